Background: an optimization exercise with open tools, aiming at small area, a short achievable clock period and few clock cycles per item. Do not read the settings as production practice.
At most, simulation tests tie the RTL to the original design; equivalence was not proved.
Runs are listed by start time; runs that overlapped did not see each other's results, and the first one shown may already differ from the original design.
Some runs may be left out. An edit can pass the tests and still lose a function that they never use.
The RTL of runs 2 and 3 was laid out without a check of its function.

### flow/run.sh
#!/bin/bash
# synth_recipe.tcl (not shown) runs the flow's synth.tcl, then flattens the netlist and writes it again
# the make line also repeats each setting of config.mk as NAME=value (left out here)
make -C /OpenROAD-flow-scripts/flow DESIGN_CONFIG=/design/flow/config.mk WORK_HOME=/design/flow/orfs CLKGATE_MAP_FILE= SYNTH_SCRIPT=/design/flow/synth_recipe.tcl finish
### flow/config.mk
export PLATFORM = sky130hd
export DESIGN_NAME = des_pipeline
export DESIGN_NICKNAME = des_pipeline
export VERILOG_FILES = /design/flow/design.v
export SDC_FILE = /design/flow/constraint.sdc
export NUM_CORES = 4
export LEC_CHECK = 0
export CAP_MARGIN = 20
export CORE_MARGIN = 2
export CORE_UTILIZATION = 40
export SLEW_MARGIN = 20
### flow/constraint.sdc
create_clock -name core_clock -period 4.5 [get_ports {clk_i}]
set_input_delay 0.9000 -clock core_clock [delete_from_list [all_inputs] [get_ports {clk_i}]]
set_output_delay 0.9000 -clock core_clock [all_outputs]
set_load 0.01 [all_outputs]
### flow/design.v
package des_pkg;
    typedef logic [0:64-1]  block_t;
    typedef logic [0:32-1]   half_t;
    typedef logic [0:28-1]     cd_t;
    typedef logic [0:48-1] subkey_t;
    typedef enum logic {
        DES_ENCRYPT = 1'b0,
        DES_DECRYPT = 1'b1
    } des_mode_e;
    localparam logic [511:0] IP_TAB = {
        8'd58, 8'd50, 8'd42, 8'd34, 8'd26, 8'd18, 8'd10, 8'd2,
        8'd60, 8'd52, 8'd44, 8'd36, 8'd28, 8'd20, 8'd12, 8'd4,
        8'd62, 8'd54, 8'd46, 8'd38, 8'd30, 8'd22, 8'd14, 8'd6,
        8'd64, 8'd56, 8'd48, 8'd40, 8'd32, 8'd24, 8'd16, 8'd8,
        8'd57, 8'd49, 8'd41, 8'd33, 8'd25, 8'd17, 8'd9, 8'd1,
        8'd59, 8'd51, 8'd43, 8'd35, 8'd27, 8'd19, 8'd11, 8'd3,
        8'd61, 8'd53, 8'd45, 8'd37, 8'd29, 8'd21, 8'd13, 8'd5,
        8'd63, 8'd55, 8'd47, 8'd39, 8'd31, 8'd23, 8'd15, 8'd7
    };
    localparam logic [511:0] FP_TAB = {
        8'd40, 8'd8, 8'd48, 8'd16, 8'd56, 8'd24, 8'd64, 8'd32,
        8'd39, 8'd7, 8'd47, 8'd15, 8'd55, 8'd23, 8'd63, 8'd31,
        8'd38, 8'd6, 8'd46, 8'd14, 8'd54, 8'd22, 8'd62, 8'd30,
        8'd37, 8'd5, 8'd45, 8'd13, 8'd53, 8'd21, 8'd61, 8'd29,
        8'd36, 8'd4, 8'd44, 8'd12, 8'd52, 8'd20, 8'd60, 8'd28,
        8'd35, 8'd3, 8'd43, 8'd11, 8'd51, 8'd19, 8'd59, 8'd27,
        8'd34, 8'd2, 8'd42, 8'd10, 8'd50, 8'd18, 8'd58, 8'd26,
        8'd33, 8'd1, 8'd41, 8'd9, 8'd49, 8'd17, 8'd57, 8'd25
    };
    localparam logic [223:0] PC1_C_TAB = {
        8'd57, 8'd49, 8'd41, 8'd33, 8'd25, 8'd17, 8'd9, 8'd1,
        8'd58, 8'd50, 8'd42, 8'd34, 8'd26, 8'd18, 8'd10, 8'd2,
        8'd59, 8'd51, 8'd43, 8'd35, 8'd27, 8'd19, 8'd11, 8'd3,
        8'd60, 8'd52, 8'd44, 8'd36
    };
    localparam logic [223:0] PC1_D_TAB = {
        8'd63, 8'd55, 8'd47, 8'd39, 8'd31, 8'd23, 8'd15, 8'd7,
        8'd62, 8'd54, 8'd46, 8'd38, 8'd30, 8'd22, 8'd14, 8'd6,
        8'd61, 8'd53, 8'd45, 8'd37, 8'd29, 8'd21, 8'd13, 8'd5,
        8'd28, 8'd20, 8'd12, 8'd4
    };
    localparam logic [383:0] PC2_TAB = {
        8'd14, 8'd17, 8'd11, 8'd24, 8'd1, 8'd5, 8'd3, 8'd28,
        8'd15, 8'd6, 8'd21, 8'd10, 8'd23, 8'd19, 8'd12, 8'd4,
        8'd26, 8'd8, 8'd16, 8'd7, 8'd27, 8'd20, 8'd13, 8'd2,
        8'd41, 8'd52, 8'd31, 8'd37, 8'd47, 8'd55, 8'd30, 8'd40,
        8'd51, 8'd45, 8'd33, 8'd48, 8'd44, 8'd49, 8'd39, 8'd56,
        8'd34, 8'd53, 8'd46, 8'd42, 8'd50, 8'd36, 8'd29, 8'd32
    };
    localparam logic [255:0] P_TAB = {
        8'd16, 8'd7, 8'd20, 8'd21, 8'd29, 8'd12, 8'd28, 8'd17,
        8'd1, 8'd15, 8'd23, 8'd26, 8'd5, 8'd18, 8'd31, 8'd10,
        8'd2, 8'd8, 8'd24, 8'd14, 8'd32, 8'd27, 8'd3, 8'd9,
        8'd19, 8'd13, 8'd30, 8'd6, 8'd22, 8'd11, 8'd4, 8'd25
    };
    localparam logic [2047:0] SBOX_TAB = {
        {64'hE4D12FB83A6C5907, 64'h0F74E2D1A6CB9538,
         64'h41E8D62BFC973A50, 64'hFC8249175B3EA06D},
        {64'hF18E6B34972DC05A, 64'h3D47F28EC01A69B5,
         64'h0E7BA4D158C6932F, 64'hD8A13F42B67C05E9},
        {64'hA09E63F51DC7B428, 64'hD709346A285ECBF1,
         64'hD6498F30B12C5AE7, 64'h1AD069874FE3B52C},
        {64'h7DE3069A1285BC4F, 64'hD8B56F03472C1AE9,
         64'hA690CB7DF13E5284, 64'h3F06A1D8945BC72E},
        {64'h2C417AB6853FD0E9, 64'hEB2C47D150FA3986,
         64'h421BAD78F9C5630E, 64'hB8C71E2D6F09A453},
        {64'hC1AF92680D34E75B, 64'hAF427C9561DE0B38,
         64'h9EF528C3704A1DB6, 64'h432C95FABE17608D},
        {64'h4B2EF08D3C975A61, 64'hD0B7491AE35C2F86,
         64'h14BDC37EAF680592, 64'h6BD814A7950FE23C},
        {64'hD2846FB1A93E50C7, 64'h1FD8A374C56B0E92,
         64'h7B419CE206ADF358, 64'h21E74A8DFC90356B}
    };
    function automatic block_t ip_perm(input block_t d);
        block_t p;
        for (int i = 0; i < 64; i++) begin
            p[i] = d[IP_TAB[511 - 8*i -: 8] - 1];
        end
        ip_perm = p;
    endfunction
    function automatic block_t fp_perm(input block_t d);
        block_t p;
        for (int i = 0; i < 64; i++) begin
            p[i] = d[FP_TAB[511 - 8*i -: 8] - 1];
        end
        fp_perm = p;
    endfunction
    function automatic cd_t pc1_c(input logic [0:64-1] key);
        cd_t c;
        for (int i = 0; i < 28; i++) begin
            c[i] = key[PC1_C_TAB[223 - 8*i -: 8] - 1];
        end
        pc1_c = c;
    endfunction
    function automatic cd_t pc1_d(input logic [0:64-1] key);
        cd_t d;
        for (int i = 0; i < 28; i++) begin
            d[i] = key[PC1_D_TAB[223 - 8*i -: 8] - 1];
        end
        pc1_d = d;
    endfunction
    function automatic subkey_t pc2_perm(input cd_t c, input cd_t d);
        logic [0:2*28-1] cd;
        subkey_t k;
        cd = {c, d};
        for (int i = 0; i < 48; i++) begin
            k[i] = cd[PC2_TAB[383 - 8*i -: 8] - 1];
        end
        pc2_perm = k;
    endfunction
    function automatic subkey_t e_expand(input half_t r);
        subkey_t e;
        for (int i = 0; i < 8; i++) begin
            e[6*i +: 6] = {r[(4*i + 31) % 32], r[4*i +: 4], r[(4*i + 4) % 32]};
        end
        e_expand = e;
    endfunction
    function automatic half_t p_perm(input half_t s);
        half_t p;
        for (int i = 0; i < 32; i++) begin
            p[i] = s[P_TAB[255 - 8*i -: 8] - 1];
        end
        p_perm = p;
    endfunction
    function automatic logic [3:0] sbox(input int unsigned n, input logic [0:5] x);
        logic [255:0] row;
        logic [5:0]   idx;
        row  = SBOX_TAB[2047 - 256*n -: 256];
        idx  = {x[0], x[5], x[1:4]};
        sbox = row[{~idx, 2'b00} +: 4];
    endfunction
    function automatic half_t feistel_f(input half_t r, input subkey_t k);
        subkey_t x;
        half_t s;
        x = e_expand(r) ^ k;
        for (int i = 0; i < 8; i++) begin
            s[4*i +: 4] = sbox(i, x[6*i +: 6]);
        end
        feistel_f = p_perm(s);
    endfunction
    function automatic int round_shift(input int round, input logic dec);
        int amount;
        amount = (round == 1 || round == 2 || round == 9 || round == 16) ? 1 : 2;
        if (!dec) begin
            round_shift = amount;
        end else if (round == 1) begin
            round_shift = 0;
        end else begin
            round_shift = -amount;
        end
    endfunction
endpackage
`timescale 1ns/1ps
module des_input_stage (
    input  logic                clk_i,
    input  logic                reset_i,
    input  logic                valid_i,
    input  logic                mode_i,
    input  des_pkg::block_t     key_i,
    input  des_pkg::block_t     data_i,
    output logic                accept_o,
    output logic                valid_o,
    output logic                mode_o,
    output des_pkg::half_t      l_o,
    output des_pkg::half_t      r_o,
    output des_pkg::cd_t        c_o,
    output des_pkg::cd_t        d_o
);
    des_pkg::block_t ip_data;
    assign ip_data = des_pkg::ip_perm(data_i);
    always_ff @(posedge clk_i or negedge reset_i) begin
        if (!reset_i) begin
            accept_o <= 1'b0;
            valid_o  <= 1'b0;
            mode_o   <= des_pkg::DES_ENCRYPT;
            l_o      <= '0;
            r_o      <= '0;
            c_o      <= '0;
            d_o      <= '0;
        end else begin
            accept_o <= 1'b1;
            valid_o  <= valid_i;
            mode_o   <= mode_i;
            l_o      <= ip_data[0 +: 32];
            r_o      <= ip_data[32 +: 32];
            c_o      <= des_pkg::pc1_c(key_i);
            d_o      <= des_pkg::pc1_d(key_i);
        end
    end
endmodule
`timescale 1ns/1ps
module des_round #(
    parameter int ROUND = 1
) (
    input  logic                clk_i,
    input  logic                reset_i,
    input  logic                valid_i,
    input  logic                mode_i,
    input  des_pkg::half_t      l_i,
    input  des_pkg::half_t      r_i,
    input  des_pkg::cd_t        c_i,
    input  des_pkg::cd_t        d_i,
    output logic                valid_o,
    output logic                mode_o,
    output des_pkg::half_t      l_o,
    output des_pkg::half_t      r_o,
    output des_pkg::cd_t        c_o,
    output des_pkg::cd_t        d_o
);
    localparam int ENC_ROT = des_pkg::round_shift(ROUND, 1'b0);
    localparam int DEC_ROT = -des_pkg::round_shift(ROUND, 1'b1);
    des_pkg::cd_t    c_rot;
    des_pkg::cd_t    d_rot;
    des_pkg::subkey_t subkey;
    always_comb begin
        if (mode_i == des_pkg::DES_DECRYPT) begin
            c_rot = (c_i >> DEC_ROT) | (c_i << (28 - DEC_ROT));
            d_rot = (d_i >> DEC_ROT) | (d_i << (28 - DEC_ROT));
        end else begin
            c_rot = (c_i << ENC_ROT) | (c_i >> (28 - ENC_ROT));
            d_rot = (d_i << ENC_ROT) | (d_i >> (28 - ENC_ROT));
        end
    end
    assign subkey = des_pkg::pc2_perm(c_rot, d_rot);
    always_ff @(posedge clk_i or negedge reset_i) begin
        if (!reset_i) begin
            valid_o <= 1'b0;
            mode_o  <= des_pkg::DES_ENCRYPT;
            l_o     <= '0;
            r_o     <= '0;
            c_o     <= '0;
            d_o     <= '0;
        end else begin
            valid_o <= valid_i;
            mode_o  <= mode_i;
            l_o     <= r_i;
            r_o     <= l_i ^ des_pkg::feistel_f(r_i, subkey);
            c_o     <= c_rot;
            d_o     <= d_rot;
        end
    end
endmodule
`timescale 1ns/1ps
module des_output_stage (
    input  logic             clk_i,
    input  logic             reset_i,
    input  logic             valid_i,
    input  des_pkg::half_t   l_i,
    input  des_pkg::half_t   r_i,
    output des_pkg::block_t  data_o,
    output logic             valid_o
);
    des_pkg::block_t fp_data;
    assign fp_data = des_pkg::fp_perm({r_i, l_i});
    always_ff @(posedge clk_i or negedge reset_i) begin
        if (!reset_i) begin
            valid_o <= 1'b0;
            data_o  <= '0;
        end else begin
            valid_o <= valid_i;
            if (valid_i) begin
                data_o <= fp_data;
            end
        end
    end
endmodule
`timescale 1ns/1ps
module des_pipeline (
    input  logic                clk_i,
    input  logic                reset_i,
    input  logic                valid_i,
    input  logic                mode_i,
    input  logic [0:63]         key_i,
    input  logic [0:63]         data_i,
    output logic                accept_o,
    output logic [0:63]         data_o,
    output logic                valid_o
);
    logic               valid_s [0:16];
    logic               mode_s  [0:16];
    des_pkg::half_t     l_s     [0:16];
    des_pkg::half_t     r_s     [0:16];
    des_pkg::cd_t       c_s     [0:16];
    des_pkg::cd_t       d_s     [0:16];
    des_input_stage u_input (
        .clk_i    (clk_i),
        .reset_i  (reset_i),
        .valid_i  (valid_i),
        .mode_i   (mode_i),
        .key_i    (key_i),
        .data_i   (data_i),
        .accept_o (accept_o),
        .valid_o  (valid_s[0]),
        .mode_o   (mode_s[0]),
        .l_o      (l_s[0]),
        .r_o      (r_s[0]),
        .c_o      (c_s[0]),
        .d_o      (d_s[0])
    );
    for (genvar i = 1; i <= 16; i++) begin : g_round
        des_round #(
            .ROUND (i)
        ) u_round (
            .clk_i   (clk_i),
            .reset_i (reset_i),
            .valid_i (valid_s[i-1]),
            .mode_i  (mode_s[i-1]),
            .l_i     (l_s[i-1]),
            .r_i     (r_s[i-1]),
            .c_i     (c_s[i-1]),
            .d_i     (d_s[i-1]),
            .valid_o (valid_s[i]),
            .mode_o  (mode_s[i]),
            .l_o     (l_s[i]),
            .r_o     (r_s[i]),
            .c_o     (c_s[i]),
            .d_o     (d_s[i])
        );
    end
    des_output_stage u_output (
        .clk_i   (clk_i),
        .reset_i (reset_i),
        .valid_i (valid_s[16]),
        .l_i     (l_s[16]),
        .r_i     (r_s[16]),
        .data_o  (data_o),
        .valid_o (valid_o)
    );
endmodule
==> impl_summary.log, run 1 <==
[metrics] maximum buffer depth of the clock tree: 4
[metrics] actual slew at the worst max-slew pin: about 1.2 ns
[metrics] critical path depth in cells: 11
[metrics] achievable clock frequency: 248.3 MHz
[metrics] CTS tree: built
[metrics] final hold vios: 0
[metrics] leading register cell type out of synthesis: dfrtp_1
[metrics] total standard cell area after synthesis: 154100 um2
[metrics] number of sinks driven by the clock tree: ~2.1k
[metrics] port bufs: 189
[metrics] per-cell via count in the routed design: about 5.5
[metrics] Clock Pin Slew Worst Setup and Hold Paths: 0.06 ns
[metrics] Arrival @ worst endpoint: 4.83 ns
[metrics] # IOs: between 150 and 200
[metrics] Worst Path Buf+Inv: 2
[metrics] Area Growth Syn to Fin: 11.95%
[metrics] largest net degree at the start of global routing: around 140
[metrics] flop2flop setup slack: approximately 0.47 ns
[metrics] kind of critical path: flip-flop to flip-flop
[metrics] Final Routed Wirelength: between 400000 and 500000 um
[metrics] depth of the most critical reg-to-reg path: 11
[metrics] final period utilization: 0.8951
[metrics] global-route wire length before repair: 690700 um
[metrics] Final GP Congestion: about 0.96
[metrics] worst clock skew: between 0.05 and 0.06 ns
[metrics] number of enable-type register cells in the synthesized netlist: 0
[metrics] Final Hold Slack: around 0.35 ns
[metrics] most frequent cells in the layout: dfrtp_1 (2066), mux2i_1 (1370), inv_1 (1322)
[metrics] RSZ-0062 raised after global routing: false
[metrics] placed wire-length estimate after detailed placement: between 300000 and 400000 um
[metrics] crit-path max cell delay: around 0.72 ns
[metrics] Synth warnings: 25
[metrics] detailed-routing iteration count for the pre-antenna-repair pass: 8
[metrics] via count of the first global-routing pass: approximately 110k
[metrics] number of levels in the clock H-tree: 4
[metrics] Max stage delay cell, worst path: dfrtp_4
[metrics] WL per Instance: between 20 and 25 um
[metrics] die outline width: 624.7 um
[metrics] fraction of layout cells with a size suffix above 1: 0.1429
[metrics] commonest non-fill, non-tap cell in the layout: dfrtp_1
[metrics] iteration-0 DRC count of the detailed router: 9539
[metrics] post-synthesis cell count: approximately 15k
[metrics] part of the Yosys area used for sequential elements: 0.3382
[metrics] Overflow after GRT: 0
[metrics] total track usage: 0.2285
[metrics] number of design rule violations left after detail routing: 0
[metrics] mean instance size in the synthesized netlist: between 10 and 15 um2
[metrics] count of filler cells inserted in the layout: between 30k and 40k
[metrics] total number of vias: 115.3k
[metrics] sum of negative setup slack: 0 ns
[metrics] number of library cell types mapped by synthesis: 98
[metrics] result of the run: finished clean
[metrics] capturing element type of the critical path: flip-flop
[metrics] crit path max fanout: 23
[metrics] starting density of the core: 0.4025
[metrics] CTS buffer count: approximately 220
[metrics] number of nets in the final layout: about 17k
[metrics] Seq cells post-synth: approximately 2.1k
[metrics] fraction of registers with async set/reset: 1.000
[metrics] total number of placement rows: between 200 and 250
[metrics] Top Family by Delay on Critical Path: compound AO/OA/AOI/OAI gates
[metrics] final number of setup-violating endpoints: 0
[metrics] WHS Path Cells: 0
[metrics] remaining antenna violation count after routing: 0
[metrics] final worst path period need: 4.028 ns
[metrics] clock latency reported for the late side of the worst-skew pair: between 0.9 and 1 ns
[metrics] max-cap violations: 0
[metrics] required time of the critical path: ~5.3 ns
[metrics] post_cts resized: 0
[metrics] standard cell core area: around 380000 um2
[metrics] Slew Viols, Final: 0
[metrics] relative slew slack: 0.2052
[metrics] class of the most critical hold timing path: flip-flop to flip-flop
[metrics] Clock Root Buffer: clkbuf_16
[metrics] Vert. Die Dim: about 620 um
[metrics] Worst setup SP type: flip-flop
[metrics] area enclosed by the die boundary: ~390000 um2
[metrics] Syn Nets: approximately 16k
[metrics] number of antenna violations at the first check in global routing: 8
[metrics] critical path cell sequence: buf_4, mux2i_1, xnor2_1, inv_1, ha_1, nor2_1, mux2i_1, o21a_1, o22ai_1, o21a_1, xnor2_1
-- Yosys cell counts (all sizes together), types with 73 or more instances --
cell	instances	area [um2]
o311ai	73	639.4
o21ai	585	2928
xnor2	1215	11880
clkbuf	316	1187
nand2	939	3525
buf	428	2669
nand3	365	1827
a2111oi	107	944.7
o2111ai	97	849.6
a311oi	107	937.2
a211oi	325	2445
nor3	390	1952
ha	992	12410
o31ai	94	710.7
a21oi	628	3143
dfrtp	2083	52120
mux2	319	3592
o221ai	80	700.7
o211ai	314	2362
mux4	407	9178
xor2	719	6853
mux2i	1434	14850
nor2	859	3224
inv	1358	5097
a31oi	210	1314
-- state kept, by name (all words and copies together) (netlist names) --
signal                   flops
g_round.u_round.c_o        420
g_round.u_round.d_o        420
g_round.u_round.l_o        512
g_round.u_round.mode_o      15
g_round.u_round.r_o        512
g_round.u_round.valid_o     16
u_input.accept_o             1
u_input.c_o                 28
u_input.d_o                 28
u_input.l_o                 32
u_input.mode_o               1
u_input.r_o                 32
u_input.valid_o              1
u_output.data_o             64
u_output.valid_o             1
-- kinds of logic (layout without fill, tap and decap cells) --
| family | after synthesis | after routing | share of synthesized area |
|---|---|---|---|
| compound gates | 3130 | 3130 | 0.1384 |
| xor+xnor | 1936 | 1936 | 0.1218 |
| fa+ha+maj | 992 | 992 | 0.08054 |
| buf+inv | 2127 | 2707 | 0.05871 |
| flops | 2083 | 2083 | 0.3382 |
| mux | 2160 | 2160 | 0.1792 |
| other cells | 1 | 10 | 0.00002433 |
| simple gates | 2900 | 2900 | 0.08298 |
-- layout make-up --
class	instances	area, um2	share of cell area
sequential	2083	52160	0.3023
clock buffer	297	6314	0.03659
multi-input combinational	11120	93200	0.5402
timing repair buffer	923	7760	0.04498
antenna	9	22.52	0.0001305
inverter	1383	5191	0.03009
clock inverter	104	1582	0.009167
tap	5038	6304	0.03654
-- repair_timing --
item,CTS,global route
endpoints found under the hold margin,52,0
hold buffers,1,0
setup buffers,0,0
-- through the flow --
| step | cells | utilization | instance area, um2 | setup slack [ns] |
|---|---|---|---|---|
| floorplan | 15330 | - | 154100 | 1.158 |
| global placement | 20540 | 0.4294 | 164400 | 0.6570 |
| detailed placement | 20540 | 0.4295 | 164400 | 0.6043 |
| CTS | 20950 | 0.4502 | 172400 | 0.6142 |
| global route | 20960 | 0.4506 | 172500 | 0.2628 |
| finish | 20960 | 0.4506 | 172500 | 0.4722 |
-- worst paths after layout --
kind | start | endpoint
setup / recovery | g_round[14].u_round.mode_o | g_round[15].u_round.r_o[27]
hold / removal | g_round[10].u_round.valid_o | g_round[11].u_round.valid_o
setup reg to reg | g_round[14].u_round.mode_o | g_round[15].u_round.r_o[27]
hold reg to reg | g_round[10].u_round.valid_o | g_round[11].u_round.valid_o
max in group asynchronous | reset_i | g_round[6].u_round.l_o[22]
min in group asynchronous | reset_i | g_round[9].u_round.r_o[4]
-- routing by layer --
metal	vias up	share of wire	GRT usage
li1	55330	-	-
met1	55390	0.37	0.2564
met2	3501	0.47	0.3755
met3	1087	0.037	0.02190
met4	4	0.12	0.2300
met5	-	0.000063	0
Testbench counts, summed over its fixed seeds: cycles 2,184, items 2,048.
Power of run 1 is left out: the tool's default activity adds up to more than one toggle a clock period on the data nets, which glitch-free logic cannot reach.
==> inputs of run 2 (changes only) <==
==> flow/design.v (replaced) <==
package des_pkg;
    typedef logic [0:64-1]  block_t;
    typedef logic [0:32-1]   half_t;
    typedef logic [0:28-1]     cd_t;
    typedef logic [0:2*28-1]   key56_t;
    typedef logic [0:48-1] subkey_t;
    localparam logic DES_ENCRYPT = 1'b0;
    localparam logic DES_DECRYPT = 1'b1;
    localparam logic [511:0] IP_TAB = {
        8'd58, 8'd50, 8'd42, 8'd34, 8'd26, 8'd18, 8'd10, 8'd2,
        8'd60, 8'd52, 8'd44, 8'd36, 8'd28, 8'd20, 8'd12, 8'd4,
        8'd62, 8'd54, 8'd46, 8'd38, 8'd30, 8'd22, 8'd14, 8'd6,
        8'd64, 8'd56, 8'd48, 8'd40, 8'd32, 8'd24, 8'd16, 8'd8,
        8'd57, 8'd49, 8'd41, 8'd33, 8'd25, 8'd17, 8'd9, 8'd1,
        8'd59, 8'd51, 8'd43, 8'd35, 8'd27, 8'd19, 8'd11, 8'd3,
        8'd61, 8'd53, 8'd45, 8'd37, 8'd29, 8'd21, 8'd13, 8'd5,
        8'd63, 8'd55, 8'd47, 8'd39, 8'd31, 8'd23, 8'd15, 8'd7
    };
    localparam logic [511:0] FP_TAB = {
        8'd40, 8'd8, 8'd48, 8'd16, 8'd56, 8'd24, 8'd64, 8'd32,
        8'd39, 8'd7, 8'd47, 8'd15, 8'd55, 8'd23, 8'd63, 8'd31,
        8'd38, 8'd6, 8'd46, 8'd14, 8'd54, 8'd22, 8'd62, 8'd30,
        8'd37, 8'd5, 8'd45, 8'd13, 8'd53, 8'd21, 8'd61, 8'd29,
        8'd36, 8'd4, 8'd44, 8'd12, 8'd52, 8'd20, 8'd60, 8'd28,
        8'd35, 8'd3, 8'd43, 8'd11, 8'd51, 8'd19, 8'd59, 8'd27,
        8'd34, 8'd2, 8'd42, 8'd10, 8'd50, 8'd18, 8'd58, 8'd26,
        8'd33, 8'd1, 8'd41, 8'd9, 8'd49, 8'd17, 8'd57, 8'd25
    };
    localparam logic [447:0] PC1_TAB = {
        8'd57, 8'd49, 8'd41, 8'd33, 8'd25, 8'd17, 8'd9, 8'd1,
        8'd58, 8'd50, 8'd42, 8'd34, 8'd26, 8'd18, 8'd10, 8'd2,
        8'd59, 8'd51, 8'd43, 8'd35, 8'd27, 8'd19, 8'd11, 8'd3,
        8'd60, 8'd52, 8'd44, 8'd36,
        8'd63, 8'd55, 8'd47, 8'd39, 8'd31, 8'd23, 8'd15, 8'd7,
        8'd62, 8'd54, 8'd46, 8'd38, 8'd30, 8'd22, 8'd14, 8'd6,
        8'd61, 8'd53, 8'd45, 8'd37, 8'd29, 8'd21, 8'd13, 8'd5,
        8'd28, 8'd20, 8'd12, 8'd4
    };
    localparam logic [383:0] PC2_TAB = {
        8'd14, 8'd17, 8'd11, 8'd24, 8'd1, 8'd5, 8'd3, 8'd28,
        8'd15, 8'd6, 8'd21, 8'd10, 8'd23, 8'd19, 8'd12, 8'd4,
        8'd26, 8'd8, 8'd16, 8'd7, 8'd27, 8'd20, 8'd13, 8'd2,
        8'd41, 8'd52, 8'd31, 8'd37, 8'd47, 8'd55, 8'd30, 8'd40,
        8'd51, 8'd45, 8'd33, 8'd48, 8'd44, 8'd49, 8'd39, 8'd56,
        8'd34, 8'd53, 8'd46, 8'd42, 8'd50, 8'd36, 8'd29, 8'd32
    };
    localparam logic [255:0] P_TAB = {
        8'd16, 8'd7, 8'd20, 8'd21, 8'd29, 8'd12, 8'd28, 8'd17,
        8'd1, 8'd15, 8'd23, 8'd26, 8'd5, 8'd18, 8'd31, 8'd10,
        8'd2, 8'd8, 8'd24, 8'd14, 8'd32, 8'd27, 8'd3, 8'd9,
        8'd19, 8'd13, 8'd30, 8'd6, 8'd22, 8'd11, 8'd4, 8'd25
    };
    function automatic block_t ip_perm(input block_t d);
        for (int i = 0; i < 64; i++) ip_perm[i] = d[IP_TAB[511 - 8*i -: 8] - 1];
    endfunction
    function automatic block_t fp_perm(input block_t d);
        for (int i = 0; i < 64; i++) fp_perm[i] = d[FP_TAB[511 - 8*i -: 8] - 1];
    endfunction
    function automatic key56_t pc1_perm(input block_t key);
        for (int i = 0; i < 56; i++) pc1_perm[i] = key[PC1_TAB[447 - 8*i -: 8] - 1];
    endfunction
    function automatic int enc_rot(input int n);
        int s;
        s = 0;
        for (int i = 1; i <= n; i++) s = s + ((i == 1 || i == 2 || i == 9 || i == 16) ? 1 : 2);
        enc_rot = s % 28;
    endfunction
    function automatic subkey_t subkey(input key56_t cd, input int n);
        int rot;
        int src;
        rot = enc_rot(n);
        for (int i = 0; i < 48; i++) begin
            src = PC2_TAB[383 - 8*i -: 8] - 1;
            if (src < 28) subkey[i] = cd[(src + rot) % 28];
            else          subkey[i] = cd[28 + (src - 28 + rot) % 28];
        end
    endfunction
    function automatic subkey_t e_expand(input half_t r);
        for (int i = 0; i < 8; i++) begin
            e_expand[6*i +: 6] = {r[(4*i + 31) % 32], r[4*i +: 4], r[(4*i + 4) % 32]};
        end
    endfunction
    function automatic half_t p_perm(input half_t s);
        for (int i = 0; i < 32; i++) p_perm[i] = s[P_TAB[255 - 8*i -: 8] - 1];
    endfunction
    function automatic logic [0:3] sbox1(input logic [0:5] x);
        logic [0:3] y;
        logic t0;
        logic t1;
        logic t2;
        logic t3;
        logic t4;
        logic t5;
        logic t6;
        logic t7;
        logic t8;
        logic t9;
        logic t10;
        logic t11;
        logic t12;
        logic t13;
        logic t14;
        logic t15;
        logic t16;
        logic t17;
        logic t18;
        logic t19;
        logic t20;
        logic t21;
        logic t22;
        logic t23;
        logic t24;
        logic t25;
        logic t26;
        logic t27;
        logic t28;
        logic t29;
        logic t30;
        logic t31;
        logic t32;
        logic t33;
        logic t34;
        logic t35;
        logic t36;
        logic t37;
        logic t38;
        logic t39;
        logic t40;
        logic t41;
        logic t42;
        logic t43;
        logic t44;
        logic t45;
        logic t46;
        logic t47;
        logic t48;
        logic t49;
        logic t50;
        logic t51;
        logic t52;
        logic t53;
        logic t54;
        logic t55;
        logic t56;
        logic t57;
        logic t58;
        logic t59;
        logic t60;
        logic t61;
        logic t62;
        logic t63;
        logic t64;
        logic t65;
        logic t66;
        logic t67;
        logic t68;
        logic t69;
        logic t70;
        logic t71;
        logic t72;
        logic t73;
        logic t74;
        logic t75;
        logic t76;
        logic t77;
        logic t78;
        logic t79;
        logic t80;
        logic t81;
        logic t82;
        logic t83;
        logic t84;
        logic t85;
        logic t86;
        logic t87;
        logic t88;
        logic t89;
        logic t90;
        logic t91;
        logic t92;
        logic t93;
        logic t94;
        logic t95;
        logic t96;
        logic t97;
        logic t98;
        logic t99;
        logic t100;
        logic t101;
        logic t102;
        logic t103;
        logic t104;
        logic t105;
        logic t106;
        logic t107;
        logic t108;
        logic t109;
        logic t110;
        logic t111;
        logic t112;
        logic t113;
        logic t114;
        t104 = ~x[1];
        t103 = ~x[5];
        t102 = ~x[2];
        t101 = ~(x[0] & x[3]);
        t100 = ~(x[0] | x[3]);
        t99 = t101 & ~(t100);
        t98 = ~(t99 & t102);
        t97 = t98 | t103;
        t96 = ~x[4];
        t95 = x[2] ^ x[5];
        t94 = t95 | t96;
        t93 = ~(t95 | x[0]);
        t92 = ~(x[2] | x[5]);
        t91 = x[3] | ~(x[0]);
        t90 = t91 & ~(t92);
        t89 = t90 & ~(t93);
        t88 = t94 & ~(t89);
        t87 = t97 & ~(t88);
        t86 = t104 & ~(t87);
        t85 = x[3] & ~(x[0]);
        t84 = t85 & ~(x[5]);
        t83 = x[5] & ~(x[3]);
        t82 = x[0] & ~(x[2]);
        t81 = ~(t82 | t83);
        t80 = t91 & ~(t81);
        t79 = t80 | t84;
        t78 = ~(x[1] & x[4]);
        t77 = t79 & ~(t78);
        t76 = x[1] & ~(x[4]);
        t75 = t83 | t102;
        t74 = t75 | t99;
        t73 = t76 & ~(t74);
        t72 = x[5] & x[4];
        t71 = t101 | t102;
        t70 = t72 & ~(t71);
        t69 = x[2] & x[5];
        t68 = x[1] | ~(x[4]);
        t67 = t100 & ~(t68);
        t66 = t67 & ~(t69);
        t65 = t66 | t70;
        t64 = x[1] & ~(x[2]);
        t63 = t72 | ~(t64);
        t62 = t99 & ~(t63);
        t61 = t62 | t65;
        t60 = t61 | t73;
        t59 = t60 | t77;
        y[1] = t59 | t86;
        t58 = t70 | t104;
        t57 = ~x[3];
        t56 = t93 | t103;
        t55 = t56 | t82;
        t54 = t91 | x[5];
        t53 = t102 & ~(t54);
        t52 = t55 & ~(t53);
        t51 = t57 & ~(t52);
        t50 = t71 & ~(t51);
        t49 = t50 | t96;
        t48 = x[0] | x[4];
        t47 = ~(t48 & t95);
        t46 = t82 | t57;
        t45 = t47 & ~(t46);
        t44 = t49 & ~(t45);
        t43 = t58 & ~(t44);
        t42 = t84 | ~(t76);
        t41 = t42 | ~(t55);
        t40 = x[4] & ~(t64);
        t39 = t40 | t91;
        t38 = t85 & ~(t78);
        t37 = t38 | t67;
        t36 = t39 & ~(t37);
        t35 = t95 & ~(t36);
        t34 = x[1] & x[2];
        t33 = t34 & t100;
        t32 = t103 & ~(t101);
        t31 = t32 & t64;
        t30 = t31 | t33;
        t29 = ~(t30 | t35);
        t28 = ~(t29 & t41);
        y[3] = t28 | t43;
        t27 = x[1] | x[4];
        t26 = t27 | t52;
        t25 = t95 & ~(t41);
        t24 = t48 | x[5];
        t23 = x[1] & ~(t24);
        t22 = t83 & ~(t82);
        t21 = t22 | t32;
        t20 = t21 & ~(t78);
        t19 = t20 | t23;
        t18 = ~t68;
        t17 = t54 & ~(t93);
        t16 = t18 & ~(t17);
        t15 = t34 | t72;
        t14 = t72 & ~(t104);
        t13 = t14 | t57;
        t12 = t15 & ~(t13);
        t11 = t96 & ~(t74);
        t10 = t11 | t12;
        t9 = t10 | t16;
        t8 = t9 | t19;
        t7 = t8 | t25;
        y[0] = t26 & ~(t7);
        t6 = t97 & ~(t32);
        t5 = t76 & ~(t6);
        t4 = t99 & ~(t76);
        t3 = t4 & ~(t95);
        t2 = ~(t3 | t5);
        t1 = ~(t56 | t99);
        t0 = t54 & ~(t1);
        t114 = t0 | t27;
        t113 = t85 | t92;
        t112 = t98 & ~(t113);
        t111 = t18 & ~(t112);
        t110 = t72 | t100;
        t109 = t110 | t32;
        t108 = t24 & ~(t109);
        t107 = t34 & ~(t108);
        t106 = ~(t107 | t111);
        t105 = ~(t106 & t114);
        y[2] = t2 & ~(t105);
        sbox1 = y;
    endfunction
    function automatic logic [0:3] sbox2(input logic [0:5] x);
        logic [0:3] y;
        logic t0;
        logic t1;
        logic t2;
        logic t3;
        logic t4;
        logic t5;
        logic t6;
        logic t7;
        logic t8;
        logic t9;
        logic t10;
        logic t11;
        logic t12;
        logic t13;
        logic t14;
        logic t15;
        logic t16;
        logic t17;
        logic t18;
        logic t19;
        logic t20;
        logic t21;
        logic t22;
        logic t23;
        logic t24;
        logic t25;
        logic t26;
        logic t27;
        logic t28;
        logic t29;
        logic t30;
        logic t31;
        logic t32;
        logic t33;
        logic t34;
        logic t35;
        logic t36;
        logic t37;
        logic t38;
        logic t39;
        logic t40;
        logic t41;
        logic t42;
        logic t43;
        logic t44;
        logic t45;
        logic t46;
        logic t47;
        logic t48;
        logic t49;
        logic t50;
        logic t51;
        logic t52;
        logic t53;
        logic t54;
        logic t55;
        logic t56;
        logic t57;
        logic t58;
        logic t59;
        logic t60;
        logic t61;
        logic t62;
        logic t63;
        logic t64;
        logic t65;
        logic t66;
        logic t67;
        logic t68;
        logic t69;
        logic t70;
        logic t71;
        logic t72;
        logic t73;
        logic t74;
        logic t75;
        logic t76;
        logic t77;
        logic t78;
        logic t79;
        logic t80;
        logic t81;
        logic t82;
        logic t83;
        logic t84;
        logic t85;
        logic t86;
        logic t87;
        logic t88;
        logic t89;
        logic t90;
        logic t91;
        logic t92;
        logic t93;
        logic t94;
        logic t95;
        logic t96;
        logic t97;
        logic t98;
        logic t99;
        logic t100;
        logic t101;
        logic t102;
        logic t103;
        logic t104;
        logic t105;
        t95 = x[4] | x[3];
        t94 = x[1] | ~(x[5]);
        t93 = t94 | ~(t95);
        t92 = ~x[3];
        t91 = x[0] | ~(x[2]);
        t90 = t91 ^ t92;
        t89 = t90 | t93;
        t88 = ~(x[3] & x[1]);
        t87 = x[2] & ~(t88);
        t86 = ~(x[5] ^ x[4]);
        t85 = t87 & ~(t86);
        t84 = x[2] | ~(x[4]);
        t83 = ~x[5];
        t82 = x[0] | ~(x[3]);
        t81 = t83 & ~(t82);
        t80 = t81 & ~(t84);
        t79 = t80 | t85;
        t78 = t89 & ~(t79);
        t77 = ~(x[4] | x[1]);
        t76 = x[5] ^ x[2];
        t75 = t76 ^ x[0];
        t74 = t77 & ~(t75);
        t73 = t92 & ~(t91);
        t72 = x[3] & ~(x[2]);
        t71 = t72 | t73;
        t70 = ~(x[5] | x[1]);
        t69 = x[5] & x[1];
        t68 = t69 | t70;
        t67 = ~(t68 & x[4]);
        t66 = t71 & ~(t67);
        t65 = t66 | t74;
        t64 = t78 & ~(t65);
        t63 = ~x[2];
        t62 = x[2] | ~(x[5]);
        t61 = x[4] ^ x[0];
        t60 = t61 | ~(t62);
        t59 = t60 | x[3];
        t58 = x[4] | ~(x[0]);
        t57 = t58 | t88;
        t56 = t62 & ~(t57);
        t55 = t59 & ~(t56);
        t54 = t63 & ~(t55);
        t53 = x[1] & ~(x[5]);
        t52 = x[3] & ~(t53);
        t51 = t52 & ~(t60);
        t50 = t95 | ~(t76);
        t49 = t50 & ~(t51);
        t48 = x[1] & ~(t49);
        t47 = t48 | t54;
        y[0] = t47 | ~(t64);
        t46 = x[2] | ~(x[0]);
        t45 = ~(t46 & t91);
        t44 = t53 & ~(t45);
        t43 = t44 & ~(y[0]);
        t42 = t46 | x[3];
        t41 = ~x[4];
        t40 = t41 & ~(t91);
        t39 = t42 & ~(t40);
        t38 = t69 & ~(t39);
        t37 = t61 | ~(t70);
        t36 = t45 & ~(t37);
        t35 = t36 | t85;
        t34 = t35 | t38;
        t33 = ~(t53 ^ t61);
        t32 = t72 & ~(t33);
        t31 = ~(x[5] & x[4]);
        t30 = t31 | t63;
        t29 = t46 & ~(t95);
        t28 = t29 | t73;
        t27 = t28 | ~(t30);
        t26 = t27 & ~(x[1]);
        t25 = t26 | t32;
        t24 = t25 | t34;
        y[2] = t24 | t43;
        t23 = x[4] | x[0];
        t22 = t63 & ~(t68);
        t21 = t22 & t23;
        t20 = ~(t22 | t61);
        t19 = t20 | t52;
        t18 = t19 | t21;
        t17 = ~x[0];
        t16 = t93 | t17;
        t15 = t69 & ~(t82);
        t14 = t16 & ~(t15);
        t13 = t63 & ~(t14);
        t12 = t53 | x[3];
        t11 = x[4] & x[0];
        t10 = ~(t11 & t88);
        t9 = t12 & ~(t10);
        t8 = t9 | t51;
        t7 = t8 | t13;
        y[1] = t18 & ~(t7);
        t6 = t68 | t41;
        t5 = t83 & ~(t95);
        t4 = t6 & ~(t5);
        t3 = t91 & ~(t4);
        t2 = t81 & ~(t40);
        t1 = t4 & ~(t2);
        t0 = t1 | t3;
        t105 = t84 & ~(t29);
        t104 = t69 & ~(t105);
        t103 = t84 & ~(t70);
        t102 = x[1] | ~(x[3]);
        t101 = t102 & ~(t17);
        t100 = t101 & ~(t103);
        t99 = t103 & ~(t102);
        t98 = t99 | t56;
        t97 = t98 | t100;
        t96 = t97 | t104;
        y[3] = t0 & ~(t96);
        sbox2 = y;
    endfunction
    function automatic logic [0:3] sbox3(input logic [0:5] x);
        logic [0:3] y;
        logic t0;
        logic t1;
        logic t2;
        logic t3;
        logic t4;
        logic t5;
        logic t6;
        logic t7;
        logic t8;
        logic t9;
        logic t10;
        logic t11;
        logic t12;
        logic t13;
        logic t14;
        logic t15;
        logic t16;
        logic t17;
        logic t18;
        logic t19;
        logic t20;
        logic t21;
        logic t22;
        logic t23;
        logic t24;
        logic t25;
        logic t26;
        logic t27;
        logic t28;
        logic t29;
        logic t30;
        logic t31;
        logic t32;
        logic t33;
        logic t34;
        logic t35;
        logic t36;
        logic t37;
        logic t38;
        logic t39;
        logic t40;
        logic t41;
        logic t42;
        logic t43;
        logic t44;
        logic t45;
        logic t46;
        logic t47;
        logic t48;
        logic t49;
        logic t50;
        logic t51;
        logic t52;
        logic t53;
        logic t54;
        logic t55;
        logic t56;
        logic t57;
        logic t58;
        logic t59;
        logic t60;
        logic t61;
        logic t62;
        logic t63;
        logic t64;
        logic t65;
        logic t66;
        logic t67;
        logic t68;
        logic t69;
        logic t70;
        logic t71;
        logic t72;
        logic t73;
        logic t74;
        logic t75;
        logic t76;
        logic t77;
        logic t78;
        logic t79;
        logic t80;
        logic t81;
        logic t82;
        logic t83;
        logic t84;
        logic t85;
        logic t86;
        logic t87;
        logic t88;
        logic t89;
        logic t90;
        logic t91;
        logic t92;
        logic t93;
        logic t94;
        logic t95;
        logic t96;
        logic t97;
        logic t98;
        logic t99;
        logic t100;
        logic t101;
        logic t102;
        logic t103;
        logic t104;
        logic t105;
        logic t106;
        logic t107;
        logic t108;
        logic t109;
        logic t110;
        t100 = x[1] | x[0];
        t99 = x[1] & x[0];
        t98 = t100 & ~(t99);
        t97 = x[2] ^ x[5];
        t96 = t97 & ~(x[4]);
        t95 = ~x[0];
        t94 = ~x[5];
        t93 = x[3] | ~(x[4]);
        t92 = t94 & ~(t93);
        t91 = ~x[3];
        t90 = x[2] ^ x[4];
        t89 = t90 | t91;
        t88 = t89 & ~(t92);
        t87 = t95 & ~(t88);
        t86 = t87 | ~(t96);
        t85 = ~x[4];
        t84 = x[3] ^ x[5];
        t83 = t84 & ~(t85);
        t82 = x[4] | ~(x[5]);
        t81 = x[2] & ~(x[0]);
        t80 = t81 & ~(t82);
        t79 = t80 & ~(t91);
        t78 = t79 | t83;
        t77 = t78 | ~(t86);
        t76 = t77 & ~(t98);
        t75 = x[3] & ~(x[0]);
        t74 = t89 & ~(t75);
        t73 = t74 | x[2];
        t72 = t80 | t92;
        t71 = t73 & ~(t72);
        t70 = t98 & ~(t71);
        t69 = ~(x[2] & x[4]);
        t68 = ~(x[0] & x[3]);
        t67 = ~(t68 | t97);
        t66 = t67 & ~(t69);
        t65 = ~(x[0] | x[5]);
        t64 = t65 | x[2];
        t63 = t98 & ~(t64);
        t62 = x[3] & ~(x[5]);
        t61 = t62 | t85;
        t60 = x[1] | ~(x[2]);
        t59 = t60 | t95;
        t58 = t61 & ~(t59);
        t57 = t58 | t63;
        t56 = t97 | x[3];
        t55 = t57 & ~(t56);
        t54 = t55 | t66;
        t53 = t54 | t70;
        y[1] = t53 | t76;
        t52 = ~(x[2] | x[4]);
        t51 = t93 & ~(t60);
        t50 = t51 | t52;
        t49 = x[3] & ~(t82);
        t48 = ~(x[0] ^ x[3]);
        t47 = t94 & ~(t48);
        t46 = t47 | t49;
        t45 = t50 & ~(t46);
        t44 = t100 & ~(t45);
        t43 = t64 & ~(t44);
        t42 = x[1] | ~(t93);
        t41 = t42 | t43;
        t40 = t60 & t87;
        t39 = t97 | t85;
        t38 = t96 | ~(t39);
        t37 = x[0] | x[3];
        t36 = x[1] & ~(t37);
        t35 = t36 & ~(t38);
        t34 = t60 | ~(t83);
        t33 = t99 & ~(t39);
        t32 = x[3] | ~(x[0]);
        t31 = t96 & ~(t32);
        t30 = ~(t31 | t33);
        t29 = ~(t30 & t34);
        t28 = t29 | t35;
        t27 = t28 | t40;
        y[2] = t41 & ~(t27);
        t26 = t91 & ~(t52);
        t25 = t49 | t100;
        t24 = t25 | t26;
        t23 = t34 & ~(t24);
        t22 = t23 | t44;
        t21 = t85 & ~(t84);
        t20 = t91 & ~(t39);
        t19 = t20 | t21;
        t18 = t52 | ~(t99);
        t17 = t19 & ~(t18);
        t16 = t48 | ~(x[2]);
        t15 = t16 & ~(t85);
        t14 = x[2] & x[5];
        t13 = t84 | t95;
        t12 = t13 & ~(x[2]);
        t11 = t12 | t14;
        t10 = t15 & ~(t11);
        t9 = ~(t75 & x[1]);
        t8 = t38 & ~(t9);
        t7 = t8 | t10;
        t6 = t7 | t17;
        y[0] = t22 & ~(t6);
        t5 = t62 & ~(t15);
        t4 = t43 | ~(t5);
        t3 = x[0] & x[2];
        t2 = t75 | t82;
        t1 = t2 | t3;
        t0 = t92 & x[2];
        t110 = t0 | t67;
        t109 = t1 & ~(t110);
        t108 = x[1] & ~(t109);
        t107 = t58 & ~(t5);
        t106 = t63 & ~(t61);
        t105 = t21 | ~(t39);
        t104 = t105 & ~(t100);
        t103 = t104 | t106;
        t102 = t103 | t107;
        t101 = t102 | t108;
        y[3] = t4 & ~(t101);
        sbox3 = y;
    endfunction
    function automatic logic [0:3] sbox4(input logic [0:5] x);
        logic [0:3] y;
        logic t0;
        logic t1;
        logic t2;
        logic t3;
        logic t4;
        logic t5;
        logic t6;
        logic t7;
        logic t8;
        logic t9;
        logic t10;
        logic t11;
        logic t12;
        logic t13;
        logic t14;
        logic t15;
        logic t16;
        logic t17;
        logic t18;
        logic t19;
        logic t20;
        logic t21;
        logic t22;
        logic t23;
        logic t24;
        logic t25;
        logic t26;
        logic t27;
        logic t28;
        logic t29;
        logic t30;
        logic t31;
        logic t32;
        logic t33;
        logic t34;
        logic t35;
        logic t36;
        logic t37;
        logic t38;
        logic t39;
        logic t40;
        logic t41;
        logic t42;
        logic t43;
        logic t44;
        logic t45;
        logic t46;
        logic t47;
        logic t48;
        logic t49;
        logic t50;
        logic t51;
        logic t52;
        logic t53;
        logic t54;
        logic t55;
        logic t56;
        logic t57;
        logic t58;
        logic t59;
        logic t60;
        logic t61;
        logic t62;
        logic t63;
        logic t64;
        logic t65;
        logic t66;
        logic t67;
        logic t68;
        logic t69;
        logic t70;
        logic t71;
        logic t72;
        logic t73;
        logic t74;
        logic t75;
        logic t76;
        logic t77;
        logic t78;
        logic t79;
        logic t80;
        logic t81;
        logic t82;
        logic t83;
        logic t84;
        logic t85;
        logic t86;
        logic t87;
        logic t88;
        logic t89;
        logic t90;
        logic t91;
        logic t92;
        logic t93;
        logic t94;
        logic t95;
        logic t96;
        logic t97;
        logic t98;
        logic t99;
        logic t100;
        logic t101;
        logic t102;
        logic t103;
        logic t104;
        logic t105;
        logic t106;
        logic t107;
        logic t108;
        logic t109;
        logic t110;
        logic t111;
        logic t112;
        logic t113;
        logic t114;
        logic t115;
        t105 = x[0] | ~(x[2]);
        t104 = x[1] | ~(x[3]);
        t103 = t104 | t105;
        t102 = ~x[4];
        t101 = x[1] & ~(x[3]);
        t100 = ~(t101 & x[0]);
        t99 = x[3] & ~(x[1]);
        t98 = t99 & ~(x[2]);
        t97 = t100 & ~(t98);
        t96 = t97 | t102;
        t95 = x[0] | ~(x[1]);
        t94 = ~(x[2] | x[3]);
        t93 = t94 & ~(t95);
        t92 = t93 | ~(t96);
        t91 = t92 & ~(x[5]);
        t90 = t103 & ~(t91);
        t89 = x[4] | ~(x[3]);
        t88 = x[1] | ~(x[0]);
        t87 = t88 & t95;
        t86 = x[2] & ~(t87);
        t85 = ~(t86 & t89);
        t84 = x[0] | ~(x[4]);
        t83 = x[4] | ~(x[0]);
        t82 = ~(t83 & t84);
        t81 = ~(t82 & t94);
        t80 = x[2] | ~(x[5]);
        t79 = t80 | t87;
        t78 = t79 & ~(t81);
        t77 = t85 & ~(t78);
        t76 = x[5] & ~(t77);
        t75 = x[3] & ~(x[2]);
        t74 = x[0] & ~(x[2]);
        t73 = t74 | ~(t84);
        t72 = ~(x[1] & x[3]);
        t71 = t72 | t73;
        t70 = t94 & ~(t88);
        t69 = t101 & ~(t84);
        t68 = t69 | t70;
        t67 = t68 | ~(t71);
        t66 = t67 | t75;
        t65 = x[1] & ~(t80);
        t64 = t65 | t83;
        t63 = t66 & ~(t64);
        t62 = t63 | t76;
        t61 = x[2] | x[5];
        t60 = ~(x[2] & x[5]);
        t59 = ~(t60 & t61);
        t58 = t59 & ~(t82);
        t57 = t79 & ~(t58);
        t56 = t57 | t102;
        t55 = ~(x[1] | x[5]);
        t54 = t55 | ~(t75);
        t53 = x[2] & ~(x[3]);
        t52 = t53 & ~(x[5]);
        t51 = t54 & ~(t52);
        t50 = t51 | t82;
        t49 = t56 & ~(t50);
        t48 = t49 | t62;
        y[1] = t90 & ~(t48);
        t47 = t53 & ~(x[1]);
        t46 = t79 & ~(t47);
        t45 = t46 | x[4];
        t44 = t45 | t67;
        t43 = t75 | t102;
        t42 = t43 | t59;
        t41 = t102 & ~(t60);
        t40 = t42 & ~(t41);
        t39 = t87 & ~(t40);
        t38 = t71 & ~(t68);
        t37 = t46 & ~(t38);
        t36 = x[3] & ~(t57);
        t35 = t36 | t37;
        t34 = t35 | t39;
        y[3] = t44 & ~(t34);
        t33 = x[5] & ~(t38);
        t32 = t47 & ~(t40);
        t31 = t32 | t33;
        t30 = t99 | t102;
        t29 = t30 | t73;
        t28 = t29 | t31;
        t27 = x[5] & ~(t103);
        t26 = t74 | ~(t60);
        t25 = ~(t88 & t95);
        t24 = t25 | t89;
        t23 = t26 & ~(t24);
        t22 = t23 | t27;
        t21 = t22 | t92;
        t20 = t25 & ~(t53);
        t19 = t20 | t59;
        t18 = ~(x[0] | x[3]);
        t17 = t59 & ~(t18);
        t16 = t17 | x[4];
        t15 = t19 & ~(t16);
        t14 = x[4] & ~(t87);
        t13 = t14 | t53;
        t12 = t86 | x[5];
        t11 = t13 & ~(t12);
        t10 = t11 | t15;
        t9 = t10 | t21;
        y[0] = t28 & ~(t9);
        t8 = t105 & ~(t74);
        t7 = t8 & t101;
        t6 = t8 | t101;
        t5 = t95 & ~(t6);
        t4 = t5 | t7;
        t3 = t55 | t102;
        t2 = t4 & ~(t3);
        t1 = t6 | x[4];
        t0 = x[3] & ~(t105);
        t115 = x[4] & ~(t0);
        t114 = ~(t104 & t105);
        t113 = ~(t114 & t60);
        t112 = t113 | t115;
        t111 = t1 & ~(t112);
        t110 = t61 | t25;
        t109 = t30 & ~(t110);
        t108 = t109 | t70;
        t107 = t108 | t111;
        t106 = t107 | t31;
        y[2] = t106 | t2;
        sbox4 = y;
    endfunction
    function automatic logic [0:3] sbox5(input logic [0:5] x);
        logic [0:3] y;
        logic t0;
        logic t1;
        logic t2;
        logic t3;
        logic t4;
        logic t5;
        logic t6;
        logic t7;
        logic t8;
        logic t9;
        logic t10;
        logic t11;
        logic t12;
        logic t13;
        logic t14;
        logic t15;
        logic t16;
        logic t17;
        logic t18;
        logic t19;
        logic t20;
        logic t21;
        logic t22;
        logic t23;
        logic t24;
        logic t25;
        logic t26;
        logic t27;
        logic t28;
        logic t29;
        logic t30;
        logic t31;
        logic t32;
        logic t33;
        logic t34;
        logic t35;
        logic t36;
        logic t37;
        logic t38;
        logic t39;
        logic t40;
        logic t41;
        logic t42;
        logic t43;
        logic t44;
        logic t45;
        logic t46;
        logic t47;
        logic t48;
        logic t49;
        logic t50;
        logic t51;
        logic t52;
        logic t53;
        logic t54;
        logic t55;
        logic t56;
        logic t57;
        logic t58;
        logic t59;
        logic t60;
        logic t61;
        logic t62;
        logic t63;
        logic t64;
        logic t65;
        logic t66;
        logic t67;
        logic t68;
        logic t69;
        logic t70;
        logic t71;
        logic t72;
        logic t73;
        logic t74;
        logic t75;
        logic t76;
        logic t77;
        logic t78;
        logic t79;
        logic t80;
        logic t81;
        logic t82;
        logic t83;
        logic t84;
        logic t85;
        logic t86;
        logic t87;
        logic t88;
        logic t89;
        logic t90;
        logic t91;
        logic t92;
        logic t93;
        logic t94;
        logic t95;
        logic t96;
        logic t97;
        logic t98;
        logic t99;
        logic t100;
        logic t101;
        logic t102;
        logic t103;
        logic t104;
        logic t105;
        logic t106;
        logic t107;
        logic t108;
        logic t109;
        logic t110;
        logic t111;
        logic t112;
        logic t113;
        logic t114;
        logic t115;
        logic t116;
        logic t117;
        t107 = x[2] | ~(x[5]);
        t106 = x[2] & ~(x[5]);
        t105 = t106 | ~(t107);
        t104 = x[1] ^ x[5];
        t103 = x[0] | x[4];
        t102 = t103 | t104;
        t101 = t105 & ~(t102);
        t100 = ~x[5];
        t99 = x[1] & x[0];
        t98 = t99 | t100;
        t97 = x[1] | x[3];
        t96 = x[2] | ~(x[4]);
        t95 = t96 | ~(t97);
        t94 = t98 & ~(t95);
        t93 = x[1] | x[0];
        t92 = t93 & ~(t99);
        t91 = x[5] | ~(x[3]);
        t90 = t92 & ~(t91);
        t89 = ~x[2];
        t88 = t103 | t89;
        t87 = ~(x[0] & x[4]);
        t86 = ~(t87 & t88);
        t85 = t90 & ~(t86);
        t84 = t85 | t94;
        t83 = t84 | t101;
        t82 = x[1] & x[3];
        t81 = t82 & x[4];
        t80 = t81 & ~(t83);
        t79 = t97 & ~(t82);
        t78 = t79 | x[2];
        t77 = ~(t78 | t103);
        t76 = ~(x[3] | x[5]);
        t75 = ~(t76 & t99);
        t74 = t105 & ~(t93);
        t73 = t75 & ~(t74);
        t72 = t96 & ~(t73);
        t71 = t72 | t77;
        t70 = ~(x[1] | x[4]);
        t69 = t89 & ~(t70);
        t68 = ~(t69 & t92);
        t67 = x[1] ^ x[4];
        t66 = t67 | t89;
        t65 = x[5] & ~(x[3]);
        t64 = ~(t65 & t66);
        t63 = t68 & ~(t64);
        t62 = x[0] & ~(x[1]);
        t61 = t62 | t90;
        t60 = x[2] & ~(x[4]);
        t59 = t96 & ~(t60);
        t58 = t59 | t65;
        t57 = t61 & ~(t58);
        t56 = t57 | t63;
        t55 = t56 | t71;
        y[2] = t55 | t80;
        t54 = x[3] & ~(t92);
        t53 = x[1] & ~(t98);
        t52 = x[3] | ~(x[2]);
        t51 = t53 & ~(t52);
        t50 = ~(x[0] & x[3]);
        t49 = t106 & ~(t50);
        t48 = t49 | t51;
        t47 = ~(t48 | t54);
        t46 = t47 | t100;
        t45 = ~(t87 & t103);
        t44 = t45 & t76;
        t43 = t46 & ~(t44);
        t42 = x[2] & ~(t43);
        t41 = t45 | t97;
        t40 = x[3] & ~(t87);
        t39 = t41 & ~(t40);
        t38 = x[5] & ~(t39);
        t37 = t89 & ~(t75);
        t36 = t37 | t38;
        t35 = t36 | t83;
        y[3] = t35 | t42;
        t34 = ~x[0];
        t33 = t60 & ~(t34);
        t32 = ~(t33 & t75);
        t31 = t32 | y[3];
        t30 = x[5] | x[4];
        t29 = t54 & ~(t30);
        t28 = t97 | t34;
        t27 = t59 | ~(t28);
        t26 = t27 | t53;
        t25 = t26 | t29;
        t24 = x[5] | ~(x[1]);
        t23 = t24 & ~(t76);
        t22 = t23 | x[0];
        t21 = ~(t22 & t59);
        t20 = t46 & ~(t21);
        t19 = t25 & ~(t20);
        t18 = ~(t78 | t98);
        t17 = t18 | t94;
        t16 = x[1] | ~(t103);
        t15 = t17 & ~(t16);
        t14 = x[4] & ~(t75);
        t13 = ~(t50 | t60);
        t12 = t13 & ~(t104);
        t11 = t12 | t14;
        t10 = t11 | t15;
        t9 = t10 | t19;
        y[1] = t31 & ~(t9);
        t8 = t92 | t107;
        t7 = t8 & ~(t90);
        t6 = t7 & ~(t48);
        t5 = x[4] & ~(t6);
        t4 = t106 & ~(t28);
        t3 = x[3] & ~(t88);
        t2 = t3 | t4;
        t1 = t2 | t18;
        t0 = x[0] & x[2];
        t117 = t0 | t76;
        t116 = x[0] & ~(x[5]);
        t115 = ~(t116 | t82);
        t114 = ~(t115 & t67);
        t113 = t117 & ~(t114);
        t112 = x[0] & ~(x[2]);
        t111 = t112 & t104;
        t110 = t111 & ~(t40);
        t109 = t110 | t113;
        t108 = t109 | t1;
        y[0] = t108 | t5;
        sbox5 = y;
    endfunction
    function automatic logic [0:3] sbox6(input logic [0:5] x);
        logic [0:3] y;
        logic t0;
        logic t1;
        logic t2;
        logic t3;
        logic t4;
        logic t5;
        logic t6;
        logic t7;
        logic t8;
        logic t9;
        logic t10;
        logic t11;
        logic t12;
        logic t13;
        logic t14;
        logic t15;
        logic t16;
        logic t17;
        logic t18;
        logic t19;
        logic t20;
        logic t21;
        logic t22;
        logic t23;
        logic t24;
        logic t25;
        logic t26;
        logic t27;
        logic t28;
        logic t29;
        logic t30;
        logic t31;
        logic t32;
        logic t33;
        logic t34;
        logic t35;
        logic t36;
        logic t37;
        logic t38;
        logic t39;
        logic t40;
        logic t41;
        logic t42;
        logic t43;
        logic t44;
        logic t45;
        logic t46;
        logic t47;
        logic t48;
        logic t49;
        logic t50;
        logic t51;
        logic t52;
        logic t53;
        logic t54;
        logic t55;
        logic t56;
        logic t57;
        logic t58;
        logic t59;
        logic t60;
        logic t61;
        logic t62;
        logic t63;
        logic t64;
        logic t65;
        logic t66;
        logic t67;
        logic t68;
        logic t69;
        logic t70;
        logic t71;
        logic t72;
        logic t73;
        logic t74;
        logic t75;
        logic t76;
        logic t77;
        logic t78;
        logic t79;
        logic t80;
        logic t81;
        logic t82;
        logic t83;
        logic t84;
        logic t85;
        logic t86;
        logic t87;
        logic t88;
        logic t89;
        logic t90;
        logic t91;
        logic t92;
        logic t93;
        logic t94;
        logic t95;
        logic t96;
        logic t97;
        logic t98;
        logic t99;
        logic t100;
        logic t101;
        logic t102;
        logic t103;
        logic t104;
        logic t105;
        logic t106;
        logic t107;
        logic t108;
        logic t109;
        logic t110;
        logic t111;
        logic t112;
        logic t113;
        t103 = x[5] | ~(x[0]);
        t102 = x[2] & ~(x[0]);
        t101 = t103 & ~(t102);
        t100 = x[1] | x[3];
        t99 = t100 | t101;
        t98 = ~x[2];
        t97 = ~x[5];
        t96 = ~(x[0] & x[3]);
        t95 = t96 & ~(x[1]);
        t94 = t95 & ~(t97);
        t93 = ~(x[3] | x[5]);
        t92 = t96 & ~(t93);
        t91 = x[1] & ~(t92);
        t90 = t91 | t94;
        t89 = t90 | t98;
        t88 = ~(x[0] | x[3]);
        t87 = x[5] & ~(t88);
        t86 = t87 & ~(t89);
        t85 = t99 & ~(t86);
        t84 = x[1] & ~(x[3]);
        t83 = t84 | t97;
        t82 = x[2] & ~(t83);
        t81 = ~(t82 & t85);
        t80 = t96 & ~(t83);
        t79 = ~(x[1] & x[3]);
        t78 = t88 | ~(t96);
        t77 = t79 & ~(t78);
        t76 = t77 | t98;
        t75 = t76 | t80;
        t74 = ~(x[1] & x[4]);
        t73 = ~(t74 & x[3]);
        t72 = ~(x[1] | x[4]);
        t71 = x[2] & ~(t72);
        t70 = t73 & ~(t71);
        t69 = t78 | x[2];
        t68 = ~(t69 & x[4]);
        t67 = t68 | t70;
        t66 = t75 & ~(t67);
        t65 = x[0] | x[5];
        t64 = t70 & ~(t65);
        t63 = x[1] & ~(x[2]);
        t62 = x[4] & ~(t63);
        t61 = ~(x[2] | x[4]);
        t60 = t61 & x[1];
        t59 = ~(t60 | t62);
        t58 = x[5] & ~(x[0]);
        t57 = t58 | ~(t103);
        t56 = ~(t57 & t84);
        t55 = t59 & ~(t56);
        t54 = t55 | t64;
        t53 = t54 | t66;
        t52 = t95 & ~(t88);
        t51 = t79 & ~(t52);
        t50 = t65 & ~(t51);
        t49 = ~(t50 & t61);
        t48 = x[4] | ~(x[2]);
        t47 = t97 & ~(t48);
        t46 = t47 & ~(t95);
        t45 = t90 | ~(t46);
        t44 = ~(t45 & t49);
        t43 = t44 | t53;
        y[2] = t81 & ~(t43);
        t42 = t61 | t84;
        t41 = ~(t42 & x[0]);
        t40 = t41 & ~(t63);
        t39 = t63 & ~(t78);
        t38 = t39 | t40;
        t37 = x[3] & ~(x[1]);
        t36 = t48 | ~(t37);
        t35 = t48 & ~(t37);
        t34 = t35 | x[0];
        t33 = t36 & ~(t34);
        t32 = t61 | x[1];
        t31 = t48 & ~(t78);
        t30 = t31 & ~(t32);
        t29 = t30 | t97;
        t28 = t29 | t33;
        t27 = t38 & ~(t28);
        t26 = t78 & ~(t62);
        t25 = t26 | t31;
        t24 = t60 | x[5];
        t23 = t24 | t39;
        t22 = t25 & ~(t23);
        y[0] = t22 | t27;
        t21 = ~x[4];
        t20 = t101 & ~(t63);
        t19 = ~(t20 | t88);
        t18 = t32 & ~(t19);
        t17 = t21 & ~(t18);
        t16 = t39 | t21;
        t15 = t85 & ~(t16);
        t14 = t15 | t17;
        t13 = ~(t48 & t79);
        t12 = x[1] & ~(t48);
        t11 = t12 | t103;
        t10 = t13 & ~(t11);
        t9 = ~(t65 & x[2]);
        t8 = x[2] | x[5];
        t7 = ~(t8 & t37);
        t6 = t9 & ~(t7);
        t5 = t6 | t10;
        y[3] = t14 & ~(t5);
        t4 = t90 & ~(t69);
        t3 = t89 & ~(t4);
        t2 = t3 | t21;
        t1 = t50 & ~(t48);
        t0 = t61 & t100;
        t113 = t0 | t58;
        t112 = t42 & ~(t0);
        t111 = t57 & ~(t112);
        t110 = t113 & ~(t111);
        t109 = t37 | t103;
        t108 = t59 & ~(t109);
        t107 = t64 & ~(t32);
        t106 = t107 | t108;
        t105 = t106 | t110;
        t104 = t105 | t1;
        y[1] = t2 & ~(t104);
        sbox6 = y;
    endfunction
    function automatic logic [0:3] sbox7(input logic [0:5] x);
        logic [0:3] y;
        logic t0;
        logic t1;
        logic t2;
        logic t3;
        logic t4;
        logic t5;
        logic t6;
        logic t7;
        logic t8;
        logic t9;
        logic t10;
        logic t11;
        logic t12;
        logic t13;
        logic t14;
        logic t15;
        logic t16;
        logic t17;
        logic t18;
        logic t19;
        logic t20;
        logic t21;
        logic t22;
        logic t23;
        logic t24;
        logic t25;
        logic t26;
        logic t27;
        logic t28;
        logic t29;
        logic t30;
        logic t31;
        logic t32;
        logic t33;
        logic t34;
        logic t35;
        logic t36;
        logic t37;
        logic t38;
        logic t39;
        logic t40;
        logic t41;
        logic t42;
        logic t43;
        logic t44;
        logic t45;
        logic t46;
        logic t47;
        logic t48;
        logic t49;
        logic t50;
        logic t51;
        logic t52;
        logic t53;
        logic t54;
        logic t55;
        logic t56;
        logic t57;
        logic t58;
        logic t59;
        logic t60;
        logic t61;
        logic t62;
        logic t63;
        logic t64;
        logic t65;
        logic t66;
        logic t67;
        logic t68;
        logic t69;
        logic t70;
        logic t71;
        logic t72;
        logic t73;
        logic t74;
        logic t75;
        logic t76;
        logic t77;
        logic t78;
        logic t79;
        logic t80;
        logic t81;
        logic t82;
        logic t83;
        logic t84;
        logic t85;
        logic t86;
        logic t87;
        logic t88;
        logic t89;
        logic t90;
        logic t91;
        logic t92;
        logic t93;
        logic t94;
        logic t95;
        logic t96;
        logic t97;
        logic t98;
        logic t99;
        logic t100;
        logic t101;
        logic t102;
        logic t103;
        logic t104;
        logic t105;
        logic t106;
        logic t107;
        logic t108;
        t98 = ~(x[1] & x[0]);
        t97 = x[3] & ~(x[4]);
        t96 = ~x[5];
        t95 = x[4] & ~(x[3]);
        t94 = t96 & ~(t95);
        t93 = t94 | t97;
        t92 = t93 | t98;
        t91 = x[5] & x[4];
        t90 = t95 | x[2];
        t89 = t91 | ~(t90);
        t88 = t89 | t92;
        t87 = x[2] ^ x[5];
        t86 = ~x[4];
        t85 = x[1] | x[0];
        t84 = ~(t85 & t98);
        t83 = t84 | t86;
        t82 = x[0] & ~(x[2]);
        t81 = ~(t97 & x[1]);
        t80 = t82 & ~(t81);
        t79 = t83 & ~(t80);
        t78 = t79 | t87;
        t77 = ~(t78 & t88);
        t76 = ~x[2];
        t75 = t87 & ~(t84);
        t74 = ~x[3];
        t73 = t74 & ~(t85);
        t72 = t73 | t75;
        t71 = t72 | ~(t91);
        t70 = t76 & ~(t71);
        t69 = t72 | x[4];
        t68 = x[1] ^ x[5];
        t67 = t68 | t74;
        t66 = t67 & ~(t86);
        t65 = t69 & ~(t66);
        t64 = t65 | t70;
        y[1] = t64 | t77;
        t63 = ~x[0];
        t62 = t63 & ~(t71);
        t61 = ~(t93 & x[0]);
        t60 = x[5] & ~(t82);
        t59 = x[0] | ~(x[2]);
        t58 = x[4] & ~(t59);
        t57 = x[2] | x[5];
        t56 = x[0] | ~(x[4]);
        t55 = t56 & ~(t57);
        t54 = t55 | t58;
        t53 = t54 | t60;
        t52 = x[1] & ~(x[3]);
        t51 = x[1] | ~(x[3]);
        t50 = x[5] | ~(x[4]);
        t49 = ~(t50 & t51);
        t48 = t49 | t52;
        t47 = t48 | t53;
        t46 = t61 & ~(t47);
        t45 = t52 & t53;
        t44 = x[2] & ~(x[0]);
        t43 = t44 | t82;
        t42 = t43 | t52;
        t41 = t49 & ~(t42);
        t40 = t97 & ~(t63);
        t39 = t40 & ~(t87);
        t38 = t39 | t41;
        t37 = t38 | t45;
        t36 = t37 | t46;
        y[2] = t36 | t62;
        t35 = x[3] | ~(x[4]);
        t34 = x[5] & ~(t35);
        t33 = t34 | t94;
        t32 = t59 | t97;
        t31 = t33 & ~(t32);
        t30 = t93 & ~(t84);
        t29 = t92 & ~(t30);
        t28 = t76 & ~(t29);
        t27 = t28 | t31;
        t26 = t53 | t35;
        t25 = t26 | ~(t78);
        t24 = x[5] & ~(x[1]);
        t23 = t34 | t24;
        t22 = t97 | x[1];
        t21 = t90 & ~(t22);
        t20 = t21 | x[0];
        t19 = t23 & ~(t20);
        t18 = ~(x[0] & x[2]);
        t17 = t35 & ~(t18);
        t16 = ~(t24 ^ t97);
        t15 = t17 & ~(t16);
        t14 = ~(t15 | t19);
        t13 = ~(t14 & t25);
        y[3] = t13 | t27;
        t12 = t19 | t48;
        t11 = t96 & ~(t82);
        t10 = t11 | t44;
        t9 = t52 & ~(t56);
        t8 = ~(t9 & t10);
        t7 = t86 & ~(t10);
        t6 = t8 & ~(t7);
        t5 = t12 & ~(t6);
        t4 = t63 & ~(t87);
        t3 = t4 | t51;
        t2 = t14 & ~(t3);
        t1 = t44 | t67;
        t0 = t68 & t82;
        t108 = t1 & ~(t0);
        t107 = x[4] & ~(t108);
        t106 = x[4] & ~(x[1]);
        t105 = t81 & ~(t106);
        t104 = t4 & ~(t105);
        t103 = t48 | ~(t11);
        t102 = t20 & ~(t103);
        t101 = t102 | t104;
        t100 = t101 | t107;
        t99 = t100 | t2;
        y[0] = t99 | t5;
        sbox7 = y;
    endfunction
    function automatic logic [0:3] sbox8(input logic [0:5] x);
        logic [0:3] y;
        logic t0;
        logic t1;
        logic t2;
        logic t3;
        logic t4;
        logic t5;
        logic t6;
        logic t7;
        logic t8;
        logic t9;
        logic t10;
        logic t11;
        logic t12;
        logic t13;
        logic t14;
        logic t15;
        logic t16;
        logic t17;
        logic t18;
        logic t19;
        logic t20;
        logic t21;
        logic t22;
        logic t23;
        logic t24;
        logic t25;
        logic t26;
        logic t27;
        logic t28;
        logic t29;
        logic t30;
        logic t31;
        logic t32;
        logic t33;
        logic t34;
        logic t35;
        logic t36;
        logic t37;
        logic t38;
        logic t39;
        logic t40;
        logic t41;
        logic t42;
        logic t43;
        logic t44;
        logic t45;
        logic t46;
        logic t47;
        logic t48;
        logic t49;
        logic t50;
        logic t51;
        logic t52;
        logic t53;
        logic t54;
        logic t55;
        logic t56;
        logic t57;
        logic t58;
        logic t59;
        logic t60;
        logic t61;
        logic t62;
        logic t63;
        logic t64;
        logic t65;
        logic t66;
        logic t67;
        logic t68;
        logic t69;
        logic t70;
        logic t71;
        logic t72;
        logic t73;
        logic t74;
        logic t75;
        logic t76;
        logic t77;
        logic t78;
        logic t79;
        logic t80;
        logic t81;
        logic t82;
        logic t83;
        logic t84;
        logic t85;
        logic t86;
        logic t87;
        logic t88;
        logic t89;
        logic t90;
        logic t91;
        logic t92;
        logic t93;
        logic t94;
        logic t95;
        logic t96;
        logic t97;
        logic t98;
        logic t99;
        logic t100;
        logic t101;
        logic t102;
        logic t103;
        logic t104;
        logic t105;
        logic t106;
        logic t107;
        logic t108;
        logic t109;
        logic t110;
        logic t111;
        logic t112;
        logic t113;
        logic t114;
        logic t115;
        t105 = x[3] | x[4];
        t104 = ~t105;
        t103 = x[2] & ~(x[0]);
        t102 = ~(x[1] & x[5]);
        t101 = x[4] & ~(t102);
        t100 = x[1] | x[4];
        t99 = t100 & ~(t101);
        t98 = t99 | ~(t103);
        t97 = ~(x[3] ^ x[5]);
        t96 = t105 & ~(t97);
        t95 = x[1] | ~(x[2]);
        t94 = t95 & t96;
        t93 = x[0] & ~(t94);
        t92 = x[1] & ~(x[2]);
        t91 = x[5] | x[4];
        t90 = t91 & ~(x[3]);
        t89 = t92 & ~(t90);
        t88 = ~(x[3] & x[5]);
        t87 = ~x[5];
        t86 = x[0] & x[4];
        t85 = t87 & ~(t86);
        t84 = t85 | ~(t88);
        t83 = t84 & t89;
        t82 = t83 & ~(t93);
        t81 = t98 & ~(t82);
        t80 = t104 & ~(t81);
        t79 = x[3] & x[4];
        t78 = ~(x[0] ^ x[2]);
        t77 = t87 & ~(t78);
        t76 = x[0] | x[1];
        t75 = t76 & ~(t87);
        t74 = t75 | t77;
        t73 = t79 & ~(t74);
        t72 = x[0] | x[2];
        t71 = x[1] | x[5];
        t70 = t105 & ~(t71);
        t69 = t70 & ~(t72);
        t68 = t101 & ~(t78);
        t67 = t68 | t69;
        t66 = t67 | t73;
        t65 = x[2] & ~(x[3]);
        t64 = ~x[4];
        t63 = x[1] & ~(x[3]);
        t62 = t63 | t64;
        t61 = t62 | t65;
        t60 = ~(x[1] & x[2]);
        t59 = t88 & ~(t60);
        t58 = ~x[2];
        t57 = t58 & ~(t102);
        t56 = t57 | t59;
        t55 = t56 | ~(t61);
        t54 = ~(t71 | t105);
        t53 = x[0] & ~(t54);
        t52 = t53 & ~(t55);
        t51 = ~(x[3] | x[5]);
        t50 = t51 ^ x[4];
        t49 = t50 | x[0];
        t48 = t55 & ~(t49);
        t47 = t48 | t52;
        t46 = ~(t47 | t66);
        y[3] = t46 & ~(t80);
        t45 = t105 & ~(t103);
        t44 = x[1] | ~(x[5]);
        t43 = t44 | t45;
        t42 = t43 | t80;
        t41 = t64 & ~(t65);
        t40 = t41 | x[5];
        t39 = t41 & ~(t87);
        t38 = x[1] | ~(x[0]);
        t37 = t38 | t39;
        t36 = t40 & ~(t37);
        t35 = t36 & ~(x[2]);
        t34 = t72 | t64;
        t33 = ~(t34 | t97);
        t32 = t105 | t58;
        t31 = t32 & ~(t33);
        t30 = t74 & ~(t31);
        t29 = x[0] & ~(t60);
        t28 = t29 & t90;
        t27 = t28 | t30;
        t26 = t79 | ~(t34);
        t25 = x[5] & ~(t78);
        t24 = t71 & ~(t103);
        t23 = t24 & ~(t25);
        t22 = t26 & ~(t23);
        t21 = t78 | t51;
        t20 = x[4] | ~(x[3]);
        t19 = ~(t20 & t78);
        t18 = ~(t19 & x[1]);
        t17 = t21 & ~(t18);
        t16 = t17 | t22;
        t15 = t16 | t27;
        t14 = t15 | t35;
        y[0] = t42 & ~(t14);
        t13 = t95 & ~(t89);
        t12 = t13 | t96;
        t11 = t12 & t93;
        t10 = x[1] | ~(x[3]);
        t9 = x[0] | ~(t10);
        t8 = ~(t9 | t62);
        t7 = t8 | t11;
        y[2] = t7 | ~(t81);
        t6 = x[3] | ~(x[4]);
        t5 = t60 | ~(t85);
        t4 = ~(t5 & t6);
        t3 = t4 | t36;
        t2 = t6 | ~(t102);
        t1 = t12 & ~(t2);
        t0 = t3 & ~(t1);
        t115 = t84 & ~(t48);
        t114 = t92 & ~(t115);
        t113 = t25 & ~(t10);
        t112 = t29 & ~(t20);
        t111 = t76 | x[4];
        t110 = t97 & ~(t111);
        t109 = t110 | t33;
        t108 = t109 | t112;
        t107 = t108 | t113;
        t106 = t107 | t114;
        y[1] = t106 | t0;
        sbox8 = y;
    endfunction
    function automatic half_t feistel_f(input half_t r, input subkey_t k);
        subkey_t x;
        half_t   s;
        x = e_expand(r) ^ k;
        s[0:3]   = sbox1(x[0:5]);
        s[4:7]   = sbox2(x[6:11]);
        s[8:11]  = sbox3(x[12:17]);
        s[12:15] = sbox4(x[18:23]);
        s[16:19] = sbox5(x[24:29]);
        s[20:23] = sbox6(x[30:35]);
        s[24:27] = sbox7(x[36:41]);
        s[28:31] = sbox8(x[42:47]);
        feistel_f = p_perm(s);
    endfunction
endpackage
`timescale 1ns/1ps
module des_input_stage (
    input  logic                clk_i,
    input  logic                reset_i,
    input  logic                valid_i,
    input  logic                mode_i,
    input  des_pkg::block_t     key_i,
    input  des_pkg::block_t     data_i,
    output logic                accept_o,
    output logic                valid_o,
    output logic                mode_o,
    output des_pkg::half_t      l_o,
    output des_pkg::half_t      r_o,
    output des_pkg::key56_t     cd_o
);
    des_pkg::block_t ip_data;
    assign ip_data = des_pkg::ip_perm(data_i);
    always_ff @(posedge clk_i or negedge reset_i) begin
        if (!reset_i) begin
            accept_o <= 1'b0;
            valid_o  <= 1'b0;
        end else begin
            accept_o <= 1'b1;
            valid_o  <= valid_i;
        end
    end
    always_ff @(posedge clk_i) begin
        mode_o <= mode_i;
        l_o    <= ip_data[0 +: 32];
        r_o    <= ip_data[32 +: 32];
        cd_o   <= des_pkg::pc1_perm(key_i);
    end
endmodule
`timescale 1ns/1ps
module des_round #(
    parameter int ROUND = 1
) (
    input  logic                clk_i,
    input  logic                reset_i,
    input  logic                valid_i,
    input  logic                mode_i,
    input  des_pkg::half_t      l_i,
    input  des_pkg::half_t      r_i,
    input  des_pkg::key56_t     cd_i,
    output logic                valid_o,
    output logic                mode_o,
    output des_pkg::half_t      l_o,
    output des_pkg::half_t      r_o,
    output des_pkg::key56_t     cd_o
);
    des_pkg::subkey_t enc_key;
    des_pkg::subkey_t dec_key;
    des_pkg::subkey_t subkey;
    assign enc_key = des_pkg::subkey(cd_i, ROUND);
    assign dec_key = des_pkg::subkey(cd_i, 17 - ROUND);
    assign subkey  = (mode_i == des_pkg::DES_DECRYPT) ? dec_key : enc_key;
    always_ff @(posedge clk_i or negedge reset_i) begin
        if (!reset_i) valid_o <= 1'b0;
        else          valid_o <= valid_i;
    end
    always_ff @(posedge clk_i) begin
        mode_o <= mode_i;
        l_o    <= r_i;
        r_o    <= l_i ^ des_pkg::feistel_f(r_i, subkey);
        cd_o   <= cd_i;
    end
endmodule
`timescale 1ns/1ps
module des_output_stage (
    input  logic             valid_i,
    input  des_pkg::half_t   l_i,
    input  des_pkg::half_t   r_i,
    output des_pkg::block_t  data_o,
    output logic             valid_o
);
    assign data_o  = des_pkg::fp_perm({r_i, l_i});
    assign valid_o = valid_i;
endmodule
`timescale 1ns/1ps
module des_pipeline (
    input  logic                clk_i,
    input  logic                reset_i,
    input  logic                valid_i,
    input  logic                mode_i,
    input  logic [0:63]         key_i,
    input  logic [0:63]         data_i,
    output logic                accept_o,
    output logic [0:63]         data_o,
    output logic                valid_o
);
    logic               valid_s [0:16];
    logic               mode_s  [0:16];
    des_pkg::half_t     l_s     [0:16];
    des_pkg::half_t     r_s     [0:16];
    des_pkg::key56_t    cd_s    [0:16];
    des_input_stage u_input (
        .clk_i    (clk_i),
        .reset_i  (reset_i),
        .valid_i  (valid_i),
        .mode_i   (mode_i),
        .key_i    (key_i),
        .data_i   (data_i),
        .accept_o (accept_o),
        .valid_o  (valid_s[0]),
        .mode_o   (mode_s[0]),
        .l_o      (l_s[0]),
        .r_o      (r_s[0]),
        .cd_o     (cd_s[0])
    );
    for (genvar i = 1; i <= 16; i++) begin : g_round
        des_round #(
            .ROUND (i)
        ) u_round (
            .clk_i   (clk_i),
            .reset_i (reset_i),
            .valid_i (valid_s[i-1]),
            .mode_i  (mode_s[i-1]),
            .l_i     (l_s[i-1]),
            .r_i     (r_s[i-1]),
            .cd_i    (cd_s[i-1]),
            .valid_o (valid_s[i]),
            .mode_o  (mode_s[i]),
            .l_o     (l_s[i]),
            .r_o     (r_s[i]),
            .cd_o    (cd_s[i])
        );
    end
    des_output_stage u_output (
        .valid_i (valid_s[16]),
        .l_i     (l_s[16]),
        .r_i     (r_s[16]),
        .data_o  (data_o),
        .valid_o (valid_o)
    );
endmodule
==> run 2 against run 1 <==
- sequential cell count is 65 lower
- register-to-register slack better by 0.31 ns
- synthesized cell count fell by 7.2%
- utilization increased by 0.17 points
- first-iteration DRC count grew 11%
- sequential share of layout area down 1.7 points
- final cell count shrank 9.3%
- area after synthesis down 18%
- maximum frequency increased by 8.3%
- critical path depth is 3 lower
- non-clock buffer count shrank 305
- clock skew is 0.038 ns higher
- critical path type unchanged
==> impl_summary.log, run 2 <==
[metrics] result of the run: finished clean
[metrics] Worst setup SP type: flip-flop
[metrics] remaining antenna violation count after routing: 0 (unchanged)
[metrics] placed wire-length estimate after detailed placement: 330000 um (-7.4%)
[metrics] number of sinks driven by the clock tree: 2018 (-3.1%)
[metrics] number of nets in the final layout: 15.87k (-5.9%)
[metrics] number of antenna violations at the first check in global routing: 0 (-8)
[metrics] largest net degree at the start of global routing: 53 (-61%)
[metrics] max FFs per register: 840
[metrics] final hold vios: 0 (unchanged)
[metrics] depth of the most critical reg-to-reg path: 8 (-3)
[metrics] RSZ-0062 raised after global routing: false
[metrics] most common cell in the netlist: dfxtp_1
[metrics] leading register cell type out of synthesis: dfxtp_1
[metrics] mean instance size in the synthesized netlist: 8.875 um2 (-12%)
[metrics] via count of the first global-routing pass: 102.1k (-8.3%)
[metrics] fraction of registers with async set/reset: 0.008920 (-0.9911)
[metrics] Top Family by Delay on Critical Path: compound AO/OA/AOI/OAI gates
[metrics] count of filler cells inserted in the layout: 30.20k (-16%)
[metrics] part of the Yosys area used for sequential elements: 0.3208 (-0.01745)
[metrics] post_cts resized: 0 (unchanged)
[metrics] busiest layer in global routing: met2
[metrics] iteration-0 DRC count of the detailed router: 10.55k (+11%)
[metrics] total track usage: 0.2507 (+0.02217)
[metrics] final period utilization: 0.8263 (-0.06875)
[metrics] Area Growth Syn to Fin: 12.69%
[metrics] Overflow after GRT: 0 (unchanged)
[metrics] CTS tree: built
[metrics] port bufs: 189 (unchanged)
[metrics] leading cell types by total area after synthesis: dfxtp_1 (32%), ha_1 (11%), mux2i_1 (6.6%), xnor2_1 (5.7%), nand2_1 (3.8%)
[metrics] achievable clock frequency: 268.9 MHz (+8.3%)
[metrics] CTS buffer count: 221 (-1.3%)
[metrics] Worst Min Path Start: g_round[10].u_round.cd_o[27]
[metrics] post-synthesis cell count: 14.22k (-7.2%)
[metrics] worst flop-to-flop path endpoint: g_round[15].u_round.r_o[23]
[metrics] global routing met1 resource utilization: 0.2798 (+0.02336)
[metrics] flop2flop setup slack: 0.78 ns (+0.31 ns)
[metrics] crit path max fanout: 23 (unchanged)
[metrics] class of the most critical hold timing path: flip-flop to flip-flop
[metrics] final worst path period need: 3.718 ns (-0.3094 ns)
[metrics] number of enable-type register cells in the synthesized netlist: 0 (unchanged)
[metrics] Final Routed Wirelength: 418700 um (-8.4%)
[metrics] Slew Viols, Final: 0 (unchanged)
[metrics] global-route wire length before repair: 625500 um (-9.4%)
[metrics] Seq cells post-synth: 2018 (-3.1%)
[metrics] # IOs: 198 (unchanged)
[metrics] most frequent cells in the layout: dfxtp_1 (1984), nand2_1 (1269), ha_1 (1088)
[metrics] end point of the worst hold path: g_round[11].u_round.cd_o[27]
[metrics] final number of setup-violating endpoints: 0 (unchanged)
[metrics] per-cell via count in the routed design: 5.763 (+4.7%)
[metrics] commonest non-fill, non-tap cell in the layout: dfxtp_1
[metrics] kind of critical path: flip-flop to flip-flop
[metrics] Arrival @ worst endpoint: 4.53 ns (-0.30 ns)
[metrics] total standard cell area after synthesis: 126200 um2 (-18%)
[metrics] WHS Path Cells: 0 (unchanged)
[metrics] sum of negative setup slack: 0 ns (unchanged)
[metrics] Final GP Congestion: 0.9825 (+2.7%)
[metrics] critical path cell sequence: buf_12, mux2i_1, xnor2_1, ha_1, nor3_1, a31oi_1, o211ai_1, xnor2_1
[metrics] Worst Path Buf+Inv: 1 (-1)
[metrics] Clock Pin Slew Worst Setup and Hold Paths: 0.06 ns (about the same)
[metrics] setup bufs post-CTS: 0 (unchanged)
[metrics] Worst R2R Start: g_round[14].u_round.mode_o
[metrics] WL per Instance: 22.04 um (+1.1%)
[metrics] most area-hungry cell type in the Yosys netlist: dfxtp_1
[metrics] capturing element type of the critical path: flip-flop
[metrics] Clock Root Buffer: clkbuf_16
[metrics] maximum buffer depth of the clock tree: 4 (unchanged)
[metrics] crit-path max cell delay: 0.88 ns (+0.16 ns)
[metrics] starting density of the core: 0.4014 (-0.001127)
[metrics] fraction of layout cells with a size suffix above 1: 0.09025 (-0.05262)
[metrics] required time of the critical path: 5.31 ns (about the same)
[metrics] area enclosed by the die boundary: 320100 um2 (-18%)
[metrics] max-cap violations: 0 (unchanged)
[metrics] most repeated library cell on the critical path: xnor2_1
[metrics] clock latency reported for the late side of the worst-skew pair: 0.96 ns (+0.03 ns)
[metrics] actual slew at the worst max-slew pin: 1.177 ns (-0.002701 ns)
[metrics] standard cell core area: 314500 um2 (-18%)
[metrics] number of library cell types mapped by synthesis: 107 (+9.2%)
[metrics] Synth warnings: 24 (-4.0%)
[metrics] number of design rule violations left after detail routing: 0 (unchanged)
[metrics] register ranked first by flip-flop count: g_round.u_round.cd_o
[metrics] met2 usage: 0.4188 (+0.04337)
[metrics] GR Layer Usage met3: 0.02361 (+0.001717)
[metrics] relative slew slack: 0.2070 (+0.001819)
[metrics] largest registers: g_round.u_round.cd_o: 840 flops, g_round.u_round.l_o: 512 flops, g_round.u_round.r_o: 512 flops
[metrics] Vert. Die Dim: 565.7 um (-9.4%)
[metrics] number of levels in the clock H-tree: 4 (unchanged)
[metrics] leading post-synthesis cells by instance count: dfxtp_1 (2000), nand2_1 (1269), ha_1 (1088), nor2_1 (1071), a21oi_1 (947)
[metrics] number of hold-repair buffers added at the cts stage: 0 (-1)
[metrics] total number of placement rows: 206 (-9.3%)
[metrics] die outline width: 565.7 um (-9.4%)
[metrics] detailed-routing iteration count for the pre-antenna-repair pass: 9 (+1)
[metrics] Syn Nets: 15.44k (-6.2%)
[metrics] worst clock skew: 0.08960 ns (+0.03816 ns)
[metrics] area fraction of the dominant cell type after synthesis: 0.3172 (-0.02102)
[metrics] Max stage delay cell, worst path: o211ai_1
[metrics] total number of vias: 109.5k (-5.1%)
## run 2: how the worst max path moves through the flow
stage,start,to,slack (ns),cells after the start
2_1_floorplan,g_round[3].u_round.mode_o,g_round[4].u_round.r_o[22],1.51,14
3_3_place_gp,g_round[9].u_round.mode_o,g_round[10].u_round.r_o[11],0.81,12
3_5_place_dp,g_round[9].u_round.mode_o,g_round[10].u_round.r_o[11],0.79,12
4_1_cts,g_round[9].u_round.mode_o,g_round[10].u_round.r_o[11],0.80,12
5_1_grt,g_round[14].u_round.mode_o,g_round[15].u_round.r_o[13],0.62,11
6_report,g_round[14].u_round.mode_o,g_round[15].u_round.r_o[23],0.78,8
## run 2: cells by family after synthesis
family	share of synthesized area
compound gates	0.2027
simple gates	0.1285
flops	0.3208
buf+inv	0.04132
mux	0.07365
xor+xnor	0.1239
other cells	0.00002971
fa+ha+maj	0.1091
## run 2: layout make-up
class / count / area (um2) / area share
flip-flops and latches: 2018 / 40510 / 0.2848
repair buffers: 618 / 5250 / 0.03691
clock inverters: 133 / 1818 / 0.01278
multi-input cells: 11010 / 80530 / 0.5662
diodes: 2 / 5.005 / 0.00003519
clock buffers: 275 / 5997 / 0.04216
inverters: 778 / 2920 / 0.02053
well taps: 4160 / 5205 / 0.03659
## run 2: metrics by stage
| step | setup WS, ns | instances | instance area (um2) | hold slack [ns] | utilization |
|---|---|---|---|---|---|
| floorplan | 1.511 | 14220 | 126200 | 0.3096 | - |
| global placement | 0.8067 | 18590 | 134400 | 0.3124 | 0.4274 |
| detailed placement | 0.7944 | 18590 | 134400 | 0.3144 | 0.4274 |
| CTS | 0.8018 | 19000 | 142200 | 0.3125 | 0.4523 |
| global route | 0.6231 | 19000 | 142200 | 0.3313 | 0.4523 |
| finish | 0.7816 | 19000 | 142200 | 0.3263 | 0.4523 |
## run 2: layer usage
| layer | share of wire | vias to the layer above |
|---|---|---|
| met1 | 0.38 | 50590 |
| met5 | 0 | - |
| met4 | 0.11 | 0 |
| met3 | 0.049 | 1167 |
| met2 | 0.46 | 4888 |
| li1 | - | 52840 |
Power of run 2 is not shown: the default activity estimate is doubtful for this run.
==> inputs of run 3 (changes only) <==
--- a/flow/config.mk
+++ b/flow/config.mk
@@ -8,4 +8,5 @@
 export CAP_MARGIN = 20
 export CORE_MARGIN = 2
 export CORE_UTILIZATION = 40
+export SETUP_SLACK_MARGIN = 2.8
 export SLEW_MARGIN = 20
==> run 3 against run 2 <==
- sequential share of layout area shrank 9.7 points
- clock-buffer cell count grew 10
- critical path depth grew 3
- die area is the same
- non-clock buffer count grew 3325
- worst setup slack gained 0.67 ns
- clock skew shrank 0.0097 ns
- register-to-register slack gained 0.67 ns
- maximum frequency grew 22%
- highest routed layer is now met5
==> impl_summary.log, run 3 <==
[metrics] result of the run: finished clean
[metrics] crit path max fanout: 5 (-78%)
[metrics] largest registers: g_round.u_round.cd_o: 840 flops, g_round.u_round.l_o: 512 flops, g_round.u_round.r_o: 512 flops
[metrics] RSZ-0062 raised after global routing: true
[metrics] leading register cell type out of synthesis: dfxtp_1
[metrics] achievable clock frequency: 327.7 MHz (+22%)
[metrics] count of filler cells inserted in the layout: 20.62k (-32%)
[metrics] most area-hungry cell type in the Yosys netlist: dfxtp_1
[metrics] fraction of layout cells with a size suffix above 1: 0.5136 (+0.4234)
[metrics] worst clock skew: 0.07992 ns (-0.009679 ns)
[metrics] final hold vios: 0 (unchanged)
[metrics] kind of critical path: flip-flop to flip-flop
[metrics] area fraction of the dominant cell type after synthesis: 0.3172 (unchanged)
[metrics] die outline width: 565.7 um (unchanged)
[metrics] Seq cells post-synth: 2018 (unchanged)
[metrics] final number of setup-violating endpoints: 0 (unchanged)
[metrics] fraction of registers with async set/reset: 0.008920 (unchanged)
[metrics] final worst path period need: 3.052 ns (-0.6667 ns)
[metrics] largest net degree at the start of global routing: 19 (-64%)
[metrics] leading cell types by total area after synthesis: dfxtp_1 (32%), ha_1 (11%), mux2i_1 (6.6%), xnor2_1 (5.7%), nand2_1 (3.8%)
[metrics] total number of vias: 134.3k (+23%)
[metrics] number of nets in the final layout: 19.21k (+21%)
[metrics] global-route wire length before repair: 774000 um (+24%)
[metrics] number of enable-type register cells in the synthesized netlist: 0 (unchanged)
[metrics] most common cell in the netlist: dfxtp_1
[metrics] # IOs: 198 (unchanged)
[metrics] mean instance size in the synthesized netlist: 8.875 um2 (unchanged)
[metrics] part of the Yosys area used for sequential elements: 0.3208 (unchanged)
[metrics] placed wire-length estimate after detailed placement: 344800 um (+4.5%)
[metrics] iteration-0 DRC count of the detailed router: 13.92k (+32%)
[metrics] max FFs per register: 840 (unchanged)
[metrics] leading post-synthesis cells by instance count: dfxtp_1 (2000), nand2_1 (1269), ha_1 (1088), nor2_1 (1071), a21oi_1 (947)
[metrics] CTS tree: built
[metrics] required time of the critical path: 5.27 ns (-0.04 ns)
[metrics] critical path cell sequence: buf_12, buf_8, mux2i_4, xnor2_4, inv_2, ha_4, a2111oi_4, a311oi_2, o21ai_2, o211ai_1, xnor2_1
[metrics] Clock Pin Slew Worst Setup and Hold Paths: 0.06 ns (about the same)
[metrics] via count of the first global-routing pass: 125.1k (+23%)
[metrics] Overflow after GRT: 0 (unchanged)
[metrics] most frequent cells in the layout: buf_4 (2552), dfxtp_1 (1934), nand2_1 (1023)
[metrics] CTS buffer count: 230 (+4.1%)
[metrics] number of design rule violations left after detail routing: 0 (unchanged)
[metrics] Synth warnings: 24 (unchanged)
[metrics] WL per Instance: 25.48 um (+16%)
[metrics] Slew Viols, Final: 0 (unchanged)
[metrics] number of library cell types mapped by synthesis: 107 (unchanged)
[metrics] Arrival @ worst endpoint: 3.82 ns (-0.71 ns)
[metrics] register ranked first by flip-flop count: g_round.u_round.cd_o
[metrics] total standard cell area after synthesis: 126200 um2 (unchanged)
[metrics] post-synthesis cell count: 14.22k (unchanged)
[metrics] detailed-routing iteration count for the pre-antenna-repair pass: 10 (+1)
[metrics] area enclosed by the die boundary: 320100 um2 (unchanged)
[metrics] port bufs: 189 (unchanged)
[metrics] Area Growth Syn to Fin: 71.31%
[metrics] Final GP Congestion: 0.9489 (-3.4%)
[metrics] final period utilization: 0.6782 (-0.1482)
[metrics] crit-path max cell delay: 0.67 ns (-0.21 ns)
[metrics] max-cap violations: 0 (unchanged)
[metrics] per-cell via count in the routed design: 6.007 (+4.2%)
[metrics] Max stage delay cell, worst path: o211ai_1
[metrics] maximum buffer depth of the clock tree: 4 (unchanged)
[metrics] actual slew at the worst max-slew pin: 1.038 ns (-0.1386 ns)
[metrics] commonest non-fill, non-tap cell in the layout: buf_4
[metrics] sum of negative setup slack: 0 ns (unchanged)
[metrics] standard cell core area: 314500 um2 (unchanged)
[metrics] Syn Nets: 15.44k (unchanged)
[metrics] Final Routed Wirelength: 569500 um (+36%)
[metrics] relative slew slack: 0.3047 (+0.09767)
[metrics] number of antenna violations at the first check in global routing: 13 (+13)
[metrics] number of sinks driven by the clock tree: 2018 (unchanged)
[metrics] number of levels in the clock H-tree: 4 (unchanged)
[metrics] clock latency reported for the late side of the worst-skew pair: 0.97 ns (about the same)
[metrics] Clock Root Buffer: clkbuf_16
[metrics] remaining antenna violation count after routing: 0 (unchanged)
[metrics] Vert. Die Dim: 565.7 um (unchanged)
[metrics] total number of placement rows: 206 (unchanged)
[metrics] total track usage: 0.3117 (+0.06105)
[metrics] starting density of the core: 0.4014 (unchanged)
[metrics] Worst setup SP type: flip-flop
[metrics] class of the most critical hold timing path: flip-flop to flip-flop
[metrics] capturing element type of the critical path: flip-flop
-- run 3: cell counts after synthesis --
No cell type changed its count.
-- run 3: final timing paths --
check                                        startpoint                            to  slack, ns  cells after the start
min in group asynchronous                       reset_i   g_round[16].u_round.valid_o       0.40                      1
max in group asynchronous                       reset_i    g_round[5].u_round.valid_o       3.63                      1
setup / recovery              g_round[9].u_round.mode_o   g_round[10].u_round.r_o[13]       1.45                     11
hold / removal             g_round[10].u_round.cd_o[44]  g_round[11].u_round.cd_o[44]       0.33                      0
setup reg to reg              g_round[9].u_round.mode_o   g_round[10].u_round.r_o[13]       1.45                     11
hold reg to reg            g_round[10].u_round.cd_o[44]  g_round[11].u_round.cd_o[44]       0.33                      0
-- run 3: stage by stage --
| stage | setup WS [ns] | utilization | cells | hold WS, ns | cell area [um2] |
|---|---|---|---|---|---|
| after floorplan | 1.698 | - | 14220 | 0.3096 | 141100 |
| after global placement | 1.003 | 0.4662 | 18460 | 0.3099 | 146600 |
| after detailed placement | 0.9853 | 0.4662 | 18460 | 0.3121 | 146600 |
| after CTS | 1.588 | 0.6227 | 21280 | 0.3268 | 195800 |
| after global routing | 1.268 | 0.6876 | 22350 | 0.3317 | 216200 |
| final | 1.448 | 0.6876 | 22350 | 0.3284 | 216200 |
-- run 3: cell type report --
cell class,instances,area (um2),area share
inverter,778,3840,0.01776
tap,4160,5205,0.02407
sequential,2018,40610,0.1878
antenna,7,17.52,0.00008101
timing repair buffer,3943,37930,0.1754
multi-input combinational,11020,120500,0.5571
clock inverter,145,1800,0.008327
clock buffer,285,6347,0.02936
timing repair inverter,1,8.758,0.00004051
-- run 3: kinds of logic (layout without fill, tap and decap cells) --
logic type,count (synthesis),count (layout),share of synthesized area
and+or+nand+nor,3626,3626,0.1285
DFF,2018,2018,0.3208
other,1,8,0.00002971
muxes,899,899,0.07365
AOI/OAI and AO/OA,3831,3831,0.2027
xor gates and xnor gates,1553,1556,0.1239
buffers and inverters,1189,5152,0.04132
adders and majority gates,1104,1104,0.1091
-- run 3: critical path, delay by kind of cell (launching register included) --
kind | cells | cell delay, ns
compound gates | 4 | 1.24
xor+xnor | 2 | 0.29
fa+ha+maj | 1 | 0.19
buf+inv | 3 | 0.44
flops | 1 | 0.42
mux | 1 | 0.27
-- run 3: timing repair --
item / 4_1_cts / 5_1_grt
pin swaps: 1682 / 1901
resized for setup: 4031 / 2370
setup buffers: 2344 / 1063
setup endpoints to repair: 578 / 578
cloned: 42 / 4
hold buffers: 0 / 0
-- run 3: routing by layer --
metal	track usage	up-vias	wire (um)
met2	0.5273	8111	269500
met4	0.3229	8	71750
met1	0.3275	63620	192400
met5	0	-	59
li1	-	59760	-
met3	0.03918	2784	35840
Power of run 3 is not shown: the default activity estimate is doubtful for this run.
==> inputs of run 4 (changes only) <==
--- a/flow/design.v
+++ b/flow/design.v
@@ -59,22 +59,23 @@
     function automatic key56_t pc1_perm(input block_t key);
         for (int i = 0; i < 56; i++) pc1_perm[i] = key[PC1_TAB[447 - 8*i -: 8] - 1];
     endfunction
-    function automatic int enc_rot(input int n);
-        int s;
-        s = 0;
-        for (int i = 1; i <= n; i++) s = s + ((i == 1 || i == 2 || i == 9 || i == 16) ? 1 : 2);
-        enc_rot = s % 28;
+    function automatic int next_rot(input int n, input logic dec);
+        int k;
+        k = dec ? 17 - n : n + 1;
+        next_rot = (k == 1 || k == 2 || k == 9 || k == 16) ? 1 : 2;
+        if (dec) next_rot = -next_rot;
     endfunction
-    function automatic subkey_t subkey(input key56_t cd, input int n);
-        int rot;
-        int src;
-        rot = enc_rot(n);
-        for (int i = 0; i < 48; i++) begin
-            src = PC2_TAB[383 - 8*i -: 8] - 1;
-            if (src < 28) subkey[i] = cd[(src + rot) % 28];
-            else          subkey[i] = cd[28 + (src - 28 + rot) % 28];
+    function automatic key56_t rot_cd(input key56_t cd, input int amt);
+        int s;
+        s = (amt + 28) % 28;
+        for (int i = 0; i < 28; i++) begin
+            rot_cd[i]      = cd[(i + s) % 28];
+            rot_cd[28 + i] = cd[28 + (i + s) % 28];
         end
     endfunction
+    function automatic subkey_t pc2_perm(input key56_t cd);
+        for (int i = 0; i < 48; i++) pc2_perm[i] = cd[PC2_TAB[383 - 8*i -: 8] - 1];
+    endfunction
     function automatic subkey_t e_expand(input half_t r);
         for (int i = 0; i < 8; i++) begin
             e_expand[6*i +: 6] = {r[(4*i + 31) % 32], r[4*i +: 4], r[(4*i + 4) % 32]};
@@ -1988,7 +1989,9 @@
     output des_pkg::key56_t     cd_o
 );
     des_pkg::block_t ip_data;
+    des_pkg::key56_t cd0;
     assign ip_data = des_pkg::ip_perm(data_i);
+    assign cd0     = des_pkg::pc1_perm(key_i);
     always_ff @(posedge clk_i or negedge reset_i) begin
         if (!reset_i) begin
             accept_o <= 1'b0;
@@ -2002,7 +2005,7 @@
         mode_o <= mode_i;
         l_o    <= ip_data[0 +: 32];
         r_o    <= ip_data[32 +: 32];
-        cd_o   <= des_pkg::pc1_perm(key_i);
+        cd_o   <= (mode_i == des_pkg::DES_DECRYPT) ? cd0 : des_pkg::rot_cd(cd0, 1);
     end
 endmodule
 `timescale 1ns/1ps
@@ -2022,12 +2025,12 @@
     output des_pkg::half_t      r_o,
     output des_pkg::key56_t     cd_o
 );
-    des_pkg::subkey_t enc_key;
-    des_pkg::subkey_t dec_key;
     des_pkg::subkey_t subkey;
-    assign enc_key = des_pkg::subkey(cd_i, ROUND);
-    assign dec_key = des_pkg::subkey(cd_i, 17 - ROUND);
-    assign subkey  = (mode_i == des_pkg::DES_DECRYPT) ? dec_key : enc_key;
+    des_pkg::key56_t  cd_next;
+    assign subkey  = des_pkg::pc2_perm(cd_i);
+    assign cd_next = (mode_i == des_pkg::DES_DECRYPT) ?
+                     des_pkg::rot_cd(cd_i, des_pkg::next_rot(ROUND, 1'b1)) :
+                     des_pkg::rot_cd(cd_i, des_pkg::next_rot(ROUND, 1'b0));
     always_ff @(posedge clk_i or negedge reset_i) begin
         if (!reset_i) valid_o <= 1'b0;
         else          valid_o <= valid_i;
@@ -2036,7 +2039,7 @@
         mode_o <= mode_i;
         l_o    <= r_i;
         r_o    <= l_i ^ des_pkg::feistel_f(r_i, subkey);
-        cd_o   <= cd_i;
+        cd_o   <= cd_next;
     end
 endmodule
 `timescale 1ns/1ps
--- a/flow/config.mk
+++ b/flow/config.mk
@@ -7,6 +7,5 @@
 export LEC_CHECK = 0
 export CAP_MARGIN = 20
 export CORE_MARGIN = 2
-export CORE_UTILIZATION = 40
-export SETUP_SLACK_MARGIN = 2.8
+export CORE_UTILIZATION = 60
 export SLEW_MARGIN = 20
==> run 4 against run 3 <==
- clock skew decreased by 0.047 ns
- global-route usage increased by 7.1 points
- first-iteration DRC count decreased by 0.90%
- sequential share of layout area increased by 11 points
- maximum frequency decreased by 15%
- critical endpoint is now g_round[4].u_round.r_o[29]
- critical path type unchanged
- routed wire length decreased by 26%
==> impl_summary.log, run 4 <==
[metrics] result of the run: finished clean
[metrics] global-route wire length before repair: 636700 um (-18%)
[metrics] number of antenna violations at the first check in global routing: 3 (-10)
[metrics] # IOs: 198 (unchanged)
[metrics] sum of negative setup slack: 0 ns (unchanged)
[metrics] setup bufs post-CTS: 0 (-100%)
[metrics] clock latency reported for the late side of the worst-skew pair: 0.89 ns (-0.08 ns)
[metrics] port bufs: 189 (unchanged)
[metrics] mean instance size in the synthesized netlist: 8.868 um2 (about the same)
[metrics] fraction of registers with async set/reset: 0.008960 (+0.00003996)
[metrics] area fraction of the dominant cell type after synthesis: 0.3195 (+0.002272)
[metrics] relative slew slack: 0.1456 (-0.1591)
[metrics] post-synthesis cell count: 14.07k (-1.1%)
[metrics] largest registers: g_round.u_round.cd_o: 832 flops, g_round.u_round.l_o: 512 flops, g_round.u_round.r_o: 512 flops
[metrics] max-cap violations: 0 (unchanged)
[metrics] area enclosed by the die boundary: 211600 um2 (-34%)
[metrics] Synth warnings: 24 (unchanged)
[metrics] final worst path period need: 3.589 ns (+0.5372 ns)
[metrics] commonest non-fill, non-tap cell in the layout: dfxtp_1
[metrics] largest net degree at the start of global routing: 58 (+39)
[metrics] total number of vias: 112.8k (-16%)
[metrics] number of library cell types mapped by synthesis: 96 (-10%)
[metrics] leading post-synthesis cells by instance count: dfxtp_1 (1991), ha_1 (1088), nand2_1 (1075), nor2_1 (1074), mux2_2 (897)
[metrics] termination of the worst setup path: g_round[4].u_round.r_o[29]
[metrics] total number of placement rows: 167 (-19%)
[metrics] starting density of the core: 0.6031 (+0.2017)
[metrics] count of filler cells inserted in the layout: 16.42k (-20%)
[metrics] required time of the critical path: 5.22 ns (-0.05 ns)
[metrics] number of nets in the final layout: 15.55k (-19%)
[metrics] Storage cell area: 40330 um2 (-0.69%)
[metrics] iteration-0 DRC count of the detailed router: 13.79k (-0.90%)
[metrics] Clock Root Buffer: clkbuf_16
[metrics] part of the Yosys area used for sequential elements: 0.3231 (+0.002314)
[metrics] Area Growth Syn to Fin: 10.22%
[metrics] most area-hungry cell type in the Yosys netlist: dfxtp_1
[metrics] Final GP Congestion: 1.060 (+12%)
[metrics] placed wire-length estimate after detailed placement: 324600 um (-5.9%)
[metrics] depth of the most critical reg-to-reg path: 8 (-3)
[metrics] fraction of layout cells with a size suffix above 1: 0.1221 (-0.3915)
[metrics] worst clock skew: 0.03325 ns (-0.04667 ns)
[metrics] crit path max fanout: 7 (+2)
[metrics] most common cell in the netlist: dfxtp_1
[metrics] number of enable-type register cells in the synthesized netlist: 0 (unchanged)
[metrics] class of the most critical hold timing path: flip-flop to flip-flop
[metrics] via count of the first global-routing pass: 107.8k (-14%)
[metrics] leading cell types by total area after synthesis: dfxtp_1 (32%), ha_1 (11%), mux2_2 (8.1%), xor2_1 (6.1%), xnor2_1 (3.9%)
[metrics] most frequent cells in the layout: dfxtp_1 (1976), ha_1 (1088), nand2_1 (1075)
[metrics] detailed-routing iteration count for the pre-antenna-repair pass: 9 (-1)
[metrics] Final Routed Wirelength: 423300 um (-26%)
[metrics] maximum buffer depth of the clock tree: 3 (-1)
[metrics] actual slew at the worst max-slew pin: 1.280 ns (+0.2419 ns)
[metrics] achievable clock frequency: 278.6 MHz (-15%)
[metrics] total track usage: 0.3825 (+0.07082)
[metrics] total standard cell area after synthesis: 124800 um2 (-1.2%)
[metrics] max FFs per register: 832 (-0.95%)
[metrics] Slew Viols, Final: 0 (unchanged)
[metrics] kind of critical path: flip-flop to flip-flop
[metrics] Worst setup SP type: flip-flop
[metrics] Worst R2R Start: g_round[3].u_round.r_o[10]
[metrics] CP startpoint: g_round[3].u_round.r_o[10]
[metrics] standard cell core area: 206900 um2 (-34%)
[metrics] Syn Nets: 15.29k (-0.99%)
[metrics] final period utilization: 0.7975 (+0.1194)
[metrics] Clock Pin Slew Worst Setup and Hold Paths: 0.06 ns (about the same)
[metrics] number of sinks driven by the clock tree: 2009 (-0.45%)
[metrics] leading register cell type out of synthesis: dfxtp_1
[metrics] capturing element type of the critical path: flip-flop
[metrics] Seq cells post-synth: 2009 (-0.45%)
[metrics] post_cts resized: 0 (-100%)
[metrics] RSZ-0062 raised after global routing: false
[metrics] per-cell via count in the routed design: 6.555 (+9.1%)
[metrics] remaining antenna violation count after routing: 0 (unchanged)
[metrics] number of design rule violations left after detail routing: 0 (unchanged)
[metrics] worst flop-to-flop path endpoint: g_round[4].u_round.r_o[29]
[metrics] flop2flop setup slack: 0.91 ns (-0.54 ns)
[metrics] total area of multi-input combinational cells: 80390 um2 (-33%)
[metrics] Overflow after GRT: 0 (unchanged)
[metrics] CTS buffer count: 206 (-10%)
[metrics] final hold vios: 0 (unchanged)
[metrics] die outline width: 460.0 um (-19%)
[metrics] Arrival @ worst endpoint: 4.31 ns (+0.49 ns)
[metrics] WL per Instance: 24.59 um (-3.5%)
[metrics] register ranked first by flip-flop count: g_round.u_round.cd_o
[metrics] number of levels in the clock H-tree: 4 (unchanged)
[metrics] number of hold-repair buffers added at the cts stage: 0 (unchanged)
[metrics] Vert. Die Dim: 460.0 um (-19%)
[metrics] final number of setup-violating endpoints: 0 (unchanged)
[metrics] CTS tree: built
-- run 4: worst min path at each step --
stage                                startpoint                          end  slack, ns  cells past startpoint
detailed placement  g_round[11].u_round.valid_o  g_round[12].u_round.valid_o       0.34                      0
finish              g_round[12].u_round.valid_o  g_round[13].u_round.valid_o       0.35                      0
global placement    g_round[13].u_round.valid_o  g_round[14].u_round.valid_o       0.33                      0
CTS                 g_round[11].u_round.valid_o  g_round[12].u_round.valid_o       0.35                      0
floorplan            g_round[9].u_round.valid_o  g_round[10].u_round.valid_o       0.33                      0
global route        g_round[10].u_round.valid_o  g_round[11].u_round.valid_o       0.36                      0
-- run 4: area by class of cell --
type / instances / area share
multi-input combinational: 10970 / 0.5846
clock buffer: 262 / 0.04092
tap: 2704 / 0.02460
clock inverter: 120 / 0.01063
sequential: 2009 / 0.2933
antenna: 6 / 0.0001092
timing repair buffer: 405 / 0.02551
inverter: 744 / 0.02033
-- run 4: metrics by stage --
step / cell area [um2] / util / worst slack (ns) / hold WS [ns] / std cells
4_1_cts: 137400 / 0.6644 / 1.151 / 0.3496 / 17210
3_5_place_dp: 130400 / 0.6302 / 1.172 / 0.3358 / 16830
2_1_floorplan: 124800 / - / 1.904 / 0.3312 / 14070
3_3_place_gp: 130400 / 0.6302 / 1.168 / 0.3326 / 16830
6_report: 137500 / 0.6647 / 0.9111 / 0.3469 / 17220
5_1_grt: 137500 / 0.6647 / 0.8051 / 0.3581 / 17210
-- run 4: logic make-up after synthesis --
family	synth area share
AOI/OAI and AO/OA	0.2040
xor gates and xnor gates	0.1141
adders and majority gates	0.1093
buffers and inverters	0.03319
DFF	0.3231
muxes	0.08982
other	0.00003006
and+or+nand+nor	0.1265
-- run 4: layer usage --
metal  track usage  up-vias  wire length, um
li1              -    52170                -
met1        0.3928    52150           145200
met2        0.6383     6708           194600
met3       0.04842     1822            25770
met4        0.4361        0            57730
met5             0        -                0
-- run 4: critical path: stages, from the launching register on --
cell     delay (ns)
dfxtp_1        0.86
xor2_1         0.57
inv_1          0.22
nand2_1        0.19
a21o_1         0.13
a31oi_1        0.09
or2_1          0.28
a31oi_1        0.91
xor2_1         0.15
Testbench counts for the RTL of run 4, summed over its fixed seeds: cycles 2,176, items 2,048.
Power of run 4 is not shown: default switching activity piles up to over one toggle a cycle in this logic, so the estimate is an artifact.
==> inputs of run 5 (changes only) <==
--- a/flow/config.mk
+++ b/flow/config.mk
@@ -7,5 +7,5 @@
 export LEC_CHECK = 0
 export CAP_MARGIN = 20
 export CORE_MARGIN = 2
-export CORE_UTILIZATION = 60
+export CORE_UTILIZATION = 40
 export SLEW_MARGIN = 20
==> run 5 against run 4 <==
- design area up 2.1%
- non-clock buffer count is 40 higher
- global-route usage decreased by 14 points
- sequential cell count unchanged
- hold slack lost 0.00058 ns
- critical endpoint is now g_round[2].u_round.r_o[15]
- largest cell class unchanged
==> impl_summary.log, run 5 <==
[metrics] Area Growth Syn to Fin: 12.57%
[metrics] part of the Yosys area used for sequential elements: 0.3231 (unchanged)
[metrics] Syn Nets: 15.29k (unchanged)
[metrics] end point of the worst hold path: g_round[10].u_round.valid_o
[metrics] relative slew slack: 0.2225 (+0.07692)
[metrics] Final GP Congestion: 0.9533 (-10%)
[metrics] Worst R2R Start: g_round[1].u_round.r_o[11]
[metrics] leading post-synthesis cells by instance count: dfxtp_1 (1991), ha_1 (1088), nand2_1 (1075), nor2_1 (1074), mux2_2 (897)
[metrics] depth of the most critical reg-to-reg path: 7 (-1)
[metrics] Vert. Die Dim: 562.5 um (+22%)
[metrics] CTS buffer count: 222 (+7.8%)
[metrics] largest registers: g_round.u_round.cd_o: 832 flops, g_round.u_round.l_o: 512 flops, g_round.u_round.r_o: 512 flops
[metrics] die outline width: 562.5 um (+22%)
[metrics] area fraction of the dominant cell type after synthesis: 0.3195 (unchanged)
[metrics] Seq cells post-synth: 2009 (unchanged)
[metrics] number of nets in the final layout: 15.61k (+0.36%)
[metrics] required time of the critical path: 5.23 ns (about the same)
[metrics] class of the most critical hold timing path: flip-flop to flip-flop
[metrics] post_cts resized: 0 (unchanged)
[metrics] number of antenna violations at the first check in global routing: 2 (-1)
[metrics] max FFs per register: 832 (unchanged)
[metrics] number of sinks driven by the clock tree: 2009 (unchanged)
[metrics] result of the run: finished clean
[metrics] critical path cell sequence: xor2_1, inv_2, nor3_1, o21ai_0, a2111oi_0, o22ai_1, xor2_1
[metrics] per-cell via count in the routed design: 5.821 (-11%)
[metrics] WL per Instance: 21.87 um (-11%)
[metrics] starting density of the core: 0.4010 (-0.2021)
[metrics] largest net degree at the start of global routing: 58 (unchanged)
[metrics] setup bufs post-CTS: 0 (unchanged)
[metrics] capturing element type of the critical path: flip-flop
[metrics] via count of the first global-routing pass: 101.7k (-5.7%)
[metrics] crit-path max cell delay: 0.72 ns (-0.19 ns)
[metrics] final period utilization: 0.7677 (-0.02984)
[metrics] Arrival @ worst endpoint: 4.19 ns (-0.12 ns)
[metrics] RSZ-0062 raised after global routing: false
[metrics] most common cell in the netlist: dfxtp_1
[metrics] actual slew at the worst max-slew pin: 1.165 ns (-0.1153 ns)
[metrics] final hold vios: 0 (unchanged)
[metrics] commonest non-fill, non-tap cell in the layout: dfxtp_1
[metrics] port bufs: 189 (unchanged)
[metrics] number of enable-type register cells in the synthesized netlist: 0 (unchanged)
[metrics] worst flop-to-flop path endpoint: g_round[2].u_round.r_o[15]
[metrics] fraction of registers with async set/reset: 0.008960 (unchanged)
[metrics] detailed-routing iteration count for the pre-antenna-repair pass: 8 (-1)
[metrics] number of library cell types mapped by synthesis: 96 (unchanged)
[metrics] max-cap violations: 0 (unchanged)
[metrics] Max stage delay cell, worst path: a2111oi_0
[metrics] number of design rule violations left after detail routing: 0 (unchanged)
[metrics] crit path max fanout: 10 (+3)
[metrics] iteration-0 DRC count of the detailed router: 11.88k (-14%)
[metrics] sum of negative setup slack: 0 ns (unchanged)
[metrics] WHS Path Cells: 0 (unchanged)
[metrics] Clock Pin Slew Worst Setup and Hold Paths: 0.06 ns (about the same)
[metrics] leading register cell type out of synthesis: dfxtp_1
[metrics] global-route wire length before repair: 615000 um (-3.4%)
[metrics] # IOs: 198 (unchanged)
[metrics] CTS tree: built
[metrics] maximum buffer depth of the clock tree: 4 (+1)
[metrics] post-synthesis cell count: 14.07k (unchanged)
[metrics] number of hold-repair buffers added at the cts stage: 0 (unchanged)
[metrics] most area-hungry cell type in the Yosys netlist: dfxtp_1
[metrics] total number of vias: 108.9k (-3.5%)
[metrics] final worst path period need: 3.455 ns (-0.1343 ns)
[metrics] Synth warnings: 24 (unchanged)
[metrics] most repeated library cell on the critical path: xor2_1
[metrics] achievable clock frequency: 289.5 MHz (+3.9%)
[metrics] Clock Root Buffer: clkbuf_16
[metrics] Worst setup SP type: flip-flop
[metrics] most frequent cells in the layout: dfxtp_1 (1976), ha_1 (1088), nand2_1 (1075)
[metrics] kind of critical path: flip-flop to flip-flop
[metrics] total number of placement rows: 205 (+23%)
[metrics] worst clock skew: 0.06279 ns (+0.02954 ns)
[metrics] final number of setup-violating endpoints: 0 (unchanged)
[metrics] placed wire-length estimate after detailed placement: 316600 um (-2.5%)
[metrics] count of filler cells inserted in the layout: 29.61k (+80%)
[metrics] register ranked first by flip-flop count: g_round.u_round.cd_o
[metrics] flop2flop setup slack: 1.05 ns (+0.13 ns)
[metrics] Final Routed Wirelength: 409300 um (-3.3%)
[metrics] number of levels in the clock H-tree: 4 (unchanged)
[metrics] Overflow after GRT: 0 (unchanged)
[metrics] standard cell core area: 311100 um2 (+50%)
[metrics] mean instance size in the synthesized netlist: 8.868 um2 (unchanged)
[metrics] clock latency reported for the late side of the worst-skew pair: 0.92 ns (+0.03 ns)
[metrics] area enclosed by the die boundary: 316400 um2 (+50%)
[metrics] Slew Viols, Final: 0 (unchanged)
[metrics] remaining antenna violation count after routing: 0 (unchanged)
[metrics] Worst Min Path Start: g_round[9].u_round.valid_o
[metrics] leading cell types by total area after synthesis: dfxtp_1 (32%), ha_1 (11%), mux2_2 (8.1%), xor2_1 (6.1%), xnor2_1 (3.9%)
[metrics] fraction of layout cells with a size suffix above 1: 0.1259 (+0.003830)
[metrics] total standard cell area after synthesis: 124800 um2 (unchanged)
[metrics] total track usage: 0.2461 (-0.1364)
## run 5: cell counts after synthesis
No cell type changed its count.
## run 5: per-stage QoR
stage	std cells	area (um2)	worst slack (ns)	utilization	hold WS (ns)
after floorplan	14070	124800	1.904	-	0.3312
after global placement	18300	132400	0.9510	0.4257	0.3338
after detailed placement	18300	132500	1.022	0.4257	0.3355
after CTS	18710	140400	1.010	0.4512	0.3490
after global routing	18710	140400	0.7432	0.4514	0.3505
final	18720	140400	1.045	0.4514	0.3463
## run 5: kinds of logic (layout without fill, tap and decap cells)
family	count (synthesis)	count (layout)	share of synthesized area
XOR/XNOR	1531	1531	0.1141
AO/OA/AOI/OAI	3849	3849	0.2040
other	1	4	0.00003006
multiplexers	1007	1007	0.08982
flip-flops	2009	2009	0.3231
AND/OR/NAND/NOR	3488	3488	0.1265
adder cells (fa/ha/maj)	1090	1090	0.1093
buffers and inverters	1093	1598	0.03319
## run 5: area by class of cell
| cell class | count | area [um2] | area share |
|---|---|---|---|
| Multi-Input combinational cell | 10970 | 80380 | 0.5723 |
| Sequential cell | 2009 | 40330 | 0.2872 |
| Clock buffer | 294 | 6281 | 0.04472 |
| Tap cell | 4140 | 5180 | 0.03688 |
| Timing Repair Buffer | 445 | 3809 | 0.02712 |
| Inverter | 744 | 2795 | 0.01990 |
| Clock inverter | 115 | 1657 | 0.01180 |
| Antenna cell | 3 | 7.507 | 0.00005346 |
## run 5: worst max path at each step
stage	from	to	cells past startpoint
finish	g_round[1].u_round.r_o[11]	g_round[2].u_round.r_o[15]	7
global route	g_round[10].u_round.r_o[1]	g_round[11].u_round.r_o[8]	10
CTS	g_round[10].u_round.r_o[1]	g_round[11].u_round.r_o[8]	10
detailed placement	g_round[10].u_round.r_o[1]	g_round[11].u_round.r_o[8]	10
global placement	g_round[10].u_round.r_o[1]	g_round[11].u_round.r_o[8]	10
floorplan	g_round[8].u_round.r_o[3]	g_round[9].u_round.r_o[1]	10
## run 5: critical path: cells and delay by family, from the launching register on
kind	cells	cell delay (ns)
simple gates	1	0.35
xor+xnor	2	0.81
compound gates	3	1.25
flops	1	0.67
buf+inv	1	0.20
## run 5: metal layers
| metal | wire length (um) | vias up | share of wire | GRT usage |
|---|---|---|---|---|
| li1 | - | 52250 | - | - |
| met5 | 0 | - | 0 | 0 |
| met2 | 189200 | 5326 | 0.46 | 0.4115 |
| met1 | 155900 | 50230 | 0.38 | 0.2799 |
| met4 | 42340 | 0 | 0.10 | 0.2206 |
| met3 | 21810 | 1128 | 0.053 | 0.02324 |
Power of run 5 is left out for the same reason.
==> inputs of run 6 (changes only) <==
==> flow/flow/run.sh (new file) <==
#!/bin/bash
# Own layout flow: the standard synthesis, then a re-mapping of the combinational
# logic only (flip-flops kept as the standard synthesis made them, same names and
# cells) with an area-recovering ABC mapping, then the standard flow from floorplan
# to the final layout. Each tool writes its full output to a log in this folder.
set -euo pipefail
W=$(pwd)
F=$W/flow
R=$W/orfs/results/$FLOW_PLATFORM/des_pipeline/base
LIB=$FLOW_HOME/platforms/$FLOW_PLATFORM/lib/sky130_fd_sc_hd__tt_025C_1v80.lib
YOSYS=$FLOW_HOME/../tools/install/yosys/bin/yosys
[ -x "$YOSYS" ] || YOSYS=yosys

# 1. standard synthesis (the standard flow's own script), netlist only
bash standard.sh "$R/1_2_yosys.v" > $W/log_1_synth_standard.txt 2>&1
cp "$R/1_2_yosys.v" $W/std_synth.v

# 2. behavioural models of the combinational cells, read from the liberty
python3 $F/mkcells.py "$LIB" $W/comb_cells.v > $W/log_2_mkcells.txt 2>&1

# 3. re-map the combinational logic; flip-flops stay as instances
DU=$(awk '/^export DONT_USE_CELLS/{f=1} f{print; if ($0 !~ /\\$/) exit}' \
     $FLOW_HOME/platforms/$FLOW_PLATFORM/config.mk | tr -d '\\' | sed 's/export DONT_USE_CELLS += //')
DUA=""
for c in $DU; do DUA="$DUA -dont_use $c"; done
printf 'set_driving_cell sky130_fd_sc_hd__buf_1\nset_load 5\n' > $W/remap.constr
cat > $W/remap.ys <<EOF
read_liberty -lib $LIB
read_verilog -overwrite $W/comb_cells.v
read_verilog $W/std_synth.v
hierarchy -top $FLOW_TOP
flatten
techmap
opt -purge
abc -script $F/remap.abc -liberty $LIB $DUA -constr $W/remap.constr
opt_clean -purge
hilomap -singleton -hicell sky130_fd_sc_hd__conb_1 HI -locell sky130_fd_sc_hd__conb_1 LO
splitnets
opt_clean -purge
rename -hide w:*.*
rename -hide w:*\$func\$*
tee -o $W/remap_stat.txt stat -liberty $LIB
write_verilog -noattr -nohex -nodec $W/remapped.v
EOF
$YOSYS -l $W/log_3_remap.txt -q -s $W/remap.ys
cp $W/remapped.v "$R/1_2_yosys.v"
touch "$R/1_2_yosys.v"

# 4. the standard flow from the re-mapped netlist to the final layout
bash standard.sh > $W/log_4_layout.txt 2>&1
==> flow/flow/mkcells.py (new file) <==
#!/usr/bin/env python3
# writes comb_cells.v: a behavioural model of every combinational sky130hd cell, from the liberty
import re, sys
lib = open(sys.argv[1]).read()
out = []
for m in re.finditer(r'\n    cell \("(sky130_fd_sc_hd__\w+)"\) \{', lib):
    name = m.group(1)
    start = m.end()
    nxt = lib.find('\n    cell ("', start)
    body = lib[start: nxt if nxt > 0 else len(lib)]
    if re.search(r'\b(ff|latch|statetable|ff_bank)\s*\(', body): continue
    pins = re.findall(r'\n        pin \("(\w+)"\) \{(.*?)\n        \}', body, re.S)
    ins, outs = [], []
    for p, pb in pins:
        d = re.search(r'direction : "(\w+)"', pb).group(1)
        f = re.search(r'function : "([^"]*)"', pb)
        if d == 'input': ins.append(p)
        elif d == 'output':
            if not f: break
            outs.append((p, f.group(1).replace('!', '~')))
    else:
        if not outs: continue
        ports = ins + [o for o, _ in outs]
        out.append(f"module {name}({', '.join(ports)});\n")
        for i in ins: out.append(f"  input {i};\n")
        for o, f in outs: out.append(f"  output {o};\n  assign {o} = {f};\n")
        out.append("endmodule\n")
open(sys.argv[2] if len(sys.argv) > 2 else "comb_cells.v", "w").write(''.join(out))
print(len([l for l in out if l.startswith('module')]), 'cells')
==> flow/flow/remap.abc (new file) <==
strash
&get -n
&st
&dch -f
&nf -R 1000
&st
&dch -f
&nf -R 1000
&put
==> flow/standard.sh (new file) <==
#!/bin/bash
# synth_recipe.tcl (not shown) runs the flow's synth.tcl, then flattens the netlist and writes it again
# the make line also repeats each setting of config.mk as NAME=value (left out here)
make -C /OpenROAD-flow-scripts/flow DESIGN_CONFIG=/design/flow/config.mk WORK_HOME=/design/flow/orfs CLKGATE_MAP_FILE= SYNTH_SCRIPT=/design/flow/synth_recipe.tcl "${@:-finish}"
removed: flow/run.sh
==> run 6 against run 5 <==
- synthesized cell count shrank 1.8%
- sequential share of layout area grew 1.9 points
- critical path depth grew 4
- via count grew 2.4%
- register-to-register slack is essentially flat
- global-route usage grew 4.0 points
- design area shrank 6.2%
- hold slack lost 0.055 ns
- clock-buffer cell count shrank 6
- still clean
- area after synthesis shrank 7.6%
- largest cell class unchanged
- final cell count shrank 1.5%
- maximum frequency grew 0.37%
==> impl_summary.log, run 6 <==
[metrics] result of the run: finished clean
[metrics] die outline width: 541.0 um (-3.8%)
[metrics] Synth warnings: 24 (unchanged)
[metrics] global-route wire length before repair: 650200 um (+5.7%)
[metrics] crit-path max cell delay: 0.84 ns (+0.12 ns)
[metrics] post-synthesis cell count: 13.81k (-1.8%)
[metrics] number of nets in the final layout: 14.59k (-6.5%)
[metrics] Area Growth Syn to Fin: 14.27%
[metrics] standard cell core area: 287400 um2 (-7.6%)
[metrics] worst clock skew: 0.06267 ns (-0.0001160 ns)
[metrics] number of levels in the clock H-tree: 4 (unchanged)
[metrics] largest net degree at the start of global routing: 58 (unchanged)
[metrics] total number of vias: 111.6k (+2.4%)
[metrics] class of the most critical hold timing path: flip-flop to flip-flop
[metrics] total standard cell area after synthesis: 115300 um2 (-7.6%)
[metrics] sum of negative setup slack: 0 ns (unchanged)
[metrics] Syn Nets: 13.95k (-8.8%)
[metrics] placed wire-length estimate after detailed placement: 341700 um (+7.9%)
[metrics] largest registers: g_round.u_round.cd_o: 832 flops, g_round.u_round.l_o: 512 flops, g_round.u_round.r_o: 512 flops
[metrics] # IOs: 198 (unchanged)
[metrics] post_cts resized: 0 (unchanged)
[metrics] WL per Instance: 23.74 um (+8.5%)
[metrics] actual slew at the worst max-slew pin: 1.143 ns (-0.02159 ns)
[metrics] Final Routed Wirelength: 437700 um (+7.0%)
[metrics] per-cell via count in the routed design: 6.050 (+3.9%)
[metrics] final hold vios: 0 (unchanged)
[metrics] via count of the first global-routing pass: 102.9k (+1.2%)
[metrics] critical path cell sequence: xnor2_1, nor2_1, o21ai_0, a21oi_1, nor2_1, o21ai_0, o22ai_1, nand2_1, nor4_1, or4_1, xor2_1
[metrics] Final GP Congestion: 1.020 (+7.0%)
[metrics] number of sinks driven by the clock tree: 2009 (unchanged)
[metrics] total number of placement rows: 197 (-3.9%)
[metrics] area enclosed by the die boundary: 292600 um2 (-7.5%)
[metrics] fraction of layout cells with a size suffix above 1: 0.04404 (-0.08188)
[metrics] Max stage delay cell, worst path: dfxtp_1
[metrics] number of design rule violations left after detail routing: 0 (unchanged)
[metrics] required time of the critical path: 5.27 ns (+0.04 ns)
[metrics] capturing element type of the critical path: flip-flop
[metrics] Vert. Die Dim: 541.0 um (-3.8%)
[metrics] mean instance size in the synthesized netlist: 8.349 um2 (-5.9%)
[metrics] max FFs per register: 832 (unchanged)
[metrics] crit path max fanout: 9 (-1)
[metrics] total track usage: 0.2858 (+0.03966)
[metrics] most frequent cells in the layout: dfxtp_1 (1976), nand2_1 (1705), nor2_1 (1631)
[metrics] Overflow after GRT: 0 (unchanged)
[metrics] Slew Viols, Final: 0 (unchanged)
[metrics] number of antenna violations at the first check in global routing: 15 (+13)
[metrics] achievable clock frequency: 290.5 MHz (+0.37%)
[metrics] CTS buffer count: 225 (+1.4%)
[metrics] RSZ-0062 raised after global routing: false
[metrics] clock latency reported for the late side of the worst-skew pair: 0.94 ns (+0.02 ns)
[metrics] register ranked first by flip-flop count: g_round.u_round.cd_o
[metrics] kind of critical path: flip-flop to flip-flop
[metrics] final worst setup slack: 1.058 ns (+0.01259 ns)
[metrics] number of hold-repair buffers added at the cts stage: 0 (unchanged)
[metrics] Final Hold Slack: 0.2911 ns (-0.05526 ns)
[metrics] starting density of the core: 0.4013 (about the same)
[metrics] CTS tree: built
[metrics] final number of setup-violating endpoints: 0 (unchanged)
[metrics] maximum buffer depth of the clock tree: 4 (unchanged)
[metrics] iteration-0 DRC count of the detailed router: 13.46k (+13%)
[metrics] Arrival @ worst endpoint: 4.21 ns (+0.02 ns)
[metrics] worst-case setup slack after placement: 1.265 ns (+0.2430 ns)
[metrics] commonest non-fill, non-tap cell in the layout: dfxtp_1
[metrics] remaining antenna violation count after routing: 0 (unchanged)
[metrics] Clock Root Buffer: clkbuf_16
[metrics] Worst setup SP type: flip-flop
[metrics] final period utilization: 0.7649 (-0.002798)
[metrics] max-cap violations: 0 (unchanged)
[metrics] Clock Pin Slew Worst Setup and Hold Paths: 0.06 ns (about the same)
[metrics] count of filler cells inserted in the layout: 27.79k (-6.2%)
[metrics] relative slew slack: 0.2296 (+0.007122)
[metrics] final worst path period need: 3.442 ns (-0.01259 ns)
[metrics] setup bufs post-CTS: 0 (unchanged)
[metrics] detailed-routing iteration count for the pre-antenna-repair pass: 9 (+1)
[metrics] port bufs: 189 (unchanged)
==> run 6: area by class of cell <==
type / instances / area, um2 / area share
Clock inverter: 124 / 1733 / 0.01315
Antenna cell: 15 / 37.54 / 0.0002848
Tap cell: 3781 / 4731 / 0.03590
Timing Repair Buffer: 420 / 3621 / 0.02748
Inverter: 12 / 45.04 / 0.0003418
Clock buffer: 288 / 6247 / 0.04740
Sequential cell: 2009 / 40330 / 0.3060
Multi-Input combinational cell: 11790 / 75040 / 0.5694
==> run 6: per-stage QoR <==
step | instance area (um2) | instances | utilization
floorplan | 115300 | 13810 | -
global placement | 123800 | 18010 | 0.4306
detailed placement | 123800 | 18010 | 0.4306
finish | 131800 | 18440 | 0.4585
global route | 131800 | 18430 | 0.4585
CTS | 131700 | 18430 | 0.4584
==> run 6: path summary, 6_finish.rpt <==
path | start | to | cells past startpoint | slack (ns)
max | g_round[5].u_round.r_o[6] | g_round[6].u_round.r_o[1] | 11 | 1.06
min in group asynchronous | reset_i | g_round[8].u_round.valid_o | 1 | 0.41
max in group asynchronous | reset_i | u_input.accept_o | 1 | 3.57
min | g_round[7].u_round.valid_o | g_round[8].u_round.valid_o | 0 | 0.29
max reg2reg | g_round[5].u_round.r_o[6] | g_round[6].u_round.r_o[1] | 11 | 1.06
min reg2reg | g_round[7].u_round.valid_o | g_round[8].u_round.valid_o | 0 | 0.29
==> run 6: worst max-delay path, delay by kind of cell, from the launching register on <==
kind | cells | cell delay (ns)
AND/OR/NAND/NOR | 5 | 1.32
flip-flops | 1 | 0.84
XOR/XNOR | 2 | 0.65
AO/OA/AOI/OAI | 4 | 0.48
==> run 6: per-layer routing <==
layer | routed length (um) | vias up | GRT usage
met5 | 0 | - | 0
met3 | 26520 | 1520 | 0.03085
met2 | 202200 | 6692 | 0.4761
met4 | 56100 | 0 | 0.3092
met1 | 153000 | 50560 | 0.3039
li1 | - | 52790 | -
Power of run 6 is left out for the same reason.
==> inputs of run 7 (changes only) <==
--- a/flow/config.mk
+++ b/flow/config.mk
@@ -8,4 +8,5 @@
 export CAP_MARGIN = 20
 export CORE_MARGIN = 2
 export CORE_UTILIZATION = 40
+export SETUP_SLACK_MARGIN = 1.5
 export SLEW_MARGIN = 20
==> run 7 against run 6 <==
- hold slack better by 0.00062 ns
- worst setup slack improved by 0.37 ns
- largest cell class unchanged
- utilization grew 0.47 points
- critical path type unchanged
- critical path depth fell by 4
- first-iteration DRC count rose by 3.0%
- register-to-register slack better by 0.37 ns
- synthesized cell count unchanged
- via count grew 0.28%
- die area unchanged
==> impl_summary.log, run 7 <==
[metrics] relative slew slack: 0.2297 (about the same)
[metrics] Clock Root Buffer: clkbuf_16
[metrics] class of the most critical hold timing path: flip-flop to flip-flop
[metrics] largest net degree at the start of global routing: 58 (unchanged)
[metrics] final period utilization: 0.6821 (-0.08283)
[metrics] die outline width: 541.0 um (unchanged)
[metrics] detailed-routing iteration count for the pre-antenna-repair pass: 8 (-1)
[metrics] starting density of the core: 0.4013 (unchanged)
[metrics] # IOs: 198 (unchanged)
[metrics] standard cell core area: 287400 um2 (unchanged)
[metrics] Overflow after GRT: 0 (unchanged)
[metrics] Clock Pin Slew Worst Setup and Hold Paths: 0.06 ns (about the same)
[metrics] Final Routed Wirelength: 438400 um (+0.15%)
[metrics] total track usage: 0.2860 (about the same)
[metrics] capturing element type of the critical path: flip-flop
[metrics] CTS buffer count: 225 (unchanged)
[metrics] Synth warnings: 24 (unchanged)
[metrics] final standard cell area without fillers: 133100 um2 (+1.0%)
[metrics] actual slew at the worst max-slew pin: 1.143 ns (-0.0001616 ns)
[metrics] Arrival @ worst endpoint: 3.79 ns (-0.42 ns)
[metrics] final hold vios: 0 (unchanged)
[metrics] largest registers: g_round.u_round.cd_o: 832 flops, g_round.u_round.l_o: 512 flops, g_round.u_round.r_o: 512 flops
[metrics] final worst setup slack: 1.431 ns (+0.3727 ns)
[metrics] final number of setup-violating endpoints: 0 (unchanged)
[metrics] Worst setup SP type: flip-flop
[metrics] Final GP Congestion: 1.020 (unchanged)
[metrics] count of placed standard cells in the final layout, fillers left out: 18.44k (+0.0054%)
[metrics] achievable clock frequency: 325.8 MHz (+12%)
[metrics] post-synthesis cell count: 13.81k (unchanged)
[metrics] sum of negative setup slack: 0 ns (unchanged)
[metrics] Area Growth Syn to Fin: 15.45%
[metrics] number of levels in the clock H-tree: 4 (unchanged)
[metrics] final worst path period need: 3.069 ns (-0.3727 ns)
[metrics] port bufs: 189 (unchanged)
[metrics] kind of critical path: flip-flop to flip-flop
[metrics] iteration-0 DRC count of the detailed router: 13.87k (+3.0%)
[metrics] mean instance size in the synthesized netlist: 8.349 um2 (unchanged)
[metrics] number of sinks driven by the clock tree: 2009 (unchanged)
[metrics] number of nets in the final layout: 14.59k (unchanged)
[metrics] Slew Viols, Final: 0 (unchanged)
[metrics] register ranked first by flip-flop count: g_round.u_round.cd_o
[metrics] Syn Nets: 13.95k (unchanged)
[metrics] clock latency reported for the late side of the worst-skew pair: 0.94 ns (about the same)
[metrics] result of the run: finished clean
[metrics] max FFs per register: 832 (unchanged)
[metrics] max-cap violations: 0 (unchanged)
[metrics] required time of the critical path: 5.22 ns (-0.05 ns)
[metrics] remaining antenna violation count after routing: 0 (unchanged)
[metrics] Vert. Die Dim: 541.0 um (unchanged)
[metrics] number of antenna violations at the first check in global routing: 14 (-1)
[metrics] Area after DPL: 123800 um2 (unchanged)
[metrics] Inst Count DP: 18.01k (unchanged)
[metrics] RSZ-0062 raised after global routing: true
[metrics] total number of placement rows: 197 (unchanged)
[metrics] maximum buffer depth of the clock tree: 4 (unchanged)
[metrics] CTS tree: built
[metrics] placed wire-length estimate after detailed placement: 341700 um (unchanged)
[metrics] setup bufs post-CTS: 0 (unchanged)
[metrics] crit path max fanout: 7 (-2)
[metrics] per-cell via count in the routed design: 6.066 (+0.27%)
[metrics] total standard cell area after synthesis: 115300 um2 (unchanged)
[metrics] commonest non-fill, non-tap cell in the layout: dfxtp_1
[metrics] count of filler cells inserted in the layout: 27.63k (-0.58%)
[metrics] number of design rule violations left after detail routing: 0 (unchanged)
[metrics] total number of vias: 111.9k (+0.28%)
[metrics] area enclosed by the die boundary: 292600 um2 (unchanged)
[metrics] fraction of layout cells with a size suffix above 1: 0.05872 (+0.01468)
[metrics] WL per Instance: 23.77 um (+0.14%)
[metrics] via count of the first global-routing pass: 103.0k (+0.061%)
[metrics] worst clock skew: 0.06193 ns (-0.0007380 ns)
[metrics] global-route wire length before repair: 650700 um (about the same)
[metrics] worst-case setup slack after placement: 1.265 ns (unchanged)
[metrics] most frequent cells in the layout: dfxtp_1 (1932), nand2_1 (1705), nor2_1 (1627)
-- run 7: final cells by class --
class                      count  area (um2)  share of cell area
clock buffer                 288        6247             0.04692
timing repair buffer         420        3621             0.02720
inverter                      12       45.04           0.0003383
antenna                       16       40.04           0.0003007
sequential                  2009       40390              0.3033
tap                         3781        4731             0.03553
clock inverter               124        1733             0.01301
multi-input combinational  11790       76350              0.5734
-- run 7: path summary, 6_finish.rpt --
path	from	to	slack, ns	cells past startpoint
worst max-delay path	g_round[9].u_round.r_o[19]	g_round[10].u_round.r_o[10]	1.43	7
worst min-delay path	g_round[7].u_round.valid_o	g_round[8].u_round.valid_o	0.29	0
worst max register to register	g_round[9].u_round.r_o[19]	g_round[10].u_round.r_o[10]	1.43	7
worst min register to register	g_round[7].u_round.valid_o	g_round[8].u_round.valid_o	0.29	0
max in group asynchronous	reset_i	u_input.accept_o	3.57	1
min in group asynchronous	reset_i	g_round[8].u_round.valid_o	0.41	1
-- run 7: timing repair --
item | CTS | global route
pin swaps | 0 | 0
resized for setup | 57 | 173
endpoints found under the setup margin | 46 | 132
hold buffers | 0 | 0
-- run 7: worst max-delay path: stages, from the launching register on --
cell	delay (ns)
dfxtp_1	0.69
xnor2_1	0.28
xnor2_1	0.63
a21oi_1	0.11
o21ai_0	0.24
a21oi_1	0.10
nor3_1	0.60
xor2_1	0.22
-- run 7: through the flow --
step                        util  hold slack [ns]
final                     0.4633           0.2917
after global routing      0.4632           0.3049
after CTS                 0.4594           0.2836
after detailed placement  0.4306           0.3347
after global placement    0.4306           0.3337
after floorplan                -           0.3312
-- run 7: metal layers --
metal	vias up	track usage	wire length [um]
met5	-	0	0
met2	6778	0.4783	202400
li1	52740	-	-
met3	1564	0.03061	26900
met4	0	0.3045	56400
met1	50790	0.3045	152700
Power of run 7 is left out for the same reason.
==> inputs of run 8 (changes only) <==
--- a/flow/config.mk
+++ b/flow/config.mk
@@ -8,5 +8,5 @@
 export CAP_MARGIN = 20
 export CORE_MARGIN = 2
 export CORE_UTILIZATION = 40
-export SETUP_SLACK_MARGIN = 1.5
+export SETUP_SLACK_MARGIN = 2.0
 export SLEW_MARGIN = 20
==> run 8 against run 7 <==
- first-iteration DRC count is 3.4% higher
- maximum frequency grew 21%
- clock-buffer cell count fell by 5
- critical path depth up 2
- die area unchanged
- non-clock buffer count rose by 86
- design area grew 8.9%
- synthesized cell count did not move
- highest routed layer is now met5
==> impl_summary.log, run 8 <==
[metrics] result of the run: finished clean
[metrics] Clock Pin Slew Worst Setup and Hold Paths: 0.07 ns (about the same)
[metrics] final worst path period need: 2.540 ns (-0.5290 ns)
[metrics] # IOs: 198 (unchanged)
[metrics] met3 routed wirelength: 29420 um (+9.4%)
[metrics] mean instance size in the synthesized netlist: 8.349 um2 (unchanged)
[metrics] total track usage: 0.2899 (+0.003983)
[metrics] sum of negative setup slack: 0 ns (unchanged)
[metrics] placed wire-length estimate after detailed placement: 342200 um (+0.12%)
[metrics] Synth warnings: 24 (unchanged)
[metrics] Final GP Congestion: 1.030 (+0.98%)
[metrics] RSZ-0062 raised after global routing: true
[metrics] final hold vios: 0 (unchanged)
[metrics] Arrival @ worst endpoint: 3.37 ns (-0.42 ns)
[metrics] crit path max fanout: 9 (+2)
[metrics] clock latency reported for the late side of the worst-skew pair: 0.95 ns (about the same)
[metrics] post-synthesis cell count: 13.81k (unchanged)
[metrics] total standard cell area after synthesis: 115300 um2 (unchanged)
[metrics] Area Growth Syn to Fin: 25.76%
[metrics] relative slew slack: 0.3328 (+0.1031)
[metrics] register ranked first by flip-flop count: g_round.u_round.cd_o
[metrics] final period utilization: 0.5645 (-0.1176)
[metrics] WL per Instance: 24.15 um (+1.6%)
[metrics] achievable clock frequency: 393.7 MHz (+21%)
[metrics] port bufs: 189 (unchanged)
[metrics] met1 wire length: 151500 um (-0.79%)
[metrics] Syn Nets: 13.95k (unchanged)
[metrics] standard cell core area: 287400 um2 (unchanged)
[metrics] detailed-routing iteration count for the pre-antenna-repair pass: 13 (+5)
[metrics] most frequent cells in the layout: nand2_1 (1696), nor2_1 (1563), dfxtp_1 (1481)
[metrics] total number of vias: 113.5k (+1.4%)
[metrics] actual slew at the worst max-slew pin: 1.001 ns (-0.1426 ns)
[metrics] die outline width: 541.0 um (unchanged)
[metrics] crit-path max cell delay: 0.53 ns (-0.16 ns)
[metrics] Clock Root Buffer: clkbuf_16
[metrics] largest net degree at the start of global routing: 58 (unchanged)
[metrics] fraction of layout cells with a size suffix above 1: 0.1615 (+0.1028)
[metrics] starting density of the core: 0.4013 (unchanged)
[metrics] max FFs per register: 832 (unchanged)
[metrics] total number of placement rows: 197 (unchanged)
[metrics] CTS tree: built
[metrics] number of antenna violations at the first check in global routing: 10 (-4)
[metrics] required time of the critical path: 5.33 ns (+0.11 ns)
[metrics] iteration-0 DRC count of the detailed router: 14.33k (+3.4%)
[metrics] total met2 wirelength after detailed routing: 210700 um (+4.1%)
[metrics] number of sinks driven by the clock tree: 2009 (unchanged)
[metrics] Slew Viols, Final: 0 (unchanged)
[metrics] class of the most critical hold timing path: flip-flop to flip-flop
[metrics] maximum buffer depth of the clock tree: 4 (unchanged)
[metrics] commonest non-fill, non-tap cell in the layout: nand2_1
[metrics] global-route wire length before repair: 658900 um (+1.3%)
[metrics] Max stage delay cell, worst path: dfxtp_2
[metrics] Final Routed Wirelength: 447900 um (+2.2%)
[metrics] Overflow after GRT: 0 (unchanged)
[metrics] critical path cell sequence: xnor2_1, buf_4, nor2_1, o311ai_0, nand4_1, a21oi_1, nor3_1, o2111ai_2, xor2_1
[metrics] number of hold-repair buffers added at the cts stage: 0 (unchanged)
[metrics] worst clock skew: 0.1017 ns (+0.03976 ns)
[metrics] kind of critical path: flip-flop to flip-flop
[metrics] number of nets in the final layout: 14.68k (+0.59%)
[metrics] area enclosed by the die boundary: 292600 um2 (unchanged)
[metrics] via count of the first global-routing pass: 104.0k (+1.0%)
[metrics] max-cap violations: 0 (unchanged)
[metrics] Vert. Die Dim: 541.0 um (unchanged)
[metrics] largest registers: g_round.u_round.cd_o: 832 flops, g_round.u_round.l_o: 512 flops, g_round.u_round.r_o: 512 flops
[metrics] capturing element type of the critical path: flip-flop
[metrics] remaining antenna violation count after routing: 0 (unchanged)
[metrics] Worst setup SP type: flip-flop
[metrics] per-cell via count in the routed design: 6.118 (+0.86%)
[metrics] number of levels in the clock H-tree: 4 (unchanged)
[metrics] max layer used: met5
[metrics] CTS buffer count: 225 (unchanged)
[metrics] number of design rule violations left after detail routing: 0 (unchanged)
[metrics] final number of setup-violating endpoints: 0 (unchanged)
## run 8: cell types whose count changed in the layout (fill, tap and decap cells not counted), sizes merged
| cell | before | now |
|---|---|---|
| buf | 232 | 318 |
| inv | 17 | 19 |
| clkinvlp | 19 | 28 |
| clkdlybuf4s50 | 188 | 122 |
| dlygate4sd2 | 0 | 66 |
| clkbuf | 288 | 283 |
| diode | 16 | 24 |
| bufinv | 34 | 31 |
| clkinv | 66 | 71 |
## run 8: worst paths after layout
kind	from	end	slack, ns	cells after the start
worst max-delay path	g_round[1].u_round.r_o[0]	g_round[2].u_round.r_o[26]	1.96	9
worst min-delay path	g_round[8].u_round.r_o[30]	g_round[9].u_round.l_o[30]	0.33	0
worst max register to register	g_round[1].u_round.r_o[0]	g_round[2].u_round.r_o[26]	1.96	9
worst min register to register	g_round[8].u_round.r_o[30]	g_round[9].u_round.l_o[30]	0.33	0
max in group asynchronous	reset_i	g_round[13].u_round.valid_o	3.53	1
min in group asynchronous	reset_i	g_round[1].u_round.valid_o	0.47	1
## run 8: stage by stage
| stage | util | instances | setup WS [ns] | hold slack (ns) | area, um2 |
|---|---|---|---|---|---|
| finish | 0.5046 | 18540 | 1.960 | 0.3333 | 145000 |
| CTS | 0.4778 | 18410 | 1.841 | 0.3408 | 137300 |
| floorplan | - | 13810 | 2.025 | 0.3312 | 115300 |
| global route | 0.5046 | 18540 | 1.736 | 0.3513 | 145000 |
| detailed placement | 0.4298 | 17980 | 1.188 | 0.3370 | 123500 |
| global placement | 0.4298 | 17980 | 1.175 | 0.3342 | 123500 |
## run 8: critical path, delay by kind of cell, from the launching register on
| kind | cells | cell delay [ns] |
|---|---|---|
| AOI/OAI and AO/OA | 3 | 0.98 |
| DFF | 1 | 0.53 |
| xor gates and xnor gates | 2 | 0.42 |
| and+or+nand+nor | 3 | 0.33 |
| buffers and inverters | 1 | 0.19 |
## run 8: repair_timing
item / in CTS / in global routing
resized for setup: 1102 / 1145
setup endpoints to repair: 459 / 382
cloned: 0 / 0
setup buffers: 3 / 114
pin swaps: 25 / 86
## run 8: metal layers
layer  global-route usage  up-vias
met5                    0        -
met4               0.2929        2
met3              0.03543     1616
met2               0.4912     7101
met1               0.3068    51940
li1                     -    52800
## run 8: layout make-up
cell class	instances	area [um2]
Inverter	12	45.04
Timing Repair Buffer	506	4288
Antenna cell	24	60.06
Tap cell	3781	4731
Fill cell	26130	142400
Clock buffer	283	6243
Multi-Input combinational cell	11790	86610
Sequential cell	2009	41280
Clock inverter	137	1777
Power of run 8 is left out for the same reason.
==> inputs of run 9 (changes only) <==
--- a/flow/config.mk
+++ b/flow/config.mk
@@ -8,5 +8,7 @@
 export CAP_MARGIN = 20
 export CORE_MARGIN = 2
 export CORE_UTILIZATION = 40
+export CTS_CLUSTER_DIAMETER = 120
+export CTS_CLUSTER_SIZE = 20
 export SETUP_SLACK_MARGIN = 2.0
 export SLEW_MARGIN = 20
==> run 9 against run 8 <==
- non-clock buffer count shrank 24
- die area is the same
- global-route usage shrank 0.19 points
- clock skew shrank 0.030 ns
- clock-buffer cell count shrank 161
- highest routed layer is now met4
- hold slack lost 0.0061 ns
==> impl_summary.log, run 9 <==
[metrics] result of the run: finished clean
[metrics] relative slew slack: 0.3290 (-0.003797)
[metrics] total area of multi-input combinational cells: 86660 um2 (about the same)
[metrics] crit-path max cell delay: 0.57 ns (+0.04 ns)
[metrics] fraction of layout cells with a size suffix above 1: 0.1461 (-0.01546)
[metrics] maximum buffer depth of the clock tree: 4 (unchanged)
[metrics] number of design rule violations left after detail routing: 0 (unchanged)
[metrics] total number of placement rows: 197 (unchanged)
[metrics] remaining antenna violation count after routing: 0 (unchanged)
[metrics] Top Family by Delay on Critical Path: compound AO/OA/AOI/OAI gates
[metrics] Max stage delay cell, worst path: dfxtp_2
[metrics] Clock Root Buffer: clkbuf_16
[metrics] Area Growth Syn to Fin: 21.43%
[metrics] global-route wire length before repair: 653900 um (-0.76%)
[metrics] CTS tree: built
[metrics] Worst setup SP type: flip-flop
[metrics] Clock Pin Slew Worst Setup and Hold Paths: 0.09 ns (+0.02 ns)
[metrics] Synth warnings: 24 (unchanged)
[metrics] WL per Instance: 24.36 um (+0.87%)
[metrics] count of filler cells inserted in the layout: 26.63k (+1.9%)
[metrics] largest net degree at the start of global routing: 58 (unchanged)
[metrics] Slew Viols, Final: 0 (unchanged)
[metrics] number of levels in the clock H-tree: 3 (-1)
[metrics] max FFs per register: 832 (unchanged)
[metrics] depth of the most critical reg-to-reg path: 7 (-2)
[metrics] clock latency reported for the late side of the worst-skew pair: 0.94 ns (about the same)
[metrics] final period utilization: 0.5619 (-0.002571)
[metrics] number of antenna violations at the first check in global routing: 7 (-3)
[metrics] standard cell core area: 287400 um2 (unchanged)
[metrics] sum of negative setup slack: 0 ns (unchanged)
[metrics] area enclosed by the die boundary: 292600 um2 (unchanged)
[metrics] Storage cell area: 41330 um2 (+0.11%)
[metrics] final hold vios: 0 (unchanged)
[metrics] mean instance size in the synthesized netlist: 8.349 um2 (unchanged)
[metrics] critical path cell sequence: xnor2_1, o311ai_0, nand4_1, a21oi_1, nor3_1, o2111ai_2, xor2_1
[metrics] iteration-0 DRC count of the detailed router: 14.04k (-2.1%)
[metrics] detailed-routing iteration count for the pre-antenna-repair pass: 13 (unchanged)
[metrics] Arrival @ worst endpoint: 3.34 ns (-0.03 ns)
[metrics] port bufs: 189 (unchanged)
[metrics] Syn Nets: 13.95k (unchanged)
[metrics] class of the most critical hold timing path: flip-flop to flip-flop
[metrics] via count of the first global-routing pass: 102.8k (-1.2%)
[metrics] Overflow after GRT: 0 (unchanged)
[metrics] worst clock skew: 0.07172 ns (-0.02997 ns)
[metrics] total number of vias: 112.1k (-1.2%)
[metrics] total standard cell area after synthesis: 115300 um2 (unchanged)
[metrics] placed wire-length estimate after detailed placement: 342200 um (unchanged)
[metrics] WHS Path Cells: 0 (unchanged)
[metrics] starting density of the core: 0.4013 (unchanged)
[metrics] largest registers: g_round.u_round.cd_o: 832 flops, g_round.u_round.l_o: 512 flops, g_round.u_round.r_o: 512 flops
[metrics] Final Routed Wirelength: 444000 um (-0.86%)
[metrics] required time of the critical path: 5.31 ns (-0.02 ns)
[metrics] kind of critical path: flip-flop to flip-flop
[metrics] max-cap violations: 0 (unchanged)
[metrics] RSZ-0062 raised after global routing: true
[metrics] most frequent cells in the layout: nand2_1 (1694), nor2_1 (1569), dfxtp_1 (1468)
[metrics] total track usage: 0.2880 (-0.001908)
[metrics] Vert. Die Dim: 541.0 um (unchanged)
[metrics] number of hold-repair buffers added at the cts stage: 0 (unchanged)
[metrics] capturing element type of the critical path: flip-flop
[metrics] achievable clock frequency: 395.5 MHz (+0.46%)
[metrics] crit path max fanout: 8 (-1)
[metrics] actual slew at the worst max-slew pin: 1.006 ns (+0.005696 ns)
[metrics] final number of setup-violating endpoints: 0 (unchanged)
[metrics] per-cell via count in the routed design: 6.149 (+0.50%)
[metrics] register ranked first by flip-flop count: g_round.u_round.cd_o
[metrics] CTS buffer count: 118 (-48%)
[metrics] critical path depth in cells: 7 (-2)
[metrics] number of nets in the final layout: 14.55k (-0.89%)
[metrics] post-synthesis cell count: 13.81k (unchanged)
[metrics] Final GP Congestion: 1.030 (unchanged)
[metrics] # IOs: 198 (unchanged)
[metrics] final worst path period need: 2.529 ns (-0.01157 ns)
[metrics] number of sinks driven by the clock tree: 2009 (unchanged)
[metrics] commonest non-fill, non-tap cell in the layout: nand2_1
[metrics] Worst Path Buf+Inv: 0 (-1)
[metrics] die outline width: 541.0 um (unchanged)
## run 9: area by class of cell
type | instances | share of cell area
multi-input cells | 11790 | 0.6188
flip-flops and latches | 2009 | 0.2951
well taps | 3781 | 0.03378
repair buffers | 482 | 0.02892
clock buffers | 122 | 0.02134
clock inverters | 13 | 0.001483
inverters | 12 | 0.0003216
diodes | 14 | 0.0002502
## run 9: repair_timing
item | 4_1_cts | 5_1_grt
endpoints found under the setup margin | 462 | 379
pin swaps | 27 | 69
gates cloned | 0 | 0
setup buffers | 2 | 91
gates resized for setup | 1106 | 1163
## run 9: stage by stage
stage | setup slack (ns) | hold WS (ns) | cells | instance area (um2) | utilization
3_3_place_gp | 1.175 | 0.3342 | 17980 | 123500 | 0.4298
3_5_place_dp | 1.188 | 0.3370 | 17980 | 123500 | 0.4298
4_1_cts | 1.836 | 0.3253 | 18120 | 132500 | 0.4612
5_1_grt | 1.717 | 0.3268 | 18220 | 140000 | 0.4872
2_1_floorplan | 2.025 | 0.3312 | 13810 | 115300 | -
6_report | 1.971 | 0.3273 | 18230 | 140000 | 0.4873
## run 9: worst register-to-register path, cell delays in order, from the launching register on
cell and delay (ns):
dfxtp_2 0.57, xnor2_1 0.31, o311ai_0 0.49, nand4_1 0.14, a21oi_1 0.23, nor3_1 0.11, o2111ai_2 0.36, xor2_1 0.26
## run 9: metal layers
metal,up-vias,global-route usage,part of all wire
li1,52300,-,-
met1,51490,0.3059,0.34
met2,6755,0.4871,0.47
met3,1505,0.03081,0.062
met4,0,0.2973,0.13
met5,-,0,0
## run 9: worst paths after layout
kind                                                  from                         end  slack [ns]
worst max-delay path            g_round[1].u_round.r_o[29]  g_round[2].u_round.r_o[26]        1.97
min in group asynchronous                          reset_i  g_round[6].u_round.valid_o        0.46
worst min-delay path            g_round[5].u_round.valid_o  g_round[6].u_round.valid_o        0.33
worst min register to register  g_round[5].u_round.valid_o  g_round[6].u_round.valid_o        0.33
max in group asynchronous                          reset_i  g_round[5].u_round.valid_o        3.54
worst max register to register  g_round[1].u_round.r_o[29]  g_round[2].u_round.r_o[26]        1.97
Power of run 9 is left out for the same reason.

==> re-timing with driven ports <==
No port has a modelled driver above. Below, the same layouts with a new extraction and two added sets of constraints.
Step 1 sets driving cells, clkbuf_16 on the clock port and buf_2 on the other inputs (assumed; they add their load-dependent delay and slew).
Step 2 moves the port delays by t, midway between the first and last clock arrival at a register: inputs arrive t later, outputs are due t later. That takes back most of the time a late clock gives input paths.
a / b / c = ideal ports / drivers / drivers and shift; a / b = the first two.
run	t, ns	slack for setup (ns)	clock arrival spread, ns
run 1	1.018	0.472 / 0.472 / 0.472	0.059 / 0.059
run 2	1.015	0.782 / 0.782 / 0.782	0.092 / 0.092
run 3	1.046	1.448 / 1.448 / 1.448	0.094 / 0.095
run 4	0.976	0.911 / 0.911 / 0.911	0.038 / 0.037
run 5	0.992	1.045 / 1.045 / 1.045	0.069 / 0.069
run 6	1.011	1.058 / 1.058 / 1.058	0.067 / 0.066
run 7	1.010	1.431 / 1.431 / 1.431	0.065 / 0.065
run 8	1.002	1.960 / 1.960 / 1.960	0.102 / 0.102
run 9	1.007	1.971 / 1.971 / 1.971	0.076 / 0.075
After both steps every run listed still meets setup and hold.
